This is an optimization exercise on Yosys and OpenROAD, whose aim is small area and a short achievable clock period, not a production implementation. Only simulation tests tie the RTL to the original design; equivalence was not proved. The runs stand in the order in which they began. Some may have run side by side, so a run need not build on the results above it, and the first need not be the original design. Some runs may be left out. An edit can pass the tests and still lose a function that they never use. Power and IR drop assume default switching activity.

File: flow/config.mk
export PLATFORM = sky130hd
export DESIGN_NAME = neander_mem_resp
export DESIGN_NICKNAME = neander_mem_resp
export VERILOG_FILES = /design/flow/design.v
export SDC_FILE = /design/flow/constraint.sdc
export NUM_CORES = 4
export LEC_CHECK = 0
export CAP_MARGIN = 20
export CORE_MARGIN = 2
export CORE_UTILIZATION = 40
export SLEW_MARGIN = 20
File: flow/constraint.sdc
create_clock -name core_clock -period 4.4 [get_ports {clock}]
set_input_delay 0.8800 -clock core_clock [delete_from_list [all_inputs] [get_ports {clock}]]
set_output_delay 0.8800 -clock core_clock [all_outputs]
set_load 0.01 [all_outputs]
File: flow/design.v
`default_nettype none
module neander_mem_resp #(
    parameter int WAIT_CYCLES = 1,
    parameter int DATA_W      = 8
) (
    input  logic              clock,
    input  logic              RESET,
    input  logic [7:0]        endM,
    input  logic [DATA_W-1:0] dataIN,
    input  logic              read,
    input  logic              write,
    output logic [DATA_W-1:0] dataOUT,
    output logic              ready,
    input  logic              ld_we,
    input  logic [7:0]        ld_addr,
    input  logic [DATA_W-1:0] ld_data,
    output logic [DATA_W-1:0] io_out,
    output logic              ld_rdy
);
    localparam logic [1:0] S_IDLE = 2'd0;
    localparam logic [1:0] S_ACPT = 2'd1;
    localparam logic [1:0] S_BUSY = 2'd2;
    localparam logic [1:0] S_DONE = 2'd3;
    localparam logic [3:0] C_CNT_LOAD = 4'((WAIT_CYCLES > 0) ? (WAIT_CYCLES - 1) : 0);
    logic [1:0]        r_state;
    logic [3:0]        r_cnt;
    logic [7:0]        r_addr;
    logic [DATA_W-1:0] r_data;
    logic              r_op_wr;
    logic [DATA_W-1:0] r_dout;
    logic [DATA_W-1:0] r_mem [256];
    logic              w_to_done;
    logic              w_io_hit;
    logic              w_ld_we;
    logic              w_cpu_we;
    logic [DATA_W-1:0] w_rd_word;
    assign w_to_done = ((r_state == S_ACPT) && (WAIT_CYCLES == 0)) ||
                       ((r_state == S_BUSY) && (r_cnt == 4'd0));
    logic [DATA_W-1:0] r_io;
    assign w_io_hit  = (r_addr == 8'hFF);
    assign w_rd_word = w_io_hit ? r_io : r_mem[r_addr];
    assign io_out    = r_io;
    assign w_ld_we  = ld_we && (r_state == S_IDLE) && !RESET;
    assign w_cpu_we = w_to_done && r_op_wr && !w_io_hit && !RESET;
    always_ff @(posedge clock) begin
        if (w_ld_we) begin
            r_mem[ld_addr] <= ld_data;
        end else if (w_cpu_we) begin
            r_mem[r_addr] <= r_data;
        end
    end
    always_ff @(posedge clock) begin
        if (RESET) begin
            r_state <= S_IDLE;
            r_cnt   <= 4'd0;
            r_addr  <= 8'd0;
            r_data  <= '0;
            r_op_wr <= 1'b0;
            r_dout  <= '0;
            r_io    <= '0;
        end else begin
            case (r_state)
                S_IDLE: begin
                    if (!ld_we && (write || read)) begin
                        r_addr  <= endM;
                        r_op_wr <= write;
                        if (write) begin
                            r_data <= dataIN;
                        end
                        r_state <= S_ACPT;
                    end
                end
                S_ACPT: begin
                    if (WAIT_CYCLES == 0) begin
                        r_state <= S_DONE;
                    end else begin
                        r_cnt   <= C_CNT_LOAD;
                        r_state <= S_BUSY;
                    end
                end
                S_BUSY: begin
                    if (r_cnt == 4'd0) begin
                        r_state <= S_DONE;
                    end else begin
                        r_cnt <= r_cnt - 4'd1;
                    end
                end
                default: begin
                    r_state <= S_IDLE;
                end
            endcase
            if (w_to_done) begin
                if (!r_op_wr) begin
                    r_dout <= w_rd_word;
                end
                else if (w_io_hit) begin
                    r_io <= r_data;
                end
            end
        end
    end
    assign dataOUT = r_dout;
    assign ready   = (r_state == S_DONE);
    assign ld_rdy  = (r_state == S_IDLE);
endmodule
`default_nettype wire
File: flow/run.sh
#!/bin/bash
# synth_recipe.tcl (not shown) runs the flow's synth.tcl, then flattens the netlist and writes it again
# the make line also repeats each setting of config.mk as NAME=value (left out here)
make -C /OpenROAD-flow-scripts/flow DESIGN_CONFIG=/design/flow/config.mk WORK_HOME=/design/flow/orfs CLKGATE_MAP_FILE= SYNTH_SCRIPT=/design/flow/synth_recipe.tcl finish
==> metrics.yaml, run 1 <==
rsz_0062_raised_after_global_routing: "false"
critPathLaunchType: "flip-flop"
clk_path_buf_depth: 3
fp.coreArea_mm2: 0.205
initial_core_utilization_pct: 40.2
synthesis.nets: 4070
fraction_of_layout_cells_with_a_size_suffix_above_1_pct: 27.5
power_frac_seq_pct: 50.1
die_outline_area_mm2: 0.209
worst_path_max_delay_cell: "sky130_fd_sc_hd__and4_2"
power.density_mw_per_mm2: 466
power.combinational.fraction_pct: 12.1
die_w_um: 457
cts.sinks: 2095
grt_max_degree: 121
outcome: "complete, no violations"
final_max_slew_viol_count: 0
clock_tree_from_tritoncts: "done"
gpl.final_weighted_congestion: 0.914
numPortBuffers: 54
worstPathBufferInverterCount: 2
p_leak_nw: 29.6
cpLargestDelayFamily: "simple AND/OR/NAND/NOR gates"
globalRouteTotalUtil_pct: 21.0
worst_skew_pair.late_latency_ps: 840
path_max_fanout: 17
path_clk_slew_ps: 60
avgRoutedWirePerCell_um: 30.3
netlist.area_leader.share_pct: 74.8
avgSynthCellArea_um2: 20.4
tightest_slew_ps: 1060
dieHeight_um: 457
synth.distinct_cells: 73
peak_per_stage_delay_on_the_critical_path_ps: 640
yosysWarningCount: 1
cell_internal_pwr_mw: 33.4
globalRoute.totalOverflow: 0
synthesis.instances: 4028
via_count_of_the_first_global_routing_pass: 42500
dp_cells: 6993
io-pin-count: 55
timing.final.crit_share_pct: 92.7
path_class: "reg -> reg"
worstPathArrival_ps: 4540
final_nets: 4551
number_of_synthesized_flops_with_an_enable_pin: 2048
critical_path.most_common_cell: "sky130_fd_sc_hd__nor2_1"
ir_worst_vdd_uv: 412
final.setup_skew_ps: 29.3
drt_pre_antenna_iters: 6
synthesis.area_mm2: 0.0823
synth_ff_type: "sky130_fd_sc_hd__edfxtp_1"
yosys-top-cells-area: "sky130_fd_sc_hd__edfxtp_1 75%, sky130_fd_sc_hd__mux4_2 13%, sky130_fd_sc_hd__mux2i_1 2.1%, sky130_fd_sc_hd__nor2_1 1.6%, sky130_fd_sc_hd__dfxtp_1 1.1%"
layout-area-overhead-vs-synth_pct: 15.6
report.final.hold_viol_count: 0
place.detailed.hpwl_mm: 143
final-setup-viol-count: 0
ctsHoldBuffers: 0
critPathRequiredTime_ps: 4860
worst_setup_path_end_kind: "flip-flop"
holdCritPathClass: "reg -> reg"
p_clk_share_pct: 37.7
synth.largest_area_cell: "sky130_fd_sc_hd__edfxtp_1"
routed_via_density: 5.78
detail-route-antenna-nets: 0
synth_sequential_area_ratio_pct: 75.9
via_count: 42570
detail_route.wirelength_mm: 223
row_count: 166
fin_tns_setup_ps: 0
timing.fmax_mhz: 245
instances_no_fill: 7359
clockRootBuffer: "sky130_fd_sc_hd__clkbuf_16"
p_switching_mw: 10.9
cts-buffers-inserted: 202
crit_chain: "inv_1, ha_1, or3b_1, nor2_1, and4_2, nand2_1, o31ai_4, nand3_1, buf_4, nor2_1"
async_reset_ff_share_pct: 0
yosys_register_bits: 2095
grt_pass1_wl_mm: 316
drt-initial-drc-count: 4988
layout_min_cycle_time_ps: 4080
post-route-drc-count: 0
switching_share_pct: 24.5
timing.max_slew.rel_slack_pct: 28.5
count_of_h_tree_levels_built_during_cts: 4
cts.repair_timing.setup_buffer_count: 0
drv_cap: 0
yosys-top-cells-count: "2048 x sky130_fd_sc_hd__edfxtp_1, 461 x sky130_fd_sc_hd__mux4_2, 344 x sky130_fd_sc_hd__nor2_1, 171 x sky130_fd_sc_hd__mux2i_1"
synth_most_common_cell: "sky130_fd_sc_hd__edfxtp_1"
cts-resized-gates: 0
grt_antenna_before_repair: 3
[kinds of logic after synthesis]
group / share of synthesized area (%)
and+or+nand+nor: 3.40
adders and majority gates: 0.0761
muxes: 15.3
AOI/OAI and AO/OA: 3.36
buffers and inverters: 1.92
DFF: 75.9
[worst paths after layout]
path	from	slack, ps	cells past startpoint	end
max reg2reg	r_cnt[0]$_SDFFE_PP0P_	320	10	r_mem[76][0]$_DFFE_PP_
min reg2reg	r_cnt[1]$_SDFFE_PP0P_	470	2	r_cnt[1]$_SDFFE_PP0P_
max	r_cnt[0]$_SDFFE_PP0P_	320	10	r_mem[76][0]$_DFFE_PP_
min	r_cnt[1]$_SDFFE_PP0P_	470	2	r_cnt[1]$_SDFFE_PP0P_
[area by class of cell]
cell class,count,area (µm²)
Timing Repair Buffer,516,4510
Sequential cell,2095,62500
Antenna cell,2,5.00
Inverter,16,60.1
Multi-Input combinational cell,1678,18400
Clock inverter,100,900
Clock buffer,264,5400
Tap cell,2688,3360
Fill cell,16914,110000
[placed cells by master (no fill, tap or decap), types with 15 or more instances in the layout]
| cell type | instances |
|---|---|
| sky130_fd_sc_hd__edfxtp_1 | 2048 |
| sky130_fd_sc_hd__mux4_2 | 461 |
| sky130_fd_sc_hd__buf_4 | 422 |
| sky130_fd_sc_hd__nor2_1 | 341 |
| sky130_fd_sc_hd__clkbuf_16 | 203 |
| sky130_fd_sc_hd__mux2i_1 | 171 |
| sky130_fd_sc_hd__nand2_1 | 100 |
| sky130_fd_sc_hd__a22oi_1 | 73 |
| sky130_fd_sc_hd__clkdlybuf4s50_1 | 54 |
| sky130_fd_sc_hd__clkbuf_1 | 52 |
| sky130_fd_sc_hd__a21oi_1 | 50 |
| sky130_fd_sc_hd__nand3_1 | 48 |
| sky130_fd_sc_hd__o21ai_0 | 47 |
| sky130_fd_sc_hd__dfxtp_1 | 40 |
| sky130_fd_sc_hd__buf_12 | 40 |
| sky130_fd_sc_hd__clkinv_1 | 36 |
| sky130_fd_sc_hd__clkinv_2 | 33 |
| sky130_fd_sc_hd__o22ai_1 | 32 |
| sky130_fd_sc_hd__nor3_1 | 24 |
| sky130_fd_sc_hd__a221oi_1 | 24 |
| sky130_fd_sc_hd__mux2_2 | 24 |
| sky130_fd_sc_hd__o221ai_1 | 19 |
| sky130_fd_sc_hd__nand3b_1 | 15 |
| sky130_fd_sc_hd__a22o_1 | 15 |
| sky130_fd_sc_hd__a211oi_1 | 15 |
[metrics by stage]
stage / util [%] / setup slack [ps] / total power [mW] / hold WS (ps) / area [µm²]
2_1_floorplan: - / 301 / 25.8 / 441 / 82300
4_1_cts: 46.5 / 301 / 44.6 / 469 / 95100
6_report: 46.5 / 321 / 44.3 / 470 / 95100
5_1_grt: 46.5 / 162 / 45.6 / 514 / 95100
3_3_place_gp: 43.4 / 152 / 28.0 / 462 / 88800
3_5_place_dp: 43.4 / 41.7 / 28.0 / 461 / 88800
[worst min-delay path: cells and delay by family (launching register included)]
kind	cells	cell delay, ps
AO/OA/AOI/OAI	1	50
AND/OR/NAND/NOR	1	50
flip-flops	1	320
[power by group through the flow]
stage	logic (mW)	clock network (mW)	registers, mW
final	5.38	16.7	22.2
after global routing	5.63	17.7	22.2
after global placement	5.35	0	22.6
after floorplan	3.33	0	22.5
after CTS	5.39	17.0	22.2
after detailed placement	5.38	0	22.6
[layer usage]
| metal | GRT usage (%) | wire length, µm | up-vias |
|---|---|---|---|
| li1 | - | - | 17647 |
| met1 | 28.9 | 90200 | 22678 |
| met2 | 34.0 | 108000 | 1917 |
| met3 | 4.19 | 17600 | 326 |
| met4 | 6.39 | 6810 | 2 |
| met5 | 0 | 13 | - |
[state kept, by name, summed over array words and instances, names as in the netlist, named ones only]
| name | count |
|---|---|
| r_mem | 2048 |
| r_addr | 8 |
| r_data | 8 |
| r_dout | 8 |
| r_io | 8 |
| r_cnt | 4 |
| r_state | 2 |
| r_op_wr | 1 |
==> run 2: changes to the inputs <==
==> flow/design.v (replaced) <==
`default_nettype none
module neander_mem_resp #(
    parameter int WAIT_CYCLES = 1,
    parameter int DATA_W      = 8
) (
    input  logic              clock,
    input  logic              RESET,
    input  logic [7:0]        endM,
    input  logic [DATA_W-1:0] dataIN,
    input  logic              read,
    input  logic              write,
    output logic [DATA_W-1:0] dataOUT,
    output logic              ready,
    input  logic              ld_we,
    input  logic [7:0]        ld_addr,
    input  logic [DATA_W-1:0] ld_data,
    output logic [DATA_W-1:0] io_out,
    output logic              ld_rdy
);
    localparam int NWORDS = 255;
    logic              r_idle, r_s1, r_s2, r_s3;
    logic [7:0]        r_addr;
    logic [DATA_W-1:0] r_data;
    logic              r_op_wr;
    logic              r_wcommit;
    logic [DATA_W-1:0] r_dout;
    logic [DATA_W-1:0] r_rd;
    logic [DATA_W-1:0] r_io;
    logic [DATA_W-1:0] r_mem [NWORDS];
    logic              w_accept;
    logic              w_io_hit;
    logic [NWORDS-1:0] w_sel;
    logic [DATA_W-1:0] w_rd_word;
    assign w_accept = r_idle && !ld_we && (read || write);
    assign w_io_hit = (r_addr == 8'hFF);
    always_comb begin
        for (int w = 0; w < NWORDS; w++) begin
            w_sel[w] = (r_addr == 8'(w));
        end
    end
    always_comb begin
        w_rd_word = '0;
        for (int w = 0; w < NWORDS; w++) begin
            w_rd_word = w_rd_word | ({DATA_W{w_sel[w]}} & r_mem[w]);
        end
    end
    always_ff @(posedge clock) begin
        for (int w = 0; w < NWORDS; w++) begin
            if (r_wcommit && w_sel[w]) begin
                r_mem[w] <= r_data;
            end
        end
    end
    always_ff @(posedge clock) begin
        if (r_idle) begin
            r_addr  <= ld_we ? ld_addr : endM;
            r_data  <= ld_we ? ld_data : dataIN;
            r_op_wr <= write;
        end
    end
    always_ff @(posedge clock) begin
        r_rd <= w_rd_word;
    end
    always_ff @(posedge clock) begin
        if (RESET) begin
            r_idle    <= 1'b1;
            r_s1      <= 1'b0;
            r_s2      <= 1'b0;
            r_s3      <= 1'b0;
            r_wcommit <= 1'b0;
            r_dout    <= '0;
            r_io      <= '0;
        end else begin
            r_idle    <= (r_idle && !w_accept) || r_s3;
            r_s1      <= w_accept;
            r_s2      <= r_s1;
            r_s3      <= r_s2;
            r_wcommit <= (r_idle && ld_we) || (r_s2 && r_op_wr);
            if (r_s2) begin
                if (!r_op_wr) begin
                    r_dout <= w_io_hit ? r_io : r_rd;
                end else if (w_io_hit) begin
                    r_io <= r_data;
                end
            end
        end
    end
    assign dataOUT = r_dout;
    assign ready   = r_s3;
    assign ld_rdy  = r_idle;
    assign io_out  = r_io;
endmodule
`default_nettype wire
==> run 2 against run 1 <==
Against the previous run:
- the layout now fails its checks (negative setup slack)
- via count grew 29%
- global-route usage grew 15 points
- count of clock-buffer cells in the layout shrank 16
- cell count grew 8.8%
- clock skew grew 34 ps
- wire length grew 65%
- highest routed layer unchanged
==> metrics.yaml, run 2 <==
power.combinational.fraction_pct: 6.4  # -5.7 points
drt_pre_antenna_iters: 8  # +2
via_count: 55055  # +29%
grt_pass1_wl_mm: 478  # +51%
number_of_synthesized_flops_with_an_enable_pin: 2057  # +0.44%
yosys.area_share.xor_xnor_pct: 0  # unchanged
drv_cap: 0  # unchanged
fillers: 16508  # -2.4%
path_class: "reg -> reg"
die_outline_area_mm2: 0.200  # -4.6%
postLayoutCoreUtil_pct: 48.0  # +1.5 points
simple_logic_cell_fraction_of_the_synthesized_area_pct: 7.71  # +4.3 points
cts.sinks: 2086  # -0.43%
preCtsSetupSlack_ps: -62.5  # -104 ps
cell_internal_pwr_mw: 33.6  # +0.35%
postLayoutSetupSlackWorst_ps: -206  # -528 ps
p_clk_share_pct: 42.8  # +5.1 points
clockRootBuffer: "sky130_fd_sc_hd__clkbuf_16"
report.final.hold_viol_count: 0  # unchanged
yosys-top-cells-area: "sky130_fd_sc_hd__edfxtp_1 79%, sky130_fd_sc_hd__a22oi_1 4.1%, sky130_fd_sc_hd__a32oi_1 2.3%, sky130_fd_sc_hd__nand3_1 2.0%, sky130_fd_sc_hd__nor2_1 1.3%"
yosys-top-cells-count: "2057 x sky130_fd_sc_hd__edfxtp_1, 427 x sky130_fd_sc_hd__a22oi_1, 321 x sky130_fd_sc_hd__nand3_1, 282 x sky130_fd_sc_hd__nor2_1, 241 x sky130_fd_sc_hd__clkbuf_1"
largest_register_ffs: 2040  # -0.39%
final.setup_skew_ps: 63.3  # +34.0 ps
place.detailed.hpwl_mm: 256  # +79%
power_frac_seq_pct: 50.8  # +0.7 points
die_w_um: 447  # -2.3%
p_switching_mw: 10.4  # -4.7%
critPathLaunchType: "flip-flop"
cts-buffers-inserted: 211  # +4.5%
initial_core_utilization_pct: 40.3  # +0.054 points
fraction_of_layout_cells_with_a_size_suffix_above_1_pct: 18.1  # -9.4 points
final_nets: 5219  # +15%
synth_mux_area_share_pct: 0.230  # -15 points
io-pin-count: 55  # unchanged
holdCritPathClass: "reg -> reg"
layout.cells.most_common_list: "2057 x sky130_fd_sc_hd__edfxtp_1, 509 x sky130_fd_sc_hd__buf_4, 427 x sky130_fd_sc_hd__a22oi_1, 321 x sky130_fd_sc_hd__nand3_1, 276 x sky130_fd_sc_hd__nor2_1"
final-seq-area_mm2: 0.0624  # -0.17%
rrSetupSlack_ps: -210  # -530 ps
avgRoutedWirePerCell_um: 46.0  # +52%
gpl.final_weighted_congestion: 1.11  # +21%
row_count: 162  # -2.4%
clk_path_buf_depth: 3  # unchanged
synth.distinct_cells: 52  # -29%
rsz_0062_raised_after_global_routing: "false"
yosys_register_bits: 2086  # -0.43%
largest-register: "r_mem"
yosysWarningCount: 2  # +1
count_of_h_tree_levels_built_during_cts: 4  # unchanged
numPortBuffers: 54  # unchanged
multiInputGateArea_mm2: 0.0150  # -19%
outcome: "complete, but fails checks"
layout_commonest_cell: "sky130_fd_sc_hd__edfxtp_1"
clock_tree_from_tritoncts: "done"
final-setup-viol-count: 4  # +4
netlist.area_leader.share_pct: 78.8  # +4.0 points
timing.fmax_mhz: 217  # -11%
synth_compound_area_share_pct: 10.8  # +7.4 points
drt-initial-drc-count: 11856  # +140%
dieHeight_um: 447  # -2.3%
grt_max_degree: 161  # +33%
synth_most_common_cell: "sky130_fd_sc_hd__edfxtp_1"
layout-area-overhead-vs-synth_pct: 19.3
check.faults: "negative setup slack"
yosys.area_share.adder_pct: 0  # -0.076 points
layout_min_cycle_time_ps: 4610  # +528 ps
final_max_slew_viol_count: 0  # unchanged
async_reset_ff_share_pct: 0  # unchanged
timing.max_slew.rel_slack_pct: 14.2  # -14 points
detail_route.wirelength_mm: 368  # +65%
critPathRequiredTime_ps: 5180  # +320 ps
synth_comb_area_leader: "compound AO/OA/AOI/OAI gates"
path_max_fanout: 20  # +3
timing.final.crit_share_pct: 105  # +12 points
tightest_slew_ps: 1290  # +228 ps
synth_ff_type: "sky130_fd_sc_hd__edfxtp_1"
globalRoute.totalOverflow: 0  # unchanged
worstPathArrival_ps: 5380  # +840 ps
synth_sequential_area_ratio_pct: 79.5  # +3.6 points
avgSynthCellArea_um2: 16.7  # -18%
via_count_of_the_first_global_routing_pass: 50250  # +18%
detail-route-antenna-nets: 0  # unchanged
fp.coreArea_mm2: 0.195  # -4.8%
synthesis.instances: 4688  # +16%
synthesis.nets: 4725  # +16%
synthesis.area_mm2: 0.0784  # -4.7%
post-route-drc-count: 0  # unchanged
synth.largest_area_cell: "sky130_fd_sc_hd__edfxtp_1"
globalRouteTotalUtil_pct: 36.3  # +15 points
routed_via_density: 6.88  # +19%
power.density_mw_per_mm2: 469  # +0.75%
switching_share_pct: 23.6  # -0.95 points
grt_antenna_before_repair: 40  # +37
p_leak_nw: 29.7  # +0.44%
path_clk_slew_ps: 70  # about the same
worst_setup_path_end_kind: "flip-flop"
ir_worst_vdd_uv: 434  # +5.4%
worst_skew_pair.late_latency_ps: 910  # +70 ps
run 2: changes by cell type after synthesis, moves of 88 or more:
| cell | change |
|---|---|
| sky130_fd_sc_hd__o22ai_1 | +88 |
| sky130_fd_sc_hd__and3_1 | +143 |
| sky130_fd_sc_hd__mux4_2 | -461 |
| sky130_fd_sc_hd__clkbuf_1 | +196 |
| sky130_fd_sc_hd__a22oi_1 | +354 |
| sky130_fd_sc_hd__a32oi_1 | +201 |
| sky130_fd_sc_hd__mux2i_1 | -171 |
| sky130_fd_sc_hd__nand3_1 | +273 |
run 2: final cells by class:
cell class	instances	share of cell area [%]
Sequential cell	2086	66.7
Multi-Input combinational cell	2252	16.0
Timing Repair Buffer	631	6.08
Clock buffer	248	5.79
Tap cell	2624	3.51
Clock inverter	145	1.89
Antenna cell	17	0.0455
run 2: worst paths after layout:
check / depth (start not counted) / end / start
max reg2reg: 8 / r_rd[6]$_DFF_P_ / r_addr[3]$_DFFE_PP_
min reg2reg: 1 / r_s2$_SDFF_PP0_ / r_s1$_SDFF_PP0_
max: 8 / r_rd[6]$_DFF_P_ / r_addr[3]$_DFFE_PP_
min: 1 / r_s2$_SDFF_PP0_ / r_s1$_SDFF_PP0_
run 2: critical path, cell delays in order (launching register included):
cell,delay (ps)
sky130_fd_sc_hd__edfxtp_1,760
sky130_fd_sc_hd__nand4bb_2,720
sky130_fd_sc_hd__nor2_1,430
sky130_fd_sc_hd__buf_4,280
sky130_fd_sc_hd__a22oi_1,510
sky130_fd_sc_hd__nand3_1,250
sky130_fd_sc_hd__nor4_1,810
sky130_fd_sc_hd__nand4_1,140
sky130_fd_sc_hd__or4_1,540
run 2: power by group through the flow:
stage	registers [mW]	logic (mW)	clock network, mW
2_1_floorplan	23.0	0.751	0
5_1_grt	22.3	2.76	19.5
3_3_place_gp	22.7	2.60	0
6_report	22.3	2.80	18.8
4_1_cts	22.3	2.62	18.8
3_5_place_dp	22.7	2.63	0
run 2: kinds of logic after synthesis:
logic type             count (synthesis)
AOI/OAI and AO/OA                   1081
buffers and inverters                350
DFF                                 2086
muxes                                 16
and+or+nand+nor                     1155
run 2: through the flow:
stage / TNS [ps] / hold WS [ps] / area [µm²] / std cells / total power [mW]
2_1_floorplan: 0 / 414 / 78400 / 4688 / 23.8
3_3_place_gp: -5050 / 418 / 86200 / 7580 / 25.3
3_5_place_dp: -70.4 / 428 / 86200 / 7583 / 25.4
4_1_cts: 0 / 442 / 93400 / 7976 / 43.7
5_1_grt: 0 / 467 / 93500 / 7988 / 44.6
6_report: -347 / 440 / 93500 / 8003 / 43.9
run 2: timing repair:
action,CTS,global route
setup buffers,0,9
pin swaps,0,2
setup endpoints to repair,2,4
resized for setup,2,1
hold buffers,0,0
cloned,0,0
run 2: layer usage:
metal / track usage [%] / wire (µm) / share of wire [%]
met1: 46.5 / 132000 / 36
met2: 50.7 / 151000 / 41
met3: 14.7 / 55400 / 15
met4: 23.6 / 29300 / 8.0
met5: 0.708 / 361 / 0.098
==> run 3: changes to the inputs <==
--- a/flow/design.v
+++ b/flow/design.v
@@ -18,30 +18,48 @@
     output logic              ld_rdy
 );
     localparam int NWORDS = 255;
+    localparam int NGRP   = 4;            
+    localparam int GW     = 256 / NGRP;   
     logic              r_idle, r_s1, r_s2, r_s3;
-    logic [7:0]        r_addr;
+    logic [15:0]       r_hi;              
+    logic [15:0]       r_lo;              
     logic [DATA_W-1:0] r_data;
     logic              r_op_wr;
     logic              r_wcommit;
     logic [DATA_W-1:0] r_dout;
-    logic [DATA_W-1:0] r_rd;
+    logic [DATA_W-1:0] r_rd [NGRP];
     logic [DATA_W-1:0] r_io;
     logic [DATA_W-1:0] r_mem [NWORDS];
     logic              w_accept;
     logic              w_io_hit;
+    logic [7:0]        w_addr;
     logic [NWORDS-1:0] w_sel;
+    logic [DATA_W-1:0] w_grp [NGRP];
     logic [DATA_W-1:0] w_rd_word;
     assign w_accept = r_idle && !ld_we && (read || write);
-    assign w_io_hit = (r_addr == 8'hFF);
+    assign w_io_hit = r_hi[15] && r_lo[15];
+    assign w_addr   = ld_we ? ld_addr : endM;
     always_comb begin
         for (int w = 0; w < NWORDS; w++) begin
-            w_sel[w] = (r_addr == 8'(w));
+            w_sel[w] = r_hi[w / 16] && r_lo[w % 16];
+        end
+    end
+    always_comb begin
+        for (int g = 0; g < NGRP; g++) begin
+            w_grp[g] = '0;
+            for (int i = 0; i < GW; i++) begin
+                if (g * GW + i < NWORDS) begin
+                    w_grp[g] = w_grp[g] | ({DATA_W{w_sel[g * GW + i]}} & r_mem[g * GW + i]);
+                end
+            end
         end
     end
     always_comb begin
         w_rd_word = '0;
-        for (int w = 0; w < NWORDS; w++) begin
-            w_rd_word = w_rd_word | ({DATA_W{w_sel[w]}} & r_mem[w]);
+        for (int g = 0; g < NGRP; g++) begin
+            if (r_hi[g * (16 / NGRP) +: (16 / NGRP)] != '0) begin
+                w_rd_word = w_rd_word | r_rd[g];
+            end
         end
     end
     always_ff @(posedge clock) begin
@@ -53,13 +71,18 @@
     end
     always_ff @(posedge clock) begin
         if (r_idle) begin
-            r_addr  <= ld_we ? ld_addr : endM;
+            for (int i = 0; i < 16; i++) begin
+                r_hi[i] <= (w_addr[7:4] == 4'(i));
+                r_lo[i] <= (w_addr[3:0] == 4'(i));
+            end
             r_data  <= ld_we ? ld_data : dataIN;
             r_op_wr <= write;
         end
     end
     always_ff @(posedge clock) begin
-        r_rd <= w_rd_word;
+        for (int g = 0; g < NGRP; g++) begin
+            r_rd[g] <= w_grp[g];
+        end
     end
     always_ff @(posedge clock) begin
         if (RESET) begin
@@ -78,7 +101,7 @@
             r_wcommit <= (r_idle && ld_we) || (r_s2 && r_op_wr);
             if (r_s2) begin
                 if (!r_op_wr) begin
-                    r_dout <= w_io_hit ? r_io : r_rd;
+                    r_dout <= w_io_hit ? r_io : w_rd_word;
                 end else if (w_io_hit) begin
                     r_io <= r_data;
                 end
--- a/flow/config.mk
+++ b/flow/config.mk
@@ -7,5 +7,6 @@
 export LEC_CHECK = 0
 export CAP_MARGIN = 20
 export CORE_MARGIN = 2
-export CORE_UTILIZATION = 40
+export CORE_UTILIZATION = 60
+export SETUP_SLACK_MARGIN = 1.9
 export SLEW_MARGIN = 20
==> run 3 against run 2 <==
Against the previous run:
- now clean on timing, DRC and antenna
- register-to-register slack better by 2000 ps
- synthesized area up 0.36%
- power rose by 0.36%
- via count down 13%
- largest cell class unchanged
- largest power group unchanged
- highest routed layer unchanged
==> metrics.yaml, run 3 <==
crit_chain: "buf_12, buf_6, a22o_1, a222oi_1, nand3_1, a211oi_2, nand4_1"
fraction_of_layout_cells_with_a_size_suffix_above_1_pct: 11.0  # -7.1 points
worst_setup_path_end_kind: "flip-flop"
fin_tns_setup_ps: 0  # +347 ps
io-pin-count: 55  # unchanged
worst_path_max_delay_cell: "sky130_fd_sc_hd__edfxtp_1"
via_count_of_the_first_global_routing_pass: 44945  # -11%
synth_sequential_area_ratio_pct: 80.7  # +1.2 points
globalRouteTotalUtil_pct: 36.2  # -0.17 points
instances_no_fill: 6523  # -18%
drv_cap: 0  # unchanged
rrSetupSlack_ps: 1840  # +2050 ps
grt_antenna_before_repair: 3  # -93%
dp_cells: 6080  # -20%
place.detailed.hpwl_mm: 140  # -45%
post-route-drc-count: 0  # unchanged
preCtsSetupSlack_ps: 1550  # +1610 ps
dieHeight_um: 366  # -18%
report.power.total_mw: 44.1  # +0.36%
hold_end: "r_s2$_SDFF_PP0_"
synth.largest_area_cell: "sky130_fd_sc_hd__edfxtp_1"
critPathLaunchType: "flip-flop"
timing.max_slew.rel_slack_pct: 22.2  # +8.0 points
clk_path_buf_depth: 3  # unchanged
power.density_mw_per_mm2: 495  # +5.5%
globalRoute.totalOverflow: 0  # unchanged
yosysWarningCount: 4  # +2
die_outline_area_mm2: 0.134  # -33%
routed_via_density: 7.33  # +6.5%
largest-register: "r_mem"
critPathRequiredTime_ps: 5070  # -110 ps
via_count: 47783  # -13%
rr_worst_depth: 7  # -1
layout.cells.most_common_list: "2081 x sky130_fd_sc_hd__edfxtp_1, 603 x sky130_fd_sc_hd__a22oi_1, 267 x sky130_fd_sc_hd__and3_1, 218 x sky130_fd_sc_hd__clkbuf_16, 196 x sky130_fd_sc_hd__a22o_1"
die_w_um: 366  # -18%
worstPathArrival_ps: 3230  # -2150 ps
layout-area-overhead-vs-synth_pct: 13.0
holdCritPathClass: "reg -> reg"
yosys-top-cells-area: "sky130_fd_sc_hd__edfxtp_1 79%, sky130_fd_sc_hd__a22oi_1 5.8%, sky130_fd_sc_hd__a22o_1 2.2%, sky130_fd_sc_hd__and3_1 2.1%, sky130_fd_sc_hd__a222oi_1 1.5%"
gpl.final_weighted_congestion: 0.895  # -19%
final.hold.worst_slack_ps: 466  # +26.7 ps
final_max_slew_viol_count: 0  # unchanged
report.final.hold_viol_count: 0  # unchanged
path_class: "reg -> reg"
count_of_h_tree_levels_built_during_cts: 4  # unchanged
drt-initial-drc-count: 9253  # -22%
whs_path_depth: 1  # unchanged
path_clk_slew_ps: 70  # about the same
timing.fmax_mhz: 391  # +80%
fp.coreArea_mm2: 0.130  # -33%
grt_max_degree: 142  # -12%
grt_pass1_wl_mm: 345  # -28%
yosys_register_bits: 2134  # +2.3%
clockRootBuffer: "sky130_fd_sc_hd__clkbuf_16"
worstPathBufferInverterCount: 2  # +1
largest_register_ffs: 2040  # unchanged
final-setup-viol-count: 0  # -4
p_leak_nw: 29.1  # -2.0%
detail-route-antenna-nets: 0  # unchanged
yosys-top-cells-count: "2081 x sky130_fd_sc_hd__edfxtp_1, 608 x sky130_fd_sc_hd__a22oi_1, 267 x sky130_fd_sc_hd__and3_1, 245 x sky130_fd_sc_hd__clkbuf_1, 196 x sky130_fd_sc_hd__a22o_1"
ir_worst_vdd_uv: 426  # -1.9%
post_dp_cell_area_mm2: 0.0818  # -5.1%
postLayoutSetupSlackWorst_ps: 1840  # +2050 ps
outcome: "complete, no violations"
tightest_slew_ps: 1170  # -120 ps
fillers: 8700  # -47%
synth_most_common_cell: "sky130_fd_sc_hd__edfxtp_1"
initial_core_utilization_pct: 60.6  # +20 points
final_design_area_no_fill_mm2: 0.0890  # -4.9%
clock_tree_from_tritoncts: "done"
avgRoutedWirePerCell_um: 38.1  # -17%
layout_commonest_cell: "sky130_fd_sc_hd__edfxtp_1"
cpLargestDelayFamily: "compound AO/OA/AOI/OAI gates"
reg.largest.list: "r_mem: 2040 flops, r_rd: 32 flops"
hold_start: "r_s1$_SDFF_PP0_"
avgSynthCellArea_um2: 17.5  # +4.7%
worst_r2r_startpoint: "r_lo[12]$_DFFE_PP_"
final_nets: 4651  # -11%
row_count: 132  # -19%
numPortBuffers: 54  # unchanged
final.setup_skew_ps: 30.6  # -32.7 ps
synthesis.area_mm2: 0.0787  # +0.36%
rsz_0062_raised_after_global_routing: "true"
synth.distinct_cells: 49  # -5.8%
synthesis.nets: 4529  # -4.1%
synth_ff_type: "sky130_fd_sc_hd__edfxtp_1"
ctsHoldBuffers: 0  # unchanged
worst_skew_pair.late_latency_ps: 840  # -70 ps
drt_pre_antenna_iters: 9  # +1
layout_min_cycle_time_ps: 2560  # -2050 ps
postLayoutCoreUtil_pct: 68.5  # +21 points
reg2reg_to: "r_rd[0][2]$_DFF_P_"
synthesis.instances: 4492  # -4.2%
peak_per_stage_delay_on_the_critical_path_ps: 460  # -350 ps
async_reset_ff_share_pct: 0  # unchanged
timing.final.crit_share_pct: 58.1  # -47 points
path_max_fanout: 60  # +200%
number_of_synthesized_flops_with_an_enable_pin: 2081  # +1.2%
cts-buffers-inserted: 205  # -2.8%
cts.sinks: 2134  # +2.3%
netlist.area_leader.share_pct: 79.4  # +0.64 points
detail_route.wirelength_mm: 248  # -33%
-- run 3: changes by cell type after synthesis, sizes merged, moves of 57 or more --
cell / before / now
a222oi: 60 / 117
a22o: 75 / 196
a22oi: 428 / 608
a32oi: 203 / 8
and3: 145 / 267
nand3: 321 / 162
nor2: 282 / 64
o22ai: 120 / 13
-- run 3: cells by family after synthesis --
logic type      synth area share, %
compound gates                 12.2
buf+inv                        1.93
flops                          80.7
mux                           0.114
simple gates                   5.05
-- run 3: how the worst max path moves through the flow --
stage	from	to	slack, ps	cells after the start
6_report	r_lo[12]$_DFFE_PP_	r_rd[0][2]$_DFF_P_	1840	7
3_3_place_gp	r_hi[15]$_DFFE_PP_	r_dout[2]$_SDFFE_PP0P_	1510	5
3_5_place_dp	r_hi[15]$_DFFE_PP_	r_dout[5]$_SDFFE_PP0P_	1550	5
2_1_floorplan	r_data[0]$_DFFE_PP_	r_mem[0][0]$_DFFE_PP_	350	0
4_1_cts	r_lo[0]$_DFFE_PP_	r_rd[2][1]$_DFF_P_	1820	5
5_1_grt	r_lo[10]$_DFFE_PP_	r_rd[2][1]$_DFF_P_	1720	5
-- run 3: metal layers --
metal	GRT usage (%)	share of wire [%]
met2	54.9	46
met4	13.1	4.0
met1	53.1	38
met5	0	0.0048
met3	6.80	12
-- run 3: worst register-to-register path, delay by kind of cell, from the launching register on --
family,cells,cell delay [ps]
AND/OR/NAND/NOR,2,370
AO/OA/AOI/OAI,3,870
buffers and inverters,2,700
flip-flops,1,460
-- run 3: power by group --
group          leakage (nW)  internal, mW  switching [mW]
Combinational          6.77          1.03            2.81
Clock                  3.12          9.65            7.41
Sequential             19.2          22.9           0.296
Total                  29.1          33.5            10.5
-- run 3: area by class of cell --
cell class	count	area [µm²]	area share [%]
multi-input combinational	1966	13700	15.4
sequential	2134	63600	71.5
antenna	1	2.50	0.00281
tap	1742	2180	2.45
inverter	24	90.1	0.101
clock buffer	290	5690	6.40
timing repair buffer	283	3000	3.37
clock inverter	83	699	0.786
-- run 3: what timing repair did --
action	in CTS	in global routing
pin swaps	4	17
gates resized for setup	30	28
setup buffers	38	23
hold endpoints to repair	0	0
cloned	0	7
endpoints found under the setup margin	58	18
==> run 4: changes to the inputs <==
--- a/flow/design.v
+++ b/flow/design.v
@@ -18,7 +18,7 @@
     output logic              ld_rdy
 );
     localparam int NWORDS = 255;
-    localparam int NGRP   = 4;            
+    localparam int NGRP   = 8;            
     localparam int GW     = 256 / NGRP;   
     logic              r_idle, r_s1, r_s2, r_s3;
     logic [15:0]       r_hi;              
@@ -71,10 +71,6 @@
     end
     always_ff @(posedge clock) begin
         if (r_idle) begin
-            for (int i = 0; i < 16; i++) begin
-                r_hi[i] <= (w_addr[7:4] == 4'(i));
-                r_lo[i] <= (w_addr[3:0] == 4'(i));
-            end
             r_data  <= ld_we ? ld_data : dataIN;
             r_op_wr <= write;
         end
@@ -91,6 +87,8 @@
             r_s2      <= 1'b0;
             r_s3      <= 1'b0;
             r_wcommit <= 1'b0;
+            r_hi      <= '0;
+            r_lo      <= '0;
             r_dout    <= '0;
             r_io      <= '0;
         end else begin
@@ -99,6 +97,12 @@
             r_s2      <= r_s1;
             r_s3      <= r_s2;
             r_wcommit <= (r_idle && ld_we) || (r_s2 && r_op_wr);
+            if (r_idle) begin
+                for (int i = 0; i < 16; i++) begin
+                    r_hi[i] <= (w_addr[7:4] == 4'(i));
+                    r_lo[i] <= (w_addr[3:0] == 4'(i));
+                end
+            end
             if (r_s2) begin
                 if (!r_op_wr) begin
                     r_dout <= w_io_hit ? r_io : w_rd_word;
--- a/flow/config.mk
+++ b/flow/config.mk
@@ -5,8 +5,11 @@
 export SDC_FILE = /design/flow/constraint.sdc
 export NUM_CORES = 4
 export LEC_CHECK = 0
+export ABC_CLOCK_PERIOD_IN_PS = 1800
 export CAP_MARGIN = 20
 export CORE_MARGIN = 2
 export CORE_UTILIZATION = 60
-export SETUP_SLACK_MARGIN = 1.9
+export CTS_CLUSTER_DIAMETER = 100
+export CTS_CLUSTER_SIZE = 24
+export SETUP_SLACK_MARGIN = 2.1
 export SLEW_MARGIN = 20
==> run 4 against run 3 <==
Against the previous run:
- utilization shrank 3.7 points
- non-clock buffer count down 105
- flip-flop and latch count up 32
- critical path depth is 3 lower
- cell count down 4.9%
- power decreased by 20%
- global-route usage down 3.5 points
- count of clock-buffer cells in the layout is 107 lower
- synthesized cell count down 1.3%
- sequential share of layout area rose by 3.7 points
==> metrics.yaml, run 4 <==
layout_commonest_cell: "sky130_fd_sc_hd__edfxtp_1"
yosys-top-cells-count: "2049 x sky130_fd_sc_hd__edfxtp_1, 475 x sky130_fd_sc_hd__a22oi_1, 311 x sky130_fd_sc_hd__a22o_1, 301 x sky130_fd_sc_hd__and3_1, 228 x sky130_fd_sc_hd__a221oi_1"
globalRouteTotalUtil_pct: 32.6  # -3.5 points
path_max_fanout: 32  # -47%
gpl.final_weighted_congestion: 0.901  # +0.72%
clock_tree_from_tritoncts: "done"
critPathLaunchType: "flip-flop"
worst_r2r_startpoint: "r_lo[12]$_SDFFE_PP0P_"
numPortBuffers: 54  # unchanged
clk_path_buf_depth: 3  # unchanged
outcome: "complete, no violations"
timing.max_slew.rel_slack_pct: 17.0  # -5.2 points
initial_core_utilization_pct: 60.4  # -0.26 points
cts-buffers-inserted: 100  # -51%
fraction_of_layout_cells_with_a_size_suffix_above_1_pct: 6.80  # -4.2 points
tightest_slew_ps: 1240  # +77.3 ps
globalRoute.totalOverflow: 0  # unchanged
async_reset_ff_share_pct: 0  # unchanged
reg.largest.list: "r_mem: 2040 flops, r_rd: 64 flops"
detail-route-antenna-nets: 0  # unchanged
layout.cells.most_common_list: "2049 x sky130_fd_sc_hd__edfxtp_1, 475 x sky130_fd_sc_hd__a22oi_1, 311 x sky130_fd_sc_hd__a22o_1, 294 x sky130_fd_sc_hd__and3_1, 219 x sky130_fd_sc_hd__a221oi_1"
drt-initial-drc-count: 6957  # -25%
layout-area-overhead-vs-synth_pct: 7.37
synthesis.instances: 4435  # -1.3%
largest_register_ffs: 2040  # unchanged
yosys-top-cells-area: "sky130_fd_sc_hd__edfxtp_1 78%, sky130_fd_sc_hd__a22oi_1 4.5%, sky130_fd_sc_hd__a22o_1 3.4%, sky130_fd_sc_hd__dfxtp_1 3.0%, sky130_fd_sc_hd__a221oi_1 2.5%"
path_clk_slew_ps: 100  # +30 ps
rrSetupSlack_ps: 2030  # +190 ps
worst_setup_path_end_kind: "flip-flop"
routed_via_density: 7.20  # -1.8%
fillers: 8963  # +3.0%
synth_comb_area_leader: "compound AO/OA/AOI/OAI gates"
avgSynthCellArea_um2: 17.9  # +2.0%
dp_cells: 5989  # -1.5%
synth_sequential_area_ratio_pct: 80.6  # -0.17 points
yosysWarningCount: 4  # unchanged
ctsHoldBuffers: 0  # unchanged
power.combinational.fraction_pct: 4.3  # -4.4 points
rr_worst_depth: 4  # -3
synth_most_common_cell: "sky130_fd_sc_hd__edfxtp_1"
fin_tns_setup_ps: 0  # unchanged
timing.fmax_mhz: 422  # +8.0%
holdCritPathClass: "reg -> reg"
power_frac_seq_pct: 65.2  # +13 points
yosys.area_share.adder_pct: 0  # unchanged
via_count_of_the_first_global_routing_pass: 41986  # -6.6%
final_max_slew_viol_count: 0  # unchanged
simple_logic_cell_fraction_of_the_synthesized_area_pct: 4.62  # -0.42 points
switching_share_pct: 21.4  # -2.5 points
dieHeight_um: 367  # +0.35%
synth_ff_type: "sky130_fd_sc_hd__edfxtp_1"
yosys.area_share.xor_xnor_pct: 0  # unchanged
final_nets: 4393  # -5.5%
die_w_um: 367  # +0.35%
synth_compound_area_share_pct: 12.4  # +0.28 points
yosys_register_bits: 2166  # +1.5%
reg2reg_to: "r_rd[7][3]$_DFF_P_"
grt_pass1_wl_mm: 315  # -8.7%
report.final.hold_viol_count: 0  # unchanged
worstPathArrival_ps: 3020  # -210 ps
final-setup-viol-count: 0  # unchanged
netlist.area_leader.share_pct: 77.6  # -1.8 points
hold_start: "r_s1$_SDFF_PP0_"
p_switching_mw: 7.52  # -28%
synth.distinct_cells: 44  # -10%
instances_no_fill: 6201  # -4.9%
largest-register: "r_mem"
path_class: "reg -> reg"
hold_end: "r_s2$_SDFF_PP0_"
ir_worst_vdd_uv: 381  # -11%
worst_skew_pair.late_latency_ps: 750  # -90 ps
fp.coreArea_mm2: 0.131  # +1.1%
p_clk_share_pct: 30.5  # -8.2 points
avgRoutedWirePerCell_um: 36.2  # -5.0%
p_leak_nw: 27.0  # -7.5%
final.setup_skew_ps: 24.3  # -6.31 ps
rsz_0062_raised_after_global_routing: "true"
cell_internal_pwr_mw: 27.6  # -18%
timing.final.crit_share_pct: 53.8  # -4.3 points
drt_pre_antenna_iters: 8  # -1
die_outline_area_mm2: 0.135  # +0.71%
place.detailed.hpwl_mm: 123  # -13%
synthesis.area_mm2: 0.0793  # +0.71%
io-pin-count: 55  # unchanged
whs_path_depth: 1  # unchanged
row_count: 133  # +0.76%
drv_cap: 0  # unchanged
detail_route.wirelength_mm: 224  # -9.7%
synthesis.nets: 4472  # -1.3%
synth.largest_area_cell: "sky130_fd_sc_hd__edfxtp_1"
grt_antenna_before_repair: 5  # +2
critPathRequiredTime_ps: 5050  # -20 ps
count_of_h_tree_levels_built_during_cts: 3  # -1
via_count: 44629  # -6.6%
power.density_mw_per_mm2: 413  # -17%
number_of_synthesized_flops_with_an_enable_pin: 2049  # -1.5%
grt_max_degree: 201  # +42%
clockRootBuffer: "sky130_fd_sc_hd__clkbuf_16"
post-route-drc-count: 0  # unchanged
synth_mux_area_share_pct: 0.193  # +0.078 points
layout_min_cycle_time_ps: 2370  # -189 ps
cts.sinks: 2166  # +1.5%
-- run 4: stage by stage --
step / hold WS (ps) / power, mW / util [%] / setup slack (ps) / area [µm²]
after floorplan: 414 / 24.2 / - / 351 / 79300
after detailed placement: 443 / 24.8 / 62.2 / 1410 / 81700
final: 462 / 35.1 / 64.8 / 2030 / 85100
after global routing: 480 / 36.0 / 64.8 / 2080 / 85100
after CTS: 459 / 35.2 / 64.7 / 1890 / 84900
after global placement: 429 / 24.8 / 62.2 / 1440 / 81700
-- run 4: cells by family (layout without fill, tap and decap cells) --
logic type	after synthesis	in the layout
AO/OA/AOI/OAI	1228	1228
buffers and inverters	371	379
flip-flops	2166	2166
multiplexers	14	14
other	0	3
AND/OR/NAND/NOR	656	656
-- run 4: final cells by class --
cell class                 count  area (µm²)  share of cell area [%]
timing repair inverter         1        5.00                 0.00588
clock inverter                 6        71.3                  0.0838
clock buffer                 183        2860                    3.36
sequential                  2166       63900                    75.1
multi-input combinational   1898       13800                    16.2
inverter                      11        45.0                  0.0529
tap                         1755        2200                    2.58
timing repair buffer         178        2200                    2.58
antenna                        3        7.51                 0.00882
-- run 4: power by group through the flow --
| stage | combinational [mW] | sequential (mW) | clock [mW] |
|---|---|---|---|
| floorplan | 0.500 | 23.7 | 0 |
| global placement | 1.41 | 23.4 | 0 |
| detailed placement | 1.44 | 23.4 | 0 |
| CTS | 1.48 | 22.9 | 10.8 |
| global route | 1.60 | 22.9 | 11.5 |
| finish | 1.52 | 22.9 | 10.7 |
-- run 4: critical path, cell delays in order (launching register included) --
cell,delay [ps]
sky130_fd_sc_hd__dfxtp_4,520
sky130_fd_sc_hd__a22o_1,300
sky130_fd_sc_hd__a221oi_1,770
sky130_fd_sc_hd__nand4_1,340
sky130_fd_sc_hd__a22o_1,320
-- run 4: routing by layer --
metal	vias to the layer above	part of all wire (%)	global-route usage, %
met5	-	0.10	1.42
met4	4	2.8	8.65
met3	295	11	7.53
li1	18391	-	-
met2	2722	45	48.7
met1	23217	40	48.8
-- run 4: worst max path at each step --
stage,startpoint,to,cells past startpoint
finish,r_lo[12]$_SDFFE_PP0P_,r_rd[7][3]$_DFF_P_,4
floorplan,r_data[0]$_DFFE_PP_,r_mem[0][0]$_DFFE_PP_,0
detailed placement,ld_we,r_hi[11]$_SDFFE_PP0P_,5
global route,r_lo[12]$_SDFFE_PP0P_,r_rd[2][4]$_DFF_P_,5
global placement,ld_we,r_lo[5]$_SDFFE_PP0P_,5
CTS,r_idle$_SDFF_PP1_,ld_rdy,1
-- run 4: what timing repair did --
action	4_1_cts	5_1_grt
pin swaps	1	1
endpoints found under the hold margin	0	0
setup endpoints to repair	1232	209
resized for setup	43	38
cloned	0	2
setup buffers	15	2
==> run 5: changes to the inputs <==
--- a/flow/design.v
+++ b/flow/design.v
@@ -18,7 +18,7 @@
     output logic              ld_rdy
 );
     localparam int NWORDS = 255;
-    localparam int NGRP   = 8;            
+    localparam int NGRP   = 16;           
     localparam int GW     = 256 / NGRP;   
     logic              r_idle, r_s1, r_s2, r_s3;
     logic [15:0]       r_hi;              
@@ -49,7 +49,7 @@
             w_grp[g] = '0;
             for (int i = 0; i < GW; i++) begin
                 if (g * GW + i < NWORDS) begin
-                    w_grp[g] = w_grp[g] | ({DATA_W{w_sel[g * GW + i]}} & r_mem[g * GW + i]);
+                    w_grp[g] = w_grp[g] | ({DATA_W{r_lo[i]}} & r_mem[g * GW + i]);
                 end
             end
         end
==> flow/flow/run.sh (new file) <==
#!/bin/bash
# The standard layout, with one change: the port buffers that buffer_ports
# inserts on every input and output are buf_4 cells rather than the delay-cell
# buffers it picks by default. Everything else (synthesis, floorplan, power
# grid, placement, CTS, routing) is standard.sh unchanged.
set -euo pipefail
export BUFFER_PORTS_ARGS="-buffer_cell sky130_fd_sc_hd__buf_4"
bash standard.sh finish > standard_finish.log 2>&1
==> flow/standard.sh (new file) <==
#!/bin/bash
# synth_recipe.tcl (not shown) runs the flow's synth.tcl, then flattens the netlist and writes it again
# the make line also repeats each setting of config.mk as NAME=value (left out here)
make -C /OpenROAD-flow-scripts/flow DESIGN_CONFIG=/design/flow/config.mk WORK_HOME=/design/flow/orfs CLKGATE_MAP_FILE= SYNTH_SCRIPT=/design/flow/synth_recipe.tcl "${@:-finish}"
removed: flow/run.sh
==> run 5 against run 4 <==
Against the previous run:
- cell count fell by 3.0%
- count of clock-buffer cells in the layout rose by 4
- synthesized cell count fell by 4.7%
- still clean on timing, DRC and antenna
- sequential power is 4% higher
- largest power group unchanged
- non-clock buffer count shrank 23
- highest routed layer unchanged
==> metrics.yaml, run 5 <==
outcome: "complete, no violations"
p_clk_share_pct: 29.8  # -0.7 points
peak_per_stage_delay_on_the_critical_path_ps: 370  # -400 ps
io-pin-count: 55  # unchanged
drt_pre_antenna_iters: 5  # -3
critPathRequiredTime_ps: 3520  # -1530 ps
grt_max_degree: 156  # -22%
yosys-top-cells-area: "sky130_fd_sc_hd__edfxtp_1 77%, sky130_fd_sc_hd__a22o_1 5.3%, sky130_fd_sc_hd__a221oi_1 4.8%, sky130_fd_sc_hd__dfxtp_1 4.5%, sky130_fd_sc_hd__and3_1 2.1%"
fp.coreArea_mm2: 0.133  # +1.3%
globalRouteMet3Util_pct: 6.33  # -1.2 points
place.detailed.hpwl_mm: 128  # +4.4%
grt_pass1_wl_mm: 312  # -0.97%
count_of_h_tree_levels_built_during_cts: 3  # unchanged
power_frac_seq_pct: 65.8  # +0.6 points
avgRoutedWirePerCell_um: 36.8  # +1.7%
synth_compound_area_share_pct: 12.8  # +0.32 points
worst_setup_path_end_kind: "primary output"
timing.max_slew.rel_slack_pct: 19.7  # +2.6 points
worstPathArrival_ps: 1440  # -1580 ps
synthesis.instances: 4226  # -4.7%
simple_logic_cell_fraction_of_the_synthesized_area_pct: 3.67  # -0.95 points
initial_core_utilization_pct: 60.2  # -0.15 points
layout.cells.most_common_list: "2049 x sky130_fd_sc_hd__edfxtp_1, 488 x sky130_fd_sc_hd__a22o_1, 443 x sky130_fd_sc_hd__a221oi_1, 263 x sky130_fd_sc_hd__and3_1, 153 x sky130_fd_sc_hd__dfxtp_1"
detail-route-antenna-nets: 0  # unchanged
yosysWarningCount: 4  # unchanged
synth_comb_area_leader: "compound AO/OA/AOI/OAI gates"
path_clk_slew_ps: 100  # about the same
final-setup-viol-count: 0  # unchanged
hold_end: "r_op_wr$_DFFE_PP_"
layout_min_cycle_time_ps: 2320  # -52.4 ps
switching_share_pct: 21.6  # +0.15 points
yosys.area_share.xor_xnor_pct: 0  # unchanged
reg2reg_to: "r_mem[2][7]$_DFFE_PP_"
globalRouteTotalUtil_pct: 32.0  # -0.59 points
via_count_of_the_first_global_routing_pass: 41872  # -0.27%
synthesis.area_mm2: 0.0801  # +1.0%
yosys_register_bits: 2230  # +3.0%
postLayoutSetupSlackWorst_ps: 2080  # +52.4 ps
rrSetupSlack_ps: 2130  # +100 ps
synthesis.nets: 4263  # -4.7%
grt_antenna_before_repair: 8  # +3
power.density_mw_per_mm2: 424  # +2.7%
fillers: 8959  # -0.045%
drt-initial-drc-count: 6776  # -2.6%
worst_skew_pair.late_latency_ps: 760  # about the same
synth_most_common_cell: "sky130_fd_sc_hd__edfxtp_1"
gpl.final_weighted_congestion: 0.860  # -4.6%
grt_busiest_layer: "met2"
final_max_slew_viol_count: 0  # unchanged
clk_path_buf_depth: 3  # unchanged
synth.largest_area_cell: "sky130_fd_sc_hd__edfxtp_1"
clockRootBuffer: "sky130_fd_sc_hd__clkbuf_16"
detail_route.wirelength_mm: 221  # -1.4%
path_class: "reg -> out"
post-route-drc-count: 0  # unchanged
cts-buffers-inserted: 102  # +2.0%
synth_mux_area_share_pct: 0.228  # +0.036 points
globalRouteMet1Util_pct: 46.7  # -2.1 points
fin_tns_setup_ps: 0  # unchanged
routed_via_density: 7.26  # +0.81%
crit_chain: "buf_12, buf_4"
p_leak_nw: 27.1  # +0.57%
die_outline_area_mm2: 0.136  # +1.0%
dieHeight_um: 369  # +0.50%
p_switching_mw: 7.81  # +3.9%
number_of_synthesized_flops_with_an_enable_pin: 2049  # unchanged
cell_internal_pwr_mw: 28.4  # +3.0%
reg.largest.list: "r_mem: 2040 flops, r_rd: 128 flops"
avgSynthCellArea_um2: 18.9  # +6.0%
worst_r2r_startpoint: "r_lo[2]$_SDFFE_PP0P_"
row_count: 134  # +0.75%
die_w_um: 369  # +0.50%
final_nets: 4192  # -4.6%
path_max_fanout: 13  # -59%
timing.final.crit_share_pct: 52.6  # -1.2 points
rr_worst_depth: 2  # -2
fraction_of_layout_cells_with_a_size_suffix_above_1_pct: 8.74  # +1.9 points
layout_commonest_cell: "sky130_fd_sc_hd__edfxtp_1"
ctsHoldBuffers: 0  # unchanged
ir_worst_vdd_uv: 393  # +3.2%
whs_path_depth: 1  # unchanged
final.setup_skew_ps: 32.6  # +8.35 ps
cts.sinks: 2230  # +3.0%
globalRoute.totalOverflow: 0  # unchanged
via_count: 43626  # -2.2%
power.combinational.fraction_pct: 4.4  # about the same
tightest_slew_ps: 1200  # -40.8 ps
synth_ff_type: "sky130_fd_sc_hd__edfxtp_1"
async_reset_ff_share_pct: 0  # unchanged
yosys.area_share.adder_pct: 0  # unchanged
rsz_0062_raised_after_global_routing: "true"
synth.distinct_cells: 37  # -16%
report.final.hold_viol_count: 0  # unchanged
timing.fmax_mhz: 432  # +2.3%
yosys-top-cells-count: "2049 x sky130_fd_sc_hd__edfxtp_1, 488 x sky130_fd_sc_hd__a22o_1, 443 x sky130_fd_sc_hd__a221oi_1, 263 x sky130_fd_sc_hd__and3_1, 181 x sky130_fd_sc_hd__dfxtp_1"
largest_register_ffs: 2040  # unchanged
layout-area-overhead-vs-synth_pct: 6.81
worst_path_max_delay_cell: "sky130_fd_sc_hd__dfxtp_1"
critPathLaunchType: "flip-flop"
synth_sequential_area_ratio_pct: 81.4  # +0.79 points
numPortBuffers: 54  # unchanged
hold_start: "write"
netlist.area_leader.share_pct: 76.8  # -0.78 points
preCtsSetupSlack_ps: 1990  # +576 ps
holdCritPathClass: "in -> reg"
largest-register: "r_mem"
clock_tree_from_tritoncts: "done"
grt_use_met2_pct: 50.4  # +1.7 points
drv_cap: 0  # unchanged
-- run 5: worst max-delay path: cells and delay by family, from the launching register on --
family	cells	cell delay, ps
flops	1	370
buf+inv	2	310
-- run 5: stage by stage --
| stage | power (mW) | cells | hold slack [ps] | cell area [µm²] | util, % |
|---|---|---|---|---|---|
| floorplan | 25.0 | 4226 | 414 | 80100 | - |
| global placement | 25.8 | 5809 | 433 | 82300 | 61.9 |
| detailed placement | 25.9 | 5809 | 429 | 82300 | 61.9 |
| CTS | 36.3 | 6007 | 352 | 85400 | 64.2 |
| global route | 37.1 | 6011 | 364 | 85500 | 64.3 |
| finish | 36.3 | 6013 | 408 | 85500 | 64.3 |
-- run 5: worst max path at each step --
| stage | depth (start not counted) | end | start |
|---|---|---|---|
| final | 2 | ld_rdy | r_idle$_SDFF_PP1_ |
| after global routing | 2 | ld_rdy | r_idle$_SDFF_PP1_ |
| after CTS | 2 | ld_rdy | r_idle$_SDFF_PP1_ |
| after detailed placement | 5 | r_lo[1]$_SDFFE_PP0P_ | ld_we |
| after global placement | 4 | r_dout[1]$_SDFFE_PP0P_ | r_hi[9]$_SDFFE_PP0P_ |
| after floorplan | 0 | r_mem[0][0]$_DFFE_PP_ | r_data[0]$_DFFE_PP_ |
-- run 5: power groups by stage --
stage	sequential [mW]	clock, mW	combinational (mW)
5_1_grt	23.8	11.6	1.68
6_report	23.8	10.8	1.60
4_1_cts	23.8	10.9	1.58
2_1_floorplan	24.5	0	0.555
3_5_place_dp	24.3	0	1.55
3_3_place_gp	24.3	0	1.51
-- run 5: layout make-up --
cell class	count	area (µm²)	share of cell area (%)
multi-input cells	1658	13400	15.6
diodes	2	5.00	0.00585
well taps	1768	2210	2.59
repair buffers	155	1730	2.02
clock inverters	5	43.8	0.0512
inverters	8	30.0	0.0351
clock buffers	187	2900	3.39
flip-flops and latches	2230	65200	76.3
-- run 5: cell families after synthesis --
kind of cell | after synthesis
AO/OA/AOI/OAI | 1148
multiplexers | 16
flip-flops | 2230
AND/OR/NAND/NOR | 494
buffers and inverters | 338
-- run 5: what timing repair did --
item / CTS / global route
setup buffers: 6 / 3
gates resized for setup: 11 / 5
endpoints found under the setup margin: 386 / 46
gates cloned: 0 / 0
-- run 5: per-layer routing --
layer | up-vias | wire length [µm] | part of all wire [%]
met5 | - | 23 | 0.010
met4 | 4 | 6100 | 2.8
met3 | 310 | 22300 | 10
met2 | 2568 | 105000 | 47
met1 | 22904 | 88100 | 40
li1 | 17840 | - | -
==> run 6: changes to the inputs <==
--- a/flow/design.v
+++ b/flow/design.v
@@ -25,7 +25,9 @@
     logic [15:0]       r_lo;              
     logic [DATA_W-1:0] r_data;
     logic              r_op_wr;
-    logic              r_wcommit;
+    logic              r_ldrdy;           
+    logic [15:0]       r_whi;             
+    logic [15:0]       r_wlo;             
     logic [DATA_W-1:0] r_dout;
     logic [DATA_W-1:0] r_rd [NGRP];
     logic [DATA_W-1:0] r_io;
@@ -33,17 +35,15 @@
     logic              w_accept;
     logic              w_io_hit;
     logic [7:0]        w_addr;
-    logic [NWORDS-1:0] w_sel;
+    logic              w_ld_take;
+    logic              w_cpu_wr;
     logic [DATA_W-1:0] w_grp [NGRP];
     logic [DATA_W-1:0] w_rd_word;
     assign w_accept = r_idle && !ld_we && (read || write);
     assign w_io_hit = r_hi[15] && r_lo[15];
     assign w_addr   = ld_we ? ld_addr : endM;
-    always_comb begin
-        for (int w = 0; w < NWORDS; w++) begin
-            w_sel[w] = r_hi[w / 16] && r_lo[w % 16];
-        end
-    end
+    assign w_ld_take = r_idle && ld_we;
+    assign w_cpu_wr  = r_s2 && r_op_wr;
     always_comb begin
         for (int g = 0; g < NGRP; g++) begin
             w_grp[g] = '0;
@@ -64,7 +64,7 @@
     end
     always_ff @(posedge clock) begin
         for (int w = 0; w < NWORDS; w++) begin
-            if (r_wcommit && w_sel[w]) begin
+            if (r_whi[w / 16] && r_wlo[w % 16]) begin
                 r_mem[w] <= r_data;
             end
         end
@@ -86,7 +86,9 @@
             r_s1      <= 1'b0;
             r_s2      <= 1'b0;
             r_s3      <= 1'b0;
-            r_wcommit <= 1'b0;
+            r_ldrdy   <= 1'b1;
+            r_whi     <= '0;
+            r_wlo     <= '0;
             r_hi      <= '0;
             r_lo      <= '0;
             r_dout    <= '0;
@@ -96,7 +98,11 @@
             r_s1      <= w_accept;
             r_s2      <= r_s1;
             r_s3      <= r_s2;
-            r_wcommit <= (r_idle && ld_we) || (r_s2 && r_op_wr);
+            r_ldrdy   <= !(w_accept || r_s1 || r_s2);
+            for (int i = 0; i < 16; i++) begin
+                r_whi[i] <= (w_ld_take && (ld_addr[7:4] == 4'(i))) || (w_cpu_wr && r_hi[i]);
+                r_wlo[i] <= (w_ld_take && (ld_addr[3:0] == 4'(i))) || (w_cpu_wr && r_lo[i]);
+            end
             if (r_idle) begin
                 for (int i = 0; i < 16; i++) begin
                     r_hi[i] <= (w_addr[7:4] == 4'(i));
@@ -114,7 +120,7 @@
     end
     assign dataOUT = r_dout;
     assign ready   = r_s3;
-    assign ld_rdy  = r_idle;
+    assign ld_rdy  = r_ldrdy;
     assign io_out  = r_io;
 endmodule
 `default_nettype wire
--- a/flow/config.mk
+++ b/flow/config.mk
@@ -11,5 +11,5 @@
 export CORE_UTILIZATION = 60
 export CTS_CLUSTER_DIAMETER = 100
 export CTS_CLUSTER_SIZE = 24
-export SETUP_SLACK_MARGIN = 2.1
+export SETUP_SLACK_MARGIN = 2.15
 export SLEW_MARGIN = 20
==> run 6 against run 5 <==
Against the previous run:
- still clean
- synthesized cell count grew 2.0%
- count of clock-buffer cells in the layout grew 5
- via count grew 2.3%
- flip-flop and latch count grew 32
- largest cell class unchanged
==> metrics.yaml, run 6 <==
cts.sinks: 2262  # +1.4%
final-seq-area_mm2: 0.0659  # +1.1%
report.final.hold_viol_count: 0  # unchanged
rsz_0062_raised_after_global_routing: "false"
critPathRequiredTime_ps: 3520  # about the same
die_w_um: 370  # +0.25%
synthesis.area_mm2: 0.0805  # +0.51%
drt-initial-drc-count: 7598  # +12%
cell_internal_pwr_mw: 28.9  # +1.7%
detail_route.wirelength_mm: 236  # +6.6%
worstPathArrival_ps: 1360  # -80 ps
yosys_register_bits: 2262  # +1.4%
synth_most_common_cell: "sky130_fd_sc_hd__edfxtp_1"
clk_path_buf_depth: 3  # unchanged
netlist.area_leader.share_pct: 76.5  # -0.39 points
layout.cells.most_common_list: "2049 x sky130_fd_sc_hd__edfxtp_1, 490 x sky130_fd_sc_hd__a22o_1, 486 x sky130_fd_sc_hd__a221oi_1, 256 x sky130_fd_sc_hd__and2_1, 163 x sky130_fd_sc_hd__dfxtp_1"
globalRouteMet1Util_pct: 51.1  # +4.3 points
rr_worst_depth: 1  # -1
synth_ff_type: "sky130_fd_sc_hd__edfxtp_1"
grt_use_met2_pct: 51.0  # +0.65 points
row_count: 134  # unchanged
yosys-top-cells-count: "2049 x sky130_fd_sc_hd__edfxtp_1, 490 x sky130_fd_sc_hd__a22o_1, 488 x sky130_fd_sc_hd__a221oi_1, 257 x sky130_fd_sc_hd__and2_1, 217 x sky130_fd_sc_hd__clkbuf_1"
dp_cells: 5911  # +1.8%
drv_cap: 0  # unchanged
multiInputGateArea_mm2: 0.0135  # +0.93%
power_frac_seq_pct: 65.7  # about the same
fp.coreArea_mm2: 0.133  # +0.25%
switching_share_pct: 21.7  # +0.15 points
synth.distinct_cells: 36  # -2.7%
largest-register: "r_mem"
drt_pre_antenna_iters: 7  # +2
p_clk_share_pct: 30.2  # +0.4 points
dieHeight_um: 370  # +0.25%
worstPathBufferInverterCount: 1  # -1
grt_busiest_layer: "met1"
outcome: "complete, no violations"
worst_r2r_startpoint: "r_wlo[4]$_SDFF_PP0_"
peak_per_stage_delay_on_the_critical_path_ps: 430  # +60 ps
synthesis.nets: 4347  # +2.0%
ir_worst_vdd_uv: 398  # +1.3%
p_leak_nw: 26.5  # -2.2%
path_clk_slew_ps: 100  # about the same
final-setup-viol-count: 0  # unchanged
grt_max_degree: 257  # +65%
die_outline_area_mm2: 0.137  # +0.50%
routed_via_density: 7.24  # -0.28%
grt_pass1_wl_mm: 325  # +4.0%
layout_min_cycle_time_ps: 2240  # -79.7 ps
grt_antenna_before_repair: 22  # +14
clockRootBuffer: "sky130_fd_sc_hd__clkbuf_16"
worstSetupEndpoint: "io_out[0]"
layout_commonest_cell: "sky130_fd_sc_hd__edfxtp_1"
synth.largest_area_cell: "sky130_fd_sc_hd__edfxtp_1"
io-pin-count: 55  # unchanged
avgSynthCellArea_um2: 18.7  # -1.4%
globalRoute.totalOverflow: 0  # unchanged
count_of_h_tree_levels_built_during_cts: 3  # unchanged
globalRouteMet3Util_pct: 7.09  # +0.75 points
ctsHoldBuffers: 0  # unchanged
final_max_slew_viol_count: 0  # unchanged
path_max_fanout: 3  # -10
p_switching_mw: 8.02  # +2.6%
post-route-drc-count: 0  # unchanged
final.hold.worst_slack_ps: 343  # -65.3 ps
crit_chain: "buf_4"
instances_no_fill: 6171  # +2.6%
yosys-top-cells-area: "sky130_fd_sc_hd__edfxtp_1 76%, sky130_fd_sc_hd__a22o_1 5.3%, sky130_fd_sc_hd__a221oi_1 5.3%, sky130_fd_sc_hd__dfxtp_1 5.3%, sky130_fd_sc_hd__and2_1 2.0%"
tightest_slew_ps: 1270  # +63.5 ps
gpl.final_weighted_congestion: 0.889  # +3.4%
timing.critical_path.from: "r_io[0]$_SDFFE_PP0P_"
avgRoutedWirePerCell_um: 38.2  # +3.9%
clock_tree_from_tritoncts: "done"
largest_register_ffs: 2040  # unchanged
layout-area-overhead-vs-synth_pct: 7.11
cpLargestDelayFamily: "flip-flops"
via_count: 44648  # +2.3%
synth_sequential_area_ratio_pct: 81.8  # +0.38 points
timing.fmax_mhz: 447  # +3.6%
numPortBuffers: 54  # unchanged
timing.max_slew.rel_slack_pct: 15.5  # -4.1 points
number_of_synthesized_flops_with_an_enable_pin: 2049  # unchanged
place.detailed.hpwl_mm: 132  # +3.0%
async_reset_ff_share_pct: 0  # unchanged
cts-buffers-inserted: 104  # +2.0%
power.density_mw_per_mm2: 428  # +1.1%
fin_tns_setup_ps: 0  # unchanged
reg.largest.list: "r_mem: 2040 flops, r_rd: 128 flops"
worst_path_max_delay_cell: "sky130_fd_sc_hd__dfxtp_2"
worst_setup_path_end_kind: "primary output"
fillers: 9243  # +3.2%
final.setup_skew_ps: 27.6  # -5.01 ps
globalRouteTotalUtil_pct: 33.9  # +1.9 points
fraction_of_layout_cells_with_a_size_suffix_above_1_pct: 7.57  # -1.2 points
timing.final.crit_share_pct: 50.8  # -1.8 points
reg2reg_to: "r_mem[52][1]$_DFFE_PP_"
detail-route-antenna-nets: 0  # unchanged
final_nets: 4291  # +2.4%
via_count_of_the_first_global_routing_pass: 41227  # -1.5%
worst_skew_pair.late_latency_ps: 770  # about the same
yosysWarningCount: 4  # unchanged
rrSetupSlack_ps: 2200  # +70 ps
power.combinational.fraction_pct: 4.1  # -0.3 points
initial_core_utilization_pct: 60.4  # +0.16 points
holdCritPathClass: "in -> reg"
cp_num_cells: 1  # -1
path_class: "reg -> out"
synthesis.instances: 4310  # +2.0%
critPathLaunchType: "flip-flop"
run 6: changes by cell type after synthesis, sizes merged, moves of 9 or more:
cell    previous run  this run
a22oi            108       132
and2               1       257
and3             263         9
buf              165        78
clkbuf           165       217
dfxtp            181       213
nor2              35        74
nor3              17        26
run 6: metrics by stage:
| step | area, µm² | total power, mW | worst slack (ps) | util [%] |
|---|---|---|---|---|
| 2_1_floorplan | 80500 | 25.4 | 351 | - |
| 3_3_place_gp | 82800 | 26.2 | 2150 | 62.2 |
| 3_5_place_dp | 82800 | 26.2 | 2140 | 62.2 |
| 4_1_cts | 85900 | 36.9 | 2110 | 64.5 |
| 5_1_grt | 86100 | 37.7 | 2150 | 64.6 |
| 6_report | 86200 | 36.9 | 2160 | 64.7 |
run 6: worst min path at each step:
| stage | start | end | slack (ps) | cells after the start |
|---|---|---|---|---|
| floorplan | r_s1$_SDFF_PP0_ | r_s2$_SDFF_PP0_ | 440 | 1 |
| global placement | r_mem[138][3]$_DFFE_PP_ | r_rd[8][3]$_DFF_P_ | 460 | 2 |
| detailed placement | r_mem[138][3]$_DFFE_PP_ | r_rd[8][3]$_DFF_P_ | 460 | 2 |
| CTS | write | r_op_wr$_DFFE_PP_ | 310 | 1 |
| global route | write | r_op_wr$_DFFE_PP_ | 320 | 1 |
| finish | write | r_op_wr$_DFFE_PP_ | 340 | 1 |
run 6: cell type report:
class / instances / share of cell area (%)
repair buffers: 133 / 1.57
diodes: 59 / 0.171
well taps: 1768 / 2.57
clock buffers: 192 / 3.48
multi-input cells: 1745 / 15.7
flip-flops and latches: 2262 / 76.5
clock inverters: 4 / 0.0537
inverters: 8 / 0.0348
run 6: logic make-up (layout without fill, tap and decap cells):
| family | Yosys count | count (layout) | share of synthesized area (%) |
|---|---|---|---|
| and+or+nand+nor | 550 | 550 | 4.02 |
| muxes | 16 | 16 | 0.218 |
| DFF | 2262 | 2262 | 81.8 |
| AOI/OAI and AO/OA | 1179 | 1179 | 12.5 |
| other | 0 | 59 | 0 |
| buffers and inverters | 303 | 337 | 1.50 |
run 6: layer usage:
metal	up-vias	share of wire, %
met2	2760	46
met3	334	11
met4	8	2.6
met5	-	0.020
met1	23486	40
li1	18060	-
run 6: timing repair:
| item | 4_1_cts | 5_1_grt |
|---|---|---|
| cloned | 0 | 0 |
| gates resized for setup | 25 | 4 |
| setup endpoints to repair | 17 | 12 |
| setup buffers | 0 | 4 |
run 6: power by group through the flow:
stage | clock network [mW] | logic, mW | registers (mW)
finish | 11.2 | 1.51 | 24.3
detailed placement | 0 | 1.47 | 24.7
floorplan | 0 | 0.529 | 24.9
global route | 11.9 | 1.60 | 24.3
CTS | 11.2 | 1.47 | 24.3
global placement | 0 | 1.44 | 24.8
==> run 7: changes to the inputs <==
--- a/flow/design.v
+++ b/flow/design.v
@@ -22,7 +22,8 @@
     localparam int GW     = 256 / NGRP;   
     logic              r_idle, r_s1, r_s2, r_s3;
     logic [15:0]       r_hi;              
-    logic [15:0]       r_lo;              
+    logic [15:0]       r_lo [2];          
+    logic              r_iohit;           
     logic [DATA_W-1:0] r_data;
     logic              r_op_wr;
     logic              r_ldrdy;           
@@ -40,7 +41,7 @@
     logic [DATA_W-1:0] w_grp [NGRP];
     logic [DATA_W-1:0] w_rd_word;
     assign w_accept = r_idle && !ld_we && (read || write);
-    assign w_io_hit = r_hi[15] && r_lo[15];
+    assign w_io_hit = r_iohit;
     assign w_addr   = ld_we ? ld_addr : endM;
     assign w_ld_take = r_idle && ld_we;
     assign w_cpu_wr  = r_s2 && r_op_wr;
@@ -49,7 +50,7 @@
             w_grp[g] = '0;
             for (int i = 0; i < GW; i++) begin
                 if (g * GW + i < NWORDS) begin
-                    w_grp[g] = w_grp[g] | ({DATA_W{r_lo[i]}} & r_mem[g * GW + i]);
+                    w_grp[g] = w_grp[g] | ({DATA_W{r_lo[g / 8][i]}} & r_mem[g * GW + i]);
                 end
             end
         end
@@ -90,7 +91,9 @@
             r_whi     <= '0;
             r_wlo     <= '0;
             r_hi      <= '0;
-            r_lo      <= '0;
+            r_lo[0]   <= '0;
+            r_lo[1]   <= '0;
+            r_iohit   <= 1'b0;
             r_dout    <= '0;
             r_io      <= '0;
         end else begin
@@ -101,13 +104,16 @@
             r_ldrdy   <= !(w_accept || r_s1 || r_s2);
             for (int i = 0; i < 16; i++) begin
                 r_whi[i] <= (w_ld_take && (ld_addr[7:4] == 4'(i))) || (w_cpu_wr && r_hi[i]);
-                r_wlo[i] <= (w_ld_take && (ld_addr[3:0] == 4'(i))) || (w_cpu_wr && r_lo[i]);
+                r_wlo[i] <= (w_ld_take && (ld_addr[3:0] == 4'(i))) ||
+                            (w_cpu_wr && (r_lo[0][i] || r_lo[1][i]));
             end
             if (r_idle) begin
                 for (int i = 0; i < 16; i++) begin
-                    r_hi[i] <= (w_addr[7:4] == 4'(i));
-                    r_lo[i] <= (w_addr[3:0] == 4'(i));
+                    r_hi[i]    <= (w_addr[7:4] == 4'(i));
+                    r_lo[0][i] <= !w_addr[7] && (w_addr[3:0] == 4'(i));
+                    r_lo[1][i] <=  w_addr[7] && (w_addr[3:0] == 4'(i));
                 end
+                r_iohit <= (w_addr == 8'hFF);
             end
             if (r_s2) begin
                 if (!r_op_wr) begin
--- a/flow/config.mk
+++ b/flow/config.mk
@@ -11,5 +11,5 @@
 export CORE_UTILIZATION = 60
 export CTS_CLUSTER_DIAMETER = 100
 export CTS_CLUSTER_SIZE = 24
-export SETUP_SLACK_MARGIN = 2.15
+export SETUP_SLACK_MARGIN = 2.2
 export SLEW_MARGIN = 20
==> run 7 against run 6 <==
Against the previous run:
- now fails the layout checks on antenna violations
- die area grew 0.94%
- largest power group unchanged
- critical path depth grew 3
- synthesized area grew 0.95%
- wire length shrank 0.45%
==> metrics.yaml, run 7 <==
critPathRequiredTime_ps: 5010  # +1490 ps
rsz_0062_raised_after_global_routing: "true"
instances_no_fill: 6231  # +0.97%
initial_core_utilization_pct: 60.2  # -0.18 points
yosys_register_bits: 2279  # +0.75%
clk_path_buf_depth: 3  # unchanged
via_count_of_the_first_global_routing_pass: 41796  # +1.4%
reg2reg_to: "r_dout[6]$_SDFFE_PP0P_"
grt_max_degree: 187  # -27%
detail-route-antenna-nets: 1  # +1
timing.fmax_mhz: 455  # +1.7%
post-route-drc-count: 0  # unchanged
largest-register: "r_mem"
report.final.hold_viol_count: 0  # unchanged
drt_pre_antenna_iters: 8  # +1
grt_pass1_wl_mm: 326  # +0.31%
fillers: 9264  # +0.23%
synth.largest_area_cell: "sky130_fd_sc_hd__edfxtp_1"
synthesis.instances: 4397  # +2.0%
fraction_of_layout_cells_with_a_size_suffix_above_1_pct: 7.57  # -0.0085 points
avgSynthCellArea_um2: 18.5  # -1.1%
fin_tns_setup_ps: 0  # unchanged
check.faults: "antenna violations"
yosysWarningCount: 5  # +1
via_count: 44865  # +0.49%
path_max_fanout: 10  # +7
final_max_slew_viol_count: 0  # unchanged
die_outline_area_mm2: 0.138  # +0.94%
timing.max_slew.rel_slack_pct: 18.2  # +2.7 points
worst_path_max_delay_cell: "sky130_fd_sc_hd__a221oi_1"
path_clk_slew_ps: 100  # about the same
reg.largest.list: "r_mem: 2040 flops, r_rd: 128 flops, r_lo: 32 flops"
netlist.area_leader.share_pct: 75.7  # -0.72 points
synth_ff_type: "sky130_fd_sc_hd__edfxtp_1"
final-setup-viol-count: 0  # unchanged
avgRoutedWirePerCell_um: 37.7  # -1.4%
count_of_h_tree_levels_built_during_cts: 3  # unchanged
final_nets: 4361  # +1.6%
async_reset_ff_share_pct: 0  # unchanged
rr_worst_depth: 4  # +3
tightest_slew_ps: 1230  # -40.7 ps
path_class: "reg -> reg"
worst_setup_path_end_kind: "flip-flop"
report.power.total_mw: 36.7  # -0.66%
final.setup_skew_ps: 19.6  # -8.01 ps
ctsHoldBuffers: 0  # unchanged
grt_antenna_before_repair: 32  # +45%
globalRouteTotalUtil_pct: 33.8  # -0.12 points
worstPathArrival_ps: 2810  # +1450 ps
post_dp_cell_area_mm2: 0.0835  # +0.79%
drt-initial-drc-count: 6627  # -13%
row_count: 135  # +0.75%
ir_worst_vdd_uv: 504  # +27%
cts.sinks: 2279  # +0.75%
holdCritPathClass: "in -> reg"
clock_tree_from_tritoncts: "done"
worst_skew_pair.late_latency_ps: 760  # about the same
worst_r2r_startpoint: "r_hi[7]$_SDFFE_PP0P_"
routed_via_density: 7.20  # -0.48%
clockRootBuffer: "sky130_fd_sc_hd__clkbuf_16"
detail_route.wirelength_mm: 235  # -0.45%
dieHeight_um: 372  # +0.47%
final_design_area_no_fill_mm2: 0.0868  # +0.73%
synth_most_common_cell: "sky130_fd_sc_hd__edfxtp_1"
yosys-top-cells-area: "sky130_fd_sc_hd__edfxtp_1 76%, sky130_fd_sc_hd__dfxtp_1 5.7%, sky130_fd_sc_hd__a221oi_1 5.4%, sky130_fd_sc_hd__a22o_1 5.4%, sky130_fd_sc_hd__and2_1 2.0%"
layout_commonest_cell: "sky130_fd_sc_hd__edfxtp_1"
numPortBuffers: 54  # unchanged
hold_start: "write"
io-pin-count: 55  # unchanged
peak_per_stage_delay_on_the_critical_path_ps: 620  # +190 ps
cts-buffers-inserted: 104  # unchanged
final-seq-area_mm2: 0.0663  # +0.59%
number_of_synthesized_flops_with_an_enable_pin: 2049  # unchanged
synthesis.area_mm2: 0.0812  # +0.95%
p_leak_nw: 26.6  # +0.36%
hold_end: "r_op_wr$_DFFE_PP_"
dp_cells: 5992  # +1.4%
synthesis.nets: 4434  # +2.0%
layout-area-overhead-vs-synth_pct: 6.88
synth.distinct_cells: 45  # +25%
layout_min_cycle_time_ps: 2200  # -36.3 ps
globalRoute.totalOverflow: 0  # unchanged
outcome: "complete, but fails checks"
critPathLaunchType: "flip-flop"
cpLargestDelayFamily: "compound AO/OA/AOI/OAI gates"
whs_path_depth: 1  # unchanged
synth_sequential_area_ratio_pct: 81.4  # -0.35 points
worstPathBufferInverterCount: 0  # -1
timing.final.crit_share_pct: 50.0  # -0.83 points
layout.cells.most_common_list: "2049 x sky130_fd_sc_hd__edfxtp_1, 502 x sky130_fd_sc_hd__a221oi_1, 500 x sky130_fd_sc_hd__a22o_1, 257 x sky130_fd_sc_hd__and2_1, 164 x sky130_fd_sc_hd__dfxtp_1"
fp.coreArea_mm2: 0.135  # +1.3%
power.density_mw_per_mm2: 423  # -1.4%
yosys-top-cells-count: "2049 x sky130_fd_sc_hd__edfxtp_1, 503 x sky130_fd_sc_hd__a221oi_1, 500 x sky130_fd_sc_hd__a22o_1, 257 x sky130_fd_sc_hd__and2_1, 231 x sky130_fd_sc_hd__clkbuf_1"
place.detailed.hpwl_mm: 135  # +2.0%
largest_register_ffs: 2040  # unchanged
crit_chain: "a22o_1, a221oi_1, and3_1, a211oi_1"
gpl.final_weighted_congestion: 0.879  # -1.1%
rrSetupSlack_ps: 2200  # about the same
die_w_um: 372  # +0.47%
multiInputGateArea_mm2: 0.0139  # +2.9%
drv_cap: 0  # unchanged
## run 7: through the flow
stage               hold slack [ps]  worst slack (ps)  util (%)
detailed placement              455              1920      61.9
global route                    286              2200      64.3
floorplan                       439               351         -
finish                          310              2200      64.3
global placement                452              1930      61.9
CTS                             269              2170      64.2
## run 7: kinds of logic (layout without fill, tap and decap cells)
kind of cell / Yosys count / after routing / synth area share [%]
flip-flops: 2279 / 2279 / 81.4
AO/OA/AOI/OAI: 1225 / 1225 / 12.8
multiplexers: 10 / 10 / 0.142
buffers and inverters: 313 / 331 / 1.52
other: 0 / 35 / 0
AND/OR/NAND/NOR: 570 / 570 / 4.11
## run 7: worst max path at each step
stage | from | endpoint | slack [ps] | cells past startpoint
2_1_floorplan | r_data[0]$_DFFE_PP_ | r_mem[0][0]$_DFFE_PP_ | 350 | 0
3_3_place_gp | ld_we | r_lo[0][12]$_SDFFE_PP0P_ | 1930 | 5
3_5_place_dp | ld_we | r_lo[0][12]$_SDFFE_PP0P_ | 1920 | 5
4_1_cts | r_s3$_SDFF_PP0_ | ready | 2170 | 1
5_1_grt | r_ldrdy$_SDFF_PP1_ | ld_rdy | 2200 | 1
6_report | r_hi[7]$_SDFFE_PP0P_ | r_dout[6]$_SDFFE_PP0P_ | 2200 | 4
## run 7: layer usage
layer,part of all wire [%],vias up,GRT usage (%)
li1,-,18317,-
met1,40,23549,49.9
met2,46,2624,51.4
met3,11,355,7.02
met4,3.2,20,10.2
met5,0.050,-,0
## run 7: layout make-up
cell class                 instances  area share, %
antenna                           35          0.101
tap                             1781           2.57
clock inverter                     2         0.0202
inverter                           3         0.0130
multi-input combinational       1805           16.0
timing repair buffer             131           1.44
sequential                      2279           76.4
clock buffer                     195           3.51
## run 7: worst register-to-register path, stage by stage, from the launching register on
cell,delay [ps]
sky130_fd_sc_hd__dfxtp_1,560
sky130_fd_sc_hd__a22o_1,310
sky130_fd_sc_hd__a221oi_1,620
sky130_fd_sc_hd__and3_1,440
sky130_fd_sc_hd__a211oi_1,120
## run 7: power breakdown
group	total (mW)	internal, mW	switching, mW
combinational	1.26	0.275	0.989
sequential	24.2	24.0	0.251
clock	11.2	4.71	6.48
total	36.7	29.0	7.72
## run 7: repair_timing
| action | CTS | global route |
|---|---|---|
| setup endpoints to repair | 22 | 5 |
| gates resized for setup | 42 | 4 |
| setup buffers | 3 | 2 |
==> run 8: changes to the inputs <==
--- a/flow/design.v
+++ b/flow/design.v
@@ -27,8 +27,8 @@
     logic [DATA_W-1:0] r_data;
     logic              r_op_wr;
     logic              r_ldrdy;           
-    logic [15:0]       r_whi;             
-    logic [15:0]       r_wlo;             
+    logic [15:0]       r_whi_n;           
+    logic [15:0]       r_wlo_n;           
     logic [DATA_W-1:0] r_dout;
     logic [DATA_W-1:0] r_rd [NGRP];
     logic [DATA_W-1:0] r_io;
@@ -65,7 +65,7 @@
     end
     always_ff @(posedge clock) begin
         for (int w = 0; w < NWORDS; w++) begin
-            if (r_whi[w / 16] && r_wlo[w % 16]) begin
+            if (!(r_whi_n[w / 16] || r_wlo_n[w % 16])) begin
                 r_mem[w] <= r_data;
             end
         end
@@ -88,8 +88,8 @@
             r_s2      <= 1'b0;
             r_s3      <= 1'b0;
             r_ldrdy   <= 1'b1;
-            r_whi     <= '0;
-            r_wlo     <= '0;
+            r_whi_n   <= '1;
+            r_wlo_n   <= '1;
             r_hi      <= '0;
             r_lo[0]   <= '0;
             r_lo[1]   <= '0;
@@ -103,9 +103,9 @@
             r_s3      <= r_s2;
             r_ldrdy   <= !(w_accept || r_s1 || r_s2);
             for (int i = 0; i < 16; i++) begin
-                r_whi[i] <= (w_ld_take && (ld_addr[7:4] == 4'(i))) || (w_cpu_wr && r_hi[i]);
-                r_wlo[i] <= (w_ld_take && (ld_addr[3:0] == 4'(i))) ||
-                            (w_cpu_wr && (r_lo[0][i] || r_lo[1][i]));
+                r_whi_n[i] <= !((w_ld_take && (ld_addr[7:4] == 4'(i))) || (w_cpu_wr && r_hi[i]));
+                r_wlo_n[i] <= !((w_ld_take && (ld_addr[3:0] == 4'(i))) ||
+                                (w_cpu_wr && (r_lo[0][i] || r_lo[1][i])));
             end
             if (r_idle) begin
                 for (int i = 0; i < 16; i++) begin
==> run 8 against run 7 <==
Against the previous run:
- now clean on timing, DRC and antenna
- die area is 0.49% lower
- clock power hardly changed
- highest routed layer unchanged
- power is 0.36% lower
- worst setup slack worse by 9.5 ps
- maximum frequency is 0.43% lower
- sequential power hardly changed
- count of clock-buffer cells in the layout is 4 lower
- worst hold slack better by 38 ps
- cell count is 0.59% lower
- non-clock buffer count is 2 higher
- sequential share of layout area is 0.61 points higher
- clock skew is 18 ps higher
==> metrics.yaml, run 8 <==
dieHeight_um: 371  # -0.25%
ir_worst_vdd_uv: 353  # -30%
preCtsSetupSlack_ps: 1950  # +31.9 ps
timing.final.crit_share_pct: 50.2  # +0.22 points
cts-buffers-inserted: 104  # unchanged
synth_compound_area_share_pct: 12.9  # +0.038 points
row_count: 134  # -0.74%
peak_per_stage_delay_on_the_critical_path_ps: 1040  # +420 ps
path_class: "reg -> reg"
async_reset_ff_share_pct: 0  # unchanged
postLayoutCoreUtil_pct: 64.4  # +0.098 points
rsz_0062_raised_after_global_routing: "false"
simple_logic_cell_fraction_of_the_synthesized_area_pct: 3.45  # -0.67 points
hold_start: "write"
worst_skew_pair.late_latency_ps: 770  # about the same
clk_path_buf_depth: 3  # unchanged
rr_worst_depth: 1  # -3
cpLargestDelayFamily: "simple AND/OR/NAND/NOR gates"
wl_met1_mm: 96.5  # +2.3%
worst_path_max_delay_cell: "sky130_fd_sc_hd__nor2_1"
timing.max_slew.rel_slack_pct: 15.7  # -2.6 points
layout-area-overhead-vs-synth_pct: 6.51
rrSetupSlack_ps: 2190  # about the same
synthesis.area_mm2: 0.0808  # -0.50%
yosys-top-cells-count: "2049 x sky130_fd_sc_hd__edfxtp_1, 496 x sky130_fd_sc_hd__a22o_1, 494 x sky130_fd_sc_hd__a221oi_1, 311 x sky130_fd_sc_hd__nor2_1, 230 x sky130_fd_sc_hd__dfxtp_1"
fillers: 9252  # -0.13%
postLayoutSetupSlackWorst_ps: 2190  # -9.52 ps
worst_r2r_startpoint: "r_wlo_n[3]$_SDFF_PP1_"
yosys.area_share.xor_xnor_pct: 0  # unchanged
worstPathBufferInverterCount: 0  # unchanged
place.detailed.hpwl_mm: 133  # -1.7%
synth_most_common_cell: "sky130_fd_sc_hd__edfxtp_1"
synth_sequential_area_ratio_pct: 81.8  # +0.41 points
multiInputGateArea_mm2: 0.0133  # -4.2%
count_of_h_tree_levels_built_during_cts: 3  # unchanged
drt_pre_antenna_iters: 6  # -2
report.final.hold_viol_count: 0  # unchanged
yosys-top-cells-area: "sky130_fd_sc_hd__edfxtp_1 76%, sky130_fd_sc_hd__dfxtp_1 5.7%, sky130_fd_sc_hd__a22o_1 5.4%, sky130_fd_sc_hd__a221oi_1 5.4%, sky130_fd_sc_hd__nor2_1 1.4%"
holdCritPathClass: "in -> reg"
drt-initial-drc-count: 7202  # +8.7%
met2_length_mm: 107  # -1.1%
outcome: "complete, no violations"
power.density_mw_per_mm2: 425  # +0.49%
layout_commonest_cell: "sky130_fd_sc_hd__edfxtp_1"
globalRoute.totalOverflow: 0  # unchanged
yosys.area_share.adder_pct: 0  # unchanged
final_nets: 4369  # +0.18%
number_of_synthesized_flops_with_an_enable_pin: 2049  # unchanged
synthesis.nets: 4469  # +0.79%
synth.largest_area_cell: "sky130_fd_sc_hd__edfxtp_1"
detail-route-antenna-nets: 0  # -1
globalRouteTotalUtil_pct: 34.1  # +0.34 points
die_outline_area_mm2: 0.138  # -0.49%
path_clk_slew_ps: 90  # about the same
p_leak_nw: 25.9  # -2.5%
largest-register: "r_mem"
routed-wl-met3_mm: 26.1  # +5.3%
clockRootBuffer: "sky130_fd_sc_hd__clkbuf_16"
gpl.final_weighted_congestion: 0.925  # +5.2%
worst_setup_path_end_kind: "flip-flop"
synth_mux_area_share_pct: 0.124  # -0.018 points
hold_end: "r_op_wr$_DFFE_PP_"
synth.distinct_cells: 52  # +16%
netlist.area_leader.share_pct: 76.1  # +0.38 points
avgSynthCellArea_um2: 18.2  # -1.3%
critPathLaunchType: "flip-flop"
critPathRequiredTime_ps: 4760  # -250 ps
layout_min_cycle_time_ps: 2210  # +9.52 ps
reg2reg_to: "r_mem[19][2]$_DFFE_PN_"
io-pin-count: 55  # unchanged
grt_pass1_wl_mm: 326  # +0.21%
synth_ff_type: "sky130_fd_sc_hd__edfxtp_1"
reg.largest.list: "r_mem: 2040 flops, r_rd: 128 flops, r_lo: 32 flops"
via_count: 45249  # +0.86%
path_max_fanout: 16  # +6
numPortBuffers: 54  # unchanged
final-setup-viol-count: 0  # unchanged
yosys_register_bits: 2279  # unchanged
layout.cells.most_common_list: "2049 x sky130_fd_sc_hd__edfxtp_1, 496 x sky130_fd_sc_hd__a22o_1, 494 x sky130_fd_sc_hd__a221oi_1, 306 x sky130_fd_sc_hd__nor2_1, 166 x sky130_fd_sc_hd__dfxtp_1"
crit_chain: "nor2_1"
synthesis.instances: 4432  # +0.80%
die_w_um: 371  # -0.25%
avgRoutedWirePerCell_um: 38.2  # +1.3%
cts.sinks: 2279  # unchanged
fp.coreArea_mm2: 0.134  # -0.99%
whs_path_depth: 1  # unchanged
grt_antenna_before_repair: 7  # -78%
final_max_slew_viol_count: 0  # unchanged
clock_tree_from_tritoncts: "done"
yosysWarningCount: 5  # unchanged
via_count_of_the_first_global_routing_pass: 41804  # +0.019%
drv_cap: 0  # unchanged
largest_register_ffs: 2040  # unchanged
tightest_slew_ps: 1270  # +38.9 ps
post-route-drc-count: 0  # unchanged
top_layer_used: "met5"
fin_tns_setup_ps: 0  # unchanged
final.setup_skew_ps: 37.6  # +18.0 ps
timing.fmax_mhz: 453  # -0.43%
final-seq-area_mm2: 0.0663  # about the same
worstPathArrival_ps: 2570  # -240 ps
fraction_of_layout_cells_with_a_size_suffix_above_1_pct: 7.65  # +0.082 points
routed_via_density: 7.31  # +1.5%
grt_max_degree: 201  # +7.5%
synth_comb_area_leader: "compound AO/OA/AOI/OAI gates"
detail_route.wirelength_mm: 236  # +0.71%
cp_num_cells: 1  # -3
initial_core_utilization_pct: 60.5  # +0.30 points
cts.repair_timing.setup_buffer_count: 0  # -3
[run 8: cell types whose count changed after synthesis, moves of 6 or more]
cell,change
sky130_fd_sc_hd__a22oi_1,-22
sky130_fd_sc_hd__or2_2,+6
sky130_fd_sc_hd__and2_1,-254
sky130_fd_sc_hd__a211oi_2,-6
sky130_fd_sc_hd__a32oi_1,+28
sky130_fd_sc_hd__clkbuf_1,-11
sky130_fd_sc_hd__buf_2,+37
sky130_fd_sc_hd__a221oi_1,-9
sky130_fd_sc_hd__o21ai_0,+14
sky130_fd_sc_hd__nor2_1,+241
sky130_fd_sc_hd__and3_1,-9
sky130_fd_sc_hd__a21oi_1,-19
sky130_fd_sc_hd__nand2b_1,+22
[run 8: kinds of logic (layout without fill, tap and decap cells)]
kind of cell / count (synthesis) / after routing
DFF: 2279 / 2279
other: 0 / 6
AOI/OAI and AO/OA: 1220 / 1220
buffers and inverters: 344 / 332
and+or+nand+nor: 580 / 580
muxes: 9 / 9
[run 8: worst max-delay path by stage]
stage	startpoint	endpoint	slack, ps
after global routing	r_dout[7]$_SDFFE_PP0P_	dataOUT[7]	2210
after CTS	r_dout[2]$_SDFFE_PP0P_	dataOUT[2]	2160
after floorplan	r_data[0]$_DFFE_PP_	r_mem[0][0]$_DFFE_PN_	350
after detailed placement	ld_we	r_lo[0][7]$_SDFFE_PP0P_	1950
final	r_wlo_n[3]$_SDFF_PP1_	r_mem[19][2]$_DFFE_PN_	2190
after global placement	ld_we	r_lo[0][5]$_SDFFE_PP0P_	2010
[run 8: what timing repair did]
action / in CTS / in global routing
setup endpoints to repair: 16 / 2
resized for setup: 21 / 2
hold buffers: 0 / 0
[run 8: per-stage QoR]
stage	hold slack, ps	instances	total power [mW]	cell area [µm²]
6_report	348	6194	36.6	86100
5_1_grt	341	6188	37.4	86100
2_1_floorplan	439	4432	25.3	80800
4_1_cts	306	6184	36.6	86000
3_5_place_dp	452	5990	25.9	83000
3_3_place_gp	446	5988	25.9	83000
[run 8: layout make-up]
type / instances / area share [%]
clock inverter: 3 / 0.0392
tap: 1768 / 2.57
clock buffer: 191 / 3.45
multi-input combinational: 1809 / 15.4
antenna: 6 / 0.0174
timing repair buffer: 133 / 1.48
sequential: 2279 / 77.0
inverter: 5 / 0.0218
[run 8: power breakdown]
| group | switching [mW] | internal (mW) | total, mW |
|---|---|---|---|
| Sequential | 0.275 | 24.0 | 24.2 |
| Combinational | 0.938 | 0.255 | 1.19 |
| Clock | 6.51 | 4.60 | 11.1 |
[run 8: routing by layer]
metal	vias up	global-route usage, %
met3	368	6.74
met4	8	10.3
met2	2786	50.8
li1	18287	-
met5	-	0
met1	23800	51.7
==> run 9: changes to the inputs <==
--- a/flow/config.mk
+++ b/flow/config.mk
@@ -11,5 +11,5 @@
 export CORE_UTILIZATION = 60
 export CTS_CLUSTER_DIAMETER = 100
 export CTS_CLUSTER_SIZE = 24
-export SETUP_SLACK_MARGIN = 2.2
+export SETUP_SLACK_MARGIN = 2.3
 export SLEW_MARGIN = 20
==> run 9 against run 8 <==
Against the previous run:
- clock power is essentially flat
- register-to-register slack lost 40 ps
- utilization grew 0.20 points
- synthesized area is the same
- cell count grew 0.23%
- maximum frequency shrank 1.8%
- synthesized cell count is the same
- sequential power is essentially flat
- global-route usage grew 0.051 points
- clock skew is essentially flat
- critical path type unchanged
- largest cell class unchanged
==> metrics.yaml, run 9 <==
drt_pre_antenna_iters: 8  # +2
synth.distinct_cells: 52  # unchanged
async_reset_ff_share_pct: 0  # unchanged
via_count_of_the_first_global_routing_pass: 41846  # +0.10%
numPortBuffers: 54  # unchanged
clockRootBuffer: "sky130_fd_sc_hd__clkbuf_16"
cp_num_cells: 1  # unchanged
final.hold.worst_slack_ps: 356  # +8.01 ps
yosys-top-cells-area: "sky130_fd_sc_hd__edfxtp_1 76%, sky130_fd_sc_hd__dfxtp_1 5.7%, sky130_fd_sc_hd__a22o_1 5.4%, sky130_fd_sc_hd__a221oi_1 5.4%, sky130_fd_sc_hd__nor2_1 1.4%"
yosys_register_bits: 2279  # unchanged
detail_route.wirelength_mm: 237  # +0.50%
synthesis.nets: 4469  # unchanged
drv_cap: 0  # unchanged
clock_tree_from_tritoncts: "done"
row_count: 134  # unchanged
synth_comb_area_leader: "compound AO/OA/AOI/OAI gates"
fp.coreArea_mm2: 0.134  # unchanged
ctsHoldBuffers: 0  # unchanged
report.final.hold_viol_count: 0  # unchanged
layout_commonest_cell: "sky130_fd_sc_hd__edfxtp_1"
globalRoute.totalOverflow: 0  # unchanged
detail-route-antenna-nets: 0  # unchanged
synthesis.area_mm2: 0.0808  # unchanged
die_w_um: 371  # unchanged
outcome: "complete, no violations"
via_count: 45361  # +0.25%
critPathRequiredTime_ps: 4760  # about the same
fraction_of_layout_cells_with_a_size_suffix_above_1_pct: 8.21  # +0.56 points
fillers: 9241  # -0.12%
critPathLaunchType: "flip-flop"
reg.largest.list: "r_mem: 2040 flops, r_rd: 128 flops, r_lo: 32 flops"
dieHeight_um: 371  # unchanged
layout_min_cycle_time_ps: 2250  # +41.2 ps
synth_ff_type: "sky130_fd_sc_hd__edfxtp_1"
final_nets: 4385  # +0.37%
path_max_fanout: 17  # +1
post-route-drc-count: 0  # unchanged
report.power.total_mw: 36.6  # about the same
final_max_slew_viol_count: 0  # unchanged
grt_max_degree: 201  # unchanged
initial_core_utilization_pct: 60.5  # unchanged
layout-area-overhead-vs-synth_pct: 6.85
synth_compound_area_share_pct: 12.9  # unchanged
timing.fmax_mhz: 444  # -1.8%
die_outline_area_mm2: 0.138  # unchanged
number_of_synthesized_flops_with_an_enable_pin: 2049  # unchanged
synth_most_common_cell: "sky130_fd_sc_hd__edfxtp_1"
holdCritPathClass: "in -> reg"
yosys.area_share.xor_xnor_pct: 0  # unchanged
ir_worst_vdd_uv: 351  # -0.59%
synth.largest_area_cell: "sky130_fd_sc_hd__edfxtp_1"
layout.cells.most_common_list: "2049 x sky130_fd_sc_hd__edfxtp_1, 496 x sky130_fd_sc_hd__a22o_1, 494 x sky130_fd_sc_hd__a221oi_1, 298 x sky130_fd_sc_hd__nor2_1, 164 x sky130_fd_sc_hd__dfxtp_1"
crit_chain: "nor2_1"
avgRoutedWirePerCell_um: 38.3  # +0.27%
timing.final.crit_share_pct: 51.1  # +0.94 points
largest_register_ffs: 2040  # unchanged
grt_pass1_wl_mm: 327  # +0.16%
worstPathArrival_ps: 2610  # +40 ps
final-setup-viol-count: 0  # unchanged
power_frac_seq_pct: 66.3  # about the same
tightest_slew_ps: 1330  # +65.1 ps
cell_internal_pwr_mw: 28.8  # about the same
yosys-top-cells-count: "2049 x sky130_fd_sc_hd__edfxtp_1, 496 x sky130_fd_sc_hd__a22o_1, 494 x sky130_fd_sc_hd__a221oi_1, 311 x sky130_fd_sc_hd__nor2_1, 230 x sky130_fd_sc_hd__dfxtp_1"
synthesis.instances: 4432  # unchanged
simple_logic_cell_fraction_of_the_synthesized_area_pct: 3.45  # unchanged
whs_path_depth: 1  # unchanged
worst_skew_pair.late_latency_ps: 770  # about the same
yosys.area_share.adder_pct: 0  # unchanged
fin_tns_setup_ps: 0  # unchanged
cts.sinks: 2279  # unchanged
gpl.final_weighted_congestion: 0.925  # unchanged
drt-initial-drc-count: 7207  # +0.069%
p_switching_mw: 7.73  # +0.12%
worstPathBufferInverterCount: 0  # unchanged
cts-buffers-inserted: 104  # unchanged
power.combinational.fraction_pct: 3.3  # about the same
grt_antenna_before_repair: 7  # unchanged
synth_sequential_area_ratio_pct: 81.8  # unchanged
place.detailed.hpwl_mm: 133  # unchanged
clk_path_buf_depth: 3  # unchanged
netlist.area_leader.share_pct: 76.1  # unchanged
rsz_0062_raised_after_global_routing: "true"
worst_setup_path_end_kind: "flip-flop"
globalRouteTotalUtil_pct: 34.2  # +0.051 points
p_leak_nw: 26.1  # +0.45%
worst_path_max_delay_cell: "sky130_fd_sc_hd__dfxtp_2"
switching_share_pct: 21.1  # about the same
count_of_h_tree_levels_built_during_cts: 3  # unchanged
peak_per_stage_delay_on_the_critical_path_ps: 1230  # +190 ps
yosysWarningCount: 5  # unchanged
path_class: "reg -> reg"
largest-register: "r_mem"
power.density_mw_per_mm2: 423  # -0.29%
path_clk_slew_ps: 100  # about the same
avgSynthCellArea_um2: 18.2  # unchanged
synth_mux_area_share_pct: 0.124  # unchanged
timing.max_slew.rel_slack_pct: 11.3  # -4.3 points
cpLargestDelayFamily: "flip-flops"
io-pin-count: 55  # unchanged
final.setup_skew_ps: 37.4  # -0.188 ps
p_clk_share_pct: 30.4  # about the same
rr_worst_depth: 1  # unchanged
routed_via_density: 7.31  # about the same
-- run 9: changes by cell type in the layout (fill, tap and decap cells not counted) --
cell                      before  now
sky130_fd_sc_hd__buf_16        0    2
sky130_fd_sc_hd__buf_4       106  101
sky130_fd_sc_hd__buf_6         5   24
sky130_fd_sc_hd__dfxtp_1     166  164
sky130_fd_sc_hd__dfxtp_2      37   31
sky130_fd_sc_hd__dfxtp_4      27   35
sky130_fd_sc_hd__diode_2       6    4
sky130_fd_sc_hd__nor2_1      306  298
sky130_fd_sc_hd__nor2_2        6   14
-- run 9: stage by stage --
step | util [%] | instances | cell area, µm² | setup WS (ps)
6_report | 64.6 | 6208 | 86400 | 2150
3_3_place_gp | 62.1 | 5988 | 83000 | 2010
2_1_floorplan | - | 4432 | 80800 | 350
4_1_cts | 64.5 | 6199 | 86300 | 2210
3_5_place_dp | 62.1 | 5990 | 83000 | 1950
5_1_grt | 64.6 | 6204 | 86400 | 2240
-- run 9: final cells by class --
cell class / count / area [µm²] / area share, %
Sequential cell: 2279 / 66300 / 76.8
Multi-Input combinational cell: 1809 / 13300 / 15.4
Clock buffer: 191 / 2970 / 3.44
Tap cell: 1768 / 2210 / 2.56
Timing Repair Buffer: 149 / 1510 / 1.74
Clock inverter: 3 / 33.8 / 0.0391
Inverter: 5 / 18.8 / 0.0217
Antenna cell: 4 / 10.0 / 0.0116
-- run 9: path summary, 6_finish.rpt --
path                                from                      end  slack (ps)
setup / recovery  r_wlo_n[14]$_SDFF_PP1_  r_mem[158][7]$_DFFE_PN_        2150
hold / removal                     write        r_op_wr$_DFFE_PP_         360
hold reg to reg          r_s3$_SDFF_PP0_        r_idle$_SDFF_PP1_         440
setup reg to reg  r_wlo_n[14]$_SDFF_PP1_  r_mem[158][7]$_DFFE_PN_        2150
-- run 9: logic make-up (layout without fill, tap and decap cells) --
kind of cell | after synthesis | in the layout
buffers and inverters | 344 | 348
flip-flops | 2279 | 2279
AND/OR/NAND/NOR | 580 | 580
other | 0 | 4
AO/OA/AOI/OAI | 1220 | 1220
multiplexers | 9 | 9
-- run 9: routing by layer --
metal | vias to the layer above | global-route usage [%] | wire length, µm
li1 | 18328 | - | -
met1 | 23835 | 51.8 | 96000
met2 | 2831 | 51.0 | 107000
met3 | 359 | 6.77 | 27600
met4 | 8 | 10.0 | 6800
met5 | - | 0 | 58
-- run 9: power by group through the flow --
| stage | clock, mW | sequential, mW | combinational [mW] |
|---|---|---|---|
| finish | 11.1 | 24.2 | 1.20 |
| global route | 11.9 | 24.2 | 1.28 |
| CTS | 11.2 | 24.2 | 1.18 |
| detailed placement | 0 | 24.7 | 1.18 |
| global placement | 0 | 24.7 | 1.14 |
| floorplan | 0 | 24.9 | 0.374 |
-- run 9: repair_timing --
| action | in CTS | in global routing |
|---|---|---|
| gates resized for setup | 58 | 7 |
| endpoints found under the setup margin | 80 | 52 |
| cloned | 0 | 0 |
| setup buffers | 15 | 1 |
| pin swaps | 0 | 0 |
==> run 10: changes to the inputs <==
--- a/flow/design.v
+++ b/flow/design.v
@@ -18,8 +18,7 @@
     output logic              ld_rdy
 );
     localparam int NWORDS = 255;
-    localparam int NGRP   = 16;           
-    localparam int GW     = 256 / NGRP;   
+    localparam int NGRP   = 8;            
     logic              r_idle, r_s1, r_s2, r_s3;
     logic [15:0]       r_hi;              
     logic [15:0]       r_lo [2];          
@@ -38,6 +37,7 @@
     logic [7:0]        w_addr;
     logic              w_ld_take;
     logic              w_cpu_wr;
+    logic [DATA_W-1:0] w_row [16];
     logic [DATA_W-1:0] w_grp [NGRP];
     logic [DATA_W-1:0] w_rd_word;
     assign w_accept = r_idle && !ld_we && (read || write);
@@ -48,19 +48,21 @@
     always_comb begin
         for (int g = 0; g < NGRP; g++) begin
             w_grp[g] = '0;
-            for (int i = 0; i < GW; i++) begin
-                if (g * GW + i < NWORDS) begin
-                    w_grp[g] = w_grp[g] | ({DATA_W{r_lo[g / 8][i]}} & r_mem[g * GW + i]);
+            for (int h = 2 * g; h < 2 * g + 2; h++) begin
+                w_row[h] = '0;
+                for (int i = 0; i < 16; i++) begin
+                    if (16 * h + i < NWORDS) begin
+                        w_row[h] = w_row[h] | ({DATA_W{r_lo[h / 8][i]}} & r_mem[16 * h + i]);
+                    end
                 end
+                w_grp[g] = w_grp[g] | ({DATA_W{r_hi[h]}} & w_row[h]);
             end
         end
     end
     always_comb begin
         w_rd_word = '0;
         for (int g = 0; g < NGRP; g++) begin
-            if (r_hi[g * (16 / NGRP) +: (16 / NGRP)] != '0) begin
-                w_rd_word = w_rd_word | r_rd[g];
-            end
+            w_rd_word = w_rd_word | r_rd[g];
         end
     end
     always_ff @(posedge clock) begin
--- a/flow/config.mk
+++ b/flow/config.mk
@@ -11,5 +11,5 @@
 export CORE_UTILIZATION = 60
 export CTS_CLUSTER_DIAMETER = 100
 export CTS_CLUSTER_SIZE = 24
-export SETUP_SLACK_MARGIN = 2.3
+export SETUP_SLACK_MARGIN = 2.2
 export SLEW_MARGIN = 20
==> run 10 against run 9 <==
Against the previous run:
- still clean
- count of clock-buffer cells in the layout shrank 5
- worst setup slack lost 3.4 ps
- worst hold slack worse by 56 ps
- largest cell class unchanged
==> metrics.yaml, run 10 <==
outcome: "complete, no violations"
layout_min_cycle_time_ps: 2250  # +3.41 ps
synthesis.area_mm2: 0.0799  # -1.1%
postLayoutCoreUtil_pct: 64.7  # about the same
yosys_register_bits: 2215  # -2.8%
ctsHoldBuffers: 0  # unchanged
final.hold.worst_slack_ps: 300  # -55.9 ps
ir_worst_vdd_uv: 335  # -4.5%
hold_start: "write"
fin_tns_setup_ps: 0  # unchanged
rrSetupSlack_ps: 2150  # about the same
row_count: 133  # -0.75%
count_of_h_tree_levels_built_during_cts: 3  # unchanged
via_count_of_the_first_global_routing_pass: 42070  # +0.54%
synth_most_common_cell: "sky130_fd_sc_hd__edfxtp_1"
power.density_mw_per_mm2: 419  # -1.1%
path_max_fanout: 26  # +9
numPortBuffers: 54  # unchanged
synth_sequential_area_ratio_pct: 81.1  # -0.66 points
die_w_um: 369  # -0.56%
timing.fmax_mhz: 444  # -0.15%
worst_skew_pair.late_latency_ps: 760  # about the same
async_reset_ff_share_pct: 0  # unchanged
grt_pass1_wl_mm: 329  # +0.60%
fraction_of_layout_cells_with_a_size_suffix_above_1_pct: 8.54  # +0.33 points
initial_core_utilization_pct: 60.6  # +0.14 points
layout-area-overhead-vs-synth_pct: 6.69
largest-register: "r_mem"
layout.cells.most_common_list: "2049 x sky130_fd_sc_hd__edfxtp_1, 556 x sky130_fd_sc_hd__a22o_1, 467 x sky130_fd_sc_hd__a221oi_1, 320 x sky130_fd_sc_hd__nor2_1, 129 x sky130_fd_sc_hd__nand4_1"
avgSynthCellArea_um2: 18.3  # +0.20%
dieHeight_um: 369  # -0.56%
path_class: "reg -> reg"
yosys-top-cells-count: "2049 x sky130_fd_sc_hd__edfxtp_1, 556 x sky130_fd_sc_hd__a22o_1, 482 x sky130_fd_sc_hd__a221oi_1, 326 x sky130_fd_sc_hd__nor2_1, 166 x sky130_fd_sc_hd__dfxtp_1"
globalRoute.totalOverflow: 0  # unchanged
final-setup-viol-count: 0  # unchanged
worst_r2r_startpoint: "r_lo[0][13]$_SDFFE_PP0P_"
path_clk_slew_ps: 100  # about the same
p_leak_nw: 25.7  # -1.3%
timing.final.crit_share_pct: 51.2  # +0.077 points
synth_ff_type: "sky130_fd_sc_hd__edfxtp_1"
final_max_slew_viol_count: 0  # unchanged
critPathLaunchType: "flip-flop"
grt_max_degree: 174  # -13%
yosys-top-cells-area: "sky130_fd_sc_hd__edfxtp_1 77%, sky130_fd_sc_hd__a22o_1 6.1%, sky130_fd_sc_hd__a221oi_1 5.3%, sky130_fd_sc_hd__dfxtp_1 4.2%, sky130_fd_sc_hd__nor2_1 1.5%"
rr_worst_depth: 5  # +4
netlist.area_leader.share_pct: 77.0  # +0.87 points
yosysWarningCount: 6  # +1
routed_via_density: 7.38  # +1.0%
final_nets: 4331  # -1.2%
io-pin-count: 55  # unchanged
reg2reg_to: "r_rd[0][7]$_DFF_P_"
synth.largest_area_cell: "sky130_fd_sc_hd__edfxtp_1"
place.detailed.hpwl_mm: 129  # -2.5%
avgRoutedWirePerCell_um: 39.5  # +3.2%
cts.sinks: 2215  # -2.8%
detail-route-antenna-nets: 0  # unchanged
drt-initial-drc-count: 6758  # -6.2%
instances_no_fill: 6139  # -1.1%
post_dp_cell_area_mm2: 0.0817  # -1.6%
rsz_0062_raised_after_global_routing: "false"
fillers: 9197  # -0.48%
synth.distinct_cells: 49  # -5.8%
synthesis.instances: 4373  # -1.3%
via_count: 45312  # -0.11%
clk_path_buf_depth: 3  # unchanged
dp_cells: 5924  # -1.1%
fp.coreArea_mm2: 0.132  # -1.4%
holdCritPathClass: "in -> reg"
post-route-drc-count: 0  # unchanged
detail_route.wirelength_mm: 242  # +2.0%
critPathRequiredTime_ps: 5040  # +280 ps
synthesis.nets: 4410  # -1.3%
final-seq-area_mm2: 0.0650  # -2.0%
largest_register_ffs: 2040  # unchanged
cts-buffers-inserted: 102  # -1.9%
globalRouteTotalUtil_pct: 34.6  # +0.39 points
whs_path_depth: 1  # unchanged
layout_commonest_cell: "sky130_fd_sc_hd__edfxtp_1"
drt_pre_antenna_iters: 7  # -1
gpl.final_weighted_congestion: 0.841  # -9.1%
worst_setup_path_end_kind: "flip-flop"
worstPathArrival_ps: 2900  # +290 ps
grt_antenna_before_repair: 13  # +6
final.setup_skew_ps: 20.8  # -16.7 ps
timing.max_slew.rel_slack_pct: 14.4  # +3.1 points
clock_tree_from_tritoncts: "done"
multiInputGateArea_mm2: 0.0134  # +0.98%
number_of_synthesized_flops_with_an_enable_pin: 2049  # unchanged
tightest_slew_ps: 1280  # -46.3 ps
reg.largest.list: "r_mem: 2040 flops, r_rd: 64 flops, r_lo: 32 flops"
die_outline_area_mm2: 0.136  # -1.1%
drv_cap: 0  # unchanged
report.final.hold_viol_count: 0  # unchanged
hold_end: "r_op_wr$_DFFE_PP_"
final_design_area_no_fill_mm2: 0.0853  # -1.3%
clockRootBuffer: "sky130_fd_sc_hd__clkbuf_16"
run 10: final cells by class:
| type | instances | area share (%) |
|---|---|---|
| inverter | 9 | 0.0396 |
| antenna | 3 | 0.00880 |
| multi-input combinational | 1812 | 15.8 |
| clock inverter | 5 | 0.0646 |
| tap | 1755 | 2.58 |
| clock buffer | 186 | 3.44 |
| timing repair buffer | 154 | 1.88 |
| sequential | 2215 | 76.2 |
run 10: kinds of logic after synthesis:
logic type / Yosys count / share of synthesized area [%]
flops: 2215 / 81.1
compound gates: 1207 / 13.0
simple gates: 596 / 3.52
buf+inv: 346 / 2.17
mux: 9 / 0.125
run 10: report_power, final:
part	internal, mW	switching (mW)	total, mW
registers	23.3	0.138	23.4
logic	0.263	1.00	1.27
clock network	4.56	6.43	11.0
total	28.1	7.57	35.7
run 10: stage by stage:
step | power, mW | worst slack (ps)
finish | 35.7 | 2150
detailed placement | 25.1 | 1790
floorplan | 24.6 | 350
global placement | 25.1 | 1820
CTS | 35.7 | 2200
global route | 36.4 | 2200
run 10: layer usage:
| layer | global-route usage, % | routed length (µm) |
|---|---|---|
| met3 | 7.18 | 27300 |
| met5 | 0 | 155 |
| met2 | 54.1 | 113000 |
| met1 | 49.6 | 92600 |
| met4 | 10.4 | 9060 |
run 10: repair_timing:
item,in CTS,in global routing
setup buffers,11,10
cloned,0,0
endpoints found under the setup margin,71,25
pin swaps,1,2
gates resized for setup,26,8
run 10: worst max-delay path: stages, from the launching register on:
cell	delay, ps
sky130_fd_sc_hd__dfxtp_4	550
sky130_fd_sc_hd__buf_4	330
sky130_fd_sc_hd__a22o_1	230
sky130_fd_sc_hd__a221oi_1	420
sky130_fd_sc_hd__nand4_1	250
sky130_fd_sc_hd__a22o_1	330
run 10: worst max path at each step:
| stage | slack [ps] | from | end | cells after the start |
|---|---|---|---|---|
| after CTS | 2200 | r_lo[1][2]$_SDFFE_PP0P_ | r_rd[4][6]$_DFF_P_ | 5 |
| after global routing | 2200 | r_io[3]$_SDFFE_PP0P_ | io_out[3] | 1 |
| after detailed placement | 1790 | ld_we | r_lo[1][12]$_SDFFE_PP0P_ | 5 |
| after global placement | 1820 | ld_we | r_lo[1][15]$_SDFFE_PP0P_ | 5 |
| final | 2150 | r_lo[0][13]$_SDFFE_PP0P_ | r_rd[0][7]$_DFF_P_ | 5 |
| after floorplan | 350 | r_data[0]$_DFFE_PP_ | r_mem[0][0]$_DFFE_PN_ | 0 |
==> run 11: changes to the inputs <==
--- a/flow/design.v
+++ b/flow/design.v
@@ -27,7 +27,7 @@
     logic              r_op_wr;
     logic              r_ldrdy;           
     logic [15:0]       r_whi_n;           
-    logic [15:0]       r_wlo_n;           
+    logic [15:0]       r_wlo_n [2];       
     logic [DATA_W-1:0] r_dout;
     logic [DATA_W-1:0] r_rd [NGRP];
     logic [DATA_W-1:0] r_io;
@@ -67,7 +67,7 @@
     end
     always_ff @(posedge clock) begin
         for (int w = 0; w < NWORDS; w++) begin
-            if (!(r_whi_n[w / 16] || r_wlo_n[w % 16])) begin
+            if (!(r_whi_n[w / 16] || r_wlo_n[w / 128][w % 16])) begin
                 r_mem[w] <= r_data;
             end
         end
@@ -91,7 +91,8 @@
             r_s3      <= 1'b0;
             r_ldrdy   <= 1'b1;
             r_whi_n   <= '1;
-            r_wlo_n   <= '1;
+            r_wlo_n[0] <= '1;
+            r_wlo_n[1] <= '1;
             r_hi      <= '0;
             r_lo[0]   <= '0;
             r_lo[1]   <= '0;
@@ -106,8 +107,10 @@
             r_ldrdy   <= !(w_accept || r_s1 || r_s2);
             for (int i = 0; i < 16; i++) begin
                 r_whi_n[i] <= !((w_ld_take && (ld_addr[7:4] == 4'(i))) || (w_cpu_wr && r_hi[i]));
-                r_wlo_n[i] <= !((w_ld_take && (ld_addr[3:0] == 4'(i))) ||
-                                (w_cpu_wr && (r_lo[0][i] || r_lo[1][i])));
+                r_wlo_n[0][i] <= !((w_ld_take && !ld_addr[7] && (ld_addr[3:0] == 4'(i))) ||
+                                   (w_cpu_wr && r_lo[0][i]));
+                r_wlo_n[1][i] <= !((w_ld_take &&  ld_addr[7] && (ld_addr[3:0] == 4'(i))) ||
+                                   (w_cpu_wr && r_lo[1][i]));
             end
             if (r_idle) begin
                 for (int i = 0; i < 16; i++) begin
--- a/flow/config.mk
+++ b/flow/config.mk
@@ -11,5 +11,5 @@
 export CORE_UTILIZATION = 60
 export CTS_CLUSTER_DIAMETER = 100
 export CTS_CLUSTER_SIZE = 24
-export SETUP_SLACK_MARGIN = 2.2
+export SETUP_SLACK_MARGIN = 2.3
 export SLEW_MARGIN = 20
==> run 11 against run 10 <==
Against the previous run:
- still clean
- non-clock buffer count increased by 49
- clock skew decreased by 1.1 ps
- worst setup slack improved by 32 ps
- critical path depth decreased by 4
- cell count increased by 2.0%
- combinational power increased by 9%
- synthesized cell count increased by 1.4%
- die area increased by 0.64%
- critical path type unchanged
==> metrics.yaml, run 11 <==
worst_r2r_startpoint: "r_wlo_n[1][14]$_SDFF_PP1_"
synth_most_common_cell: "sky130_fd_sc_hd__edfxtp_1"
grt_antenna_before_repair: 13  # unchanged
p_clk_share_pct: 30.5  # -0.3 points
ir_worst_vdd_uv: 326  # -2.6%
switching_share_pct: 21.2  # -0.041 points
outcome: "complete, no violations"
timing.fmax_mhz: 450  # +1.4%
layout_min_cycle_time_ps: 2220  # -31.8 ps
yosys_register_bits: 2231  # +0.72%
final_design_area_no_fill_mm2: 0.0869  # +1.9%
die_w_um: 370  # +0.32%
globalRouteTotalUtil_pct: 35.2  # +0.62 points
final.setup_skew_ps: 19.6  # -1.15 ps
detail-route-antenna-nets: 0  # unchanged
p_leak_nw: 26.4  # +2.5%
synth.distinct_cells: 47  # -4.1%
worst_setup_path_end_kind: "flip-flop"
peak_per_stage_delay_on_the_critical_path_ps: 1210  # +660 ps
path_class: "reg -> reg"
yosys-top-cells-area: "sky130_fd_sc_hd__edfxtp_1 76%, sky130_fd_sc_hd__a22o_1 6.0%, sky130_fd_sc_hd__a221oi_1 5.3%, sky130_fd_sc_hd__dfxtp_1 4.5%, sky130_fd_sc_hd__nor2_1 1.5%"
async_reset_ff_share_pct: 0  # unchanged
fp.coreArea_mm2: 0.133  # +1.1%
largest_register_ffs: 2040  # unchanged
timing.final.crit_share_pct: 50.5  # -0.72 points
synth_ff_type: "sky130_fd_sc_hd__edfxtp_1"
via_count_of_the_first_global_routing_pass: 42484  # +0.98%
cp_num_cells: 1  # -4
cell_internal_pwr_mw: 28.3  # +0.56%
avgRoutedWirePerCell_um: 39.5  # +0.19%
holdCritPathClass: "in -> reg"
power.density_mw_per_mm2: 413  # -1.4%
synthesis.instances: 4435  # +1.4%
final_nets: 4437  # +2.4%
count_of_h_tree_levels_built_during_cts: 3  # unchanged
fillers: 9162  # -0.38%
die_outline_area_mm2: 0.137  # +0.64%
place.detailed.hpwl_mm: 134  # +3.9%
report.final.hold_viol_count: 0  # unchanged
rsz_0062_raised_after_global_routing: "true"
number_of_synthesized_flops_with_an_enable_pin: 2049  # unchanged
worstPathArrival_ps: 2560  # -340 ps
synth_sequential_area_ratio_pct: 81.0  # -0.13 points
tightest_slew_ps: 1310  # +28.1 ps
layout_commonest_cell: "sky130_fd_sc_hd__edfxtp_1"
rr_worst_depth: 1  # -4
path_max_fanout: 8  # -69%
post_dp_cell_area_mm2: 0.0823  # +0.69%
row_count: 134  # +0.75%
largest-register: "r_mem"
routed_via_density: 7.38  # about the same
cpLargestDelayFamily: "flip-flops"
avgSynthCellArea_um2: 18.1  # -0.76%
gpl.final_weighted_congestion: 0.861  # +2.4%
final-seq-area_mm2: 0.0653  # +0.50%
ctsHoldBuffers: 0  # unchanged
fin_tns_setup_ps: 0  # unchanged
worstPathBufferInverterCount: 0  # -1
timing.max_slew.rel_slack_pct: 12.4  # -2.0 points
netlist.area_leader.share_pct: 76.5  # -0.50 points
clock_tree_from_tritoncts: "done"
final-setup-viol-count: 0  # unchanged
rrSetupSlack_ps: 2180  # +30 ps
worst_skew_pair.late_latency_ps: 750  # about the same
synthesis.nets: 4472  # +1.4%
post-route-drc-count: 0  # unchanged
clk_path_buf_depth: 3  # unchanged
detail_route.wirelength_mm: 248  # +2.2%
drv_cap: 0  # unchanged
critPathRequiredTime_ps: 4740  # -300 ps
grt_max_degree: 177  # +1.7%
fraction_of_layout_cells_with_a_size_suffix_above_1_pct: 10.1  # +1.5 points
drt_pre_antenna_iters: 6  # -1
power_frac_seq_pct: 65.6  # about the same
worstSetupEndpoint: "r_mem[190][0]$_DFFE_PN_"
io-pin-count: 55  # unchanged
power.combinational.fraction_pct: 3.9  # +0.4 points
grt_pass1_wl_mm: 336  # +2.1%
clockRootBuffer: "sky130_fd_sc_hd__clkbuf_16"
p_switching_mw: 7.59  # +0.31%
multiInputGateArea_mm2: 0.0139  # +3.2%
timing.critical_path.from: "r_wlo_n[1][14]$_SDFF_PP1_"
final_max_slew_viol_count: 0  # unchanged
initial_core_utilization_pct: 60.3  # -0.29 points
synth.largest_area_cell: "sky130_fd_sc_hd__edfxtp_1"
critPathLaunchType: "flip-flop"
synthesis.area_mm2: 0.0804  # +0.65%
path_clk_slew_ps: 100  # about the same
cts.sinks: 2231  # +0.72%
reg2reg_to: "r_mem[190][0]$_DFFE_PN_"
yosys-top-cells-count: "2049 x sky130_fd_sc_hd__edfxtp_1, 554 x sky130_fd_sc_hd__a22o_1, 483 x sky130_fd_sc_hd__a221oi_1, 318 x sky130_fd_sc_hd__nor2_1, 182 x sky130_fd_sc_hd__dfxtp_1"
crit_chain: "nor2_1"
layout-area-overhead-vs-synth_pct: 8.06
dieHeight_um: 370  # +0.32%
reg.largest.list: "r_mem: 2040 flops, r_rd: 64 flops"
via_count: 46228  # +2.0%
numPortBuffers: 54  # unchanged
layout.cells.most_common_list: "2049 x sky130_fd_sc_hd__edfxtp_1, 554 x sky130_fd_sc_hd__a22o_1, 442 x sky130_fd_sc_hd__a221oi_1, 305 x sky130_fd_sc_hd__nor2_1, 131 x sky130_fd_sc_hd__dfxtp_1"
yosysWarningCount: 7  # +1
globalRoute.totalOverflow: 0  # unchanged
worst_path_max_delay_cell: "sky130_fd_sc_hd__dfxtp_1"
cts-buffers-inserted: 102  # unchanged
drt-initial-drc-count: 7619  # +13%
-- run 11: layout make-up --
type	count	share of cell area, %
antenna	10	0.0288
clock buffer	183	3.36
clock inverter	4	0.0403
inverter	6	0.0288
multi-input combinational	1856	16.0
sequential	2231	75.1
tap	1768	2.55
timing repair buffer	203	2.89
-- run 11: cells by family after synthesis --
logic type / synth area share, %
AOI/OAI and AO/OA: 13.1
buffers and inverters: 2.12
muxes: 0.151
and+or+nand+nor: 3.65
DFF: 81.0
-- run 11: metrics by stage --
step / hold WS (ps) / instances / power (mW) / utilization [%] / setup slack [ps]
after floorplan: 439 / 4435 / 24.8 / - / 350
after global placement: 446 / 5989 / 25.3 / 61.7 / 1800
after detailed placement: 446 / 5991 / 25.3 / 61.7 / 1790
after CTS: 314 / 6213 / 35.8 / 64.6 / 2160
after global routing: 338 / 6251 / 36.6 / 65.2 / 2180
final: 359 / 6261 / 35.9 / 65.2 / 2180
-- run 11: repair_timing --
action / in CTS / in global routing
pin swaps: 14 / 17
cloned: 0 / 0
gates resized for setup: 89 / 40
setup endpoints to repair: 102 / 159
setup buffers: 35 / 36
-- run 11: worst min-delay path by stage --
stage / from / end / slack, ps / cells after the start
floorplan: r_s1$_SDFF_PP0_ / r_s2$_SDFF_PP0_ / 440 / 1
global placement: r_s1$_SDFF_PP0_ / r_s2$_SDFF_PP0_ / 450 / 1
detailed placement: r_dout[4]$_SDFFE_PP0P_ / r_dout[4]$_SDFFE_PP0P_ / 450 / 2
CTS: write / r_op_wr$_DFFE_PP_ / 310 / 1
global route: write / r_op_wr$_DFFE_PP_ / 340 / 1
finish: write / r_op_wr$_DFFE_PP_ / 360 / 1
-- run 11: power by group through the flow --
stage | sequential (mW) | clock [mW] | combinational (mW)
floorplan | 24.4 | 0 | 0.396
global placement | 24.1 | 0 | 1.22
detailed placement | 24.0 | 0 | 1.27
CTS | 23.5 | 11.0 | 1.31
global route | 23.5 | 11.7 | 1.46
finish | 23.5 | 10.9 | 1.39
-- run 11: per-layer routing --
metal	vias up	routed length [µm]	GRT usage, %
li1	18448	-	-
met5	-	107	0
met4	20	5660	8.22
met1	24207	99800	53.8
met2	3206	108000	50.7
met3	347	34000	9.98
==> run 12: changes to the inputs <==
--- a/flow/design.v
+++ b/flow/design.v
@@ -18,7 +18,8 @@
     output logic              ld_rdy
 );
     localparam int NWORDS = 255;
-    localparam int NGRP   = 8;            
+    localparam int NGRP   = 16;           
+    localparam int GW     = 256 / NGRP;   
     logic              r_idle, r_s1, r_s2, r_s3;
     logic [15:0]       r_hi;              
     logic [15:0]       r_lo [2];          
@@ -37,7 +38,6 @@
     logic [7:0]        w_addr;
     logic              w_ld_take;
     logic              w_cpu_wr;
-    logic [DATA_W-1:0] w_row [16];
     logic [DATA_W-1:0] w_grp [NGRP];
     logic [DATA_W-1:0] w_rd_word;
     assign w_accept = r_idle && !ld_we && (read || write);
@@ -48,21 +48,19 @@
     always_comb begin
         for (int g = 0; g < NGRP; g++) begin
             w_grp[g] = '0;
-            for (int h = 2 * g; h < 2 * g + 2; h++) begin
-                w_row[h] = '0;
-                for (int i = 0; i < 16; i++) begin
-                    if (16 * h + i < NWORDS) begin
-                        w_row[h] = w_row[h] | ({DATA_W{r_lo[h / 8][i]}} & r_mem[16 * h + i]);
-                    end
+            for (int i = 0; i < GW; i++) begin
+                if (g * GW + i < NWORDS) begin
+                    w_grp[g] = w_grp[g] | ({DATA_W{r_lo[g / 8][i]}} & r_mem[g * GW + i]);
                 end
-                w_grp[g] = w_grp[g] | ({DATA_W{r_hi[h]}} & w_row[h]);
             end
         end
     end
     always_comb begin
         w_rd_word = '0;
         for (int g = 0; g < NGRP; g++) begin
-            w_rd_word = w_rd_word | r_rd[g];
+            if (r_hi[g * (16 / NGRP) +: (16 / NGRP)] != '0) begin
+                w_rd_word = w_rd_word | r_rd[g];
+            end
         end
     end
     always_ff @(posedge clock) begin
--- a/flow/config.mk
+++ b/flow/config.mk
@@ -11,5 +11,5 @@
 export CORE_UTILIZATION = 60
 export CTS_CLUSTER_DIAMETER = 100
 export CTS_CLUSTER_SIZE = 24
-export SETUP_SLACK_MARGIN = 2.3
+export SETUP_SLACK_MARGIN = 2.25
 export SLEW_MARGIN = 20
==> run 12 against run 11 <==
Against the previous run:
- worst hold slack gained 35 ps
- worst setup slack better by 22 ps
- flip-flop and latch count is 64 higher
- via count decreased by 0.85%
- wire length down 2.1%
- global-route usage down 0.29 points
- die area up 1.1%
- critical path depth unchanged
- register-to-register slack gained 20 ps
- sequential power up 4%
- count of clock-buffer cells in the layout up 8
- combinational power shrank about 10%
- critical path type is now reg -> out
- largest power group unchanged
==> metrics.yaml, run 12 <==
report.power.total_mw: 37.0  # +3.1%
via_count: 45837  # -0.85%
fp.coreArea_mm2: 0.135  # +1.3%
rr_worst_depth: 3  # +2
worst_setup_path_end_kind: "primary output"
worst_path_max_delay_cell: "sky130_fd_sc_hd__dfxtp_4"
numPortBuffers: 54  # unchanged
layout_min_cycle_time_ps: 2200  # -21.8 ps
reg2reg_to: "r_dout[0]$_SDFFE_PP0P_"
rsz_0062_raised_after_global_routing: "true"
clock_tree_from_tritoncts: "done"
reg.largest.list: "r_mem: 2040 flops, r_rd: 128 flops"
switching_share_pct: 21.2  # about the same
grt_max_degree: 179  # +1.1%
peak_per_stage_delay_on_the_critical_path_ps: 430  # -780 ps
io-pin-count: 55  # unchanged
p_switching_mw: 7.83  # +3.1%
place.detailed.hpwl_mm: 141  # +5.0%
timing.max_slew.rel_slack_pct: 11.8  # -0.57 points
synth_compound_area_share_pct: 12.8  # -0.20 points
synth_comb_area_leader: "compound AO/OA/AOI/OAI gates"
dieHeight_um: 372  # +0.54%
tightest_slew_ps: 1320  # +10.4 ps
synthesis.instances: 4471  # +0.81%
timing.final.crit_share_pct: 50.0  # -0.49 points
synth_ff_type: "sky130_fd_sc_hd__edfxtp_1"
die_w_um: 372  # +0.54%
layout-area-overhead-vs-synth_pct: 6.97
p_leak_nw: 26.3  # -0.35%
synth_most_common_cell: "sky130_fd_sc_hd__edfxtp_1"
cell_internal_pwr_mw: 29.1  # +3.0%
power.density_mw_per_mm2: 425  # +3.0%
avgRoutedWirePerCell_um: 38.7  # -2.2%
layout.cells.most_common_list: "2049 x sky130_fd_sc_hd__edfxtp_1, 498 x sky130_fd_sc_hd__a22o_1, 492 x sky130_fd_sc_hd__a221oi_1, 305 x sky130_fd_sc_hd__nor2_1, 196 x sky130_fd_sc_hd__dfxtp_1"
crit_chain: "buf_6"
holdCritPathClass: "in -> reg"
p_clk_share_pct: 30.6  # about the same
path_class: "reg -> out"
power.combinational.fraction_pct: 3.4  # -0.5 points
cpLargestDelayFamily: "flip-flops"
fin_tns_setup_ps: 0  # unchanged
worstPathArrival_ps: 1320  # -1240 ps
clockRootBuffer: "sky130_fd_sc_hd__clkbuf_16"
synth_mux_area_share_pct: 0.163  # +0.012 points
largest-register: "r_mem"
final.setup_skew_ps: 31.7  # +12.1 ps
rrSetupSlack_ps: 2200  # +20 ps
layout_commonest_cell: "sky130_fd_sc_hd__edfxtp_1"
worst_skew_pair.late_latency_ps: 770  # +20 ps
async_reset_ff_share_pct: 0  # unchanged
cp_num_cells: 1  # unchanged
yosys.area_share.xor_xnor_pct: 0  # unchanged
detail_route.wirelength_mm: 242  # -2.1%
synth.largest_area_cell: "sky130_fd_sc_hd__edfxtp_1"
critPathLaunchType: "flip-flop"
synth.distinct_cells: 49  # +4.3%
worst_r2r_startpoint: "r_hi[11]$_SDFFE_PP0P_"
grt_antenna_before_repair: 21  # +8
path_clk_slew_ps: 100  # about the same
timing.critical_path.from: "r_io[2]$_SDFFE_PP0P_"
simple_logic_cell_fraction_of_the_synthesized_area_pct: 3.57  # -0.077 points
report.final.hold_viol_count: 0  # unchanged
avgSynthCellArea_um2: 18.2  # +0.29%
synth_sequential_area_ratio_pct: 81.7  # +0.69 points
number_of_synthesized_flops_with_an_enable_pin: 2049  # unchanged
post-route-drc-count: 0  # unchanged
yosys-top-cells-count: "2049 x sky130_fd_sc_hd__edfxtp_1, 500 x sky130_fd_sc_hd__a221oi_1, 498 x sky130_fd_sc_hd__a22o_1, 317 x sky130_fd_sc_hd__nor2_1, 246 x sky130_fd_sc_hd__dfxtp_1"
grt_pass1_wl_mm: 336  # about the same
path_max_fanout: 3  # -5
die_outline_area_mm2: 0.138  # +1.1%
gpl.final_weighted_congestion: 0.909  # +5.6%
detail-route-antenna-nets: 0  # unchanged
globalRouteTotalUtil_pct: 34.9  # -0.29 points
final-setup-viol-count: 0  # unchanged
globalRoute.totalOverflow: 0  # unchanged
drv_cap: 0  # unchanged
yosys-top-cells-area: "sky130_fd_sc_hd__edfxtp_1 76%, sky130_fd_sc_hd__dfxtp_1 6.1%, sky130_fd_sc_hd__a221oi_1 5.4%, sky130_fd_sc_hd__a22o_1 5.4%, sky130_fd_sc_hd__nor2_1 1.5%"
power_frac_seq_pct: 66.0  # +0.4 points
row_count: 135  # +0.75%
yosysWarningCount: 6  # -1
clk_path_buf_depth: 3  # unchanged
final.hold.worst_slack_ps: 394  # +34.8 ps
outcome: "complete, no violations"
cts-buffers-inserted: 105  # +2.9%
initial_core_utilization_pct: 60.3  # -0.091 points
synthesis.area_mm2: 0.0813  # +1.1%
final_nets: 4428  # -0.20%
yosys.area_share.adder_pct: 0  # unchanged
largest_register_ffs: 2040  # unchanged
yosys_register_bits: 2295  # +2.9%
worstSetupEndpoint: "io_out[2]"
routed_via_density: 7.31  # -0.97%
critPathRequiredTime_ps: 3520  # -1220 ps
synthesis.nets: 4508  # +0.81%
drt_pre_antenna_iters: 6  # unchanged
drt-initial-drc-count: 7210  # -5.4%
final_max_slew_viol_count: 0  # unchanged
ctsHoldBuffers: 0  # unchanged
worstPathBufferInverterCount: 1  # +1
fraction_of_layout_cells_with_a_size_suffix_above_1_pct: 8.93  # -1.1 points
count_of_h_tree_levels_built_during_cts: 3  # unchanged
ir_worst_vdd_uv: 348  # +6.6%
cts.sinks: 2295  # +2.9%
netlist.area_leader.share_pct: 75.7  # -0.83 points
via_count_of_the_first_global_routing_pass: 42574  # +0.21%
timing.fmax_mhz: 455  # +0.99%
==> run 12: cell count changes after synthesis, sizes merged, moves of 12 or more <==
cell / before / now
or2: 19 / 42
a22oi: 62 / 117
dfxtp: 182 / 246
a21o: 25 / 2
a22o: 554 / 498
nand2: 78 / 28
nor4: 15 / 0
buf: 186 / 115
clkbuf: 156 / 228
a221oi: 488 / 500
==> run 12: power groups by stage <==
stage	registers [mW]	logic, mW	clock network, mW
final	24.4	1.25	11.3
after global routing	24.4	1.33	12.1
after CTS	24.4	1.21	11.4
after detailed placement	24.9	1.21	0
after global placement	24.9	1.18	0
after floorplan	25.1	0.381	0
==> run 12: worst min-delay path by stage <==
stage                         start           endpoint  slack (ps)  cells after the start
finish                        write  r_op_wr$_DFFE_PP_         390                      1
global route                  write  r_op_wr$_DFFE_PP_         370                      1
CTS                           write  r_op_wr$_DFFE_PP_         340                      1
detailed placement  r_s1$_SDFF_PP0_    r_s2$_SDFF_PP0_         460                      1
global placement    r_s3$_SDFF_PP0_  r_idle$_SDFF_PP1_         440                      1
floorplan           r_s1$_SDFF_PP0_    r_s2$_SDFF_PP0_         440                      1
==> run 12: layout make-up <==
type                            instances  area (µm²)
Sequential cell                      2295       66600
Clock inverter                          2        27.5
Clock buffer                          191        3060
Tap cell                             1781        2230
Fill cell                            9371       48000
Antenna cell                           11        27.5
Timing Repair Buffer                  156        1450
Inverter                                5        18.8
Multi-Input combinational cell       1828       13600
==> run 12: logic make-up (layout without fill, tap and decap cells) <==
group,after synthesis,in the layout
buffers and inverters,348,354
DFF,2295,2295
other,0,11
AOI/OAI and AO/OA,1217,1217
and+or+nand+nor,600,600
muxes,11,11
==> run 12: worst reg2reg max path, cell delays in order (launching register included) <==
cell and delay [ps]:
sky130_fd_sc_hd__dfxtp_1 600, sky130_fd_sc_hd__a222oi_1 1050, sky130_fd_sc_hd__and3_1 310, sky130_fd_sc_hd__a211oi_1 90
==> run 12: timing repair <==
action | in CTS | in global routing
resized for setup | 46 | 11
setup buffers | 15 | 8
setup endpoints to repair | 28 | 56
pin swaps | 1 | 0
==> run 12: per-stage QoR <==
stage	setup slack, ps	cell area, µm²	instances	util (%)
floorplan	350	81300	4471	-
global placement	1860	83400	6038	61.8
detailed placement	1850	83500	6039	61.8
CTS	2170	86800	6247	64.3
global route	2190	87000	6260	64.4
finish	2200	87000	6269	64.5
==> run 12: layer usage <==
| metal | GRT usage, % | wire, µm | vias up |
|---|---|---|---|
| met4 | 10.3 | 7480 | 14 |
| met2 | 52.1 | 110000 | 2754 |
| met3 | 7.66 | 26800 | 376 |
| li1 | - | - | 18478 |
| met1 | 52.2 | 98200 | 24215 |
| met5 | 0 | 94 | - |
==> run 13: changes to the inputs <==
--- a/flow/config.mk
+++ b/flow/config.mk
@@ -8,8 +8,9 @@
 export ABC_CLOCK_PERIOD_IN_PS = 1800
 export CAP_MARGIN = 20
 export CORE_MARGIN = 2
-export CORE_UTILIZATION = 60
+export CORE_UTILIZATION = 68
 export CTS_CLUSTER_DIAMETER = 100
 export CTS_CLUSTER_SIZE = 24
+export PLACE_DENSITY = 0.7
 export SETUP_SLACK_MARGIN = 2.25
 export SLEW_MARGIN = 20
==> run 13 against run 12 <==
Against the previous run:
- still clean
- sequential power barely moved
- cell count fell by 3.3%
- wire length fell by 7.4%
- flip-flop and latch count did not move
- power fell by 0.46%
- clock skew rose by 2.1 ps
- utilization rose by 8.7 points
- critical endpoint is now r_mem[56][4]$_DFFE_PN_
- highest routed layer unchanged
==> metrics.yaml, run 13 <==
outcome: "complete, no violations"
netlist.area_leader.share_pct: 75.7  # unchanged
rr_worst_depth: 1  # -2
cpLargestDelayFamily: "simple AND/OR/NAND/NOR gates"
async_reset_ff_share_pct: 0  # unchanged
rrSetupSlack_ps: 2210  # about the same
worstSetupEndpoint: "r_mem[56][4]$_DFFE_PN_"
final_design_area_no_fill_mm2: 0.0866  # -0.40%
path_class: "reg -> reg"
timing.fmax_mhz: 457  # +0.63%
row_count: 126  # -6.7%
final_max_slew_viol_count: 0  # unchanged
peak_per_stage_delay_on_the_critical_path_ps: 1050  # +620 ps
yosysWarningCount: 6  # unchanged
post-route-drc-count: 0  # unchanged
worst_r2r_startpoint: "r_wlo_n[0][8]$_SDFF_PP1_"
globalRouteTotalUtil_pct: 36.6  # +1.7 points
multiInputGateArea_mm2: 0.0135  # -0.26%
final-seq-area_mm2: 0.0666  # about the same
die_outline_area_mm2: 0.122  # -12%
worst_setup_path_end_kind: "flip-flop"
fillers: 7058  # -25%
io-pin-count: 55  # unchanged
power.density_mw_per_mm2: 425  # about the same
synth_ff_type: "sky130_fd_sc_hd__edfxtp_1"
p_leak_nw: 26.2  # -0.39%
dp_cells: 5846  # -3.2%
clk_path_buf_depth: 3  # unchanged
layout-area-overhead-vs-synth_pct: 6.55
synth_most_common_cell: "sky130_fd_sc_hd__edfxtp_1"
ctsHoldBuffers: 0  # unchanged
globalRoute.totalOverflow: 0  # unchanged
dieHeight_um: 350  # -6.0%
synthesis.area_mm2: 0.0813  # unchanged
report.final.hold_viol_count: 0  # unchanged
layout_min_cycle_time_ps: 2190  # -13.8 ps
drv_cap: 0  # unchanged
clockRootBuffer: "sky130_fd_sc_hd__clkbuf_16"
power.combinational.fraction_pct: 3.3  # about the same
die_w_um: 350  # -6.0%
synthesis.nets: 4508  # unchanged
synthesis.instances: 4471  # unchanged
drt-initial-drc-count: 7967  # +10%
worst_path_max_delay_cell: "sky130_fd_sc_hd__nor2_1"
ir_worst_vdd_uv: 333  # -4.4%
grt_pass1_wl_mm: 315  # -6.3%
timing.final.crit_share_pct: 49.7  # -0.31 points
timing.critical_path.from: "r_wlo_n[0][8]$_SDFF_PP1_"
layout.cells.most_common_list: "2049 x sky130_fd_sc_hd__edfxtp_1, 498 x sky130_fd_sc_hd__a22o_1, 496 x sky130_fd_sc_hd__a221oi_1, 309 x sky130_fd_sc_hd__nor2_1, 196 x sky130_fd_sc_hd__dfxtp_1"
detail-route-antenna-nets: 0  # unchanged
numPortBuffers: 54  # unchanged
yosys-top-cells-count: "2049 x sky130_fd_sc_hd__edfxtp_1, 500 x sky130_fd_sc_hd__a221oi_1, 498 x sky130_fd_sc_hd__a22o_1, 317 x sky130_fd_sc_hd__nor2_1, 246 x sky130_fd_sc_hd__dfxtp_1"
holdCritPathClass: "in -> reg"
path_max_fanout: 8  # +5
gpl.final_weighted_congestion: 0.912  # +0.35%
worstPathBufferInverterCount: 0  # -1
number_of_synthesized_flops_with_an_enable_pin: 2049  # unchanged
reg.largest.list: "r_mem: 2040 flops, r_rd: 128 flops"
detail_route.wirelength_mm: 224  # -7.4%
cts.sinks: 2295  # unchanged
yosys-top-cells-area: "sky130_fd_sc_hd__edfxtp_1 76%, sky130_fd_sc_hd__dfxtp_1 6.1%, sky130_fd_sc_hd__a221oi_1 5.4%, sky130_fd_sc_hd__a22o_1 5.4%, sky130_fd_sc_hd__nor2_1 1.5%"
instances_no_fill: 6065  # -3.3%
count_of_h_tree_levels_built_during_cts: 3  # unchanged
grt_antenna_before_repair: 6  # -71%
power_frac_seq_pct: 66.3  # +0.3 points
p_clk_share_pct: 30.5  # about the same
grt_max_degree: 209  # +17%
final.setup_skew_ps: 33.7  # +2.05 ps
critPathRequiredTime_ps: 4760  # +1240 ps
final_nets: 4405  # -0.52%
final-setup-viol-count: 0  # unchanged
yosys_register_bits: 2295  # unchanged
tightest_slew_ps: 1230  # -89.9 ps
post_dp_cell_area_mm2: 0.0832  # -0.33%
cell_internal_pwr_mw: 29.2  # +0.12%
clock_tree_from_tritoncts: "done"
critPathLaunchType: "flip-flop"
cts-buffers-inserted: 105  # unchanged
reg2reg_to: "r_mem[56][4]$_DFFE_PN_"
switching_share_pct: 20.7  # -0.46 points
postLayoutCoreUtil_pct: 73.2  # +8.7 points
synth.largest_area_cell: "sky130_fd_sc_hd__edfxtp_1"
largest-register: "r_mem"
fin_tns_setup_ps: 0  # unchanged
fraction_of_layout_cells_with_a_size_suffix_above_1_pct: 8.30  # -0.64 points
layout_commonest_cell: "sky130_fd_sc_hd__edfxtp_1"
place.detailed.hpwl_mm: 130  # -8.1%
synth_sequential_area_ratio_pct: 81.7  # unchanged
avgSynthCellArea_um2: 18.2  # unchanged
initial_core_utilization_pct: 68.7  # +8.4 points
timing.max_slew.rel_slack_pct: 17.7  # +5.9 points
largest_register_ffs: 2040  # unchanged
via_count: 45554  # -0.62%
routed_via_density: 7.51  # +2.7%
cp_num_cells: 1  # unchanged
worst_skew_pair.late_latency_ps: 750  # -20 ps
report.power.total_mw: 36.8  # -0.46%
avgRoutedWirePerCell_um: 37.0  # -4.3%
p_switching_mw: 7.62  # -2.6%
crit_chain: "nor2_1"
fp.coreArea_mm2: 0.118  # -12%
path_clk_slew_ps: 90  # about the same
worstPathArrival_ps: 2540  # +1220 ps
via_count_of_the_first_global_routing_pass: 41977  # -1.4%
synth.distinct_cells: 49  # unchanged
drt_pre_antenna_iters: 6  # unchanged
rsz_0062_raised_after_global_routing: "true"
-- run 13: cell types whose count changed in the layout (fill, tap and decap cells not counted), moves of 5 or more --
cell,change
sky130_fd_sc_hd__dfxtp_2,-7
sky130_fd_sc_hd__dfxtp_4,+7
sky130_fd_sc_hd__diode_2,-5
sky130_fd_sc_hd__buf_4,-30
sky130_fd_sc_hd__buf_6,+7
-- run 13: power groups by stage --
stage	registers (mW)	clock network (mW)	logic, mW
3_5_place_dp	24.9	0	1.17
6_report	24.4	11.2	1.20
5_1_grt	24.4	11.9	1.27
4_1_cts	24.4	11.2	1.17
2_1_floorplan	25.1	0	0.381
3_3_place_gp	24.9	0	1.13
-- run 13: timing repair --
item,in CTS,in global routing
gates resized for setup,54,10
cloned,0,0
setup buffers,9,1
setup endpoints to repair,39,45
-- run 13: cells by family (layout without fill, tap and decap cells) --
family	count (synthesis)	count (layout)	synth area share, %
AOI/OAI and AO/OA	1217	1217	12.8
other	0	6	0
buffers and inverters	348	336	1.70
muxes	11	11	0.163
and+or+nand+nor	600	600	3.57
DFF	2295	2295	81.7
-- run 13: worst min path at each step --
stage                    start           endpoint  slack (ps)  depth (start not counted)
4_1_cts                  write  r_op_wr$_DFFE_PP_         360                          1
3_5_place_dp   r_s3$_SDFF_PP0_  r_idle$_SDFF_PP1_         430                          1
2_1_floorplan  r_s1$_SDFF_PP0_    r_s2$_SDFF_PP0_         440                          1
6_report                 write  r_op_wr$_DFFE_PP_         400                          1
5_1_grt                  write  r_op_wr$_DFFE_PP_         360                          1
3_3_place_gp   r_s3$_SDFF_PP0_  r_idle$_SDFF_PP1_         430                          1
-- run 13: per-layer routing --
layer	vias up	GRT usage (%)	part of all wire (%)
met5	-	0	0.027
met4	10	10.6	3.5
met3	420	8.50	13
met2	3191	55.1	45
met1	23490	54.9	38
li1	18443	-	-
-- run 13: final cells by class --
type	count	share of cell area, %
diodes	6	0.0173
clock buffers	196	3.57
clock inverters	2	0.0231
inverters	5	0.0245
multi-input cells	1828	15.6
flip-flops and latches	2295	76.9
well taps	1600	2.31
repair buffers	133	1.54
-- run 13: per-stage QoR --
step	hold slack (ps)	worst slack, ps
2_1_floorplan	439	350
3_5_place_dp	435	1850
5_1_grt	361	2190
4_1_cts	361	2170
6_report	400	2210
3_3_place_gp	426	1890
==> run 14: changes to the inputs <==
--- a/flow/config.mk
+++ b/flow/config.mk
@@ -8,9 +8,8 @@
 export ABC_CLOCK_PERIOD_IN_PS = 1800
 export CAP_MARGIN = 20
 export CORE_MARGIN = 2
-export CORE_UTILIZATION = 68
+export CORE_UTILIZATION = 60
 export CTS_CLUSTER_DIAMETER = 100
 export CTS_CLUSTER_SIZE = 24
-export PLACE_DENSITY = 0.7
-export SETUP_SLACK_MARGIN = 2.25
+export SETUP_SLACK_MARGIN = 2.35
 export SLEW_MARGIN = 20
==> run 14 against run 13 <==
Against the previous run:
- via count rose by 1.3%
- power rose by 0.54%
- synthesized area did not move
- clock power barely moved
- register-to-register slack improved by 30 ps
- maximum frequency fell by 1.1%
- synthesized cell count did not move
- still clean on timing, DRC and antenna
- non-clock buffer count rose by 37
- largest cell class unchanged
- sequential power barely moved
==> metrics.yaml, run 14 <==
place.detailed.hpwl_mm: 141  # +8.8%
ir_worst_vdd_uv: 348  # +4.7%
number_of_synthesized_flops_with_an_enable_pin: 2049  # unchanged
yosysWarningCount: 6  # unchanged
netlist.area_leader.share_pct: 75.7  # unchanged
gpl.final_weighted_congestion: 0.909  # -0.35%
synth_sequential_area_ratio_pct: 81.7  # unchanged
largest_register_ffs: 2040  # unchanged
avgRoutedWirePerCell_um: 39.7  # +7.2%
worstPathArrival_ps: 1330  # -1210 ps
final-setup-viol-count: 0  # unchanged
worst_r2r_startpoint: "r_wlo_n[1][13]$_SDFF_PP1_"
synth.largest_area_cell: "sky130_fd_sc_hd__edfxtp_1"
count_of_h_tree_levels_built_during_cts: 3  # unchanged
detail-route-antenna-nets: 0  # unchanged
cp_num_cells: 1  # unchanged
via_count_of_the_first_global_routing_pass: 42692  # +1.7%
worst_path_max_delay_cell: "sky130_fd_sc_hd__dfxtp_4"
report.final.hold_viol_count: 0  # unchanged
final_nets: 4442  # +0.84%
drt-initial-drc-count: 7578  # -4.9%
grt_antenna_before_repair: 21  # +15
synth_ff_type: "sky130_fd_sc_hd__edfxtp_1"
critPathRequiredTime_ps: 3520  # -1240 ps
p_leak_nw: 26.4  # +0.91%
postLayoutCoreUtil_pct: 64.7  # -8.4 points
rsz_0062_raised_after_global_routing: "true"
final_design_area_no_fill_mm2: 0.0874  # +0.84%
power.density_mw_per_mm2: 423  # -0.30%
reg.largest.list: "r_mem: 2040 flops, r_rd: 128 flops"
peak_per_stage_delay_on_the_critical_path_ps: 430  # -620 ps
io-pin-count: 55  # unchanged
grt_max_degree: 179  # -14%
final_max_slew_viol_count: 0  # unchanged
yosys_register_bits: 2295  # unchanged
globalRoute.totalOverflow: 0  # unchanged
timing.max_slew.rel_slack_pct: 13.8  # -4.0 points
critPathLaunchType: "flip-flop"
path_clk_slew_ps: 100  # about the same
worstSetupEndpoint: "io_out[0]"
largest-register: "r_mem"
worstPathBufferInverterCount: 1  # +1
timing.final.crit_share_pct: 50.2  # +0.54 points
row_count: 135  # +7.1%
post-route-drc-count: 0  # unchanged
synthesis.area_mm2: 0.0813  # unchanged
clockRootBuffer: "sky130_fd_sc_hd__clkbuf_16"
cpLargestDelayFamily: "flip-flops"
timing.fmax_mhz: 453  # -1.1%
layout-area-overhead-vs-synth_pct: 7.45
detail_route.wirelength_mm: 249  # +11%
synthesis.instances: 4471  # unchanged
instances_no_fill: 6278  # +3.5%
synthesis.nets: 4508  # unchanged
clk_path_buf_depth: 3  # unchanged
worst_setup_path_end_kind: "primary output"
synth.distinct_cells: 49  # unchanged
tightest_slew_ps: 1290  # +59.3 ps
rrSetupSlack_ps: 2240  # +30 ps
grt_pass1_wl_mm: 341  # +8.2%
report.power.total_mw: 37.0  # +0.54%
die_outline_area_mm2: 0.138  # +13%
path_max_fanout: 3  # -5
crit_chain: "buf_6"
timing.critical_path.from: "r_io[0]$_SDFFE_PP0P_"
fraction_of_layout_cells_with_a_size_suffix_above_1_pct: 9.86  # +1.6 points
rr_worst_depth: 1  # unchanged
final.setup_skew_ps: 35.4  # +1.70 ps
fp.coreArea_mm2: 0.135  # +14%
yosys-top-cells-area: "sky130_fd_sc_hd__edfxtp_1 76%, sky130_fd_sc_hd__dfxtp_1 6.1%, sky130_fd_sc_hd__a221oi_1 5.4%, sky130_fd_sc_hd__a22o_1 5.4%, sky130_fd_sc_hd__nor2_1 1.5%"
dieHeight_um: 372  # +6.4%
clock_tree_from_tritoncts: "done"
avgSynthCellArea_um2: 18.2  # unchanged
async_reset_ff_share_pct: 0  # unchanged
routed_via_density: 7.35  # -2.1%
drt_pre_antenna_iters: 8  # +2
initial_core_utilization_pct: 60.3  # -8.4 points
path_class: "reg -> out"
layout_commonest_cell: "sky130_fd_sc_hd__edfxtp_1"
via_count: 46166  # +1.3%
holdCritPathClass: "in -> reg"
globalRouteTotalUtil_pct: 35.5  # -1.1 points
layout.cells.most_common_list: "2049 x sky130_fd_sc_hd__edfxtp_1, 498 x sky130_fd_sc_hd__a22o_1, 485 x sky130_fd_sc_hd__a221oi_1, 286 x sky130_fd_sc_hd__nor2_1, 194 x sky130_fd_sc_hd__dfxtp_1"
cts-buffers-inserted: 105  # unchanged
synth_most_common_cell: "sky130_fd_sc_hd__edfxtp_1"
fin_tns_setup_ps: 0  # unchanged
post_dp_cell_area_mm2: 0.0835  # +0.33%
reg2reg_to: "r_mem[189][3]$_DFFE_PN_"
die_w_um: 372  # +6.4%
worst_skew_pair.late_latency_ps: 770  # +20 ps
cts.sinks: 2295  # unchanged
numPortBuffers: 54  # unchanged
dp_cells: 6039  # +3.3%
outcome: "complete, no violations"
yosys-top-cells-count: "2049 x sky130_fd_sc_hd__edfxtp_1, 500 x sky130_fd_sc_hd__a221oi_1, 498 x sky130_fd_sc_hd__a22o_1, 317 x sky130_fd_sc_hd__nor2_1, 246 x sky130_fd_sc_hd__dfxtp_1"
layout_min_cycle_time_ps: 2210  # +23.6 ps
drv_cap: 0  # unchanged
-- run 14: cell counts after synthesis --
Identical to the previous run, type by type.
-- run 14: metal layers --
metal	wire [µm]	up-vias	share of wire [%]	global-route usage, %
li1	-	18507	-	-
met1	98100	24196	39	53.3
met2	112000	3034	45	52.7
met3	30800	411	12	7.95
met4	8050	18	3.2	10.9
met5	189	-	0.076	0
-- run 14: logic make-up after synthesis --
| group | synth area share, % |
|---|---|
| and+or+nand+nor | 3.57 |
| AOI/OAI and AO/OA | 12.8 |
| buffers and inverters | 1.70 |
| DFF | 81.7 |
| muxes | 0.163 |
-- run 14: final cells by class --
type,instances,area [µm²]
diodes,6,15.0
clock buffers,191,3060
clock inverters,2,27.5
fillers,9323,47600
inverters,5,21.3
multi-input cells,1828,13700
flip-flops and latches,2295,66600
well taps,1781,2230
repair buffers,170,1750
-- run 14: worst min-delay path by stage --
| stage | start | endpoint | cells after the start |
|---|---|---|---|
| floorplan | r_s1$_SDFF_PP0_ | r_s2$_SDFF_PP0_ | 1 |
| global placement | r_s3$_SDFF_PP0_ | r_idle$_SDFF_PP1_ | 1 |
| detailed placement | r_s1$_SDFF_PP0_ | r_s2$_SDFF_PP0_ | 1 |
| CTS | write | r_op_wr$_DFFE_PP_ | 1 |
| global route | write | r_op_wr$_DFFE_PP_ | 1 |
| finish | write | r_op_wr$_DFFE_PP_ | 1 |
-- run 14: power by group --
group	total, mW	switching [mW]	internal, mW
logic	1.28	1.00	0.283
registers	24.4	0.266	24.1
clock network	11.3	6.58	4.74
-- run 14: what timing repair did --
action	4_1_cts	5_1_grt
resized for setup	60	33
hold buffers	0	0
setup buffers	27	11
pin swaps	4	2
setup endpoints to repair	119	185
-- run 14: through the flow --
step / setup slack, ps / hold slack (ps)
finish: 2190 / 389
global route: 2190 / 369
CTS: 2170 / 339
detailed placement: 1850 / 459
global placement: 1860 / 443
floorplan: 350 / 439
==> run 15: changes to the inputs <==
--- a/flow/config.mk
+++ b/flow/config.mk
@@ -11,5 +11,5 @@
 export CORE_UTILIZATION = 60
 export CTS_CLUSTER_DIAMETER = 100
 export CTS_CLUSTER_SIZE = 24
-export SETUP_SLACK_MARGIN = 2.35
+export SETUP_SLACK_MARGIN = 2.45
 export SLEW_MARGIN = 20
==> run 15 against run 14 <==
Against the previous run:
- non-clock buffer count rose by 12
- worst hold slack got worse by 7.3 ps
- clock power barely moved
- count of clock-buffer cells in the layout did not move
- wire length rose by 2.2%
- still clean
- sequential power barely moved
- worst setup slack got worse by 12 ps
- critical path type unchanged
==> metrics.yaml, run 15 <==
synthesis.area_mm2: 0.0813  # unchanged
timing.fmax_mhz: 450  # -0.56%
fraction_of_layout_cells_with_a_size_suffix_above_1_pct: 12.5  # +2.6 points
largest_register_ffs: 2040  # unchanged
globalRoute.totalOverflow: 0  # unchanged
die_w_um: 372  # unchanged
row_count: 135  # unchanged
largest-register: "r_mem"
report.final.hold_viol_count: 0  # unchanged
worstSetupEndpoint: "io_out[2]"
layout-area-overhead-vs-synth_pct: 8.15
cts-buffers-inserted: 105  # unchanged
tightest_slew_ps: 1280  # -15.4 ps
numPortBuffers: 54  # unchanged
peak_per_stage_delay_on_the_critical_path_ps: 440  # about the same
yosys_register_bits: 2295  # unchanged
final_max_slew_viol_count: 0  # unchanged
drv_cap: 0  # unchanged
synthesis.instances: 4471  # unchanged
ir_worst_vdd_uv: 348  # -0.13%
ctsHoldBuffers: 0  # unchanged
holdCritPathClass: "in -> reg"
layout_min_cycle_time_ps: 2220  # +12.4 ps
async_reset_ff_share_pct: 0  # unchanged
detail_route.wirelength_mm: 254  # +2.2%
post_dp_cell_area_mm2: 0.0835  # unchanged
clk_path_buf_depth: 3  # unchanged
initial_core_utilization_pct: 60.3  # unchanged
cts.sinks: 2295  # unchanged
power.density_mw_per_mm2: 421  # -0.54%
crit_chain: "buf_6"
final_design_area_no_fill_mm2: 0.0880  # +0.66%
synthesis.nets: 4508  # unchanged
yosys-top-cells-count: "2049 x sky130_fd_sc_hd__edfxtp_1, 500 x sky130_fd_sc_hd__a221oi_1, 498 x sky130_fd_sc_hd__a22o_1, 317 x sky130_fd_sc_hd__nor2_1, 246 x sky130_fd_sc_hd__dfxtp_1"
timing.final.crit_share_pct: 50.5  # +0.28 points
gpl.final_weighted_congestion: 0.909  # unchanged
path_clk_slew_ps: 100  # about the same
synth.distinct_cells: 49  # unchanged
grt_max_degree: 179  # unchanged
cp_num_cells: 1  # unchanged
layout.cells.most_common_list: "2049 x sky130_fd_sc_hd__edfxtp_1, 498 x sky130_fd_sc_hd__a22o_1, 472 x sky130_fd_sc_hd__a221oi_1, 193 x sky130_fd_sc_hd__nor2_1, 192 x sky130_fd_sc_hd__dfxtp_1"
count_of_h_tree_levels_built_during_cts: 3  # unchanged
place.detailed.hpwl_mm: 141  # unchanged
p_leak_nw: 26.5  # +0.50%
via_count: 46521  # +0.77%
via_count_of_the_first_global_routing_pass: 42873  # +0.42%
drt-initial-drc-count: 7519  # -0.78%
dieHeight_um: 372  # unchanged
rrSetupSlack_ps: 2310  # +70 ps
globalRouteTotalUtil_pct: 36.3  # +0.79 points
reg2reg_to: "r_mem[196][0]$_DFFE_PN_"
routed_via_density: 7.39  # +0.56%
path_max_fanout: 3  # unchanged
grt_antenna_before_repair: 18  # -14%
avgRoutedWirePerCell_um: 40.4  # +2.0%
synth_sequential_area_ratio_pct: 81.7  # unchanged
rsz_0062_raised_after_global_routing: "true"
post-route-drc-count: 0  # unchanged
outcome: "complete, no violations"
worst_path_max_delay_cell: "sky130_fd_sc_hd__dfxtp_4"
netlist.area_leader.share_pct: 75.7  # unchanged
reg.largest.list: "r_mem: 2040 flops, r_rd: 128 flops"
worstPathArrival_ps: 1340  # about the same
yosys-top-cells-area: "sky130_fd_sc_hd__edfxtp_1 76%, sky130_fd_sc_hd__dfxtp_1 6.1%, sky130_fd_sc_hd__a221oi_1 5.4%, sky130_fd_sc_hd__a22o_1 5.4%, sky130_fd_sc_hd__nor2_1 1.5%"
cpLargestDelayFamily: "flip-flops"
fin_tns_setup_ps: 0  # unchanged
detail-route-antenna-nets: 0  # unchanged
worst_skew_pair.late_latency_ps: 770  # about the same
critPathLaunchType: "flip-flop"
die_outline_area_mm2: 0.138  # unchanged
final.setup_skew_ps: 33.4  # -2.01 ps
io-pin-count: 55  # unchanged
worst_setup_path_end_kind: "primary output"
avgSynthCellArea_um2: 18.2  # unchanged
grt_pass1_wl_mm: 346  # +1.7%
timing.max_slew.rel_slack_pct: 14.8  # +1.0 points
final-setup-viol-count: 0  # unchanged
timing.critical_path.from: "r_io[2]$_SDFFE_PP0P_"
report.power.total_mw: 37.0  # +0.12%
layout_commonest_cell: "sky130_fd_sc_hd__edfxtp_1"
yosysWarningCount: 6  # unchanged
number_of_synthesized_flops_with_an_enable_pin: 2049  # unchanged
instances_no_fill: 6291  # +0.21%
clockRootBuffer: "sky130_fd_sc_hd__clkbuf_16"
final_nets: 4454  # +0.27%
path_class: "reg -> out"
worst_r2r_startpoint: "r_wlo_n[1][4]$_SDFF_PP1_"
critPathRequiredTime_ps: 3520  # about the same
worstPathBufferInverterCount: 1  # unchanged
rr_worst_depth: 1  # unchanged
clock_tree_from_tritoncts: "done"
postLayoutCoreUtil_pct: 65.2  # +0.43 points
synth_most_common_cell: "sky130_fd_sc_hd__edfxtp_1"
dp_cells: 6039  # unchanged
fp.coreArea_mm2: 0.135  # unchanged
drt_pre_antenna_iters: 8  # unchanged
synth.largest_area_cell: "sky130_fd_sc_hd__edfxtp_1"
synth_ff_type: "sky130_fd_sc_hd__edfxtp_1"
-- run 15: metrics by stage --
stage / setup slack [ps] / hold slack (ps)
after CTS: 2180 / 339
after floorplan: 350 / 439
final: 2180 / 381
after detailed placement: 1850 / 459
after global routing: 2190 / 366
after global placement: 1860 / 443
-- run 15: worst min-delay path by stage --
stage	start	endpoint	slack (ps)	cells after the start
final	write	r_op_wr$_DFFE_PP_	380	1
after CTS	write	r_op_wr$_DFFE_PP_	340	1
after global routing	write	r_op_wr$_DFFE_PP_	370	1
after global placement	r_s3$_SDFF_PP0_	r_idle$_SDFF_PP1_	440	1
after floorplan	r_s1$_SDFF_PP0_	r_s2$_SDFF_PP0_	440	1
after detailed placement	r_s1$_SDFF_PP0_	r_s2$_SDFF_PP0_	460	1
-- run 15: final cells by class --
| type | count | area (µm²) |
|---|---|---|
| Inverter | 5 | 21.3 |
| Antenna cell | 7 | 17.5 |
| Clock buffer | 191 | 3060 |
| Sequential cell | 2295 | 66600 |
| Multi-Input combinational cell | 1828 | 14000 |
| Clock inverter | 2 | 27.5 |
| Fill cell | 9267 | 47000 |
| Timing Repair Buffer | 182 | 2000 |
| Tap cell | 1781 | 2230 |
-- run 15: report_power, final --
part           switching (mW)  total, mW  internal, mW
Sequential              0.261       24.4          24.1
Clock                    6.60       11.3          4.74
Combinational            1.03       1.32         0.287
Total                    7.89       37.0          29.1
-- run 15: cell families after synthesis --
kind of cell,Yosys count,synth area share [%]
flops,2295,81.7
compound gates,1217,12.8
simple gates,600,3.57
buf+inv,348,1.70
mux,11,0.163
-- run 15: per-layer routing --
layer  global-route usage, %  wire length, µm  vias up
met1                    54.4           100000    24555
met2                    53.5           114000     2967
met4                    11.2             8690       22
met3                    8.57            31400      430
met5                       0              296        -
li1                        -                -    18547
-- run 15: what timing repair did --
| action | 4_1_cts | 5_1_grt |
|---|---|---|
| gates resized for setup | 131 | 81 |
| endpoints found under the setup margin | 813 | 464 |
| pin swaps | 5 | 4 |
| cloned | 0 | 0 |
| setup buffers | 44 | 8 |

-- afterwards: timing with drivers on the ports --
How much do the figures lean on ideal ports? The routed layouts below were timed once more, with nothing changed but the port constraints. Step 1 assumes that a clkbuf_16 drives the clock port and a buf_2 every other input. Step 2 also shifts input and output timing later by t, the mid clock arrival at the registers, as if the neighbouring blocks saw the same clock. Slacks: ideal ports / drivers / drivers and shift; pairs: ideal ports / drivers.
run	t, ns	slack for setup (ns)	worst data-port slew with drivers (ns)
run 1	0.909	0.321 / 0.321 / 0.046	0.04
run 2	0.978	-0.206 / -0.206 / -0.206	0.04
run 3	0.899	1.843 / 1.843 / 1.643	0.05
run 4	0.805	2.032 / 2.032 / 1.713	0.05
run 5	0.825	2.085 / 2.001 / 1.930	0.12
run 6	0.835	2.164 / 2.082 / 2.097	0.12
run 7	0.825	2.201 / 2.144 / 1.749	0.22
run 8	0.841	2.191 / 2.141 / 1.889	0.12
run 9	0.835	2.150 / 2.150 / 1.875	0.13
run 10	0.839	2.147 / 2.142 / 1.497	0.22
run 11	0.825	2.178 / 2.129 / 1.689	0.18
run 12	0.826	2.200 / 2.126 / 1.651	0.18
run 13	0.809	2.214 / 2.144 / 1.699	0.19
run 14	0.827	2.190 / 2.116 / 1.680	0.20
run 15	0.837	2.178 / 2.095 / 1.669	0.19
For run 10, which loses most, drivers alone change the setup slack by -0.005 ns; drivers and shift together by -0.650 ns.
